Source: an optimization exercise on an open RTL-to-GDS flow (aim: small area). Production flows keep margins and buffers that such runs may drop. The RTL was checked by simulation tests, not by an equivalence proof against the original design. Runs are listed by start time; runs that overlapped did not see each other's results, and the first one shown may already differ from the original design. Not every run is shown, and edits may drop behaviour that the tests do not exercise. Power is estimated from default activity; no workload was simulated.

**design/flow/design.v**
```verilog
module conv3x3_window_mac #(
  parameter int unsigned FEATURE_MAP_SIZE = 14,
  parameter int unsigned KERNEL_SIZE      = 3,
  parameter int unsigned SHIFT            = 7,
  parameter int unsigned ACC_W            = 22
) (
  input  logic        clk,
  input  logic        rst,
  input  logic        en,
  input  logic        clear,
  input  logic [7:0]  tap1,
  input  logic [7:0]  tap2,
  input  logic [7:0]  tap3,
  input  logic [7:0]  tap4,
  input  logic [7:0]  tap5,
  input  logic [7:0]  tap6,
  input  logic [7:0]  tap7,
  input  logic [7:0]  tap8,
  input  logic [7:0]  tap9,
  input  logic [71:0] weights,
  input  logic [15:0] bias,
  output logic [7:0]  out_data,
  output logic        out_valid,
  output logic [3:0]  out_row,
  output logic [3:0]  out_col,
  output logic        frame_done
);
  localparam int unsigned Edge    = KERNEL_SIZE - 1;
  localparam int unsigned OutLast = FEATURE_MAP_SIZE - KERNEL_SIZE;
  logic [7:0]              tap [9];
  logic [3:0]              row_q, col_q;
  logic                    last_col, last_row, win_ok;
  logic                    v0_q, v1_q, v2_q;
  logic [3:0]              r0_q, c0_q, r1_q, c1_q, r2_q, c2_q;
  logic signed [16:0]      prod_d [9];
  logic signed [16:0]      prod_q [9];
  logic signed [ACC_W-1:0] acc_d, acc_q;
  logic [ACC_W-1:0]        y_d;
  logic [7:0]              data_d;
  logic                    fd_d;
  logic [7:0]              out_data_q;
  logic                    out_valid_q, frame_done_q;
  logic [3:0]              out_row_q, out_col_q;
  assign tap[0] = tap1;
  assign tap[1] = tap2;
  assign tap[2] = tap3;
  assign tap[3] = tap4;
  assign tap[4] = tap5;
  assign tap[5] = tap6;
  assign tap[6] = tap7;
  assign tap[7] = tap8;
  assign tap[8] = tap9;
  assign last_col = (col_q == 4'(FEATURE_MAP_SIZE - 1));
  assign last_row = (row_q == 4'(FEATURE_MAP_SIZE - 1));
  assign win_ok   = en && (row_q >= 4'(Edge)) && (col_q >= 4'(Edge));
  always_comb begin
    for (int k = 0; k < 9; k++) begin
      prod_d[k] = $signed({1'b0, tap[k]}) * $signed(weights[8*k +: 8]);
    end
  end
  always_comb begin
    acc_d = {{(ACC_W-16){bias[15]}}, bias};
    for (int k = 0; k < 9; k++) begin
      acc_d = acc_d + {{(ACC_W-17){prod_q[k][16]}}, prod_q[k]};
    end
  end
  always_comb begin
    y_d    = acc_q >>> SHIFT;
    data_d = acc_q[ACC_W-1] ? 8'd0 : ((|y_d[ACC_W-1:8]) ? 8'hff : y_d[7:0]);
    fd_d   = (r2_q == 4'(OutLast)) && (c2_q == 4'(OutLast));
  end
  always_ff @(posedge clk or posedge rst) begin
    if (rst) begin
      row_q <= '0;
      col_q <= '0;
    end else if (clear) begin
      row_q <= '0;
      col_q <= '0;
    end else if (en) begin
      if (last_col) begin
        col_q <= '0;
        row_q <= last_row ? 4'd0 : row_q + 4'd1;
      end else begin
        col_q <= col_q + 4'd1;
      end
    end
  end
  always_ff @(posedge clk or posedge rst) begin
    if (rst) begin
      v0_q         <= 1'b0;
      v1_q         <= 1'b0;
      v2_q         <= 1'b0;
      out_valid_q  <= 1'b0;
      frame_done_q <= 1'b0;
      {r0_q, c0_q, r1_q, c1_q, r2_q, c2_q} <= '0;
      for (int k = 0; k < 9; k++) prod_q[k] <= '0;
      acc_q        <= '0;
      out_data_q   <= '0;
      out_row_q    <= '0;
      out_col_q    <= '0;
    end else begin
      v0_q         <= win_ok && !clear;
      v1_q         <= v0_q && !clear;
      v2_q         <= v1_q && !clear;
      out_valid_q  <= v2_q && !clear;
      frame_done_q <= v2_q && !clear && fd_d;
      if (win_ok) begin
        r0_q <= row_q - 4'(Edge);
        c0_q <= col_q - 4'(Edge);
      end
      if (v0_q) begin
        for (int k = 0; k < 9; k++) prod_q[k] <= prod_d[k];
        r1_q <= r0_q;
        c1_q <= c0_q;
      end
      if (v1_q) begin
        acc_q <= acc_d;
        r2_q  <= r1_q;
        c2_q  <= c1_q;
      end
      if (v2_q && !clear) begin
        out_data_q <= data_d;
        out_row_q  <= r2_q;
        out_col_q  <= c2_q;
      end
    end
  end
  assign out_data   = out_data_q;
  assign out_valid  = out_valid_q;
  assign out_row    = out_row_q;
  assign out_col    = out_col_q;
  assign frame_done = frame_done_q;
endmodule
```
**design/flow/constraint.sdc**
```tcl
create_clock -name core_clock -period 6.5 [get_ports {clk}]
set_input_delay 1.3000 -clock core_clock [delete_from_list [all_inputs] [get_ports {clk}]]
set_output_delay 1.3000 -clock core_clock [all_outputs]
set_load 0.01 [all_outputs]
```
**design/flow/config.mk**
```make
export PLATFORM = sky130hd
export DESIGN_NAME = conv3x3_window_mac
export DESIGN_NICKNAME = conv3x3_window_mac
export VERILOG_FILES = /design/flow/design.v
export SDC_FILE = /design/flow/constraint.sdc
export NUM_CORES = 4
export LEC_CHECK = 0
export CAP_MARGIN = 20
export CORE_MARGIN = 2
export CORE_UTILIZATION = 40
export SLEW_MARGIN = 20
```
**design/flow/run.sh**
```bash
#!/bin/bash
# synth_recipe.tcl (not shown) runs the flow's synth.tcl, then flattens the netlist and writes it again
# the make line also repeats each setting of config.mk as NAME=value (left out here)
make -C /OpenROAD-flow-scripts/flow DESIGN_CONFIG=/design/flow/config.mk WORK_HOME=/design/flow/orfs CLKGATE_MAP_FILE= SYNTH_SCRIPT=/design/flow/synth_recipe.tcl finish
```
==> results of run 1 <==
[cells by family after synthesis]
kind of cell | Yosys count | synth area share [%]
buf+inv | 754 | 8.90
mux | 104 | 3.66
xor+xnor | 77 | 2.12
compound gates | 371 | 7.57
fa+ha+maj | 887 | 46.0
simple gates | 886 | 14.4
flops | 221 | 17.4
[worst max path at each step]
stage | end | slack (ps) | depth (start not counted)
after CTS | acc_q[19] | 630 | 19
after global routing | acc_q[19] | 370 | 19
final | acc_q[19] | 610 | 19
after detailed placement | acc_q[19] | 100 | 19
after floorplan | acc_q[14] | 890 | 18
after global placement | acc_q[19] | 110 | 19
[routing by layer]
metal,vias up,routed length [µm]
met3,76,2560
met2,340,35700
li1,10800,-
met5,-,0
met1,11000,34500
met4,0,1350
[metrics by stage]
stage | hold slack [ps] | setup WS (ps) | area, µm²
final | 487 | 611 | 35900
after global routing | 517 | 365 | 35900
after CTS | 492 | 629 | 35900
after detailed placement | 468 | 104 | 35100
after global placement | 478 | 111 | 35100
after floorplan | 452 | 894 | 31800
[critical path, stage by stage]
cell and delay [ps]:
clkdlybuf4s50_1 470, inv_1 80, fa_1 540, inv_1 50, fa_1 490, fa_1 430
fa_1 510, inv_1 50, fa_1 470, inv_1 50, ha_1 300, a21o_1 200
a21oi_2 180, o221ai_2 150, o21ai_1 260, a31oi_2 200, a21boi_2 230, xnor2_1 80
mux2_2 260
[cell usage in the layout, fill, tap and decap left out, types with 7 or more instances in the layout]
master	count
mux2_2	100
nor3_1	38
buf_4	35
nand2b_1	62
a211oi_1	8
dfrtp_1	220
fa_1	473
and3_1	10
a21o_1	34
nand4_1	16
o21a_1	20
o21bai_1	8
nand3_1	34
a21boi_0	11
a31o_2	7
or3_1	11
xnor2_1	66
nor2_1	80
o21ai_0	76
o311ai_0	9
clkbuf_16	25
nor2b_1	13
o211ai_1	11
inv_1	707
xor2_1	11
nand2_1	291
o21ai_1	11
and2_1	305
o31ai_1	26
ha_1	414
a21oi_1	99
clkdlybuf4s50_1	181
a31oi_1	9
[area by class of cell]
cell class / count / area (µm²)
Fill cell: 7693 / 43000
Multi-Input combinational cell: 2325 / 23500
Sequential cell: 221 / 5530
Inverter: 709 / 2670
Timing Repair Buffer: 218 / 2110
Tap cell: 1050 / 1310
Clock buffer: 35 / 713
Clock inverter: 8 / 75.1
==> flow_metrics.env, run 1 <==
export IMPL_met3_usage_pct=1.73
export IMPL_min_path_type="flip-flop to flip-flop"
export IMPL_port_buffer_count=181
export IMPL_hold_viol_final=0
export IMPL_report_final_setup_viol=0
export IMPL_clock_sinks=221
export IMPL_worst_pin_slew_ps=1080
export IMPL_detail_route_drc_violations=0
export IMPL_maxClockFrequency_mhz=170
export IMPL_globalRouteOverflowTotal=0
export IMPL_final_max_slew_violation_count=0
export IMPL_dpl_hpwl_mm=62.5
export IMPL_timing_critical_path_required_ps=6910
export IMPL_syn_avg_cell_area_um2=9.65
export IMPL_worstSetupEndpointType="flip-flop"
export IMPL_worst_setup_path_type="primary input to flip-flop"
export IMPL_grt_antenna_before_repair=0
export IMPL_die_width_um=286
export IMPL_max_slew_margin_rel_pct=27.8
export IMPL_route_vias_total=22200
export IMPL_tritoncts="built"
export IMPL_clock_insertion_delay_worst_skew_ps=550
export IMPL_start_util_pct=40.4
export IMPL_hold_buffers=0
export IMPL_synth_to_final_area_change_pct=12.7
export IMPL_gp_weighted_congestion=0.860
export IMPL_die_y_um=286
export IMPL_min_period_ps=5890
export IMPL_grt_usage_pct=18.9
export IMPL_grt_max_degree=120
export IMPL_critPathLaunch="bias[6]"
export IMPL_worst_ep_arrival_time_ps=6290
export IMPL_post_synth_num_cell_types=66
export IMPL_cts_max_path_buffers=3
export IMPL_synth_top_cells_by_area="fa_1 30%, dfrtp_1 17%, ha_1 16%"
export IMPL_route_final_wire_length_mm=74.1
export IMPL_share_of_yosys_cell_area_claimed_by_the_top_area_cell_type_pct=29.7
export IMPL_nNetsFinal=4551
export IMPL_rrSetupSlack_ps=1320
export IMPL_worst_path_max_fanout=4
export IMPL_largest_register_ffs=153
export IMPL_place_inst=4523
export IMPL_synth_largest_area_cell="fa_1"
export IMPL_synthesis_nets=4351
export IMPL_grt_pass1_vias=23400
export IMPL_globalRouteMet1Util_pct=26.4
export IMPL_core_area_um2=78900
export IMPL_cts_htree_levels=1
export IMPL_boundaryPins=182
export IMPL_utilization_pct=45.5
export IMPL_setup_tns_final_ps=0
export IMPL_post_synth_most_frequent_cells="709 x inv_1, 473 x fa_1, 414 x ha_1"
export IMPL_cts_repair_resize_count=0
export IMPL_status="complete, no violations"
export IMPL_grt_setup_unrepaired="false"
export IMPL_fraction_of_the_cycle_the_final_worst_path_needs_pct=90.6
export IMPL_regToRegStartpoint="prod_q[5][2]"
export IMPL_rows=103
export IMPL_path_clk_slew_ps=60
export IMPL_post_layout_nonfiller_instances=4566
export IMPL_drt_iter0_drc=1026
export IMPL_synth_seq_cells=221
export IMPL_grt_pass1_wl_mm=124
export IMPL_use_met2_pct=32.2
export IMPL_postCtsSetupBuffers=0
export IMPL_drt_antenna_net_count=0
export IMPL_drt_wirelength_per_cell_um=16.2
export IMPL_timing_clock_skew_ps=34.4
export IMPL_reg2reg_depth=16
export IMPL_biggest_registers_after_layout="prod_q: 153 flops, acc_q: 15 flops, out_data_q: 8 flops"
export IMPL_largest_register="prod_q"
export IMPL_timing_hold_worst_path_depth=2
export IMPL_synth_edff_count=0
export IMPL_clock_tree_root_cell="clkbuf_16"
export IMPL_cts_buffers_inserted=25
export IMPL_layout_drive_gt1_share_pct=5.89
export IMPL_antenna_diode_count=0
export IMPL_regToRegEndpoint="acc_q[19]"
export IMPL_grt_busiest_layer="met2"
export IMPL_synth_warning_count=4
export IMPL_post_drt_via_cell_ratio=4.87
export IMPL_yosysMostFrequentCell="inv_1"
export IMPL_hold_path_startpoint="out_data_q[6]"
export IMPL_yosysSeqAreaShare_pct=17.4
export IMPL_ys_dominant_reg_cell="dfrtp_1"
export IMPL_min_to="out_data_q[6]"
export IMPL_die_area_um2=81900
export IMPL_first_pass_iters=5
export IMPL_synthesis_instances=3300
export IMPL_synth_cell_area_um2=31800
export IMPL_worstSetupStartpointType="primary input"
export IMPL_timing_max_cap_violations=0
export IMPL_synthArstFlopShare_pct=100
Power of run 1 is not shown: the default activity estimate is doubtful for this run.
## Run 2: large edit since run 1, in outline
design/flow/design.v: 133 -> 3576 lines; modules unchanged: 0
  conv3x3_window_mac: edited, 133 -> 3576 lines, shown in part
==> module conv3x3_window_mac as of run 2, first 65 of 3576 lines <==
module conv3x3_window_mac (
  input  logic        clk,
  input  logic        rst,
  input  logic        en,
  input  logic        clear,
  input  logic [7:0]  tap1,
  input  logic [7:0]  tap2,
  input  logic [7:0]  tap3,
  input  logic [7:0]  tap4,
  input  logic [7:0]  tap5,
  input  logic [7:0]  tap6,
  input  logic [7:0]  tap7,
  input  logic [7:0]  tap8,
  input  logic [7:0]  tap9,
  input  logic [71:0] weights,
  input  logic [15:0] bias,
  output logic [7:0]  out_data,
  output logic        out_valid,
  output logic [3:0]  out_row,
  output logic [3:0]  out_col,
  output logic        frame_done
);
  logic [7:0] tap [9];
  assign tap[0] = tap1;
  assign tap[1] = tap2;
  assign tap[2] = tap3;
  assign tap[3] = tap4;
  assign tap[4] = tap5;
  assign tap[5] = tap6;
  assign tap[6] = tap7;
  assign tap[7] = tap8;
  assign tap[8] = tap9;
  logic [3:0] row_q, col_q;
  logic [3:0] hist_q;
  logic       last_col, last_row;
  assign last_col = (col_q == 4'd13);
  assign last_row = (row_q == 4'd13);
  always_ff @(posedge clk or posedge rst) begin
    if (rst) begin
      row_q  <= '0;
      col_q  <= '0;
      hist_q <= '0;
    end else if (clear) begin
      row_q  <= '0;
      col_q  <= '0;
      hist_q <= '0;
    end else begin
      hist_q <= {hist_q[2:0], en};
      if (en) begin
        if (last_col) begin
          col_q <= '0;
          row_q <= last_row ? 4'd0 : row_q + 4'd1;
        end else begin
          col_q <= col_q + 4'd1;
        end
      end
    end
  end
  logic [2:0] back;       
  logic       borrow;
  logic [3:0] col_e, row_e;
  always_comb begin
    back   = 3'd1 + {2'd0, hist_q[0]} + {2'd0, hist_q[1]} + {2'd0, hist_q[2]};
    borrow = (col_q < {1'b0, back});
    col_e  = borrow ? col_q + 4'd14 - {1'b0, back} : col_q - {1'b0, back};
==> run 2 against run 1 <==
  * Setup slack worse by 260 ps
  * Core utilization up 3.6 points
  * Non-clock buffer count up 93
  * Clock skew down 26 ps
  * Sequential share of layout area down 9.5 points
  * Global-route usage up 7.2 points
  * Cell count down 45%
  * Synthesized cell count down 48%
  * Largest cell class unchanged
==> flow_metrics.env, run 2 <==
export IMPL_cts_htree_levels=3
export IMPL_port_buffer_count=181
export IMPL_post_synth_most_frequent_cells="573 x fa_1, 481 x nand2_1, 264 x inv_1"
export IMPL_worst_pin_slew_ps=531
export IMPL_placement_stage_cell_area_um2=20900
export IMPL_total_switching_power_mw=5.61
export IMPL_power_per_unit_of_standard_cell_area_nw_per_um2=519
export IMPL_max_slew_margin_rel_pct=64.5
export IMPL_largest_register="x1_q"
export IMPL_place_inst=2494
export IMPL_globalRouteOverflowTotal=0
export IMPL_die_width_um=213
export IMPL_final_cell_area_um2=21200
export IMPL_clock_insertion_delay_worst_skew_ps=340
export IMPL_grt_pass1_wl_mm=85.3
export IMPL_hold_buffers=0
export IMPL_post_layout_nonfiller_instances=2511
export IMPL_tritoncts="built"
export IMPL_grt_max_degree=14
export IMPL_rows=76
export IMPL_synth_top_cells_by_area="fa_1 65%, nand2_1 10%, inv_1 5.7%"
export IMPL_hold_viol_final=0
export IMPL_power_frac_clock_pct=4.1
export IMPL_worstSetupStartpointType="primary input"
export IMPL_grt_pass1_vias=14200
export IMPL_grt_setup_unrepaired="false"
export IMPL_timing_clock_skew_ps=8.62
export IMPL_synthesis_nets=2469
export IMPL_boundaryPins=182
export IMPL_die_y_um=213
export IMPL_total_power_mw=11.0
export IMPL_worstSetupEndpointType="flip-flop"
export IMPL_fraction_of_the_cycle_the_final_worst_path_needs_pct=94.5
export IMPL_min_period_ps=6140
export IMPL_start_util_pct=40.6
export IMPL_layout_drive_gt1_share_pct=8.21
export IMPL_die_area_um2=45500
export IMPL_layout_commonest_cell="fa_1"
export IMPL_cts_max_path_buffers=2
export IMPL_internal_power_mw=5.38
export IMPL_hold_slack_ps=319
export IMPL_drt_iter0_drc=1071
export IMPL_dpl_hpwl_mm=52.4
export IMPL_synth_warning_count=2
export IMPL_syn_avg_cell_area_um2=10.3
export IMPL_worst_setup_path_type="primary input to flip-flop"
export IMPL_postCtsSetupBuffers=0
export IMPL_min_path_type="flip-flop to flip-flop"
export IMPL_clock_tree_root_cell="clkbuf_16"
export IMPL_switching_share_pct=51.0
export IMPL_clock_sinks=60
export IMPL_largest_register_ffs=32
export IMPL_cts_buffers_inserted=9
export IMPL_p_leak_nw=8.92
export IMPL_gp_weighted_congestion=1.05
export IMPL_synthArstFlopShare_pct=20.0
export IMPL_sequentialPowerShare_pct=7.9
export IMPL_post_drt_via_cell_ratio=5.07
export IMPL_report_final_setup_viol=0
export IMPL_grt_usage_pct=26.1
export IMPL_comb_power_share_pct=88.0
export IMPL_ys_dominant_reg_cell="dfxtp_1"
export IMPL_first_pass_iters=5
export IMPL_vdd_ir_drop_max_v=0.000480
export IMPL_biggest_registers_after_layout="x1_q: 32 flops, out_q: 8 flops, y_q: 8 flops"
export IMPL_synth_edff_count=0
export IMPL_share_of_yosys_cell_area_claimed_by_the_top_area_cell_type_pct=65.4
export IMPL_final_max_slew_violation_count=0
export IMPL_worst_path_max_fanout=5
export IMPL_maxClockFrequency_mhz=163
export IMPL_status="complete, no violations"
export IMPL_pre_cts_setup_slack_ps=32.4
export IMPL_worst_ep_arrival_time_ps=6360
export IMPL_synth_largest_area_cell="fa_1"
export IMPL_grt_antenna_before_repair=0
export IMPL_timing_critical_path_required_ps=6710
export IMPL_path_clk_slew_ps=60
export IMPL_layout_cells_most_common_list="573 x fa_1, 481 x nand2_1, 264 x inv_1, 181 x clkdlybuf4s50_1, 108 x buf_4"
export IMPL_route_vias_total=12700
export IMPL_timing_final_ws_setup_ps=355
export IMPL_drt_wirelength_per_cell_um=22.4
export IMPL_detail_route_drc_violations=0
export IMPL_drt_antenna_net_count=0
export IMPL_yosysSeqAreaShare_pct=7.19
export IMPL_post_synth_num_cell_types=48
export IMPL_synth_seq_cells=60
export IMPL_timing_max_cap_violations=0
export IMPL_synthesis_instances=1707
export IMPL_nNetsFinal=2682
export IMPL_synth_to_final_area_change_pct=20.9
export IMPL_synth_cell_area_um2=17500
export IMPL_route_final_wire_length_mm=56.2
export IMPL_core_area_um2=43200
export IMPL_yosysMostFrequentCell="fa_1"
export IMPL_cts_repair_resize_count=0
## run 2: critical path: stages
cell	delay [ps]
clkdlybuf4s50_1	750
buf_4	200
nand2_1	70
fa_1	540
fa_1	450
fa_1	470
fa_1	450
fa_1	500
fa_1	600
inv_1	80
fa_1	450
fa_1	480
## run 2: cell type report
type | instances | area (µm²)
fillers | 4070 | 22000
clock inverters | 7 | 56.3
flip-flops and latches | 60 | 1260
inverters | 264 | 991
repair buffers | 311 | 3060
multi-input cells | 1274 | 14900
diodes | 1 | 2.50
well taps | 585 | 732
clock buffers | 9 | 225
## run 2: path summary, 6_finish.rpt
path,start,end,cells after the start,slack [ps]
worst max-delay path,tap8[2],x1_q[16],12,360
worst min-delay path,y_q[5],out_q[5],0,320
worst max register to register,x1_q[10],y_q[1],15,680
worst min register to register,y_q[5],out_q[5],0,320
max in group asynchronous,rst,row_q[0],2,4860
min in group asynchronous,rst,col_q[1],2,1290
## run 2: power by group through the flow
stage | combinational, mW | clock, mW | sequential, mW
after detailed placement | 10.0 | 0 | 0.883
final | 9.67 | 0.454 | 0.870
after global placement | 9.87 | 0 | 0.879
after global routing | 11.2 | 0.491 | 0.889
after floorplan | 6.61 | 0 | 0.884
after CTS | 10.1 | 0.472 | 0.875
## run 2: kinds of logic after synthesis
group	Yosys count	share of synthesized area, %
AOI/OAI and AO/OA	34	1.36
xor gates and xnor gates	6	0.300
adders and majority gates	598	67.2
buffers and inverters	373	8.05
DFF	60	7.19
muxes	1	0.0642
and+or+nand+nor	635	15.8
## run 2: per-stage QoR
stage | TNS, ps | utilization [%]
3_5_place_dp | 0 | 48.4
6_report | 0 | 49.1
3_3_place_gp | -24.9 | 48.4
2_1_floorplan | 0 | -
4_1_cts | 0 | 49.1
5_1_grt | 0 | 49.1
## run 2: metal layers
metal | wire [µm] | track usage (%) | vias to the layer above
met5 | 0 | 0 | -
met4 | 1700 | 7.06 | 0
met1 | 21900 | 35.9 | 6656
met2 | 26800 | 41.8 | 688
li1 | - | - | 5291
met3 | 5880 | 6.27 | 87
==> run 3: too many edits to list; what changed since run 2 <==
design/flow/design.v: 3576 -> 3576 lines; modules unchanged: 0
  conv3x3_window_mac: edited, 3576 -> 3576 lines, shown in part
==> module conv3x3_window_mac as of run 3, first 65 of 3576 lines <==
module conv3x3_window_mac (
  input  logic        clk,
  input  logic        rst,
  input  logic        en,
  input  logic        clear,
  input  logic [7:0]  tap1,
  input  logic [7:0]  tap2,
  input  logic [7:0]  tap3,
  input  logic [7:0]  tap4,
  input  logic [7:0]  tap5,
  input  logic [7:0]  tap6,
  input  logic [7:0]  tap7,
  input  logic [7:0]  tap8,
  input  logic [7:0]  tap9,
  input  logic [71:0] weights,
  input  logic [15:0] bias,
  output logic [7:0]  out_data,
  output logic        out_valid,
  output logic [3:0]  out_row,
  output logic [3:0]  out_col,
  output logic        frame_done
);
  logic [7:0] tap [9];
  assign tap[0] = tap1;
  assign tap[1] = tap2;
  assign tap[2] = tap3;
  assign tap[3] = tap4;
  assign tap[4] = tap5;
  assign tap[5] = tap6;
  assign tap[6] = tap7;
  assign tap[7] = tap8;
  assign tap[8] = tap9;
  logic [3:0] row_q, col_q;
  logic [3:0] hist_q;
  logic       last_col, last_row;
  assign last_col = (col_q == 4'd13);
  assign last_row = (row_q == 4'd13);
  always_ff @(posedge clk or posedge rst) begin
    if (rst) begin
      row_q  <= '0;
      col_q  <= '0;
      hist_q <= '0;
    end else if (clear) begin
      row_q  <= '0;
      col_q  <= '0;
      hist_q <= '0;
    end else begin
      hist_q <= {hist_q[2:0], en};
      if (en) begin
        if (last_col) begin
          col_q <= '0;
          row_q <= last_row ? 4'd0 : row_q + 4'd1;
        end else begin
          col_q <= col_q + 4'd1;
        end
      end
    end
  end
  logic [2:0] back;       
  logic       borrow;
  logic [3:0] col_e, row_e;
  always_comb begin
    back   = 3'd1 + {2'd0, hist_q[0]} + {2'd0, hist_q[1]} + {2'd0, hist_q[2]};
    borrow = (col_q < {1'b0, back});
    col_e  = borrow ? col_q + 4'd14 - {1'b0, back} : col_q - {1'b0, back};
removed: design/flow/run.sh
==> design/flow/flow/run.sh (new file) <==
#!/bin/bash
# Standard ORFS layout with two changes:
#  * after synthesis, flow/polopt.py re-chooses the polarity of each full adder and
#    two-input gate to drop the inverters that Yosys' adder extraction leaves between
#    adders (registers and their names are untouched);
#  * the port buffers are plain sky130_fd_sc_hd__buf_1 cells (see BUFFER_PORTS_ARGS).
set -euo pipefail
R=orfs/results/sky130hd/conv3x3_window_mac/base
bash standard.sh synth > synth.log 2>&1
cp $R/1_2_yosys.v $R/1_2_yosys.std.v
python3 flow/polopt.py $R/1_2_yosys.std.v $R/1_2_yosys.v > polopt.log 2>&1
rm -f $R/1_synth.odb $R/1_synth.sdc
bash standard.sh finish "BUFFER_PORTS_ARGS=${BUF_ARGS:--buffer_cell sky130_fd_sc_hd__buf_1}" > layout.log 2>&1
==> design/flow/flow/polopt.py (new file) <==
#!/usr/bin/env python3
"""Inverter cleanup for a mapped sky130hd netlist (Yosys write_verilog output).

Full adders are self-dual: FA(~a,~b,~c) = (~sum, ~carry).  Yosys' extract_fa picks
the polarity of each extracted adder on its own, which leaves inverters between
adders.  This pass chooses, for every full adder and for every simple two-input
gate (AND/NAND, OR/NOR, XOR/XNOR), whether it works on complemented signals, so as
to minimise the inverters needed, then rewrites the netlist.  Registers are untouched.

usage: polopt.py IN.v OUT.v
"""
import re, sys, random, collections

src = open(sys.argv[1]).read()
PFX = 'sky130_fd_sc_hd__'
cell_re = re.compile(r'^(\s*)' + PFX + r'(\w+)\s+(\S+)\s*\((.*?)\);\s*$', re.S | re.M)
pin_re = re.compile(r'\.(\w+)\(\s*(.*?)\s*\)\s*(?:,|$)', re.S)

AREA = {'inv_1': 3.7536, 'and2_1': 6.256, 'nand2_1': 3.7536, 'or2_1': 6.256,
        'nor2_1': 3.7536, 'xor2_1': 8.7584, 'xnor2_1': 8.7584}
FLIP = {'and2_1': 'nand2_1', 'nand2_1': 'and2_1', 'or2_1': 'nor2_1', 'nor2_1': 'or2_1',
        'xor2_1': 'xnor2_1', 'xnor2_1': 'xor2_1'}
OUTPIN = {'and2_1': 'X', 'nand2_1': 'Y', 'or2_1': 'X', 'nor2_1': 'Y', 'xor2_1': 'X',
          'xnor2_1': 'Y'}
OUTS = {'X', 'Y', 'Q', 'Q_N', 'SUM', 'COUT', 'HI', 'LO'}

cells = []   # dict(type, name, pins(list of [pin, net]), span)
for m in cell_re.finditer(src):
    pins = [[p, n.strip()] for p, n in pin_re.findall(m.group(4))]
    cells.append({'type': m.group(2), 'name': m.group(3), 'pins': pins,
                  'span': m.span(), 'indent': m.group(1)})

fixed_nets = set()
ports = set()
for m in re.finditer(r'^\s*(input|output|inout)\s+(\[(\d+):(\d+)\]\s*)?(\S+);', src, re.M):
    name = m.group(5)
    if m.group(2):
        hi, lo = int(m.group(3)), int(m.group(4))
        for i in range(min(hi, lo), max(hi, lo) + 1):
            ports.add('%s[%d]' % (name, i))
    ports.add(name)
fixed_nets |= ports
for m in re.finditer(r'^\s*assign\s+(.*?);', src, re.M | re.S):
    for tok in re.findall(r'\\\S+|[A-Za-z_][\w$]*(?:\s*\[\d+\])?', m.group(1)):
        fixed_nets.add(tok.replace(' ', ''))
        fixed_nets.add(tok.split('[')[0])

def norm(n):
    return n.replace(' ', '')

driver = {}
consumers = collections.defaultdict(list)
for ci, c in enumerate(cells):
    for k, (p, n) in enumerate(c['pins']):
        if p in OUTS:
            driver[norm(n)] = (ci, p)
        else:
            consumers[norm(n)].append((ci, k))

def is_inv(c):
    return c['type'].startswith('inv_') or c['type'].startswith('clkinv_')

removable = set()
for ci, c in enumerate(cells):
    if is_inv(c):
        out = norm(dict(c['pins'])['Y'])
        if out not in fixed_nets and out.split('[')[0] not in fixed_nets:
            removable.add(ci)

root_cache = {}
def root(n):
    if n in root_cache:
        return root_cache[n]
    d = driver.get(n)
    if d is not None and d[0] in removable:
        r, par = root(norm(dict(cells[d[0]]['pins'])['A']))
        res = (r, par ^ 1)
    else:
        res = (n, 0)
    root_cache[n] = res
    return res

# collect consumers per root (skipping removable inverters)
rcons = collections.defaultdict(list)   # root -> list of (ci, pinidx, parity)
for n, lst in consumers.items():
    r, par = root(n)
    for (ci, k) in lst:
        if ci in removable:
            continue
        rcons[r].append((ci, k, par))

def is_fa(c):
    return c['type'].startswith('fa_')

# variables: fa cells and flippable gates
var_of_cell = {}
nvar = 0
for ci, c in enumerate(cells):
    if is_fa(c) or c['type'] in FLIP:
        outs = [norm(n) for p, n in c['pins'] if p in OUTS]
        if any(o in fixed_nets or o.split('[')[0] in fixed_nets for o in outs):
            continue
        var_of_cell[ci] = nvar
        nvar += 1
val = [0] * nvar

def phase(r):
    d = driver.get(r)
    if d is None:
        return 0
    v = var_of_cell.get(d[0])
    return val[v] if v is not None else 0

def need_inv(r):
    ph = phase(r)
    for (ci, k, par) in rcons[r]:
        fl = 0
        if is_fa(cells[ci]) and ci in var_of_cell:
            fl = val[var_of_cell[ci]]
        if par ^ ph ^ fl:
            return True
    return False

def gate_area(ci):
    c = cells[ci]
    t = c['type']
    if t in FLIP and ci in var_of_cell and val[var_of_cell[ci]]:
        t = FLIP[t]
    return AREA.get(t, 0.0)

# roots affected by each variable
roots_of_var = collections.defaultdict(set)
for r, lst in rcons.items():
    d = driver.get(r)
    if d is not None and d[0] in var_of_cell:
        roots_of_var[var_of_cell[d[0]]].add(r)
    for (ci, k, par) in lst:
        if is_fa(cells[ci]) and ci in var_of_cell:
            roots_of_var[var_of_cell[ci]].add(r)
cell_of_var = {v: ci for ci, v in var_of_cell.items()}

def local_cost(v):
    ci = cell_of_var[v]
    return sum(AREA['inv_1'] for r in roots_of_var[v] if need_inv(r)) + gate_area(ci)

def total():
    return sum(AREA['inv_1'] for r in rcons if need_inv(r)) + \
        sum(gate_area(ci) for ci in var_of_cell)

start = total()
# compound moves: a full adder together with the flippable gates that feed only it
group = {}
for v, ci in cell_of_var.items():
    g = [v]
    if is_fa(cells[ci]):
        for p, n in cells[ci]['pins']:
            if p in OUTS:
                continue
            r, par = root(norm(n))
            d = driver.get(r)
            if d is not None and d[0] in var_of_cell and not is_fa(cells[d[0]]) \
                    and len(rcons[r]) == 1:
                g.append(var_of_cell[d[0]])
    group[v] = g

def group_cost(g):
    rs = set()
    for v in g:
        rs |= roots_of_var[v]
    return sum(AREA['inv_1'] for r in rs if need_inv(r)) + \
        sum(gate_area(cell_of_var[v]) for v in g)

def descend():
    improved = True
    while improved:
        improved = False
        order = list(range(nvar)); rng.shuffle(order)
        for v in order:
            for g in ([v], group[v]):
                before = group_cost(g)
                for x in g: val[x] ^= 1
                after = group_cost(g)
                if after < before - 1e-9:
                    improved = True
                    break
                for x in g: val[x] ^= 1

best_val, best = list(val), start
rng = random.Random(1)
inits = []
for fa_v in (0, 1):
    for g_v in (0, 1):
        inits.append([fa_v if is_fa(cells[cell_of_var[v]]) else g_v for v in range(nvar)])
for it in range(len(inits) + 6):
    if it < len(inits):
        val = list(inits[it])
    else:
        val = list(best_val)
        for v in rng.sample(range(nvar), max(1, nvar // 20)):
            val[v] ^= 1
    descend()
    t = total()
    if t < best - 1e-9:
        best, best_val = t, list(val)
val = best_val
sys.stderr.write('polopt: %d vars, cost %.1f -> %.1f (removable inverters %d)\n'
                 % (nvar, start, best, len(removable)))

# ---- rewrite ----
newinv = {}      # root -> inverted net name
extra = []
cnt = [0]
def inv_net(r):
    if r not in newinv:
        cnt[0] += 1
        nn = '_polinv_%d_' % cnt[0]
        newinv[r] = nn
        extra.append((nn, r))
    return newinv[r]

for r, lst in rcons.items():
    ph = phase(r)
    for (ci, k, par) in lst:
        fl = 0
        if is_fa(cells[ci]) and ci in var_of_cell:
            fl = val[var_of_cell[ci]]
        cells[ci]['pins'][k][1] = inv_net(r) if (par ^ ph ^ fl) else r

for ci, v in var_of_cell.items():
    c = cells[ci]
    if val[v] and c['type'] in FLIP:
        t = c['type']; nt = FLIP[t]
        c['pins'] = [[OUTPIN[nt] if p == OUTPIN[t] else p, n] for p, n in c['pins']]
        c['type'] = nt

def fmt_net(n):
    return n + ' ' if n.startswith('\\') else n

def fmt(c):
    body = ',\n'.join('%s  .%s(%s)' % (c['indent'], p, fmt_net(n)) for p, n in c['pins'])
    return '%s%s%s %s (\n%s\n%s);' % (c['indent'], PFX, c['type'], c['name'], body, c['indent'])

out = []
pos = 0
for ci, c in enumerate(cells):
    a, b = c['span']
    out.append(src[pos:a])
    if ci not in removable:
        out.append(fmt(c) + '\n')
    pos = b
tail = src[pos:]
decl = ''.join('  wire %s;\n' % nn for nn, r in extra)
decl += ''.join('  %sinv_1 %s_c (\n    .A(%s),\n    .Y(%s)\n  );\n' % (PFX, nn, fmt_net(r), nn)
                for nn, r in extra)
i = tail.rfind('endmodule')
out.append(tail[:i] + decl + tail[i:])
open(sys.argv[2], 'w').write(''.join(out))
==> design/flow/standard.sh (new file) <==
#!/bin/bash
# synth_recipe.tcl (not shown) runs the flow's synth.tcl, then flattens the netlist and writes it again
# the make line also repeats each setting of config.mk as NAME=value (left out here)
make -C /OpenROAD-flow-scripts/flow DESIGN_CONFIG=/design/flow/config.mk WORK_HOME=/design/flow/orfs CLKGATE_MAP_FILE= SYNTH_SCRIPT=/design/flow/synth_recipe.tcl "${@:-finish}"
==> run 3 against run 2 <==
  * Highest routed layer unchanged
  * Critical path type unchanged
  * Cell count shrank 13%
  * Hold slack gained 3.3 ps
  * Global-route usage grew 1.8 points
  * Routed wire length shrank 0.95%
  * Still clean
  * Critical path depth shrank 1
  * Clock skew grew 1.3 ps
  * Synthesized cell count shrank 18%
==> flow_metrics.env, run 3 <==
export IMPL_status="complete, no violations"
export IMPL_clock_tree_root_cell="clkbuf_16"
export IMPL_hold_buffers=0
export IMPL_area_taken_by_multi_input_logic_gates_um2=14700
export IMPL_die_area_um2=42200
export IMPL_clock_insertion_delay_worst_skew_ps=330
export IMPL_fillers=3804
export IMPL_drt_wirelength_per_cell_um=25.5
export IMPL_critPathLaunch="weights[44]"
export IMPL_timing_critical_path_max_delay_family="adder cells"
export IMPL_postCtsSetupBuffers=0
export IMPL_core_area_um2=39900
export IMPL_route_final_wire_length_mm=55.7
export IMPL_worstSetupStartpointType="primary input"
export IMPL_first_pass_iters=5
export IMPL_synth_warning_count=2
export IMPL_synth_cell_area_um2=16200
export IMPL_dpl_hpwl_mm=52.0
export IMPL_cts_repair_resize_count=0
export IMPL_min_period_ps=5960
export IMPL_final_max_slew_violation_count=0
export IMPL_start_util_pct=40.7
export IMPL_cts_htree_levels=3
export IMPL_report_final_setup_viol=0
export IMPL_post_drt_via_cell_ratio=5.36
export IMPL_rows=73
export IMPL_die_width_um=205
export IMPL_globalRouteOverflowTotal=0
export IMPL_cts_max_path_buffers=2
export IMPL_grt_setup_unrepaired="false"
export IMPL_met2_wirelength_mm=25.9
export IMPL_largest_register="x1_q"
export IMPL_synthesis_instances=1406
export IMPL_grt_max_degree=13
export IMPL_timing_clock_skew_ps=9.89
export IMPL_clock_sinks=57
export IMPL_grt_usage_pct=28.0
export IMPL_layout_cells_most_common_list="568 x fa_1, 515 x nand2_1, 181 x buf_1, 72 x and2_1"
export IMPL_min_path_type="flip-flop to flip-flop"
export IMPL_boundaryPins=182
export IMPL_synth_to_final_area_change_pct=12.8
export IMPL_worst_pin_slew_ps=628
export IMPL_biggest_registers_after_layout="x1_q: 29 flops, out_q: 8 flops, y_q: 8 flops"
export IMPL_regToRegStartpoint="x1_q[0]"
export IMPL_max_slew_margin_rel_pct=58.1
export IMPL_nNetsFinal=2419
export IMPL_cp_slowest_cell="fa_1"
export IMPL_gp_weighted_congestion=0.985
export IMPL_highest_layer="met4"
export IMPL_worst_ep_arrival_time_ps=6170
export IMPL_syn_avg_cell_area_um2=11.5
export IMPL_path_buf_inv=2
export IMPL_grt_antenna_before_repair=1
export IMPL_wl_met3_mm=5.16
export IMPL_setup_tns_final_ps=0
export IMPL_die_y_um=205
export IMPL_route_vias_total=11700
export IMPL_grt_pass1_wl_mm=83.1
export IMPL_timing_max_cap_violations=0
export IMPL_port_buffer_count=181
export IMPL_largest_register_ffs=29
export IMPL_cts_buffers_inserted=9
export IMPL_layout_drive_gt1_share_pct=5.60
export IMPL_drt_antenna_net_count=0
export IMPL_grt_pass1_vias=13300
export IMPL_hold_viol_final=0
export IMPL_maxClockFrequency_mhz=168
export IMPL_worstPathCellList="buf_1 > buf_4 > nand2_1 > fa_1 > fa_1 > fa_1 > fa_1 > fa_1 > fa_1 > fa_1 > fa_1"
export IMPL_max_stage_delay_ps=600
export IMPL_timing_critical_path_required_ps=6710
export IMPL_tritoncts="built"
export IMPL_area_sequential_um2=1200
export IMPL_synthesis_nets=2170
export IMPL_worst_setup_path_type="primary input to flip-flop"
export IMPL_drt_iter0_drc=1082
export IMPL_detail_route_drc_violations=0
export IMPL_worst_path_max_fanout=5
export IMPL_fraction_of_the_cycle_the_final_worst_path_needs_pct=91.6
export IMPL_worstSetupEndpointType="flip-flop"
export IMPL_hold_path_startpoint="y_q[6]"
export IMPL_wl_met1_mm=21.8
export IMPL_layout_commonest_cell="fa_1"
export IMPL_crit_top_cell="fa_1"
export IMPL_path_clk_slew_ps=60
run 3: worst register-to-register path, delay by kind of cell (launching register included):
family / cells / cell delay [ps]
compound gates: 1 / 140
fa+ha+maj: 12 / 4500
flops: 1 / 330
simple gates: 1 / 460
run 3: through the flow:
stage	area (µm²)	std cells	hold slack [ps]	utilization (%)	worst slack, ps
2_1_floorplan	16200	1406	310	-	884
3_3_place_gp	18000	2169	312	45.2	260
3_5_place_dp	18000	2169	312	45.2	249
4_1_cts	18300	2185	324	45.9	616
5_1_grt	18300	2186	328	45.9	446
6_report	18300	2186	323	45.9	544
run 3: path summary, 6_finish.rpt:
path	end	slack, ps	depth (start not counted)
max	x1_q[9]	540	11
min	out_q[6]	320	0
max reg2reg	y_q[3]	920	14
min reg2reg	out_q[6]	320	0
max in group asynchronous	row_q[2]	5220	2
min in group asynchronous	col_q[1]	950	2
run 3: cell type report:
class / instances / area share [%]
Tap cell: 525 / 3.59
Clock inverter: 6 / 0.321
Sequential cell: 57 / 6.56
Multi-Input combinational cell: 1272 / 80.4
Timing Repair Buffer: 248 / 6.46
Antenna cell: 1 / 0.0137
Clock buffer: 10 / 1.25
Inverter: 67 / 1.37
run 3: metal layers:
metal | track usage, % | vias up
met1 | 38.8 | 6190
met5 | 0 | -
met4 | 11.7 | 0
met2 | 42.8 | 655
met3 | 6.02 | 107
li1 | - | 4761
Power of run 3 is not shown: the default activity estimate is doubtful for this run.
==> run 4, diff against run 3 <==
--- a/design/flow/design.v
+++ b/design/flow/design.v
@@ -1813,7 +1813,7 @@
   logic s1166;
   logic c1167;
   logic s1168;
-  logic [28:0] x1_q;
+  logic [25:0] x1_q;
   logic [19:7] h_sum;
   logic [19:7] acc;
   assign pp0_0_0 = ~(tap[0][0] & weights[0]);
@@ -3157,413 +3157,413 @@
   assign c763 = (c643 & s756) | (c645 & (c643 ^ s756));
   assign s764 = s758 ^ s760 ^ c647;
   assign c765 = (s758 & s760) | (c647 & (s758 ^ s760));
-  assign s766 = 1'b1 ^ ~bias[10] ^ pp0_3_7;
-  assign c767 = (1'b1 & ~bias[10]) | (pp0_3_7 & (1'b1 ^ ~bias[10]));
-  assign s768 = pp0_4_6 ^ pp0_5_5 ^ pp0_6_4;
-  assign c769 = (pp0_4_6 & pp0_5_5) | (pp0_6_4 & (pp0_4_6 ^ pp0_5_5));
-  assign s770 = pp0_7_3 ^ pp1_3_7 ^ pp1_4_6;
-  assign c771 = (pp0_7_3 & pp1_3_7) | (pp1_4_6 & (pp0_7_3 ^ pp1_3_7));
-  assign s772 = pp1_5_5 ^ pp1_6_4 ^ pp1_7_3;
-  assign c773 = (pp1_5_5 & pp1_6_4) | (pp1_7_3 & (pp1_5_5 ^ pp1_6_4));
-  assign s774 = pp2_3_7 ^ pp2_4_6 ^ pp2_5_5;
-  assign c775 = (pp2_3_7 & pp2_4_6) | (pp2_5_5 & (pp2_3_7 ^ pp2_4_6));
-  assign s776 = pp2_6_4 ^ pp2_7_3 ^ pp3_3_7;
-  assign c777 = (pp2_6_4 & pp2_7_3) | (pp3_3_7 & (pp2_6_4 ^ pp2_7_3));
-  assign s778 = pp3_4_6 ^ pp3_5_5 ^ pp3_6_4;
-  assign c779 = (pp3_4_6 & pp3_5_5) | (pp3_6_4 & (pp3_4_6 ^ pp3_5_5));
-  assign s780 = pp3_7_3 ^ pp4_3_7 ^ pp4_4_6;
-  assign c781 = (pp3_7_3 & pp4_3_7) | (pp4_4_6 & (pp3_7_3 ^ pp4_3_7));
-  assign s782 = pp4_5_5 ^ pp4_6_4 ^ pp4_7_3;
-  assign c783 = (pp4_5_5 & pp4_6_4) | (pp4_7_3 & (pp4_5_5 ^ pp4_6_4));
-  assign s784 = pp5_3_7 ^ pp5_4_6 ^ pp5_5_5;
-  assign c785 = (pp5_3_7 & pp5_4_6) | (pp5_5_5 & (pp5_3_7 ^ pp5_4_6));
-  assign s786 = pp5_6_4 ^ pp5_7_3 ^ pp6_3_7;
-  assign c787 = (pp5_6_4 & pp5_7_3) | (pp6_3_7 & (pp5_6_4 ^ pp5_7_3));
-  assign s788 = pp6_4_6 ^ pp6_5_5 ^ pp6_6_4;
-  assign c789 = (pp6_4_6 & pp6_5_5) | (pp6_6_4 & (pp6_4_6 ^ pp6_5_5));
-  assign s790 = pp6_7_3 ^ pp7_3_7 ^ pp7_4_6;
-  assign c791 = (pp6_7_3 & pp7_3_7) | (pp7_4_6 & (pp6_7_3 ^ pp7_3_7));
-  assign s792 = pp7_5_5 ^ pp7_6_4 ^ pp7_7_3;
-  assign c793 = (pp7_5_5 & pp7_6_4) | (pp7_7_3 & (pp7_5_5 ^ pp7_6_4));
-  assign s794 = pp8_3_7 ^ pp8_4_6 ^ pp8_5_5;
-  assign c795 = (pp8_3_7 & pp8_4_6) | (pp8_5_5 & (pp8_3_7 ^ pp8_4_6));
-  assign s796 = pp8_6_4 ^ pp8_7_3 ^ c653;
-  assign c797 = (pp8_6_4 & pp8_7_3) | (c653 & (pp8_6_4 ^ pp8_7_3));
-  assign s798 = c655 ^ c657 ^ c659;
-  assign c799 = (c655 & c657) | (c659 & (c655 ^ c657));
-  assign s800 = c661 ^ c663 ^ c665;
-  assign c801 = (c661 & c663) | (c665 & (c661 ^ c663));
-  assign s802 = c667 ^ c669 ^ c671;
-  assign c803 = (c667 & c669) | (c671 & (c667 ^ c669));
-  assign s804 = c673 ^ c675 ^ c677;
-  assign c805 = (c673 & c675) | (c677 & (c673 ^ c675));
-  assign s806 = c679 ^ c681 ^ c683;
-  assign c807 = (c679 & c681) | (c683 & (c679 ^ c681));
-  assign s808 = c685 ^ c687 ^ s766;
-  assign c809 = (c685 & c687) | (s766 & (c685 ^ c687));
-  assign s810 = s768 ^ s770 ^ s772;
-  assign c811 = (s768 & s770) | (s772 & (s768 ^ s770));
-  assign s812 = s774 ^ s776 ^ s778;
-  assign c813 = (s774 & s776) | (s778 & (s774 ^ s776));
-  assign s814 = s780 ^ s782 ^ s784;
-  assign c815 = (s780 & s782) | (s784 & (s780 ^ s782));
-  assign s816 = s786 ^ s788 ^ s790;
-  assign c817 = (s786 & s788) | (s790 & (s786 ^ s788));
-  assign s818 = s792 ^ s794 ^ c689;
-  assign c819 = (s792 & s794) | (c689 & (s792 ^ s794));
-  assign s820 = c691 ^ c693 ^ c695;
-  assign c821 = (c691 & c693) | (c695 & (c691 ^ c693));
-  assign s822 = c697 ^ c699 ^ c701;
-  assign c823 = (c697 & c699) | (c701 & (c697 ^ c699));
-  assign s824 = s796 ^ c703 ^ c705;
-  assign c825 = (s796 & c703) | (c705 & (s796 ^ c703));
-  assign s826 = c707 ^ c709 ^ c711;
-  assign c827 = (c707 & c709) | (c711 & (c707 ^ c709));
-  assign s828 = c713 ^ s798 ^ s800;
-  assign c829 = (c713 & s798) | (s800 & (c713 ^ s798));
-  assign s830 = s802 ^ s804 ^ s806;
-  assign c831 = (s802 & s804) | (s806 & (s802 ^ s804));
-  assign s832 = s808 ^ s810 ^ s812;
-  assign c833 = (s808 & s810) | (s812 & (s808 ^ s810));
-  assign s834 = s814 ^ s816 ^ c715;
-  assign c835 = (s814 & s816) | (c715 & (s814 ^ s816));
-  assign s836 = s818 ^ c717 ^ c719;
-  assign c837 = (s818 & c717) | (c719 & (s818 ^ c717));
-  assign s838 = c721 ^ c723 ^ c725;
-  assign c839 = (c721 & c723) | (c725 & (c721 ^ c723));
-  assign s840 = c727 ^ s820 ^ s822;
-  assign c841 = (c727 & s820) | (s822 & (c727 ^ s820));
-  assign s842 = c729 ^ c731 ^ s824;
-  assign c843 = (c729 & c731) | (s824 & (c729 ^ c731));
-  assign s844 = s826 ^ s828 ^ s830;
-  assign c845 = (s826 & s828) | (s830 & (s826 ^ s828));
-  assign s846 = s832 ^ c733 ^ s834;
-  assign c847 = (s832 & c733) | (s834 & (s832 ^ c733));
-  assign s848 = c735 ^ c737 ^ c739;
-  assign c849 = (c735 & c737) | (c739 & (c735 ^ c737));
-  assign s850 = s836 ^ c741 ^ c743;
-  assign c851 = (s836 & c741) | (c743 & (s836 ^ c741));
-  assign s852 = s838 ^ s840 ^ c745;
-  assign c853 = (s838 & s840) | (c745 & (s838 ^ s840));
-  assign s854 = s842 ^ s844 ^ c747;
-  assign c855 = (s842 & s844) | (c747 & (s842 ^ s844));
-  assign s856 = s846 ^ c749 ^ c751;
-  assign c857 = (s846 & c749) | (c751 & (s846 ^ c749));
-  assign s858 = s848 ^ c753 ^ s850;
-  assign c859 = (s848 & c753) | (s850 & (s848 ^ c753));
-  assign s860 = s852 ^ c755 ^ s854;
-  assign c861 = (s852 & c755) | (s854 & (s852 ^ c755));
-  assign s862 = c757 ^ s856 ^ c759;
-  assign c863 = (c757 & s856) | (c759 & (c757 ^ s856));
-  assign s864 = s858 ^ c761 ^ s860;
-  assign c865 = (s858 & c761) | (s860 & (s858 ^ c761));
-  assign s866 = c763 ^ s862 ^ s864;
-  assign c867 = (c763 & s862) | (s864 & (c763 ^ s862));
-  assign s868 = 1'b1 ^ ~bias[11] ^ pp0_4_7;
-  assign c869 = (1'b1 & ~bias[11]) | (pp0_4_7 & (1'b1 ^ ~bias[11]));
-  assign s870 = pp0_5_6 ^ pp0_6_5 ^ pp0_7_4;
-  assign c871 = (pp0_5_6 & pp0_6_5) | (pp0_7_4 & (pp0_5_6 ^ pp0_6_5));
-  assign s872 = pp1_4_7 ^ pp1_5_6 ^ pp1_6_5;
-  assign c873 = (pp1_4_7 & pp1_5_6) | (pp1_6_5 & (pp1_4_7 ^ pp1_5_6));
-  assign s874 = pp1_7_4 ^ pp2_4_7 ^ pp2_5_6;
-  assign c875 = (pp1_7_4 & pp2_4_7) | (pp2_5_6 & (pp1_7_4 ^ pp2_4_7));
-  assign s876 = pp2_6_5 ^ pp2_7_4 ^ pp3_4_7;
-  assign c877 = (pp2_6_5 & pp2_7_4) | (pp3_4_7 & (pp2_6_5 ^ pp2_7_4));
-  assign s878 = pp3_5_6 ^ pp3_6_5 ^ pp3_7_4;
-  assign c879 = (pp3_5_6 & pp3_6_5) | (pp3_7_4 & (pp3_5_6 ^ pp3_6_5));
-  assign s880 = pp4_4_7 ^ pp4_5_6 ^ pp4_6_5;
-  assign c881 = (pp4_4_7 & pp4_5_6) | (pp4_6_5 & (pp4_4_7 ^ pp4_5_6));
-  assign s882 = pp4_7_4 ^ pp5_4_7 ^ pp5_5_6;
-  assign c883 = (pp4_7_4 & pp5_4_7) | (pp5_5_6 & (pp4_7_4 ^ pp5_4_7));
-  assign s884 = pp5_6_5 ^ pp5_7_4 ^ pp6_4_7;
-  assign c885 = (pp5_6_5 & pp5_7_4) | (pp6_4_7 & (pp5_6_5 ^ pp5_7_4));
-  assign s886 = pp6_5_6 ^ pp6_6_5 ^ pp6_7_4;
-  assign c887 = (pp6_5_6 & pp6_6_5) | (pp6_7_4 & (pp6_5_6 ^ pp6_6_5));
-  assign s888 = pp7_4_7 ^ pp7_5_6 ^ pp7_6_5;
-  assign c889 = (pp7_4_7 & pp7_5_6) | (pp7_6_5 & (pp7_4_7 ^ pp7_5_6));
-  assign s890 = pp7_7_4 ^ pp8_4_7 ^ pp8_5_6;
-  assign c891 = (pp7_7_4 & pp8_4_7) | (pp8_5_6 & (pp7_7_4 ^ pp8_4_7));
-  assign s892 = pp8_6_5 ^ pp8_7_4 ^ c767;
-  assign c893 = (pp8_6_5 & pp8_7_4) | (c767 & (pp8_6_5 ^ pp8_7_4));
-  assign s894 = c769 ^ c771 ^ c773;
-  assign c895 = (c769 & c771) | (c773 & (c769 ^ c771));
-  assign s896 = c775 ^ c777 ^ c779;
-  assign c897 = (c775 & c777) | (c779 & (c775 ^ c777));
-  assign s898 = c781 ^ c783 ^ c785;
-  assign c899 = (c781 & c783) | (c785 & (c781 ^ c783));
-  assign s900 = c787 ^ c789 ^ c791;
-  assign c901 = (c787 & c789) | (c791 & (c787 ^ c789));
-  assign s902 = c793 ^ c795 ^ s868;
-  assign c903 = (c793 & c795) | (s868 & (c793 ^ c795));
-  assign s904 = s870 ^ s872 ^ s874;
-  assign c905 = (s870 & s872) | (s874 & (s870 ^ s872));
-  assign s906 = s876 ^ s878 ^ s880;
-  assign c907 = (s876 & s878) | (s880 & (s876 ^ s878));
-  assign s908 = s882 ^ s884 ^ s886;
-  assign c909 = (s882 & s884) | (s886 & (s882 ^ s884));
-  assign s910 = s888 ^ s890 ^ c797;
-  assign c911 = (s888 & s890) | (c797 & (s888 ^ s890));
-  assign s912 = s892 ^ c799 ^ c801;
-  assign c913 = (s892 & c799) | (c801 & (s892 ^ c799));
-  assign s914 = c803 ^ c805 ^ c807;
-  assign c915 = (c803 & c805) | (c807 & (c803 ^ c805));
-  assign s916 = c809 ^ c811 ^ c813;
-  assign c917 = (c809 & c811) | (c813 & (c809 ^ c811));
-  assign s918 = c815 ^ c817 ^ s894;
-  assign c919 = (c815 & c817) | (s894 & (c815 ^ c817));
-  assign s920 = s896 ^ s898 ^ s900;
-  assign c921 = (s896 & s898) | (s900 & (s896 ^ s898));
-  assign s922 = s902 ^ s904 ^ s906;
-  assign c923 = (s902 & s904) | (s906 & (s902 ^ s904));
-  assign s924 = s908 ^ c819 ^ s910;
-  assign c925 = (s908 & c819) | (s910 & (s908 ^ c819));
-  assign s926 = c821 ^ c823 ^ c825;
-  assign c927 = (c821 & c823) | (c825 & (c821 ^ c823));
-  assign s928 = c827 ^ c829 ^ c831;
-  assign c929 = (c827 & c829) | (c831 & (c827 ^ c829));
-  assign s930 = s912 ^ s914 ^ c833;
-  assign c931 = (s912 & s914) | (c833 & (s912 ^ s914));
-  assign s932 = s916 ^ s918 ^ s920;
-  assign c933 = (s916 & s918) | (s920 & (s916 ^ s918));
-  assign s934 = s922 ^ c835 ^ s924;
-  assign c935 = (s922 & c835) | (s924 & (s922 ^ c835));
-  assign s936 = c837 ^ c839 ^ c841;
-  assign c937 = (c837 & c839) | (c841 & (c837 ^ c839));
-  assign s938 = s926 ^ c843 ^ c845;
-  assign c939 = (s926 & c843) | (c845 & (s926 ^ c843));
-  assign s940 = s928 ^ s930 ^ s932;
-  assign c941 = (s928 & s930) | (s932 & (s928 ^ s930));
-  assign s942 = c847 ^ s934 ^ c849;
-  assign c943 = (c847 & s934) | (c849 & (c847 ^ s934));
-  assign s944 = c851 ^ c853 ^ s936;
-  assign c945 = (c851 & c853) | (s936 & (c851 ^ c853));
-  assign s946 = s938 ^ s940 ^ c855;
-  assign c947 = (s938 & s940) | (c855 & (s938 ^ s940));
-  assign s948 = c857 ^ s942 ^ c859;
-  assign c949 = (c857 & s942) | (c859 & (c857 ^ s942));
-  assign s950 = s944 ^ c861 ^ s946;
-  assign c951 = (s944 & c861) | (s946 & (s944 ^ c861));
-  assign s952 = c863 ^ s948 ^ c865;
-  assign c953 = (c863 & s948) | (c865 & (c863 ^ s948));
-  assign s954 = ~bias[12] ^ pp0_5_7 ^ pp0_6_6;
-  assign c955 = (~bias[12] & pp0_5_7) | (pp0_6_6 & (~bias[12] ^ pp0_5_7));
-  assign s956 = pp0_7_5 ^ pp1_5_7 ^ pp1_6_6;
-  assign c957 = (pp0_7_5 & pp1_5_7) | (pp1_6_6 & (pp0_7_5 ^ pp1_5_7));
-  assign s958 = pp1_7_5 ^ pp2_5_7 ^ pp2_6_6;
-  assign c959 = (pp1_7_5 & pp2_5_7) | (pp2_6_6 & (pp1_7_5 ^ pp2_5_7));
-  assign s960 = pp2_7_5 ^ pp3_5_7 ^ pp3_6_6;
-  assign c961 = (pp2_7_5 & pp3_5_7) | (pp3_6_6 & (pp2_7_5 ^ pp3_5_7));
-  assign s962 = pp3_7_5 ^ pp4_5_7 ^ pp4_6_6;
-  assign c963 = (pp3_7_5 & pp4_5_7) | (pp4_6_6 & (pp3_7_5 ^ pp4_5_7));
-  assign s964 = pp4_7_5 ^ pp5_5_7 ^ pp5_6_6;
-  assign c965 = (pp4_7_5 & pp5_5_7) | (pp5_6_6 & (pp4_7_5 ^ pp5_5_7));
-  assign s966 = pp5_7_5 ^ pp6_5_7 ^ pp6_6_6;
-  assign c967 = (pp5_7_5 & pp6_5_7) | (pp6_6_6 & (pp5_7_5 ^ pp6_5_7));
-  assign s968 = pp6_7_5 ^ pp7_5_7 ^ pp7_6_6;
-  assign c969 = (pp6_7_5 & pp7_5_7) | (pp7_6_6 & (pp6_7_5 ^ pp7_5_7));
-  assign s970 = pp7_7_5 ^ pp8_5_7 ^ pp8_6_6;
-  assign c971 = (pp7_7_5 & pp8_5_7) | (pp8_6_6 & (pp7_7_5 ^ pp8_5_7));
-  assign s972 = pp8_7_5 ^ c869 ^ c871;
-  assign c973 = (pp8_7_5 & c869) | (c871 & (pp8_7_5 ^ c869));
-  assign s974 = c873 ^ c875 ^ c877;
-  assign c975 = (c873 & c875) | (c877 & (c873 ^ c875));
-  assign s976 = c879 ^ c881 ^ c883;
-  assign c977 = (c879 & c881) | (c883 & (c879 ^ c881));
-  assign s978 = c885 ^ c887 ^ c889;
-  assign c979 = (c885 & c887) | (c889 & (c885 ^ c887));
-  assign s980 = c891 ^ s954 ^ s956;
-  assign c981 = (c891 & s954) | (s956 & (c891 ^ s954));
-  assign s982 = s958 ^ s960 ^ s962;
-  assign c983 = (s958 & s960) | (s962 & (s958 ^ s960));
-  assign s984 = s964 ^ s966 ^ s968;
-  assign c985 = (s964 & s966) | (s968 & (s964 ^ s966));
-  assign s986 = s970 ^ c893 ^ c895;
-  assign c987 = (s970 & c893) | (c895 & (s970 ^ c893));
-  assign s988 = c897 ^ c899 ^ c901;
-  assign c989 = (c897 & c899) | (c901 & (c897 ^ c899));
-  assign s990 = c903 ^ s972 ^ c905;
-  assign c991 = (c903 & s972) | (c905 & (c903 ^ s972));
-  assign s992 = c907 ^ c909 ^ s974;
-  assign c993 = (c907 & c909) | (s974 & (c907 ^ c909));
-  assign s994 = s976 ^ s978 ^ s980;
-  assign c995 = (s976 & s978) | (s980 & (s976 ^ s978));
-  assign s996 = s982 ^ s984 ^ c911;
-  assign c997 = (s982 & s984) | (c911 & (s982 ^ s984));
-  assign s998 = c913 ^ c915 ^ s986;
-  assign c999 = (c913 & c915) | (s986 & (c913 ^ c915));
-  assign s1000 = c917 ^ c919 ^ c921;
-  assign c1001 = (c917 & c919) | (c921 & (c917 ^ c919));
-  assign s1002 = s988 ^ s990 ^ c923;
-  assign c1003 = (s988 & s990) | (c923 & (s988 ^ s990));
-  assign s1004 = s992 ^ s994 ^ c925;
-  assign c1005 = (s992 & s994) | (c925 & (s992 ^ s994));
-  assign s1006 = s996 ^ c927 ^ c929;
-  assign c1007 = (s996 & c927) | (c929 & (s996 ^ c927));
-  assign s1008 = s998 ^ c931 ^ c933;
-  assign c1009 = (s998 & c931) | (c933 & (s998 ^ c931));
-  assign s1010 = s1000 ^ s1002 ^ c935;
-  assign c1011 = (s1000 & s1002) | (c935 & (s1000 ^ s1002));
-  assign s1012 = s1004 ^ c937 ^ s1006;
-  assign c1013 = (s1004 & c937) | (s1006 & (s1004 ^ c937));
-  assign s1014 = c939 ^ c941 ^ s1008;
-  assign c1015 = (c939 & c941) | (s1008 & (c939 ^ c941));
-  assign s1016 = s1010 ^ c943 ^ c945;
-  assign c1017 = (s1010 & c943) | (c945 & (s1010 ^ c943));
-  assign s1018 = s1012 ^ s1014 ^ c947;
-  assign c1019 = (s1012 & s1014) | (c947 & (s1012 ^ s1014));
-  assign s1020 = c949 ^ s1016 ^ s1018;
-  assign c1021 = (c949 & s1016) | (s1018 & (c949 ^ s1016));
-  assign s1022 = ~bias[13] ^ pp0_6_7 ^ pp0_7_6;
-  assign c1023 = (~bias[13] & pp0_6_7) | (pp0_7_6 & (~bias[13] ^ pp0_6_7));
-  assign s1024 = pp1_6_7 ^ pp1_7_6 ^ pp2_6_7;
-  assign c1025 = (pp1_6_7 & pp1_7_6) | (pp2_6_7 & (pp1_6_7 ^ pp1_7_6));
-  assign s1026 = pp2_7_6 ^ pp3_6_7 ^ pp3_7_6;
-  assign c1027 = (pp2_7_6 & pp3_6_7) | (pp3_7_6 & (pp2_7_6 ^ pp3_6_7));
-  assign s1028 = pp4_6_7 ^ pp4_7_6 ^ pp5_6_7;
-  assign c1029 = (pp4_6_7 & pp4_7_6) | (pp5_6_7 & (pp4_6_7 ^ pp4_7_6));
-  assign s1030 = pp5_7_6 ^ pp6_6_7 ^ pp6_7_6;
-  assign c1031 = (pp5_7_6 & pp6_6_7) | (pp6_7_6 & (pp5_7_6 ^ pp6_6_7));
-  assign s1032 = pp7_6_7 ^ pp7_7_6 ^ pp8_6_7;
-  assign c1033 = (pp7_6_7 & pp7_7_6) | (pp8_6_7 & (pp7_6_7 ^ pp7_7_6));
-  assign s1034 = pp8_7_6 ^ c955 ^ c957;
-  assign c1035 = (pp8_7_6 & c955) | (c957 & (pp8_7_6 ^ c955));
-  assign s1036 = c959 ^ c961 ^ c963;
-  assign c1037 = (c959 & c961) | (c963 & (c959 ^ c961));
-  assign s1038 = c965 ^ c967 ^ c969;
-  assign c1039 = (c965 & c967) | (c969 & (c965 ^ c967));
-  assign s1040 = c971 ^ s1022 ^ s1024;
-  assign c1041 = (c971 & s1022) | (s1024 & (c971 ^ s1022));
-  assign s1042 = s1026 ^ s1028 ^ s1030;
-  assign c1043 = (s1026 & s1028) | (s1030 & (s1026 ^ s1028));
-  assign s1044 = s1032 ^ c973 ^ c975;
-  assign c1045 = (s1032 & c973) | (c975 & (s1032 ^ c973));
-  assign s1046 = c977 ^ c979 ^ c981;
-  assign c1047 = (c977 & c979) | (c981 & (c977 ^ c979));
-  assign s1048 = c983 ^ c985 ^ s1034;
-  assign c1049 = (c983 & c985) | (s1034 & (c983 ^ c985));
-  assign s1050 = s1036 ^ s1038 ^ s1040;
-  assign c1051 = (s1036 & s1038) | (s1040 & (s1036 ^ s1038));
-  assign s1052 = s1042 ^ c987 ^ c989;
-  assign c1053 = (s1042 & c987) | (c989 & (s1042 ^ c987));
-  assign s1054 = c991 ^ s1044 ^ c993;
-  assign c1055 = (c991 & s1044) | (c993 & (c991 ^ s1044));
-  assign s1056 = c995 ^ s1046 ^ s1048;
-  assign c1057 = (c995 & s1046) | (s1048 & (c995 ^ s1046));
-  assign s1058 = s1050 ^ c997 ^ c999;
-  assign c1059 = (s1050 & c997) | (c999 & (s1050 ^ c997));
-  assign s1060 = s1052 ^ c1001 ^ c1003;
-  assign c1061 = (s1052 & c1001) | (c1003 & (s1052 ^ c1001));
-  assign s1062 = s1054 ^ s1056 ^ c1005;
-  assign c1063 = (s1054 & s1056) | (c1005 & (s1054 ^ s1056));
-  assign s1064 = c1007 ^ s1058 ^ c1009;
-  assign c1065 = (c1007 & s1058) | (c1009 & (c1007 ^ s1058));
-  assign s1066 = s1060 ^ c1011 ^ s1062;
-  assign c1067 = (s1060 & c1011) | (s1062 & (s1060 ^ c1011));
-  assign s1068 = c1013 ^ s1064 ^ c1015;
-  assign c1069 = (c1013 & s1064) | (c1015 & (c1013 ^ s1064));
-  assign s1070 = s1066 ^ c1017 ^ s1068;
-  assign c1071 = (s1066 & c1017) | (s1068 & (s1066 ^ c1017));
-  assign s1072 = ~bias[14] ^ pp0_7_7 ^ pp1_7_7;
-  assign c1073 = (~bias[14] & pp0_7_7) | (pp1_7_7 & (~bias[14] ^ pp0_7_7));
-  assign s1074 = pp2_7_7 ^ pp3_7_7 ^ pp4_7_7;
-  assign c1075 = (pp2_7_7 & pp3_7_7) | (pp4_7_7 & (pp2_7_7 ^ pp3_7_7));
-  assign s1076 = pp5_7_7 ^ pp6_7_7 ^ pp7_7_7;
-  assign c1077 = (pp5_7_7 & pp6_7_7) | (pp7_7_7 & (pp5_7_7 ^ pp6_7_7));
-  assign s1078 = pp8_7_7 ^ c1023 ^ c1025;
-  assign c1079 = (pp8_7_7 & c1023) | (c1025 & (pp8_7_7 ^ c1023));
-  assign s1080 = c1027 ^ c1029 ^ c1031;
-  assign c1081 = (c1027 & c1029) | (c1031 & (c1027 ^ c1029));
-  assign s1082 = c1033 ^ s1072 ^ s1074;
-  assign c1083 = (c1033 & s1072) | (s1074 & (c1033 ^ s1072));
-  assign s1084 = s1076 ^ c1035 ^ c1037;
-  assign c1085 = (s1076 & c1035) | (c1037 & (s1076 ^ c1035));
-  assign s1086 = c1039 ^ c1041 ^ c1043;
-  assign c1087 = (c1039 & c1041) | (c1043 & (c1039 ^ c1041));
-  assign s1088 = s1078 ^ s1080 ^ s1082;
-  assign c1089 = (s1078 & s1080) | (s1082 & (s1078 ^ s1080));
-  assign s1090 = c1045 ^ c1047 ^ c1049;
-  assign c1091 = (c1045 & c1047) | (c1049 & (c1045 ^ c1047));
-  assign s1092 = s1084 ^ c1051 ^ s1086;
-  assign c1093 = (s1084 & c1051) | (s1086 & (s1084 ^ c1051));
-  assign s1094 = s1088 ^ c1053 ^ c1055;
-  assign c1095 = (s1088 & c1053) | (c1055 & (s1088 ^ c1053));
-  assign s1096 = c1057 ^ s1090 ^ s1092;
-  assign c1097 = (c1057 & s1090) | (s1092 & (c1057 ^ s1090));
-  assign s1098 = c1059 ^ s1094 ^ c1061;
-  assign c1099 = (c1059 & s1094) | (c1061 & (c1059 ^ s1094));
-  assign s1100 = s1096 ^ c1063 ^ c1065;
-  assign c1101 = (s1096 & c1063) | (c1065 & (s1096 ^ c1063));
-  assign s1102 = s1098 ^ c1067 ^ s1100;
-  assign c1103 = (s1098 & c1067) | (s1100 & (s1098 ^ c1067));
-  assign s1104 = bias[15] ^ c1073 ^ c1075;
-  assign c1105 = (bias[15] & c1073) | (c1075 & (bias[15] ^ c1073));
-  assign s1106 = c1077 ^ c1079 ^ c1081;
-  assign c1107 = (c1077 & c1079) | (c1081 & (c1077 ^ c1079));
-  assign s1108 = c1083 ^ s1104 ^ c1085;
-  assign c1109 = (c1083 & s1104) | (c1085 & (c1083 ^ s1104));
-  assign s1110 = c1087 ^ s1106 ^ c1089;
-  assign c1111 = (c1087 & s1106) | (c1089 & (c1087 ^ s1106));
-  assign s1112 = c1091 ^ s1108 ^ c1093;
-  assign c1113 = (c1091 & s1108) | (c1093 & (c1091 ^ s1108));
-  assign s1114 = s1110 ^ c1095 ^ c1097;
-  assign c1115 = (s1110 & c1095) | (c1097 & (s1110 ^ c1095));
-  assign s1116 = s1112 ^ c1099 ^ s1114;
-  assign c1117 = (s1112 & c1099) | (s1114 & (s1112 ^ c1099));
-  assign s1118 = c1101 ^ s1116 ^ c1103;
-  assign c1119 = (c1101 & s1116) | (c1103 & (c1101 ^ s1116));
-  assign s1120 = 1'b1 ^ c1105 ^ c1107;
-  assign c1121 = (1'b1 & c1105) | (c1107 & (1'b1 ^ c1105));
-  assign s1122 = c1109 ^ s1120 ^ c1111;
-  assign c1123 = (c1109 & s1120) | (c1111 & (c1109 ^ s1120));
-  assign s1124 = c1113 ^ s1122 ^ c1115;
-  assign c1125 = (c1113 & s1122) | (c1115 & (c1113 ^ s1122));
-  assign s1126 = 1'b1 ^ c1121 ^ c1123;
-  assign c1127 = (1'b1 & c1121) | (c1123 & (1'b1 ^ c1121));
-  assign s1128 = x1_q[0] ^ x1_q[1];
-  assign c1129 = x1_q[0] & x1_q[1];
-  assign s1130 = x1_q[2] ^ x1_q[3] ^ c1129;
-  assign c1131 = (x1_q[2] & x1_q[3]) | (c1129 & (x1_q[2] ^ x1_q[3]));
-  assign s1132 = x1_q[4] ^ x1_q[5] ^ x1_q[6];
-  assign c1133 = (x1_q[4] & x1_q[5]) | (x1_q[6] & (x1_q[4] ^ x1_q[5]));
-  assign s1134 = x1_q[7] ^ s1132 ^ c1131;
-  assign c1135 = (x1_q[7] & s1132) | (c1131 & (x1_q[7] ^ s1132));
-  assign s1136 = x1_q[8] ^ x1_q[9] ^ c1133;
-  assign c1137 = (x1_q[8] & x1_q[9]) | (c1133 & (x1_q[8] ^ x1_q[9]));
-  assign s1138 = s1136 ^ c1135;
-  assign c1139 = s1136 & c1135;
-  assign s1140 = x1_q[10] ^ x1_q[11] ^ x1_q[12];
-  assign c1141 = (x1_q[10] & x1_q[11]) | (x1_q[12] & (x1_q[10] ^ x1_q[11]));
-  assign s1142 = s1140 ^ c1137 ^ c1139;
-  assign c1143 = (s1140 & c1137) | (c1139 & (s1140 ^ c1137));
-  assign s1144 = x1_q[13] ^ x1_q[14] ^ x1_q[15];
-  assign c1145 = (x1_q[13] & x1_q[14]) | (x1_q[15] & (x1_q[13] ^ x1_q[14]));
+  assign s766 = s762 ^ c649 ^ s764;
+  assign c767 = (s762 & c649) | (s764 & (s762 ^ c649));
+  assign s768 = 1'b1 ^ ~bias[10] ^ pp0_3_7;
+  assign c769 = (1'b1 & ~bias[10]) | (pp0_3_7 & (1'b1 ^ ~bias[10]));
+  assign s770 = pp0_4_6 ^ pp0_5_5 ^ pp0_6_4;
+  assign c771 = (pp0_4_6 & pp0_5_5) | (pp0_6_4 & (pp0_4_6 ^ pp0_5_5));
+  assign s772 = pp0_7_3 ^ pp1_3_7 ^ pp1_4_6;
+  assign c773 = (pp0_7_3 & pp1_3_7) | (pp1_4_6 & (pp0_7_3 ^ pp1_3_7));
+  assign s774 = pp1_5_5 ^ pp1_6_4 ^ pp1_7_3;
+  assign c775 = (pp1_5_5 & pp1_6_4) | (pp1_7_3 & (pp1_5_5 ^ pp1_6_4));
+  assign s776 = pp2_3_7 ^ pp2_4_6 ^ pp2_5_5;
+  assign c777 = (pp2_3_7 & pp2_4_6) | (pp2_5_5 & (pp2_3_7 ^ pp2_4_6));
+  assign s778 = pp2_6_4 ^ pp2_7_3 ^ pp3_3_7;
+  assign c779 = (pp2_6_4 & pp2_7_3) | (pp3_3_7 & (pp2_6_4 ^ pp2_7_3));
+  assign s780 = pp3_4_6 ^ pp3_5_5 ^ pp3_6_4;
+  assign c781 = (pp3_4_6 & pp3_5_5) | (pp3_6_4 & (pp3_4_6 ^ pp3_5_5));
+  assign s782 = pp3_7_3 ^ pp4_3_7 ^ pp4_4_6;
+  assign c783 = (pp3_7_3 & pp4_3_7) | (pp4_4_6 & (pp3_7_3 ^ pp4_3_7));
+  assign s784 = pp4_5_5 ^ pp4_6_4 ^ pp4_7_3;
+  assign c785 = (pp4_5_5 & pp4_6_4) | (pp4_7_3 & (pp4_5_5 ^ pp4_6_4));
+  assign s786 = pp5_3_7 ^ pp5_4_6 ^ pp5_5_5;
+  assign c787 = (pp5_3_7 & pp5_4_6) | (pp5_5_5 & (pp5_3_7 ^ pp5_4_6));
+  assign s788 = pp5_6_4 ^ pp5_7_3 ^ pp6_3_7;
+  assign c789 = (pp5_6_4 & pp5_7_3) | (pp6_3_7 & (pp5_6_4 ^ pp5_7_3));
+  assign s790 = pp6_4_6 ^ pp6_5_5 ^ pp6_6_4;
+  assign c791 = (pp6_4_6 & pp6_5_5) | (pp6_6_4 & (pp6_4_6 ^ pp6_5_5));
+  assign s792 = pp6_7_3 ^ pp7_3_7 ^ pp7_4_6;
+  assign c793 = (pp6_7_3 & pp7_3_7) | (pp7_4_6 & (pp6_7_3 ^ pp7_3_7));
+  assign s794 = pp7_5_5 ^ pp7_6_4 ^ pp7_7_3;
+  assign c795 = (pp7_5_5 & pp7_6_4) | (pp7_7_3 & (pp7_5_5 ^ pp7_6_4));
+  assign s796 = pp8_3_7 ^ pp8_4_6 ^ pp8_5_5;
+  assign c797 = (pp8_3_7 & pp8_4_6) | (pp8_5_5 & (pp8_3_7 ^ pp8_4_6));
+  assign s798 = pp8_6_4 ^ pp8_7_3 ^ c653;
+  assign c799 = (pp8_6_4 & pp8_7_3) | (c653 & (pp8_6_4 ^ pp8_7_3));
+  assign s800 = c655 ^ c657 ^ c659;
+  assign c801 = (c655 & c657) | (c659 & (c655 ^ c657));
+  assign s802 = c661 ^ c663 ^ c665;
+  assign c803 = (c661 & c663) | (c665 & (c661 ^ c663));
+  assign s804 = c667 ^ c669 ^ c671;
+  assign c805 = (c667 & c669) | (c671 & (c667 ^ c669));
+  assign s806 = c673 ^ c675 ^ c677;
+  assign c807 = (c673 & c675) | (c677 & (c673 ^ c675));
+  assign s808 = c679 ^ c681 ^ c683;
+  assign c809 = (c679 & c681) | (c683 & (c679 ^ c681));
+  assign s810 = c685 ^ c687 ^ s768;
+  assign c811 = (c685 & c687) | (s768 & (c685 ^ c687));
+  assign s812 = s770 ^ s772 ^ s774;
+  assign c813 = (s770 & s772) | (s774 & (s770 ^ s772));
+  assign s814 = s776 ^ s778 ^ s780;
+  assign c815 = (s776 & s778) | (s780 & (s776 ^ s778));
+  assign s816 = s782 ^ s784 ^ s786;
+  assign c817 = (s782 & s784) | (s786 & (s782 ^ s784));
+  assign s818 = s788 ^ s790 ^ s792;
+  assign c819 = (s788 & s790) | (s792 & (s788 ^ s790));
+  assign s820 = s794 ^ s796 ^ c689;
+  assign c821 = (s794 & s796) | (c689 & (s794 ^ s796));
+  assign s822 = c691 ^ c693 ^ c695;
+  assign c823 = (c691 & c693) | (c695 & (c691 ^ c693));
+  assign s824 = c697 ^ c699 ^ c701;
+  assign c825 = (c697 & c699) | (c701 & (c697 ^ c699));
+  assign s826 = s798 ^ c703 ^ c705;
+  assign c827 = (s798 & c703) | (c705 & (s798 ^ c703));
+  assign s828 = c707 ^ c709 ^ c711;
+  assign c829 = (c707 & c709) | (c711 & (c707 ^ c709));
+  assign s830 = c713 ^ s800 ^ s802;
+  assign c831 = (c713 & s800) | (s802 & (c713 ^ s800));
+  assign s832 = s804 ^ s806 ^ s808;
+  assign c833 = (s804 & s806) | (s808 & (s804 ^ s806));
+  assign s834 = s810 ^ s812 ^ s814;
+  assign c835 = (s810 & s812) | (s814 & (s810 ^ s812));
+  assign s836 = s816 ^ s818 ^ c715;
+  assign c837 = (s816 & s818) | (c715 & (s816 ^ s818));
+  assign s838 = s820 ^ c717 ^ c719;
+  assign c839 = (s820 & c717) | (c719 & (s820 ^ c717));
+  assign s840 = c721 ^ c723 ^ c725;
+  assign c841 = (c721 & c723) | (c725 & (c721 ^ c723));
+  assign s842 = c727 ^ s822 ^ s824;
+  assign c843 = (c727 & s822) | (s824 & (c727 ^ s822));
+  assign s844 = c729 ^ c731 ^ s826;
+  assign c845 = (c729 & c731) | (s826 & (c729 ^ c731));
+  assign s846 = s828 ^ s830 ^ s832;
+  assign c847 = (s828 & s830) | (s832 & (s828 ^ s830));
+  assign s848 = s834 ^ c733 ^ s836;
+  assign c849 = (s834 & c733) | (s836 & (s834 ^ c733));
+  assign s850 = c735 ^ c737 ^ c739;
+  assign c851 = (c735 & c737) | (c739 & (c735 ^ c737));
+  assign s852 = s838 ^ c741 ^ c743;
+  assign c853 = (s838 & c741) | (c743 & (s838 ^ c741));
+  assign s854 = s840 ^ s842 ^ c745;
+  assign c855 = (s840 & s842) | (c745 & (s840 ^ s842));
+  assign s856 = s844 ^ s846 ^ c747;
+  assign c857 = (s844 & s846) | (c747 & (s844 ^ s846));
+  assign s858 = s848 ^ c749 ^ c751;
+  assign c859 = (s848 & c749) | (c751 & (s848 ^ c749));
+  assign s860 = s850 ^ c753 ^ s852;
+  assign c861 = (s850 & c753) | (s852 & (s850 ^ c753));
+  assign s862 = s854 ^ c755 ^ s856;
+  assign c863 = (s854 & c755) | (s856 & (s854 ^ c755));
+  assign s864 = c757 ^ s858 ^ c759;
+  assign c865 = (c757 & s858) | (c759 & (c757 ^ s858));
+  assign s866 = s860 ^ c761 ^ s862;
+  assign c867 = (s860 & c761) | (s862 & (s860 ^ c761));
+  assign s868 = c763 ^ s864 ^ s866;
+  assign c869 = (c763 & s864) | (s866 & (c763 ^ s864));
+  assign s870 = 1'b1 ^ ~bias[11] ^ pp0_4_7;
+  assign c871 = (1'b1 & ~bias[11]) | (pp0_4_7 & (1'b1 ^ ~bias[11]));
+  assign s872 = pp0_5_6 ^ pp0_6_5 ^ pp0_7_4;
+  assign c873 = (pp0_5_6 & pp0_6_5) | (pp0_7_4 & (pp0_5_6 ^ pp0_6_5));
+  assign s874 = pp1_4_7 ^ pp1_5_6 ^ pp1_6_5;
+  assign c875 = (pp1_4_7 & pp1_5_6) | (pp1_6_5 & (pp1_4_7 ^ pp1_5_6));
+  assign s876 = pp1_7_4 ^ pp2_4_7 ^ pp2_5_6;
+  assign c877 = (pp1_7_4 & pp2_4_7) | (pp2_5_6 & (pp1_7_4 ^ pp2_4_7));
+  assign s878 = pp2_6_5 ^ pp2_7_4 ^ pp3_4_7;
+  assign c879 = (pp2_6_5 & pp2_7_4) | (pp3_4_7 & (pp2_6_5 ^ pp2_7_4));
+  assign s880 = pp3_5_6 ^ pp3_6_5 ^ pp3_7_4;
+  assign c881 = (pp3_5_6 & pp3_6_5) | (pp3_7_4 & (pp3_5_6 ^ pp3_6_5));
+  assign s882 = pp4_4_7 ^ pp4_5_6 ^ pp4_6_5;
+  assign c883 = (pp4_4_7 & pp4_5_6) | (pp4_6_5 & (pp4_4_7 ^ pp4_5_6));
+  assign s884 = pp4_7_4 ^ pp5_4_7 ^ pp5_5_6;
+  assign c885 = (pp4_7_4 & pp5_4_7) | (pp5_5_6 & (pp4_7_4 ^ pp5_4_7));
+  assign s886 = pp5_6_5 ^ pp5_7_4 ^ pp6_4_7;
+  assign c887 = (pp5_6_5 & pp5_7_4) | (pp6_4_7 & (pp5_6_5 ^ pp5_7_4));
+  assign s888 = pp6_5_6 ^ pp6_6_5 ^ pp6_7_4;
+  assign c889 = (pp6_5_6 & pp6_6_5) | (pp6_7_4 & (pp6_5_6 ^ pp6_6_5));
+  assign s890 = pp7_4_7 ^ pp7_5_6 ^ pp7_6_5;
+  assign c891 = (pp7_4_7 & pp7_5_6) | (pp7_6_5 & (pp7_4_7 ^ pp7_5_6));
+  assign s892 = pp7_7_4 ^ pp8_4_7 ^ pp8_5_6;
+  assign c893 = (pp7_7_4 & pp8_4_7) | (pp8_5_6 & (pp7_7_4 ^ pp8_4_7));
+  assign s894 = pp8_6_5 ^ pp8_7_4 ^ c769;
+  assign c895 = (pp8_6_5 & pp8_7_4) | (c769 & (pp8_6_5 ^ pp8_7_4));
+  assign s896 = c771 ^ c773 ^ c775;
+  assign c897 = (c771 & c773) | (c775 & (c771 ^ c773));
+  assign s898 = c777 ^ c779 ^ c781;
+  assign c899 = (c777 & c779) | (c781 & (c777 ^ c779));
+  assign s900 = c783 ^ c785 ^ c787;
+  assign c901 = (c783 & c785) | (c787 & (c783 ^ c785));
+  assign s902 = c789 ^ c791 ^ c793;
+  assign c903 = (c789 & c791) | (c793 & (c789 ^ c791));
+  assign s904 = c795 ^ c797 ^ s870;
+  assign c905 = (c795 & c797) | (s870 & (c795 ^ c797));
+  assign s906 = s872 ^ s874 ^ s876;
+  assign c907 = (s872 & s874) | (s876 & (s872 ^ s874));
+  assign s908 = s878 ^ s880 ^ s882;
+  assign c909 = (s878 & s880) | (s882 & (s878 ^ s880));
+  assign s910 = s884 ^ s886 ^ s888;
+  assign c911 = (s884 & s886) | (s888 & (s884 ^ s886));
+  assign s912 = s890 ^ s892 ^ c799;
+  assign c913 = (s890 & s892) | (c799 & (s890 ^ s892));
+  assign s914 = s894 ^ c801 ^ c803;
+  assign c915 = (s894 & c801) | (c803 & (s894 ^ c801));
+  assign s916 = c805 ^ c807 ^ c809;
+  assign c917 = (c805 & c807) | (c809 & (c805 ^ c807));
+  assign s918 = c811 ^ c813 ^ c815;
+  assign c919 = (c811 & c813) | (c815 & (c811 ^ c813));
+  assign s920 = c817 ^ c819 ^ s896;
+  assign c921 = (c817 & c819) | (s896 & (c817 ^ c819));
+  assign s922 = s898 ^ s900 ^ s902;
+  assign c923 = (s898 & s900) | (s902 & (s898 ^ s900));
+  assign s924 = s904 ^ s906 ^ s908;
+  assign c925 = (s904 & s906) | (s908 & (s904 ^ s906));
+  assign s926 = s910 ^ c821 ^ s912;
+  assign c927 = (s910 & c821) | (s912 & (s910 ^ c821));
+  assign s928 = c823 ^ c825 ^ c827;
+  assign c929 = (c823 & c825) | (c827 & (c823 ^ c825));
+  assign s930 = c829 ^ c831 ^ c833;
+  assign c931 = (c829 & c831) | (c833 & (c829 ^ c831));
+  assign s932 = s914 ^ s916 ^ c835;
+  assign c933 = (s914 & s916) | (c835 & (s914 ^ s916));
+  assign s934 = s918 ^ s920 ^ s922;
+  assign c935 = (s918 & s920) | (s922 & (s918 ^ s920));
+  assign s936 = s924 ^ c837 ^ s926;
+  assign c937 = (s924 & c837) | (s926 & (s924 ^ c837));
+  assign s938 = c839 ^ c841 ^ c843;
+  assign c939 = (c839 & c841) | (c843 & (c839 ^ c841));
+  assign s940 = s928 ^ c845 ^ c847;
+  assign c941 = (s928 & c845) | (c847 & (s928 ^ c845));
+  assign s942 = s930 ^ s932 ^ s934;
+  assign c943 = (s930 & s932) | (s934 & (s930 ^ s932));
+  assign s944 = c849 ^ s936 ^ c851;
+  assign c945 = (c849 & s936) | (c851 & (c849 ^ s936));
+  assign s946 = c853 ^ c855 ^ s938;
+  assign c947 = (c853 & c855) | (s938 & (c853 ^ c855));
+  assign s948 = s940 ^ s942 ^ c857;
+  assign c949 = (s940 & s942) | (c857 & (s940 ^ s942));
+  assign s950 = c859 ^ s944 ^ c861;
+  assign c951 = (c859 & s944) | (c861 & (c859 ^ s944));
+  assign s952 = s946 ^ c863 ^ s948;
+  assign c953 = (s946 & c863) | (s948 & (s946 ^ c863));
+  assign s954 = c865 ^ s950 ^ c867;
+  assign c955 = (c865 & s950) | (c867 & (c865 ^ s950));
+  assign s956 = ~bias[12] ^ pp0_5_7 ^ pp0_6_6;
+  assign c957 = (~bias[12] & pp0_5_7) | (pp0_6_6 & (~bias[12] ^ pp0_5_7));
+  assign s958 = pp0_7_5 ^ pp1_5_7 ^ pp1_6_6;
+  assign c959 = (pp0_7_5 & pp1_5_7) | (pp1_6_6 & (pp0_7_5 ^ pp1_5_7));
+  assign s960 = pp1_7_5 ^ pp2_5_7 ^ pp2_6_6;
+  assign c961 = (pp1_7_5 & pp2_5_7) | (pp2_6_6 & (pp1_7_5 ^ pp2_5_7));
+  assign s962 = pp2_7_5 ^ pp3_5_7 ^ pp3_6_6;
+  assign c963 = (pp2_7_5 & pp3_5_7) | (pp3_6_6 & (pp2_7_5 ^ pp3_5_7));
+  assign s964 = pp3_7_5 ^ pp4_5_7 ^ pp4_6_6;
+  assign c965 = (pp3_7_5 & pp4_5_7) | (pp4_6_6 & (pp3_7_5 ^ pp4_5_7));
+  assign s966 = pp4_7_5 ^ pp5_5_7 ^ pp5_6_6;
+  assign c967 = (pp4_7_5 & pp5_5_7) | (pp5_6_6 & (pp4_7_5 ^ pp5_5_7));
+  assign s968 = pp5_7_5 ^ pp6_5_7 ^ pp6_6_6;
+  assign c969 = (pp5_7_5 & pp6_5_7) | (pp6_6_6 & (pp5_7_5 ^ pp6_5_7));
+  assign s970 = pp6_7_5 ^ pp7_5_7 ^ pp7_6_6;
+  assign c971 = (pp6_7_5 & pp7_5_7) | (pp7_6_6 & (pp6_7_5 ^ pp7_5_7));
+  assign s972 = pp7_7_5 ^ pp8_5_7 ^ pp8_6_6;
+  assign c973 = (pp7_7_5 & pp8_5_7) | (pp8_6_6 & (pp7_7_5 ^ pp8_5_7));
+  assign s974 = pp8_7_5 ^ c871 ^ c873;
+  assign c975 = (pp8_7_5 & c871) | (c873 & (pp8_7_5 ^ c871));
+  assign s976 = c875 ^ c877 ^ c879;
+  assign c977 = (c875 & c877) | (c879 & (c875 ^ c877));
+  assign s978 = c881 ^ c883 ^ c885;
+  assign c979 = (c881 & c883) | (c885 & (c881 ^ c883));
+  assign s980 = c887 ^ c889 ^ c891;
+  assign c981 = (c887 & c889) | (c891 & (c887 ^ c889));
+  assign s982 = c893 ^ s956 ^ s958;
+  assign c983 = (c893 & s956) | (s958 & (c893 ^ s956));
+  assign s984 = s960 ^ s962 ^ s964;
+  assign c985 = (s960 & s962) | (s964 & (s960 ^ s962));
+  assign s986 = s966 ^ s968 ^ s970;
+  assign c987 = (s966 & s968) | (s970 & (s966 ^ s968));
+  assign s988 = s972 ^ c895 ^ c897;
+  assign c989 = (s972 & c895) | (c897 & (s972 ^ c895));
+  assign s990 = c899 ^ c901 ^ c903;
+  assign c991 = (c899 & c901) | (c903 & (c899 ^ c901));
+  assign s992 = c905 ^ s974 ^ c907;
+  assign c993 = (c905 & s974) | (c907 & (c905 ^ s974));
+  assign s994 = c909 ^ c911 ^ s976;
+  assign c995 = (c909 & c911) | (s976 & (c909 ^ c911));
+  assign s996 = s978 ^ s980 ^ s982;
+  assign c997 = (s978 & s980) | (s982 & (s978 ^ s980));
+  assign s998 = s984 ^ s986 ^ c913;
+  assign c999 = (s984 & s986) | (c913 & (s984 ^ s986));
+  assign s1000 = c915 ^ c917 ^ s988;
+  assign c1001 = (c915 & c917) | (s988 & (c915 ^ c917));
+  assign s1002 = c919 ^ c921 ^ c923;
+  assign c1003 = (c919 & c921) | (c923 & (c919 ^ c921));
+  assign s1004 = s990 ^ s992 ^ c925;
+  assign c1005 = (s990 & s992) | (c925 & (s990 ^ s992));
+  assign s1006 = s994 ^ s996 ^ c927;
+  assign c1007 = (s994 & s996) | (c927 & (s994 ^ s996));
+  assign s1008 = s998 ^ c929 ^ c931;
+  assign c1009 = (s998 & c929) | (c931 & (s998 ^ c929));
+  assign s1010 = s1000 ^ c933 ^ c935;
+  assign c1011 = (s1000 & c933) | (c935 & (s1000 ^ c933));
+  assign s1012 = s1002 ^ s1004 ^ c937;
+  assign c1013 = (s1002 & s1004) | (c937 & (s1002 ^ s1004));
+  assign s1014 = s1006 ^ c939 ^ s1008;
+  assign c1015 = (s1006 & c939) | (s1008 & (s1006 ^ c939));
+  assign s1016 = c941 ^ c943 ^ s1010;
+  assign c1017 = (c941 & c943) | (s1010 & (c941 ^ c943));
+  assign s1018 = s1012 ^ c945 ^ c947;
+  assign c1019 = (s1012 & c945) | (c947 & (s1012 ^ c945));
+  assign s1020 = s1014 ^ s1016 ^ c949;
+  assign c1021 = (s1014 & s1016) | (c949 & (s1014 ^ s1016));
+  assign s1022 = c951 ^ s1018 ^ s1020;
+  assign c1023 = (c951 & s1018) | (s1020 & (c951 ^ s1018));
+  assign s1024 = ~bias[13] ^ pp0_6_7 ^ pp0_7_6;
+  assign c1025 = (~bias[13] & pp0_6_7) | (pp0_7_6 & (~bias[13] ^ pp0_6_7));
+  assign s1026 = pp1_6_7 ^ pp1_7_6 ^ pp2_6_7;
+  assign c1027 = (pp1_6_7 & pp1_7_6) | (pp2_6_7 & (pp1_6_7 ^ pp1_7_6));
+  assign s1028 = pp2_7_6 ^ pp3_6_7 ^ pp3_7_6;
+  assign c1029 = (pp2_7_6 & pp3_6_7) | (pp3_7_6 & (pp2_7_6 ^ pp3_6_7));
+  assign s1030 = pp4_6_7 ^ pp4_7_6 ^ pp5_6_7;
+  assign c1031 = (pp4_6_7 & pp4_7_6) | (pp5_6_7 & (pp4_6_7 ^ pp4_7_6));
+  assign s1032 = pp5_7_6 ^ pp6_6_7 ^ pp6_7_6;
+  assign c1033 = (pp5_7_6 & pp6_6_7) | (pp6_7_6 & (pp5_7_6 ^ pp6_6_7));
+  assign s1034 = pp7_6_7 ^ pp7_7_6 ^ pp8_6_7;
+  assign c1035 = (pp7_6_7 & pp7_7_6) | (pp8_6_7 & (pp7_6_7 ^ pp7_7_6));
+  assign s1036 = pp8_7_6 ^ c957 ^ c959;
+  assign c1037 = (pp8_7_6 & c957) | (c959 & (pp8_7_6 ^ c957));
+  assign s1038 = c961 ^ c963 ^ c965;
+  assign c1039 = (c961 & c963) | (c965 & (c961 ^ c963));
+  assign s1040 = c967 ^ c969 ^ c971;
+  assign c1041 = (c967 & c969) | (c971 & (c967 ^ c969));
+  assign s1042 = c973 ^ s1024 ^ s1026;
+  assign c1043 = (c973 & s1024) | (s1026 & (c973 ^ s1024));
+  assign s1044 = s1028 ^ s1030 ^ s1032;
+  assign c1045 = (s1028 & s1030) | (s1032 & (s1028 ^ s1030));
+  assign s1046 = s1034 ^ c975 ^ c977;
+  assign c1047 = (s1034 & c975) | (c977 & (s1034 ^ c975));
+  assign s1048 = c979 ^ c981 ^ c983;
+  assign c1049 = (c979 & c981) | (c983 & (c979 ^ c981));
+  assign s1050 = c985 ^ c987 ^ s1036;
+  assign c1051 = (c985 & c987) | (s1036 & (c985 ^ c987));
+  assign s1052 = s1038 ^ s1040 ^ s1042;
+  assign c1053 = (s1038 & s1040) | (s1042 & (s1038 ^ s1040));
+  assign s1054 = s1044 ^ c989 ^ c991;
+  assign c1055 = (s1044 & c989) | (c991 & (s1044 ^ c989));
+  assign s1056 = c993 ^ s1046 ^ c995;
+  assign c1057 = (c993 & s1046) | (c995 & (c993 ^ s1046));
+  assign s1058 = c997 ^ s1048 ^ s1050;
+  assign c1059 = (c997 & s1048) | (s1050 & (c997 ^ s1048));
+  assign s1060 = s1052 ^ c999 ^ c1001;
+  assign c1061 = (s1052 & c999) | (c1001 & (s1052 ^ c999));
+  assign s1062 = s1054 ^ c1003 ^ c1005;
+  assign c1063 = (s1054 & c1003) | (c1005 & (s1054 ^ c1003));
+  assign s1064 = s1056 ^ s1058 ^ c1007;
+  assign c1065 = (s1056 & s1058) | (c1007 & (s1056 ^ s1058));
+  assign s1066 = c1009 ^ s1060 ^ c1011;
+  assign c1067 = (c1009 & s1060) | (c1011 & (c1009 ^ s1060));
+  assign s1068 = s1062 ^ c1013 ^ s1064;
+  assign c1069 = (s1062 & c1013) | (s1064 & (s1062 ^ c1013));
+  assign s1070 = c1015 ^ s1066 ^ c1017;
+  assign c1071 = (c1015 & s1066) | (c1017 & (c1015 ^ s1066));
+  assign s1072 = s1068 ^ c1019 ^ s1070;
+  assign c1073 = (s1068 & c1019) | (s1070 & (s1068 ^ c1019));
+  assign s1074 = c1021 ^ s1072 ^ c1023;
+  assign c1075 = (c1021 & s1072) | (c1023 & (c1021 ^ s1072));
+  assign s1076 = ~bias[14] ^ pp0_7_7 ^ pp1_7_7;
+  assign c1077 = (~bias[14] & pp0_7_7) | (pp1_7_7 & (~bias[14] ^ pp0_7_7));
+  assign s1078 = pp2_7_7 ^ pp3_7_7 ^ pp4_7_7;
+  assign c1079 = (pp2_7_7 & pp3_7_7) | (pp4_7_7 & (pp2_7_7 ^ pp3_7_7));
+  assign s1080 = pp5_7_7 ^ pp6_7_7 ^ pp7_7_7;
+  assign c1081 = (pp5_7_7 & pp6_7_7) | (pp7_7_7 & (pp5_7_7 ^ pp6_7_7));
+  assign s1082 = pp8_7_7 ^ c1025 ^ c1027;
+  assign c1083 = (pp8_7_7 & c1025) | (c1027 & (pp8_7_7 ^ c1025));
+  assign s1084 = c1029 ^ c1031 ^ c1033;
+  assign c1085 = (c1029 & c1031) | (c1033 & (c1029 ^ c1031));
+  assign s1086 = c1035 ^ s1076 ^ s1078;
+  assign c1087 = (c1035 & s1076) | (s1078 & (c1035 ^ s1076));
+  assign s1088 = s1080 ^ c1037 ^ c1039;
+  assign c1089 = (s1080 & c1037) | (c1039 & (s1080 ^ c1037));
+  assign s1090 = c1041 ^ c1043 ^ c1045;
+  assign c1091 = (c1041 & c1043) | (c1045 & (c1041 ^ c1043));
+  assign s1092 = s1082 ^ s1084 ^ s1086;
+  assign c1093 = (s1082 & s1084) | (s1086 & (s1082 ^ s1084));
+  assign s1094 = c1047 ^ c1049 ^ c1051;
+  assign c1095 = (c1047 & c1049) | (c1051 & (c1047 ^ c1049));
+  assign s1096 = s1088 ^ c1053 ^ s1090;
+  assign c1097 = (s1088 & c1053) | (s1090 & (s1088 ^ c1053));
+  assign s1098 = s1092 ^ c1055 ^ c1057;
+  assign c1099 = (s1092 & c1055) | (c1057 & (s1092 ^ c1055));
+  assign s1100 = c1059 ^ s1094 ^ s1096;
+  assign c1101 = (c1059 & s1094) | (s1096 & (c1059 ^ s1094));
+  assign s1102 = c1061 ^ s1098 ^ c1063;
+  assign c1103 = (c1061 & s1098) | (c1063 & (c1061 ^ s1098));
+  assign s1104 = s1100 ^ c1065 ^ c1067;
+  assign c1105 = (s1100 & c1065) | (c1067 & (s1100 ^ c1065));
+  assign s1106 = s1102 ^ c1069 ^ s1104;
+  assign c1107 = (s1102 & c1069) | (s1104 & (s1102 ^ c1069));
+  assign s1108 = c1071 ^ s1106 ^ c1073;
+  assign c1109 = (c1071 & s1106) | (c1073 & (c1071 ^ s1106));
+  assign s1110 = bias[15] ^ c1077 ^ c1079;
+  assign c1111 = (bias[15] & c1077) | (c1079 & (bias[15] ^ c1077));
+  assign s1112 = c1081 ^ c1083 ^ c1085;
+  assign c1113 = (c1081 & c1083) | (c1085 & (c1081 ^ c1083));
+  assign s1114 = c1087 ^ s1110 ^ c1089;
+  assign c1115 = (c1087 & s1110) | (c1089 & (c1087 ^ s1110));
+  assign s1116 = c1091 ^ s1112 ^ c1093;
+  assign c1117 = (c1091 & s1112) | (c1093 & (c1091 ^ s1112));
+  assign s1118 = c1095 ^ s1114 ^ c1097;
+  assign c1119 = (c1095 & s1114) | (c1097 & (c1095 ^ s1114));
+  assign s1120 = s1116 ^ c1099 ^ c1101;
+  assign c1121 = (s1116 & c1099) | (c1101 & (s1116 ^ c1099));
+  assign s1122 = s1118 ^ c1103 ^ s1120;
+  assign c1123 = (s1118 & c1103) | (s1120 & (s1118 ^ c1103));
+  assign s1124 = c1105 ^ s1122 ^ c1107;
+  assign c1125 = (c1105 & s1122) | (c1107 & (c1105 ^ s1122));
+  assign s1126 = 1'b1 ^ c1111 ^ c1113;
+  assign c1127 = (1'b1 & c1111) | (c1113 & (1'b1 ^ c1111));
+  assign s1128 = c1115 ^ s1126 ^ c1117;
+  assign c1129 = (c1115 & s1126) | (c1117 & (c1115 ^ s1126));
+  assign s1130 = c1119 ^ s1128 ^ c1121;
+  assign c1131 = (c1119 & s1128) | (c1121 & (c1119 ^ s1128));
+  assign s1132 = 1'b1 ^ c1127 ^ c1129;
+  assign c1133 = (1'b1 & c1127) | (c1129 & (1'b1 ^ c1127));
+  assign s1134 = x1_q[0] ^ x1_q[1];
+  assign c1135 = x1_q[0] & x1_q[1];
+  assign s1136 = x1_q[2] ^ x1_q[3] ^ c1135;
+  assign c1137 = (x1_q[2] & x1_q[3]) | (c1135 & (x1_q[2] ^ x1_q[3]));
+  assign s1138 = x1_q[4] ^ x1_q[5] ^ c1137;
+  assign c1139 = (x1_q[4] & x1_q[5]) | (c1137 & (x1_q[4] ^ x1_q[5]));
+  assign s1140 = x1_q[6] ^ x1_q[7] ^ x1_q[8];
+  assign c1141 = (x1_q[6] & x1_q[7]) | (x1_q[8] & (x1_q[6] ^ x1_q[7]));
+  assign s1142 = s1140 ^ c1139;
+  assign c1143 = s1140 & c1139;
+  assign s1144 = x1_q[10] ^ x1_q[11] ^ x1_q[9];
+  assign c1145 = (x1_q[10] & x1_q[11]) | (x1_q[9] & (x1_q[10] ^ x1_q[11]));
   assign s1146 = c1141 ^ s1144 ^ c1143;
   assign c1147 = (c1141 & s1144) | (c1143 & (c1141 ^ s1144));
-  assign s1148 = x1_q[16] ^ x1_q[17] ^ x1_q[18];
-  assign c1149 = (x1_q[16] & x1_q[17]) | (x1_q[18] & (x1_q[16] ^ x1_q[17]));
+  assign s1148 = x1_q[12] ^ x1_q[13] ^ x1_q[14];
+  assign c1149 = (x1_q[12] & x1_q[13]) | (x1_q[14] & (x1_q[12] ^ x1_q[13]));
   assign s1150 = c1145 ^ s1148 ^ c1147;
   assign c1151 = (c1145 & s1148) | (c1147 & (c1145 ^ s1148));
-  assign s1152 = x1_q[19] ^ x1_q[20] ^ x1_q[21];
-  assign c1153 = (x1_q[19] & x1_q[20]) | (x1_q[21] & (x1_q[19] ^ x1_q[20]));
-  assign s1154 = c1149 ^ s1152 ^ c1151;
-  assign c1155 = (c1149 & s1152) | (c1151 & (c1149 ^ s1152));
-  assign s1156 = x1_q[22] ^ c1153 ^ c1155;
-  assign c1157 = (x1_q[22] & c1153) | (c1155 & (x1_q[22] ^ c1153));
-  assign s1158 = x1_q[23] ^ x1_q[24] ^ x1_q[25];
-  assign c1159 = (x1_q[23] & x1_q[24]) | (x1_q[25] & (x1_q[23] ^ x1_q[24]));
+  assign s1152 = x1_q[15] ^ c1149 ^ c1151;
+  assign c1153 = (x1_q[15] & c1149) | (c1151 & (x1_q[15] ^ c1149));
+  assign s1154 = x1_q[16] ^ x1_q[17] ^ c1153;
+  assign c1155 = (x1_q[16] & x1_q[17]) | (c1153 & (x1_q[16] ^ x1_q[17]));
+  assign s1156 = x1_q[18] ^ x1_q[19] ^ c1155;
+  assign c1157 = (x1_q[18] & x1_q[19]) | (c1155 & (x1_q[18] ^ x1_q[19]));
+  assign s1158 = x1_q[20] ^ x1_q[21] ^ x1_q[22];
+  assign c1159 = (x1_q[20] & x1_q[21]) | (x1_q[22] & (x1_q[20] ^ x1_q[21]));
   assign s1160 = s1158 ^ c1157;
   assign c1161 = s1158 & c1157;
-  assign s1162 = x1_q[26] ^ x1_q[27] ^ c1159;
-  assign c1163 = (x1_q[26] & x1_q[27]) | (c1159 & (x1_q[26] ^ x1_q[27]));
+  assign s1162 = x1_q[23] ^ x1_q[24] ^ c1159;
+  assign c1163 = (x1_q[23] & x1_q[24]) | (c1159 & (x1_q[23] ^ x1_q[24]));
   assign s1164 = s1162 ^ c1161;
   assign c1165 = s1162 & c1161;
-  assign s1166 = x1_q[28] ^ c1163 ^ c1165;
-  assign c1167 = (x1_q[28] & c1163) | (c1165 & (x1_q[28] ^ c1163));
+  assign s1166 = x1_q[25] ^ c1163 ^ c1165;
+  assign c1167 = (x1_q[25] & c1163) | (c1165 & (x1_q[25] ^ c1163));
   assign s1168 = 1'b1 ^ c1167;
   always_ff @(posedge clk) begin
-    x1_q <= {c1127, c1125, s1126, c1119, s1124, c1117, s1118, c1071, s1102, c1069, c1021, s1070, c1019, c953, s1020, c951, s952, c867, s950, s866, c765, c651, s764, c649, s762, s650, c525, s524, c399};
+    x1_q <= {c1133, c1131, s1132, c1125, s1130, c1123, c1109, s1124, c1075, s1108, s1074, c955, s1022, c953, s954, c869, s952, c767, s868, c765, s766, c651, s650, c525, s524, c399};
   end
-  assign h_sum = {s1168, s1166, s1164, s1160, s1156, s1154, s1150, s1146, s1142, s1138, s1134, s1130, s1128};
+  assign h_sum = {s1168, s1166, s1164, s1160, s1156, s1154, s1152, s1150, s1146, s1142, s1138, s1136, s1134};
   logic [7:0] sat;
   assign acc = ~h_sum;
   assign sat = acc[19] ? 8'd0 : ((|acc[18:15]) ? 8'hff : acc[14:7]);
==> design/flow/flow/polopt.py (replaced) <==
#!/usr/bin/env python3
"""Inverter cleanup for a mapped sky130hd netlist (Yosys write_verilog output).

Full adders are self-dual: FA(~a,~b,~c) = (~sum, ~carry).  Yosys' extract_fa picks
the polarity of each extracted adder on its own, which leaves inverters between
adders.  This pass chooses, for every full adder, every simple two-input gate
(AND/NAND, OR/NOR, XOR/XNOR) and every half adder (which may be split into an XOR/XNOR
and an AND/NAND/OR/NOR gate), whether it works on and/or produces complemented
signals, so as to minimise inverter and gate area, then rewrites the netlist.
Registers and ports are untouched.

usage: polopt.py IN.v OUT.v
"""
import re, sys, random, collections, math

src = open(sys.argv[1]).read()
PFX = 'sky130_fd_sc_hd__'
cell_re = re.compile(r'^(\s*)' + PFX + r'(\w+)\s+(\S+)\s*\((.*?)\);\s*$', re.S | re.M)
pin_re = re.compile(r'\.(\w+)\(\s*(.*?)\s*\)\s*(?:,|$)', re.S)

INV_A = 3.7536
AREA = {'and2_1': 6.256, 'nand2_1': 3.7536, 'or2_1': 6.256, 'nor2_1': 3.7536,
        'xor2_1': 8.7584, 'xnor2_1': 8.7584, 'ha_1': 12.512}
FLIP = {'and2_1': 'nand2_1', 'nand2_1': 'and2_1', 'or2_1': 'nor2_1', 'nor2_1': 'or2_1',
        'xor2_1': 'xnor2_1', 'xnor2_1': 'xor2_1'}
OUTPIN = {'and2_1': 'X', 'nand2_1': 'Y', 'or2_1': 'X', 'nor2_1': 'Y', 'xor2_1': 'X',
          'xnor2_1': 'Y'}
OUTS = {'X', 'Y', 'Q', 'Q_N', 'SUM', 'COUT', 'HI', 'LO'}

cells = []
for m in cell_re.finditer(src):
    pins = [[p, n.strip()] for p, n in pin_re.findall(m.group(4))]
    cells.append({'type': m.group(2), 'name': m.group(3), 'pins': pins,
                  'span': m.span(), 'indent': m.group(1)})

fixed_nets = set()
for m in re.finditer(r'^\s*(input|output|inout)\s+(\[(\d+):(\d+)\]\s*)?(\S+);', src, re.M):
    name = m.group(5)
    if m.group(2):
        hi, lo = int(m.group(3)), int(m.group(4))
        for i in range(min(hi, lo), max(hi, lo) + 1):
            fixed_nets.add('%s[%d]' % (name, i))
    fixed_nets.add(name)
for m in re.finditer(r'^\s*assign\s+(.*?);', src, re.M | re.S):
    for tok in re.findall(r'\\\S+|[A-Za-z_][\w$]*(?:\s*\[\d+\])?', m.group(1)):
        fixed_nets.add(tok.replace(' ', ''))
        fixed_nets.add(tok.split('[')[0])

def norm(n):
    return n.replace(' ', '')

def is_fixed(n):
    return n in fixed_nets or n.split('[')[0] in fixed_nets

driver = {}
consumers = collections.defaultdict(list)
for ci, c in enumerate(cells):
    for k, (p, n) in enumerate(c['pins']):
        if p in OUTS:
            driver[norm(n)] = (ci, p)
        else:
            consumers[norm(n)].append((ci, k))

def kind(c):
    t = c['type']
    if t.startswith('inv_') or t.startswith('clkinv_'):
        return 'inv'
    if t.startswith('fa_'):
        return 'fa'
    if t == 'ha_1':
        return 'ha'
    if t in FLIP:
        return 'gate'
    return 'fixed'

removable = set()
for ci, c in enumerate(cells):
    if kind(c) == 'inv' and not is_fixed(norm(dict(c['pins'])['Y'])):
        removable.add(ci)

root_cache = {}
def root(n):
    if n in root_cache:
        return root_cache[n]
    d = driver.get(n)
    if d is not None and d[0] in removable:
        r, par = root(norm(dict(cells[d[0]]['pins'])['A']))
        res = (r, par ^ 1)
    else:
        res = (n, 0)
    root_cache[n] = res
    return res

rcons = collections.defaultdict(list)   # root -> [(ci, pinidx, parity)]
for n, lst in consumers.items():
    r, par = root(n)
    for (ci, k) in lst:
        if ci not in removable:
            rcons[r].append((ci, k, par))

# ---- variables ----
# fa: one var (flip).  gate: one var (output flip).  ha: three vars (in, sum, carry).
val = []
cvars = {}      # ci -> list of var ids
for ci, c in enumerate(cells):
    k = kind(c)
    if k not in ('fa', 'gate', 'ha'):
        continue
    outs = [norm(n) for p, n in c['pins'] if p in OUTS]
    if any(is_fixed(o) for o in outs):
        continue
    n = 3 if k == 'ha' else 1
    cvars[ci] = list(range(len(val), len(val) + n))
    val += [0] * n
nvar = len(val)
cell_of_var = {}
for ci, vs in cvars.items():
    for v in vs:
        cell_of_var[v] = ci

def out_phase(ci, pin):
    vs = cvars.get(ci)
    if vs is None:
        return 0
    k = kind(cells[ci])
    if k == 'ha':
        return val[vs[1]] if pin == 'SUM' else val[vs[2]]
    return val[vs[0]]

def in_flip(ci):
    vs = cvars.get(ci)
    if vs is None:
        return 0
    k = kind(cells[ci])
    if k == 'fa':
        return val[vs[0]]
    if k == 'ha':
        return val[vs[0]]
    return 0

def phase(r):
    d = driver.get(r)
    if d is None:
        return 0
    return out_phase(d[0], d[1])

def need_inv(r):
    ph = phase(r)
    for (ci, k, par) in rcons[r]:
        if par ^ ph ^ in_flip(ci):
            return True
    return False

def cell_area(ci):
    vs = cvars.get(ci)
    c = cells[ci]
    k = kind(c)
    if vs is None:
        return AREA.get(c['type'], 0.0)
    if k == 'fa':
        return 0.0
    if k == 'gate':
        return AREA[FLIP[c['type']]] if val[vs[0]] else AREA[c['type']]
    pin, ps, pc = (val[x] for x in vs)
    if (pin, ps, pc) == (0, 0, 0):
        return AREA['ha_1']
    return AREA['xor2_1'] + (3.7536 if pin ^ pc else 6.256)

roots_of_cell = collections.defaultdict(set)
for r, lst in rcons.items():
    d = driver.get(r)
    if d is not None and d[0] in cvars:
        roots_of_cell[d[0]].add(r)
    for (ci, k, par) in lst:
        if ci in cvars and kind(cells[ci]) in ('fa', 'ha'):
            roots_of_cell[ci].add(r)

def group_cost(cs):
    rs = set()
    for ci in cs:
        rs |= roots_of_cell[ci]
    return sum(INV_A for r in rs if need_inv(r)) + sum(cell_area(ci) for ci in cs)

def total():
    return sum(INV_A for r in rcons if need_inv(r)) + sum(cell_area(ci) for ci in cvars)

# compound moves: an adder together with the flippable gates that feed only it
excl = {}
for ci in cvars:
    g = []
    if kind(cells[ci]) in ('fa', 'ha'):
        for p, n in cells[ci]['pins']:
            if p in OUTS:
                continue
            r, par = root(norm(n))
            d = driver.get(r)
            if d is not None and d[0] in cvars and kind(cells[d[0]]) == 'gate' \
                    and len(rcons[r]) == 1:
                g.append(d[0])
    excl[ci] = g

rng = random.Random(1)
start = total()
best, best_val = start, list(val)

def try_move(vs, T):
    cs = set(cell_of_var[v] for v in vs)
    before = group_cost(cs)
    for v in vs: val[v] ^= 1
    d = group_cost(cs) - before
    if d <= 1e-9 and (d < -1e-9 or T > 0) or (T > 0 and rng.random() < math.exp(-d / T)):
        return d
    for v in vs: val[v] ^= 1
    return None

def moves():
    v = rng.randrange(nvar)
    ci = cell_of_var[v]
    r = rng.random()
    if r < 0.4 or not excl[ci]:
        return [v]
    return [v] + [cvars[g][0] for g in excl[ci]]

def descend():
    improved = True
    while improved:
        improved = False
        for v in rng.sample(range(nvar), nvar):
            ci = cell_of_var[v]
            for mv in ([v], [v] + [cvars[g][0] for g in excl[ci]]):
                if try_move(mv, 0) is not None:
                    improved = True
                    break

# starting points: as synthesised, every adder flipped, and a topological vote in
# which each adder takes the polarity most of its adder-driven inputs already have
def topo_init():
    order, state = [], {}
    for c0 in cvars:
        if kind(cells[c0]) != 'fa' or state.get(c0):
            continue
        stack = [(c0, 0)]
        while stack:
            x, k = stack.pop()
            if k == 0:
                if state.get(x):
                    continue
                state[x] = 1
                stack.append((x, 1))
                for p, n in cells[x]['pins']:
                    if p in OUTS:
                        continue
                    d = driver.get(root(norm(n))[0])
                    if d is not None and d[0] in cvars and kind(cells[d[0]]) == 'fa' \
                            and not state.get(d[0]):
                        stack.append((d[0], 0))
            elif state[x] == 1:
                state[x] = 2
                order.append(x)
    for v in range(nvar):
        val[v] = 0
    for ci in order:
        votes = [0, 0]
        for p, n in cells[ci]['pins']:
            if p in OUTS:
                continue
            r, par = root(norm(n))
            d = driver.get(r)
            if d is None:
                continue
            if d[0] in cvars and kind(cells[d[0]]) == 'fa':
                votes[par ^ out_phase(d[0], d[1])] += 1
            elif d[0] not in cvars:
                votes[par] += 1
        val[cvars[ci][0]] = 1 if votes[1] > votes[0] else 0

for init in range(3):
    for v in range(nvar):
        val[v] = 0
    if init == 1:
        for ci, vs in cvars.items():
            if kind(cells[ci]) == 'fa':
                val[vs[0]] = 1
    if init == 2:
        topo_init()
    descend()
    t = total()
    if t < best - 1e-9:
        best, best_val = t, list(val)

for it in range(3):
    val[:] = best_val
    cur = total()
    T0, T1, steps = 4.0, 0.05, 80 * nvar
    for i in range(steps):
        T = T0 * (T1 / T0) ** (i / steps)
        d = try_move(moves(), T)
        if d is not None:
            cur += d
            if cur < best - 1e-9:
                best, best_val = cur, list(val)
    val[:] = best_val
    descend()
    t = total()
    if t < best - 1e-9:
        best, best_val = t, list(val)
val[:] = best_val
best = total()
sys.stderr.write('polopt: %d vars, cost %.1f -> %.1f (removable inverters %d)\n'
                 % (nvar, start, best, len(removable)))

# ---- rewrite ----
newinv = {}
extra = []
def inv_net(r):
    if r not in newinv:
        nn = '_polinv_%d_' % (len(newinv) + 1)
        newinv[r] = nn
        extra.append((nn, r))
    return newinv[r]

for r, lst in rcons.items():
    ph = phase(r)
    for (ci, k, par) in lst:
        cells[ci]['pins'][k][1] = inv_net(r) if (par ^ ph ^ in_flip(ci)) else r

def fmt_net(n):
    return n + ' ' if n.startswith('\\') else n

def fmt_cell(indent, typ, name, pins):
    body = ',\n'.join('%s  .%s(%s)' % (indent, p, fmt_net(n)) for p, n in pins)
    return '%s%s%s %s (\n%s\n%s);' % (indent, PFX, typ, name, body, indent)

text = {}
for ci, vs in cvars.items():
    c = cells[ci]
    k = kind(c)
    if k == 'gate' and val[vs[0]]:
        t = c['type']; nt = FLIP[t]
        c['pins'] = [[OUTPIN[nt] if p == OUTPIN[t] else p, n] for p, n in c['pins']]
        c['type'] = nt
    if k == 'ha':
        pin, ps, pc = (val[x] for x in vs)
        if (pin, ps, pc) != (0, 0, 0):
            P = dict(c['pins'])
            a, b = P['A'], P['B']
            parts = []
            if 'SUM' in P and P['SUM']:
                st = 'xnor2_1' if ps else 'xor2_1'
                parts.append(fmt_cell(c['indent'], st, c['name'] + '_s',
                                      [['A', a], ['B', b], [OUTPIN[st], P['SUM']]]))
            if 'COUT' in P and P['COUT']:
                ct = {(0, 0): 'and2_1', (0, 1): 'nand2_1', (1, 0): 'nor2_1',
                      (1, 1): 'or2_1'}[(pin, pc)]
                parts.append(fmt_cell(c['indent'], ct, c['name'] + '_c',
                                      [['A', a], ['B', b], [OUTPIN[ct], P['COUT']]]))
            text[ci] = '\n'.join(parts)

out = []
pos = 0
for ci, c in enumerate(cells):
    a, b = c['span']
    out.append(src[pos:a])
    if ci not in removable:
        out.append(text.get(ci, fmt_cell(c['indent'], c['type'], c['name'], c['pins'])) + '\n')
    pos = b
tail = src[pos:]
decl = ''.join('  wire %s;\n' % nn for nn, r in extra)
decl += ''.join('  %sinv_1 %s_c (\n    .A(%s),\n    .Y(%s)\n  );\n' % (PFX, nn, fmt_net(r), nn)
                for nn, r in extra)
i = tail.rfind('endmodule')
out.append(tail[:i] + decl + tail[i:])
open(sys.argv[2], 'w').write(''.join(out))
--- a/design/flow/config.mk
+++ b/design/flow/config.mk
@@ -8,4 +8,6 @@
 export CAP_MARGIN = 20
 export CORE_MARGIN = 2
 export CORE_UTILIZATION = 40
+export CTS_BUF_LIST = sky130_fd_sc_hd__clkbuf_8
+export GPL_TIMING_DRIVEN = 0
 export SLEW_MARGIN = 20
==> run 4 against run 3 <==
  * Still clean
  * Clock skew up 5.1 ps
  * Non-clock buffer count down 62
  * Routed wire length down 4.5%
  * Core utilization down 1.8 points
  * Critical path type unchanged
  * Highest routed layer unchanged
==> flow_metrics.env, run 4 <==
export IMPL_fraction_of_the_cycle_the_final_worst_path_needs_pct=95.8
export IMPL_drt_wirelength_per_cell_um=25.4
export IMPL_fillers=3736
export IMPL_min_path_type="flip-flop to flip-flop"
export IMPL_die_area_um2=41600
export IMPL_first_pass_iters=6
export IMPL_worst_pin_slew_ps=816
export IMPL_postCtsSetupBuffers=0
export IMPL_worstSetupEndpointType="flip-flop"
export IMPL_grt_antenna_before_repair=0
export IMPL_reg2reg_depth=15
export IMPL_final_max_slew_violation_count=0
export IMPL_cts_htree_levels=2
export IMPL_layout_drive_gt1_share_pct=1.15
export IMPL_worst_path_max_fanout=8
export IMPL_clock_sinks=54
export IMPL_placement_stage_cell_area_um2=17300
export IMPL_synthesis_nets=2121
export IMPL_timing_critical_path_required_ps=6720
export IMPL_globalRouteOverflowTotal=0
export IMPL_rows=73
export IMPL_grt_setup_unrepaired="false"
export IMPL_post_drt_via_cell_ratio=5.54
export IMPL_timing_max_cap_violations=0
export IMPL_route_vias_total=11600
export IMPL_drt_antenna_net_count=0
export IMPL_regToRegStartpoint="x1_q[0]"
export IMPL_report_final_setup_viol=0
export IMPL_maxClockFrequency_mhz=161
export IMPL_route_final_wire_length_mm=53.2
export IMPL_worst_setup_path_type="primary input to flip-flop"
export IMPL_dpl_hpwl_mm=48.1
export IMPL_drt_iter0_drc=1187
export IMPL_tritoncts="built"
export IMPL_die_width_um=204
export IMPL_core_area_um2=39500
export IMPL_start_util_pct=40.4
export IMPL_detail_route_drc_violations=0
export IMPL_min_to="out_q[5]"
export IMPL_max_slew_margin_rel_pct=45.6
export IMPL_synthesis_instances=1378
export IMPL_worstSetupStartpointType="primary input"
export IMPL_clock_tree_root_cell="clkbuf_8"
export IMPL_timing_clock_skew_ps=15.0
export IMPL_nNetsFinal=2309
export IMPL_gp_weighted_congestion=0.983
export IMPL_worst_ep_arrival_time_ps=6440
export IMPL_hold_buffers=0
export IMPL_largest_register_ffs=26
export IMPL_grt_usage_pct=27.0
export IMPL_setup_tns_final_ps=0
export IMPL_cts_max_path_buffers=2
export IMPL_synth_to_final_area_change_pct=8.99
export IMPL_biggest_registers_after_layout="x1_q: 26 flops, out_q: 8 flops, y_q: 8 flops"
export IMPL_regToRegEndpoint="y_q[4]"
export IMPL_path_clk_slew_ps=110
export IMPL_layout_commonest_cell="fa_1"
export IMPL_min_period_ps=6230
export IMPL_clock_insertion_delay_worst_skew_ps=330
export IMPL_rrSetupSlack_ps=950
export IMPL_largest_register="x1_q"
export IMPL_hold_path_startpoint="y_q[5]"
export IMPL_grt_pass1_wl_mm=80.6
export IMPL_die_y_um=204
export IMPL_hold_viol_final=0
export IMPL_boundaryPins=182
export IMPL_layout_cells_most_common_list="568 x fa_1, 518 x nand2_1, 182 x buf_1, 73 x and2_1, 42 x dfxtp_1"
export IMPL_grt_pass1_vias=13100
export IMPL_timing_hold_worst_path_depth=0
export IMPL_cts_buffers_inserted=5
export IMPL_syn_avg_cell_area_um2=11.6
export IMPL_status="complete, no violations"
export IMPL_cts_repair_resize_count=0
export IMPL_synth_warning_count=2
export IMPL_synth_cell_area_um2=16000
export IMPL_final_cell_area_um2=17400
export IMPL_grt_max_degree=20
export IMPL_port_buffer_count=181
-- run 4: layout make-up --
cell class / instances / area, µm² / area share [%]
antenna: 1 / 2.50 / 0.0144
tap: 525 / 657 / 3.77
clock buffer: 5 / 68.8 / 0.395
sequential: 54 / 1140 / 6.55
buffer: 5 / 33.8 / 0.194
clock inverter: 3 / 28.8 / 0.165
inverter: 34 / 128 / 0.733
multi-input combinational: 1285 / 14700 / 84.3
timing repair buffer: 181 / 679 / 3.90
-- run 4: worst max path at each step --
stage,from,endpoint,slack (ps),cells past startpoint
4_1_cts,weights[12],x1_q[15],360,12
5_1_grt,weights[1],x1_q[15],160,12
3_5_place_dp,tap1[5],x1_q[15],-20,12
2_1_floorplan,weights[31],x1_q[15],800,10
6_report,weights[2],x1_q[15],270,12
3_3_place_gp,tap2[2],x1_q[0],-40,13
-- run 4: critical path, cell delays in order --
cell	delay, ps
buf_1	600
nand2_1	190
fa_1	520
fa_1	410
fa_1	470
fa_1	480
fa_1	420
fa_1	400
fa_1	390
fa_1	450
fa_1	390
fa_1	430
-- run 4: per-stage QoR --
stage / util, % / hold slack, ps / setup slack [ps] / instances
floorplan: - / 310 / 797 / 1378
global placement: 43.8 / 313 / -36.4 / 2084
detailed placement: 43.8 / 312 / -16.8 / 2084
CTS: 44.0 / 341 / 365 / 2092
global route: 44.0 / 352 / 156 / 2092
finish: 44.1 / 337 / 272 / 2093
-- run 4: routing by layer --
| layer | track usage, % | wire length [µm] | vias to the layer above | part of all wire (%) |
|---|---|---|---|---|
| met5 | 0 | 0 | - | 0 |
| met2 | 42.9 | 25200 | 750 | 47 |
| met3 | 4.96 | 5280 | 147 | 9.9 |
| met1 | 36.7 | 19800 | 6113 | 37 |
| li1 | - | - | 4580 | - |
| met4 | 11.4 | 2960 | 0 | 5.6 |
Power of run 4 is not shown: the default activity estimate is doubtful for this run.
==> run 5, diff against run 4 <==
--- a/design/flow/design.v
+++ b/design/flow/design.v
@@ -30,45 +30,37 @@
   assign tap[6] = tap7;
   assign tap[7] = tap8;
   assign tap[8] = tap9;
-  logic [3:0] row_q, col_q;
+  logic [3:0] row_q, col_q;    
   logic [3:0] hist_q;
-  logic       last_col, last_row;
-  assign last_col = (col_q == 4'd13);
-  assign last_row = (row_q == 4'd13);
+  logic       adv, last_col, last_row;
+  assign adv      = hist_q[3];
+  assign last_col = (col_q == 4'd11);
+  assign last_row = (row_q == 4'd11);
   always_ff @(posedge clk or posedge rst) begin
     if (rst) begin
-      row_q  <= '0;
-      col_q  <= '0;
+      row_q  <= 4'd14;
+      col_q  <= 4'd14;
       hist_q <= '0;
     end else if (clear) begin
-      row_q  <= '0;
-      col_q  <= '0;
+      row_q  <= 4'd14;
+      col_q  <= 4'd14;
       hist_q <= '0;
     end else begin
       hist_q <= {hist_q[2:0], en};
-      if (en) begin
+      if (adv) begin
         if (last_col) begin
-          col_q <= '0;
-          row_q <= last_row ? 4'd0 : row_q + 4'd1;
+          col_q <= 4'd14;
+          row_q <= last_row ? 4'd14 : row_q + 4'd1;
         end else begin
           col_q <= col_q + 4'd1;
         end
       end
     end
   end
-  logic [2:0] back;       
-  logic       borrow;
-  logic [3:0] col_e, row_e;
-  always_comb begin
-    back   = 3'd1 + {2'd0, hist_q[0]} + {2'd0, hist_q[1]} + {2'd0, hist_q[2]};
-    borrow = (col_q < {1'b0, back});
-    col_e  = borrow ? col_q + 4'd14 - {1'b0, back} : col_q - {1'b0, back};
-    row_e  = borrow ? ((row_q == 4'd0) ? 4'd13 : row_q - 4'd1) : row_q;
-  end
-  assign out_valid  = hist_q[3] && (row_e >= 4'd2) && (col_e >= 4'd2);
-  assign frame_done = hist_q[3] && (row_e == 4'd13) && (col_e == 4'd13);
-  assign out_row    = row_e - 4'd2;
-  assign out_col    = col_e - 4'd2;
+  assign out_valid  = hist_q[3] && !(row_q[3] && row_q[2]) && !(col_q[3] && col_q[2]);
+  assign frame_done = hist_q[3] && last_row && last_col;
+  assign out_row    = row_q;
+  assign out_col    = col_q;
   logic pp0_0_0;
   logic pp0_0_1;
   logic pp0_0_2;
==> run 5 against run 4 <==
  * Still clean on timing, DRC and antenna
  * Critical path depth is 1 lower
  * Hold slack got worse by 3.4 ps
  * Clock skew is 0.59 ps higher
  * Non-clock buffer count stayed put
  * Sequential share of layout area up 0.24 points
  * Die area is 3.1% lower
  * Global-route usage down 0.066 points
  * Register-to-register slack gained 110 ps
  * Cell count down 4.0%
  * Fmax fell by 0.73%
  * Routed wire length is 3.4% lower
  * Highest routed layer unchanged
==> flow_metrics.env, run 5 <==
export IMPL_status="complete, no violations"
export IMPL_timing_critical_path_required_ps=6690
export IMPL_grt_pass1_wl_mm=78.9
export IMPL_detail_route_drc_violations=0
export IMPL_min_path_type="flip-flop to flip-flop"
export IMPL_timing_clock_skew_ps=15.6
export IMPL_hold_viol_final=0
export IMPL_layout_commonest_cell="fa_1"
export IMPL_hold_path_startpoint="y_q[5]"
export IMPL_layout_cells_most_common_list="565 x fa_1, 513 x nand2_1, 181 x buf_1, 76 x and2_1, 42 x dfxtp_1"
export IMPL_first_pass_iters=5
export IMPL_timing_hold_worst_path_depth=0
export IMPL_area_sequential_um2=1150
export IMPL_globalRouteOverflowTotal=0
export IMPL_drt_antenna_net_count=0
export IMPL_rrSetupSlack_ps=1060
export IMPL_pre_cts_setup_slack_ps=-96.3
export IMPL_biggest_registers_after_layout="x1_q: 26 flops, out_q: 8 flops, y_q: 8 flops"
export IMPL_cts_buffers_inserted=5
export IMPL_regToRegEndpoint="y_q[7]"
export IMPL_grt_antenna_before_repair=0
export IMPL_synth_to_final_area_change_pct=9.31
export IMPL_place_inst=2001
export IMPL_boundaryPins=182
export IMPL_worstPathCellList="buf_1 > nand2_1 > fa_1 > fa_1 > fa_1 > fa_1 > fa_1 > fa_1 > fa_1 > fa_1 > fa_1"
export IMPL_fraction_of_the_cycle_the_final_worst_path_needs_pct=96.5
export IMPL_clock_sinks=54
export IMPL_setup_tns_final_ps=0
export IMPL_cts_htree_levels=2
export IMPL_synthesis_instances=1302
export IMPL_synthesis_nets=2037
export IMPL_die_width_um=201
export IMPL_grt_usage_pct=26.9
export IMPL_path_clk_slew_ps=90
export IMPL_grt_max_degree=18
export IMPL_worst_setup_path_type="primary input to flip-flop"
export IMPL_die_area_um2=40300
export IMPL_syn_avg_cell_area_um2=11.9
export IMPL_start_util_pct=40.3
export IMPL_rows=72
export IMPL_max_stage_delay_ps=680
export IMPL_grt_setup_unrepaired="false"
export IMPL_max_slew_margin_rel_pct=51.5
export IMPL_final_max_slew_violation_count=0
export IMPL_synth_warning_count=2
export IMPL_worst_path_max_fanout=8
export IMPL_min_to="out_q[5]"
export IMPL_regToRegStartpoint="x1_q[0]"
export IMPL_synth_cell_area_um2=15500
export IMPL_port_buffer_count=181
export IMPL_core_area_um2=38400
export IMPL_worst_ep_arrival_time_ps=6470
export IMPL_cp_slowest_cell="fa_1"
export IMPL_route_final_wire_length_mm=51.4
export IMPL_fillers=3754
export IMPL_grt_pass1_vias=12700
export IMPL_tritoncts="built"
export IMPL_report_final_setup_viol=0
export IMPL_min_period_ps=6270
export IMPL_reg2reg_depth=15
export IMPL_timing_final_ws_setup_ps=227
export IMPL_area_taken_by_multi_input_logic_gates_um2=14200
export IMPL_worstSetupStartpointType="primary input"
export IMPL_cts_max_path_buffers=2
export IMPL_nNetsFinal=2225
export IMPL_gp_weighted_congestion=0.946
export IMPL_drt_wirelength_per_cell_um=25.6
export IMPL_largest_register_ffs=26
export IMPL_maxClockFrequency_mhz=159
export IMPL_utilization_pct=44.1
export IMPL_post_drt_via_cell_ratio=5.52
export IMPL_post_layout_nonfiller_instances=2009
export IMPL_dpl_hpwl_mm=47.2
export IMPL_worstSetupEndpointType="flip-flop"
export IMPL_route_vias_total=11100
export IMPL_crit_top_cell="fa_1"
export IMPL_clock_insertion_delay_worst_skew_ps=320
export IMPL_layout_drive_gt1_share_pct=1.34
export IMPL_drt_iter0_drc=1030
export IMPL_hold_buffers=0
export IMPL_worst_pin_slew_ps=727
export IMPL_antenna_diode_count=0
export IMPL_clock_tree_root_cell="clkbuf_8"
export IMPL_largest_register="x1_q"
export IMPL_timing_max_cap_violations=0
export IMPL_die_y_um=201
## run 5: layout make-up
type / instances / area share [%]
clock buffers: 5 / 0.407
inverters: 22 / 0.488
clock inverters: 3 / 0.252
repair buffers: 181 / 4.02
multi-input cells: 1221 / 84.0
flip-flops and latches: 54 / 6.79
plain buffers: 5 / 0.207
well taps: 518 / 3.83
## run 5: worst max path at each step
stage           startpoint  endpoint  slack (ps)  cells past startpoint
2_1_floorplan  weights[31]  x1_q[15]         740                     10
3_3_place_gp   weights[43]  x1_q[15]         -80                     11
3_5_place_dp   weights[43]  x1_q[15]        -100                     11
4_1_cts            tap2[2]   x1_q[0]         270                     14
5_1_grt            tap2[2]   x1_q[0]           7                     14
6_report           tap6[4]  x1_q[15]         230                     11
## run 5: repair_timing
| action | 4_1_cts | 5_1_grt |
|---|---|---|
| setup buffers | 0 | 0 |
| resized for setup | 0 | 1 |
| endpoints found under the setup margin | 0 | 1 |
| hold endpoints to repair | 0 | 0 |
## run 5: critical path: cells and delay by family
kind / cells / cell delay [ps]
AND/OR/NAND/NOR: 1 / 180
buffers and inverters: 1 / 450
adder cells (fa/ha/maj): 9 / 4510
## run 5: routing by layer
layer / track usage, % / part of all wire (%) / vias up / wire (µm)
met5: 0 / 0 / - / 0
met4: 10.8 / 4.9 / 0 / 2530
met3: 4.48 / 9.6 / 120 / 4920
met2: 43.0 / 48 / 737 / 24600
met1: 37.2 / 38 / 5917 / 19300
li1: - / - / 4316 / -
## run 5: per-stage QoR
stage | hold slack [ps] | instance area (µm²)
finish | 333 | 16900
global route | 345 | 16900
CTS | 338 | 16900
detailed placement | 313 | 16800
global placement | 315 | 16800
floorplan | 310 | 15500
Power of run 5 is not shown: the default activity estimate is doubtful for this run.
==> run 6, diff against run 5 <==
==> design/flow/flow/run.sh (replaced) <==
#!/bin/bash
# Standard ORFS layout with two changes:
#  * after synthesis, flow/polopt.py re-chooses the polarity of each full adder and
#    two-input gate to drop the inverters that Yosys' adder extraction leaves between
#    adders (registers and their names are untouched);
#  * the port buffers are plain sky130_fd_sc_hd__buf_1 cells (see BUFFER_PORTS_ARGS);
#  * clock tree synthesis inserts no dummy loads.
set -euo pipefail
R=orfs/results/sky130hd/conv3x3_window_mac/base
bash standard.sh synth > synth.log 2>&1
cp $R/1_2_yosys.v $R/1_2_yosys.std.v
python3 flow/polopt.py $R/1_2_yosys.std.v $R/1_2_yosys.v > polopt.log 2>&1
rm -f $R/1_synth.odb $R/1_synth.sdc
bash standard.sh finish "BUFFER_PORTS_ARGS=-buffer_cell sky130_fd_sc_hd__buf_1" \
  "CTS_ARGS=-sink_clustering_enable -repair_clock_nets -dont_use_dummy_load -buf_list sky130_fd_sc_hd__clkbuf_8" \
  > layout.log 2>&1
==> run 6 against run 5 <==
  * First-iteration DRC count up 4.8%
  * Still clean on timing, DRC and antenna
  * Routed wire length about the same
  * Sequential cell count unchanged
  * Critical endpoint is now x1_q[0]
  * Setup slack worse by 24 ps
  * Synthesized area unchanged
  * Die area unchanged
  * Clock skew up 9.7 ps
==> flow_metrics.env, run 6 <==
export IMPL_min_path_type="flip-flop to flip-flop"
export IMPL_die_width_um=201
export IMPL_dpl_hpwl_mm=47.2
export IMPL_reg2reg_depth=15
export IMPL_final_cell_area_um2=16900
export IMPL_postCtsSetupBuffers=0
export IMPL_regToRegEndpoint="y_q[7]"
export IMPL_timing_max_cap_violations=0
export IMPL_grt_pass1_wl_mm=78.9
export IMPL_start_util_pct=40.3
export IMPL_worstSetupStartpointType="primary input"
export IMPL_hold_path_startpoint="y_q[5]"
export IMPL_pre_cts_setup_slack_ps=-96.3
export IMPL_boundaryPins=182
export IMPL_rrSetupSlack_ps=1040
export IMPL_timing_clock_skew_ps=25.3
export IMPL_regToRegStartpoint="x1_q[0]"
export IMPL_post_drt_via_cell_ratio=5.52
export IMPL_die_y_um=201
export IMPL_rows=72
export IMPL_final_max_slew_violation_count=0
export IMPL_worst_pin_slew_ps=704
export IMPL_tritoncts="built"
export IMPL_utilization_pct=44.0
export IMPL_min_period_ps=6300
export IMPL_globalRouteOverflowTotal=0
export IMPL_detail_route_drc_violations=0
export IMPL_hold_buffers=0
export IMPL_grt_usage_pct=27.0
export IMPL_report_final_setup_viol=0
export IMPL_grt_antenna_before_repair=0
export IMPL_max_slew_margin_rel_pct=53.1
export IMPL_first_pass_iters=5
export IMPL_gp_weighted_congestion=0.946
export IMPL_port_buffer_count=181
export IMPL_cts_max_path_buffers=2
export IMPL_met3_usage_pct=4.48
export IMPL_layout_commonest_cell="fa_1"
export IMPL_route_vias_total=11100
export IMPL_die_area_um2=40300
export IMPL_grt_pass1_vias=12700
export IMPL_synthesis_nets=2037
export IMPL_largest_register="x1_q"
export IMPL_clock_insertion_delay_worst_skew_ps=320
export IMPL_largest_register_ffs=26
export IMPL_layout_cells_most_common_list="565 x fa_1, 513 x nand2_1, 181 x buf_1, 76 x and2_1, 42 x dfxtp_1"
export IMPL_nNetsFinal=2225
export IMPL_min_to="out_q[5]"
export IMPL_synth_cell_area_um2=15500
export IMPL_drt_iter0_drc=1079
export IMPL_timing_hold_worst_path_depth=0
export IMPL_timing_critical_path_required_ps=6710
export IMPL_worst_setup_path_type="primary input to flip-flop"
export IMPL_maxClockFrequency_mhz=159
export IMPL_synthesis_instances=1302
export IMPL_fillers=3756
export IMPL_globalRouteMet1Util_pct=37.2
export IMPL_placement_stage_cell_area_um2=16800
export IMPL_use_met2_pct=43.0
export IMPL_drt_antenna_net_count=0
export IMPL_path_clk_slew_ps=100
export IMPL_post_layout_nonfiller_instances=2006
export IMPL_clock_sinks=54
export IMPL_route_final_wire_length_mm=51.4
export IMPL_grt_busiest_layer="met2"
export IMPL_layout_drive_gt1_share_pct=1.21
export IMPL_cts_buffers_inserted=5
export IMPL_synth_to_final_area_change_pct=9.03
export IMPL_hold_viol_final=0
export IMPL_clock_tree_root_cell="clkbuf_8"
export IMPL_grt_max_degree=17
export IMPL_fraction_of_the_cycle_the_final_worst_path_needs_pct=96.9
export IMPL_grt_setup_unrepaired="false"
export IMPL_timing_final_ws_setup_ps=202
export IMPL_biggest_registers_after_layout="x1_q: 26 flops, out_q: 8 flops, y_q: 8 flops"
export IMPL_drt_wirelength_per_cell_um=25.6
export IMPL_place_inst=2001
export IMPL_worst_path_max_fanout=8
export IMPL_syn_avg_cell_area_um2=11.9
export IMPL_cts_repair_resize_count=0
export IMPL_antenna_diode_count=0
export IMPL_status="complete, no violations"
export IMPL_core_area_um2=38400
export IMPL_cts_htree_levels=2
export IMPL_worstSetupEndpointType="flip-flop"
export IMPL_synth_warning_count=2
export IMPL_worst_ep_arrival_time_ps=6510
[run 6: how the worst max path moves through the flow]
stage                            from        to  slack [ps]  depth (start not counted)
after floorplan           weights[31]  x1_q[15]         740                         10
after global placement    weights[43]  x1_q[15]         -80                         11
after detailed placement  weights[43]  x1_q[15]        -100                         11
after CTS                 weights[43]  x1_q[15]         260                         11
after global routing          tap2[2]   x1_q[0]           9                         14
final                         tap2[2]   x1_q[0]         200                         14
[run 6: cell type report]
| cell class | count | area (µm²) | area share, % |
|---|---|---|---|
| plain buffers | 5 | 35.0 | 0.208 |
| clock buffers | 5 | 68.8 | 0.408 |
| inverters | 22 | 82.6 | 0.490 |
| multi-input cells | 1221 | 14200 | 84.2 |
| flip-flops and latches | 54 | 1150 | 6.81 |
| well taps | 518 | 648 | 3.84 |
| repair buffers | 181 | 681 | 4.03 |
[run 6: stage by stage]
step / setup TNS (ps) / hold slack, ps
CTS: 0 / 335
global route: 0 / 345
detailed placement: -188 / 313
finish: 0 / 330
global placement: -113 / 315
floorplan: 0 / 310
[run 6: worst max-delay path: stages]
cell      delay (ps)
buf_1            450
nand2_1          200
fa_1             500
fa_1             500
fa_1             560
fa_1             430
fa_1             390
fa_1             510
fa_1             430
fa_1             520
nor2_1            70
a221oi_1         220
o21ai_0          130
o22ai_1          300
[run 6: routing by layer]
layer  part of all wire, %  up-vias  wire (µm)
met5                     0        -          0
met4                   4.9        0       2520
met1                    38     5924      19300
met3                   9.5      115       4870
li1                      -     4313          -
met2                    48      721      24700
Power of run 6 is not shown: the default activity estimate is doubtful for this run.
## Run 7: large edit since run 6, in outline
design/flow/design.v: 3568 -> 3568 lines; modules unchanged: 0
  conv3x3_window_mac: edited, 3568 -> 3568 lines, shown in part
==> module conv3x3_window_mac as of run 7, first 65 of 3568 lines <==
module conv3x3_window_mac (
  input  logic        clk,
  input  logic        rst,
  input  logic        en,
  input  logic        clear,
  input  logic [7:0]  tap1,
  input  logic [7:0]  tap2,
  input  logic [7:0]  tap3,
  input  logic [7:0]  tap4,
  input  logic [7:0]  tap5,
  input  logic [7:0]  tap6,
  input  logic [7:0]  tap7,
  input  logic [7:0]  tap8,
  input  logic [7:0]  tap9,
  input  logic [71:0] weights,
  input  logic [15:0] bias,
  output logic [7:0]  out_data,
  output logic        out_valid,
  output logic [3:0]  out_row,
  output logic [3:0]  out_col,
  output logic        frame_done
);
  logic [7:0] tap [9];
  assign tap[0] = tap1;
  assign tap[1] = tap2;
  assign tap[2] = tap3;
  assign tap[3] = tap4;
  assign tap[4] = tap5;
  assign tap[5] = tap6;
  assign tap[6] = tap7;
  assign tap[7] = tap8;
  assign tap[8] = tap9;
  logic [3:0] row_q, col_q;    
  logic [3:0] hist_q;
  logic       adv, last_col, last_row;
  assign adv      = hist_q[3];
  assign last_col = (col_q == 4'd11);
  assign last_row = (row_q == 4'd11);
  always_ff @(posedge clk or posedge rst) begin
    if (rst) begin
      row_q  <= 4'd14;
      col_q  <= 4'd14;
      hist_q <= '0;
    end else if (clear) begin
      row_q  <= 4'd14;
      col_q  <= 4'd14;
      hist_q <= '0;
    end else begin
      hist_q <= {hist_q[2:0], en};
      if (adv) begin
        if (last_col) begin
          col_q <= 4'd14;
          row_q <= last_row ? 4'd14 : row_q + 4'd1;
        end else begin
          col_q <= col_q + 4'd1;
        end
      end
    end
  end
  assign out_valid  = hist_q[3] && !(row_q[3] && row_q[2]) && !(col_q[3] && col_q[2]);
  assign frame_done = hist_q[3] && last_row && last_col;
  assign out_row    = row_q;
  assign out_col    = col_q;
  logic pp0_0_0;
  logic pp0_0_1;
--- a/design/flow/flow/run.sh
+++ b/design/flow/flow/run.sh
@@ -1,5 +1,5 @@
 #!/bin/bash
-# Standard ORFS layout with two changes:
+# Standard ORFS layout with three changes:
 #  * after synthesis, flow/polopt.py re-chooses the polarity of each full adder and
 #    two-input gate to drop the inverters that Yosys' adder extraction leaves between
 #    adders (registers and their names are untouched);
==> run 7 against run 6 <==
  * Hold slack improved by 2.2 ps
  * Critical path depth fell by 3
  * Cell count rose by 0.15%
  * Via count rose by 2.4%
  * First-iteration DRC count fell by 4.3%
  * Sequential cell count rose by 1
  * Clock skew fell by 2.0 ps
  * Fmax rose by 0.55%
  * Core utilization rose by 0.42 points
  * Critical endpoint is now x1_q[5]
==> flow_metrics.env, run 7 <==
export IMPL_grt_setup_unrepaired="false"
export IMPL_final_max_slew_violation_count=0
export IMPL_timing_critical_path_required_ps=6710
export IMPL_cp_slowest_cell="buf_1"
export IMPL_nNetsFinal=2236
export IMPL_clock_insertion_delay_worst_skew_ps=320
export IMPL_critical_path_cell_count=11
export IMPL_path_buf_inv=1
export IMPL_worstSetupEndpointType="flip-flop"
export IMPL_layout_cells_most_common_list="581 x nand2_1, 565 x fa_1, 179 x buf_1, 43 x dfxtp_1, 35 x inv_1"
export IMPL_core_area_um2=37800
export IMPL_worst_pin_slew_ps=855
export IMPL_boundaryPins=182
export IMPL_clock_sinks=55
export IMPL_rows=71
export IMPL_largest_register_ffs=27
export IMPL_pre_cts_setup_slack_ps=-75.2
export IMPL_layout_drive_gt1_share_pct=1.07
export IMPL_port_buffer_count=178
export IMPL_grt_pass1_vias=12700
export IMPL_hold_viol_final=0
export IMPL_grt_antenna_before_repair=0
export IMPL_worst_setup_path_type="primary input to flip-flop"
export IMPL_path_clk_slew_ps=100
export IMPL_cts_repair_resize_count=0
export IMPL_worstSetupStartpointType="primary input"
export IMPL_cts_max_path_buffers=2
export IMPL_largest_register="x1_q"
export IMPL_min_period_ps=6260
export IMPL_detail_route_drc_violations=0
export IMPL_drt_antenna_net_count=0
export IMPL_synth_to_final_area_change_pct=8.95
export IMPL_drt_iter0_drc=1033
export IMPL_crit_top_cell="fa_1"
export IMPL_worstPathCellList="buf_1 > nand2_1 > fa_1 > fa_1 > fa_1 > fa_1 > fa_1 > fa_1 > fa_1 > fa_1 > fa_1"
export IMPL_timing_max_cap_violations=0
export IMPL_antenna_diode_count=0
export IMPL_synth_cell_area_um2=15400
export IMPL_cts_htree_levels=2
export IMPL_report_final_setup_viol=0
export IMPL_postCtsSetupBuffers=0
export IMPL_route_vias_total=11300
export IMPL_worst_path_max_fanout=8
export IMPL_grt_pass1_wl_mm=79.5
export IMPL_maxClockFrequency_mhz=160
export IMPL_critPathLaunch="weights[36]"
export IMPL_drt_wirelength_per_cell_um=27.0
export IMPL_grt_max_degree=17
export IMPL_die_area_um2=40000
export IMPL_die_width_um=200
export IMPL_max_slew_margin_rel_pct=43.0
export IMPL_min_path_type="flip-flop to flip-flop"
export IMPL_fraction_of_the_cycle_the_final_worst_path_needs_pct=96.4
export IMPL_clock_tree_root_cell="clkbuf_8"
export IMPL_synth_warning_count=2
export IMPL_status="complete, no violations"
export IMPL_start_util_pct=40.7
export IMPL_gp_weighted_congestion=0.984
export IMPL_max_stage_delay_ps=620
export IMPL_hold_buffers=0
export IMPL_post_drt_via_cell_ratio=5.64
export IMPL_globalRouteOverflowTotal=0
export IMPL_regToRegStartpoint="x1_q[0]"
export IMPL_grt_usage_pct=28.5
export IMPL_layout_commonest_cell="nand2_1"
export IMPL_reg2reg_depth=15
export IMPL_timing_critical_path_max_delay_family="adder cells"
export IMPL_regToRegEndpoint="y_q[5]"
export IMPL_tritoncts="built"
export IMPL_synthesis_nets=2051
export IMPL_placement_stage_cell_area_um2=16700
export IMPL_timing_clock_skew_ps=23.2
export IMPL_syn_avg_cell_area_um2=11.7
export IMPL_rrSetupSlack_ps=920
export IMPL_biggest_registers_after_layout="x1_q: 27 flops, out_q: 8 flops, y_q: 8 flops"
export IMPL_cts_buffers_inserted=5
export IMPL_die_y_um=200
export IMPL_final_cell_area_um2=16800
export IMPL_route_final_wire_length_mm=54.2
export IMPL_dpl_hpwl_mm=48.2
export IMPL_worst_ep_arrival_time_ps=6470
export IMPL_synthesis_instances=1315
export IMPL_timing_final_ws_setup_ps=237
export IMPL_critical_path_endpoint="x1_q[5]"
export IMPL_first_pass_iters=7
-- run 7: worst min path at each step --
stage,startpoint,cells past startpoint,to
floorplan,y_q[0],0,out_q[0]
global placement,y_q[6],0,out_q[6]
detailed placement,y_q[0],0,out_q[0]
CTS,y_q[6],0,out_q[6]
global route,y_q[7],0,out_q[7]
finish,y_q[6],0,out_q[6]
-- run 7: through the flow --
step / cells / utilization, % / setup TNS, ps / hold slack, ps
final: 2009 / 44.4 / 0 / 333
after global routing: 2009 / 44.4 / 0 / 342
after CTS: 2009 / 44.4 / 0 / 336
after detailed placement: 2004 / 44.2 / -148 / 313
after global placement: 2004 / 44.2 / -76.7 / 314
after floorplan: 1315 / - / 0 / 310
-- run 7: cell type report --
cell class,instances,area [µm²]
clock buffer,5,68.8
fill,3680,21000
buffer,6,22.5
tap,511,639
multi-input combinational,1219,14100
sequential,55,1170
inverter,35,131
timing repair buffer,178,668
-- run 7: layer usage --
layer | wire length, µm | global-route usage [%] | share of wire (%)
met5 | 0 | 0 | 0
met4 | 3180 | 14.0 | 5.9
met3 | 5100 | 4.33 | 9.4
met2 | 26000 | 45.4 | 48
met1 | 19900 | 38.5 | 37
Power of run 7 is not shown: the default activity estimate is doubtful for this run.
==> run 8, diff against run 7 <==
--- a/design/flow/design.v
+++ b/design/flow/design.v
@@ -1805,7 +1805,7 @@
   logic s1166;
   logic c1167;
   logic s1168;
-  logic [26:0] x1_q;
+  logic [25:0] x1_q;
   logic [19:7] h_sum;
   logic [19:7] acc;
   assign pp0_0_0 = ~(tap[0][0] & weights[0]);
@@ -2780,9 +2780,9 @@
   assign c394 = (s385 & c285) | (s387 & (s385 ^ c285));
   assign s395 = s389 ^ c287 ^ s391;
   assign c396 = (s389 & c287) | (s391 & (s389 ^ c287));
-  assign s397 = ~bias[6] ^ s393 ^ c289;
-  assign c398 = (~bias[6] & s393) | (c289 & (~bias[6] ^ s393));
-  assign c399 = (s395 & c290) | (s397 & (s395 | c290));
+  assign s397 = s393 ^ c289 ^ s395;
+  assign c398 = (s393 & c289) | (s395 & (s393 ^ c289));
+  assign c399 = (~bias[6] & c290) | (s397 & (~bias[6] | c290));
   assign s400 = pp0_0_7 ^ pp0_1_6 ^ pp0_2_5;
   assign c401 = (pp0_0_7 & pp0_1_6) | (pp0_2_5 & (pp0_0_7 ^ pp0_1_6));
   assign s402 = pp0_3_4 ^ pp0_4_3 ^ pp0_5_2;
@@ -2907,8 +2907,8 @@
   assign c521 = (s514 & c392) | (s516 & (s514 ^ c392));
   assign s522 = c394 ^ s518 ^ c396;
   assign c523 = (c394 & s518) | (c396 & (c394 ^ s518));
-  assign s524 = s520 ^ c398 ^ s522;
-  assign c525 = (s520 & c398) | (s522 & (s520 ^ c398));
+  assign s524 = s520 ^ s522 ^ c398;
+  assign c525 = (s520 & s522) | (c398 & (s520 ^ s522));
   assign s526 = 1'b1 ^ pp0_1_7 ^ pp0_2_6;
   assign c527 = (1'b1 & pp0_1_7) | (pp0_2_6 & (1'b1 ^ pp0_1_7));
   assign s528 = pp0_3_5 ^ pp0_4_4 ^ pp0_5_3;
@@ -3331,14 +3331,14 @@
   assign c945 = (c851 & s936) | (c853 & (c851 ^ s936));
   assign s946 = c855 ^ s938 ^ s940;
   assign c947 = (c855 & s938) | (s940 & (c855 ^ s938));
-  assign s948 = c849 ^ s942 ^ c857;
-  assign c949 = (c849 & s942) | (c857 & (c849 ^ s942));
-  assign s950 = c859 ^ s944 ^ c861;
-  assign c951 = (c859 & s944) | (c861 & (c859 ^ s944));
-  assign s952 = s946 ^ s948 ^ c863;
-  assign c953 = (s946 & s948) | (c863 & (s946 ^ s948));
-  assign s954 = s950 ^ c867 ^ s952;
-  assign c955 = (s950 & c867) | (s952 & (s950 ^ c867));
+  assign s948 = c857 ^ c859 ^ s944;
+  assign c949 = (c857 & c859) | (s944 & (c857 ^ c859));
+  assign s950 = c849 ^ s942 ^ c861;
+  assign c951 = (c849 & s942) | (c861 & (c849 ^ s942));
+  assign s952 = s946 ^ c863 ^ s948;
+  assign c953 = (s946 & c863) | (s948 & (s946 ^ c863));
+  assign s954 = c865 ^ s950 ^ c867;
+  assign c955 = (c865 & s950) | (c867 & (c865 ^ s950));
   assign s956 = pp0_5_7 ^ pp0_6_6 ^ pp1_5_7;
   assign c957 = (pp0_5_7 & pp0_6_6) | (pp1_5_7 & (pp0_5_7 ^ pp0_6_6));
   assign s958 = pp1_6_6 ^ pp2_5_7 ^ pp2_6_6;
@@ -3403,10 +3403,10 @@
   assign c1017 = (s1006 & c943) | (s1010 & (s1006 ^ c943));
   assign s1018 = s1012 ^ c945 ^ s1014;
   assign c1019 = (s1012 & c945) | (s1014 & (s1012 ^ c945));
-  assign s1020 = c947 ^ s1016 ^ c949;
-  assign c1021 = (c947 & s1016) | (c949 & (c947 ^ s1016));
-  assign s1022 = c951 ^ s1018 ^ c953;
-  assign c1023 = (c951 & s1018) | (c953 & (c951 ^ s1018));
+  assign s1020 = c947 ^ c949 ^ s1018;
+  assign c1021 = (c947 & c949) | (s1018 & (c947 ^ c949));
+  assign s1022 = s1016 ^ c951 ^ c953;
+  assign c1023 = (s1016 & c951) | (c953 & (s1016 ^ c951));
   assign s1024 = pp0_6_7 ^ pp1_6_7 ^ pp2_6_7;
   assign c1025 = (pp0_6_7 & pp1_6_7) | (pp2_6_7 & (pp0_6_7 ^ pp1_6_7));
   assign s1026 = ~bias[13] ^ pp0_7_6 ^ pp1_7_6;
@@ -3513,49 +3513,49 @@
   assign c1127 = (c1113 & c1115) | (s1124 & (c1113 ^ c1115));
   assign s1128 = c1117 ^ s1126 ^ c1119;
   assign c1129 = (c1117 & s1126) | (c1119 & (c1117 ^ s1126));
-  assign s1130 = 1'b1 ^ c1125 ^ c1127;
-  assign c1131 = (1'b1 & c1125) | (c1127 & (1'b1 ^ c1125));
-  assign s1132 = x1_q[0] ^ x1_q[1];
-  assign c1133 = x1_q[0] & x1_q[1];
-  assign s1134 = x1_q[2] ^ x1_q[3] ^ c1133;
-  assign c1135 = (x1_q[2] & x1_q[3]) | (c1133 & (x1_q[2] ^ x1_q[3]));
-  assign s1136 = x1_q[4] ^ x1_q[5] ^ c1135;
-  assign c1137 = (x1_q[4] & x1_q[5]) | (c1135 & (x1_q[4] ^ x1_q[5]));
-  assign s1138 = x1_q[6] ^ x1_q[7] ^ x1_q[8];
-  assign c1139 = (x1_q[6] & x1_q[7]) | (x1_q[8] & (x1_q[6] ^ x1_q[7]));
-  assign s1140 = s1138 ^ c1137;
-  assign c1141 = s1138 & c1137;
-  assign s1142 = x1_q[10] ^ x1_q[11] ^ x1_q[9];
-  assign c1143 = (x1_q[10] & x1_q[11]) | (x1_q[9] & (x1_q[10] ^ x1_q[11]));
-  assign s1144 = c1139 ^ s1142 ^ c1141;
-  assign c1145 = (c1139 & s1142) | (c1141 & (c1139 ^ s1142));
-  assign s1146 = x1_q[12] ^ x1_q[13] ^ x1_q[14];
-  assign c1147 = (x1_q[12] & x1_q[13]) | (x1_q[14] & (x1_q[12] ^ x1_q[13]));
-  assign s1148 = c1143 ^ s1146 ^ c1145;
-  assign c1149 = (c1143 & s1146) | (c1145 & (c1143 ^ s1146));
-  assign s1150 = x1_q[15] ^ x1_q[16] ^ x1_q[17];
-  assign c1151 = (x1_q[15] & x1_q[16]) | (x1_q[17] & (x1_q[15] ^ x1_q[16]));
-  assign s1152 = c1147 ^ s1150 ^ c1149;
-  assign c1153 = (c1147 & s1150) | (c1149 & (c1147 ^ s1150));
-  assign s1154 = x1_q[18] ^ c1151 ^ c1153;
-  assign c1155 = (x1_q[18] & c1151) | (c1153 & (x1_q[18] ^ c1151));
-  assign s1156 = x1_q[19] ^ x1_q[20] ^ c1155;
-  assign c1157 = (x1_q[19] & x1_q[20]) | (c1155 & (x1_q[19] ^ x1_q[20]));
-  assign s1158 = x1_q[21] ^ x1_q[22] ^ x1_q[23];
-  assign c1159 = (x1_q[21] & x1_q[22]) | (x1_q[23] & (x1_q[21] ^ x1_q[22]));
-  assign s1160 = s1158 ^ c1157;
-  assign c1161 = s1158 & c1157;
-  assign s1162 = x1_q[24] ^ x1_q[25] ^ c1159;
-  assign c1163 = (x1_q[24] & x1_q[25]) | (c1159 & (x1_q[24] ^ x1_q[25]));
+  assign s1130 = s1128 ^ c1121 ^ c1123;
+  assign c1131 = (s1128 & c1121) | (c1123 & (s1128 ^ c1121));
+  assign s1132 = 1'b1 ^ c1125 ^ c1127;
+  assign c1133 = (1'b1 & c1125) | (c1127 & (1'b1 ^ c1125));
+  assign s1134 = x1_q[0] ^ x1_q[1];
+  assign c1135 = x1_q[0] & x1_q[1];
+  assign s1136 = x1_q[2] ^ x1_q[3] ^ c1135;
+  assign c1137 = (x1_q[2] & x1_q[3]) | (c1135 & (x1_q[2] ^ x1_q[3]));
+  assign s1138 = x1_q[4] ^ x1_q[5] ^ c1137;
+  assign c1139 = (x1_q[4] & x1_q[5]) | (c1137 & (x1_q[4] ^ x1_q[5]));
+  assign s1140 = x1_q[6] ^ x1_q[7] ^ x1_q[8];
+  assign c1141 = (x1_q[6] & x1_q[7]) | (x1_q[8] & (x1_q[6] ^ x1_q[7]));
+  assign s1142 = s1140 ^ c1139;
+  assign c1143 = s1140 & c1139;
+  assign s1144 = x1_q[10] ^ x1_q[11] ^ x1_q[9];
+  assign c1145 = (x1_q[10] & x1_q[11]) | (x1_q[9] & (x1_q[10] ^ x1_q[11]));
+  assign s1146 = c1141 ^ s1144 ^ c1143;
+  assign c1147 = (c1141 & s1144) | (c1143 & (c1141 ^ s1144));
+  assign s1148 = x1_q[12] ^ x1_q[13] ^ x1_q[14];
+  assign c1149 = (x1_q[12] & x1_q[13]) | (x1_q[14] & (x1_q[12] ^ x1_q[13]));
+  assign s1150 = c1145 ^ s1148 ^ c1147;
+  assign c1151 = (c1145 & s1148) | (c1147 & (c1145 ^ s1148));
+  assign s1152 = x1_q[15] ^ x1_q[16] ^ x1_q[17];
+  assign c1153 = (x1_q[15] & x1_q[16]) | (x1_q[17] & (x1_q[15] ^ x1_q[16]));
+  assign s1154 = c1149 ^ s1152 ^ c1151;
+  assign c1155 = (c1149 & s1152) | (c1151 & (c1149 ^ s1152));
+  assign s1156 = x1_q[18] ^ c1153 ^ c1155;
+  assign c1157 = (x1_q[18] & c1153) | (c1155 & (x1_q[18] ^ c1153));
+  assign s1158 = x1_q[19] ^ x1_q[20] ^ c1157;
+  assign c1159 = (x1_q[19] & x1_q[20]) | (c1157 & (x1_q[19] ^ x1_q[20]));
+  assign s1160 = x1_q[21] ^ c1159;
+  assign c1161 = x1_q[21] & c1159;
+  assign s1162 = x1_q[22] ^ x1_q[23] ^ x1_q[24];
+  assign c1163 = (x1_q[22] & x1_q[23]) | (x1_q[24] & (x1_q[22] ^ x1_q[23]));
   assign s1164 = s1162 ^ c1161;
   assign c1165 = s1162 & c1161;
-  assign s1166 = x1_q[26] ^ c1163 ^ c1165;
-  assign c1167 = (x1_q[26] & c1163) | (c1165 & (x1_q[26] ^ c1163));
+  assign s1166 = x1_q[25] ^ c1163 ^ c1165;
+  assign c1167 = (x1_q[25] & c1163) | (c1165 & (x1_q[25] ^ c1163));
   assign s1168 = 1'b1 ^ c1167;
   always_ff @(posedge clk) begin
-    x1_q <= {c1131, c1129, s1130, c1123, c1121, s1128, c1107, s1122, s1106, c1023, s1072, c1021, c955, s1022, s1020, s954, c869, c865, s868, c767, s864, s766, c651, s650, c525, s524, c399};
+    x1_q <= {c1133, c1131, c1129, s1132, s1130, c1107, s1122, s1106, c1023, s1072, c1021, s1022, c955, s1020, c869, s954, s952, s868, c767, s864, s766, c651, s650, c525, s524, c399};
   end
-  assign h_sum = {s1168, s1166, s1164, s1160, s1156, s1154, s1152, s1148, s1144, s1140, s1136, s1134, s1132};
+  assign h_sum = {s1168, s1166, s1164, s1160, s1158, s1156, s1154, s1150, s1146, s1142, s1138, s1136, s1134};
   logic [7:0] sat;
   assign acc = ~h_sum;
   assign sat = acc[19] ? 8'd0 : ((|acc[18:15]) ? 8'hff : acc[14:7]);
==> run 8 against run 7 <==
  * Still clean on timing, DRC and antenna
  * Die area decreased by 0.15%
  * Clock skew increased by 5.5 ps
  * Highest routed layer unchanged
  * Register-to-register slack about the same
  * Non-clock buffer count unchanged
  * Hold slack got worse by 1.6 ps
  * Via count decreased by 1.5%
  * Cell count about the same
  * Count of clock-buffer cells in the layout unchanged
  * Routed wire length decreased by 2.6%
==> flow_metrics.env, run 8 <==
export IMPL_setup_tns_final_ps=0
export IMPL_worst_path_max_fanout=8
export IMPL_max_slew_margin_rel_pct=47.4
export IMPL_route_final_wire_length_mm=52.8
export IMPL_timing_max_cap_violations=0
export IMPL_antenna_diode_count=0
export IMPL_tritoncts="built"
export IMPL_synthesis_instances=1315
export IMPL_globalRouteOverflowTotal=0
export IMPL_hold_slack_ps=331
export IMPL_timing_clock_skew_ps=28.7
export IMPL_path_buf_inv=1
export IMPL_pre_cts_setup_slack_ps=-218
export IMPL_post_drt_via_cell_ratio=5.56
export IMPL_regToRegStartpoint="x1_q[0]"
export IMPL_worst_pin_slew_ps=789
export IMPL_nNetsFinal=2237
export IMPL_synth_to_final_area_change_pct=9.00
export IMPL_path_clk_slew_ps=80
export IMPL_timing_final_ws_setup_ps=138
export IMPL_route_vias_total=11200
export IMPL_grt_max_degree=19
export IMPL_boundaryPins=182
export IMPL_syn_avg_cell_area_um2=11.7
export IMPL_layout_commonest_cell="nand2_1"
export IMPL_die_y_um=200
export IMPL_maxClockFrequency_mhz=157
export IMPL_layout_cells_most_common_list="583 x nand2_1, 565 x fa_1, 179 x buf_1, 42 x dfxtp_1, 34 x inv_1"
export IMPL_final_max_slew_violation_count=0
export IMPL_rrSetupSlack_ps=930
export IMPL_timing_hold_worst_path_depth=0
export IMPL_first_pass_iters=8
export IMPL_hold_path_startpoint="y_q[4]"
export IMPL_reg2reg_depth=15
export IMPL_final_cell_area_um2=16700
export IMPL_die_area_um2=40000
export IMPL_timing_critical_path_max_delay_family="adder cells"
export IMPL_largest_register_ffs=26
export IMPL_largest_register="x1_q"
export IMPL_grt_usage_pct=27.9
export IMPL_status="complete, no violations"
export IMPL_report_final_setup_viol=0
export IMPL_port_buffer_count=179
export IMPL_grt_pass1_wl_mm=77.8
export IMPL_fillers=3652
export IMPL_worstSetupStartpointType="primary input"
export IMPL_synth_cell_area_um2=15400
export IMPL_biggest_registers_after_layout="x1_q: 26 flops, out_q: 8 flops, y_q: 8 flops"
export IMPL_core_area_um2=37800
export IMPL_dpl_hpwl_mm=47.1
export IMPL_cts_max_path_buffers=2
export IMPL_grt_pass1_vias=12400
export IMPL_clock_tree_root_cell="clkbuf_8"
export IMPL_detail_route_drc_violations=0
export IMPL_cts_repair_resize_count=0
export IMPL_max_stage_delay_ps=570
export IMPL_grt_antenna_before_repair=0
export IMPL_hold_viol_final=0
export IMPL_grt_setup_unrepaired="false"
export IMPL_min_to="out_q[4]"
export IMPL_gp_weighted_congestion=0.996
export IMPL_worstSetupEndpointType="flip-flop"
export IMPL_cts_buffers_inserted=5
export IMPL_clock_insertion_delay_worst_skew_ps=330
export IMPL_crit_top_cell="fa_1"
export IMPL_start_util_pct=40.7
export IMPL_synth_warning_count=2
export IMPL_hold_buffers=0
export IMPL_rows=71
export IMPL_postCtsSetupBuffers=0
export IMPL_drt_iter0_drc=944
export IMPL_min_period_ps=6360
export IMPL_layout_drive_gt1_share_pct=1.07
export IMPL_worst_ep_arrival_time_ps=6540
export IMPL_drt_antenna_net_count=0
export IMPL_die_width_um=200
export IMPL_cp_slowest_cell="buf_1"
export IMPL_clock_sinks=54
export IMPL_worstPathCellList="buf_1 > nand2_1 > fa_1 > fa_1 > fa_1 > fa_1 > fa_1 > fa_1 > fa_1 > fa_1 > fa_1 > fa_1"
export IMPL_placement_stage_cell_area_um2=16700
export IMPL_regToRegEndpoint="y_q[1]"
export IMPL_worst_setup_path_type="primary input to flip-flop"
export IMPL_timing_critical_path_required_ps=6680
export IMPL_min_path_type="flip-flop to flip-flop"
export IMPL_cts_htree_levels=2
export IMPL_synthesis_nets=2051
export IMPL_drt_wirelength_per_cell_um=26.3
export IMPL_fraction_of_the_cycle_the_final_worst_path_needs_pct=97.9
-- run 8: final cells by class --
type	count	area [µm²]	share of cell area [%]
multi-input cells	1222	14100	84.0
plain buffers	5	18.8	0.112
flip-flops and latches	54	1150	6.86
clock buffers	5	68.8	0.411
well taps	511	639	3.82
inverters	34	128	0.763
repair buffers	179	673	4.02
-- run 8: stage by stage --
step           instances  utilization (%)
2_1_floorplan       1315                -
3_3_place_gp        2005             44.1
3_5_place_dp        2005             44.1
4_1_cts             2010             44.3
5_1_grt             2010             44.3
6_report            2010             44.3
-- run 8: worst max-delay path by stage --
stage	end	cells past startpoint	slack (ps)	startpoint
global placement	x1_q[21]	12	-220	tap5[3]
global route	x1_q[21]	12	20	tap7[4]
CTS	x1_q[21]	12	120	tap5[3]
finish	x1_q[21]	12	140	tap7[4]
floorplan	x1_q[21]	13	590	weights[7]
detailed placement	x1_q[21]	12	-220	tap5[3]
-- run 8: worst reg2reg max path: stages, from the launching register on --
cell and delay, ps:
dfxtp_1 310, ha_1 200, fa_1 380, fa_1 410, ha_1 260, fa_1 470
fa_1 480, fa_1 460, fa_1 420, fa_1 390, ha_1 190, ha_1 210
fa_1 490, and4b_1 180, clkbuf_1 410, a21oi_1 200
-- run 8: routing by layer --
layer	GRT usage [%]	up-vias	routed length [µm]
li1	-	4331	-
met1	37.2	5914	19000
met2	43.1	783	24900
met3	5.83	143	5380
met4	15.1	0	3490
met5	0	-	0
Power of run 8 is not shown: the default activity estimate is doubtful for this run.
==> run 9, diff against run 8 <==
--- a/design/flow/flow/run.sh
+++ b/design/flow/flow/run.sh
@@ -2,7 +2,8 @@
 # Standard ORFS layout with three changes:
 #  * after synthesis, flow/polopt.py re-chooses the polarity of each full adder and
 #    two-input gate to drop the inverters that Yosys' adder extraction leaves between
-#    adders (registers and their names are untouched);
+#    adders, and puts the latest-arriving input of each full adder on its fastest pin
+#    (registers and their names are untouched);
 #  * the port buffers are plain sky130_fd_sc_hd__buf_1 cells (see BUFFER_PORTS_ARGS);
 #  * clock tree synthesis inserts no dummy loads.
 set -euo pipefail
--- a/design/flow/flow/polopt.py
+++ b/design/flow/flow/polopt.py
@@ -324,6 +324,57 @@
     for (ci, k, par) in lst:
         cells[ci]['pins'][k][1] = inv_net(r) if (par ^ ph ^ in_flip(ci)) else r
 
+# ---- full-adder pin order: latest-arriving input on CIN, next on B ----
+# A rough arrival-time estimate (ns from the clock edge); the pins of a full adder
+# are interchangeable, and CIN is its fastest input, then B, then A.
+DEL = {'fa': {'A': 0.52, 'B': 0.50, 'CIN': 0.47}}
+arr_cache = {}
+newdrv = {}
+for ci, c in enumerate(cells):
+    if ci in removable:
+        continue
+    for p, n in c['pins']:
+        if p in OUTS:
+            newdrv[norm(n)] = (ci, p)
+for nn, r in extra:
+    newdrv[nn] = ('inv', r)
+def arrival(n):
+    if n in arr_cache:
+        return arr_cache[n]
+    arr_cache[n] = 0.0
+    d = newdrv.get(n)
+    if d is None:
+        t = 1.9          # input port through its buffer
+    elif d[0] == 'inv':
+        t = arrival(d[1]) + 0.08
+    else:
+        c = cells[d[0]]
+        k = kind(c)
+        if c['type'].startswith('df'):
+            t = 0.75
+        else:
+            ins = [(p, norm(x)) for p, x in c['pins'] if p not in OUTS]
+            if k == 'fa':
+                t = max(arrival(x) + DEL['fa'].get(p, 0.5) for p, x in ins)
+            else:
+                t = max([arrival(x) for p, x in ins] + [0.0]) + 0.2
+    arr_cache[n] = t
+    return t
+swaps = 0
+order = sorted((ci for ci in range(len(cells)) if ci not in removable and kind(cells[ci]) == 'fa'),
+               key=lambda ci: max(arrival(norm(n)) for p, n in cells[ci]['pins'] if p not in OUTS))
+for ci in order:
+    c = cells[ci]
+    ins = [n for p, n in c['pins'] if p in ('A', 'B', 'CIN')]
+    ins.sort(key=lambda n: arrival(norm(n)))
+    want = {'A': ins[0], 'B': ins[1], 'CIN': ins[2]}
+    newpins = [[p, want.get(p, n)] for p, n in c['pins']]
+    if newpins != c['pins']:
+        swaps += 1
+    c['pins'] = newpins
+    arr_cache.clear()
+sys.stderr.write('polopt: reordered the inputs of %d full adders\n' % swaps)
+
 def fmt_net(n):
     return n + ' ' if n.startswith('\\') else n
 
==> run 9 against run 8 <==
  * First-iteration DRC count grew 3.8%
  * Critical path type unchanged
  * Sequential share of layout area about the same
  * Synthesized area stayed put
==> flow_metrics.env, run 9 <==
export IMPL_status="complete, no violations"
export IMPL_final_max_slew_violation_count=0
export IMPL_crit_top_cell="fa_1"
export IMPL_met2_wirelength_mm=25.1
export IMPL_clock_insertion_delay_worst_skew_ps=320
export IMPL_nNetsFinal=2237
export IMPL_wl_met1_mm=19.1
export IMPL_synthesis_instances=1315
export IMPL_drt_wirelength_per_cell_um=26.3
export IMPL_worstSetupStartpointType="primary input"
export IMPL_rows=71
export IMPL_syn_avg_cell_area_um2=11.7
export IMPL_fillers=3648
export IMPL_wl_met3_mm=5.12
export IMPL_gp_weighted_congestion=0.976
export IMPL_worst_pin_slew_ps=742
export IMPL_biggest_registers_after_layout="x1_q: 26 flops, out_q: 8 flops, y_q: 8 flops"
export IMPL_largest_register_ffs=26
export IMPL_layout_drive_gt1_share_pct=1.47
export IMPL_synth_warning_count=2
export IMPL_tritoncts="built"
export IMPL_max_slew_margin_rel_pct=50.5
export IMPL_die_area_um2=40000
export IMPL_cp_slowest_cell="fa_1"
export IMPL_route_final_wire_length_mm=52.9
export IMPL_die_y_um=200
export IMPL_synth_cell_area_um2=15400
export IMPL_grt_setup_unrepaired="false"
export IMPL_max_stage_delay_ps=620
export IMPL_fraction_of_the_cycle_the_final_worst_path_needs_pct=98.6
export IMPL_die_width_um=200
export IMPL_timing_critical_path_required_ps=6690
export IMPL_drt_antenna_net_count=0
export IMPL_timing_clock_skew_ps=13.8
export IMPL_min_path_type="flip-flop to flip-flop"
export IMPL_first_pass_iters=5
export IMPL_layout_commonest_cell="nand2_1"
export IMPL_hold_slack_ps=318
export IMPL_maxClockFrequency_mhz=156
export IMPL_worst_setup_path_type="primary input to flip-flop"
export IMPL_dpl_hpwl_mm=47.6
export IMPL_pre_cts_setup_slack_ps=-269
export IMPL_grt_max_degree=16
export IMPL_boundaryPins=182
export IMPL_core_area_um2=37800
export IMPL_route_vias_total=11200
export IMPL_timing_max_cap_violations=0
export IMPL_grt_antenna_before_repair=0
export IMPL_detail_route_drc_violations=0
export IMPL_min_period_ps=6410
export IMPL_utilization_pct=44.3
export IMPL_grt_pass1_wl_mm=79.6
export IMPL_post_layout_nonfiller_instances=2010
export IMPL_report_final_setup_viol=0
export IMPL_synth_to_final_area_change_pct=9.05
export IMPL_synthesis_nets=2051
export IMPL_clock_sinks=54
export IMPL_timing_hold_worst_path_depth=0
export IMPL_place_inst=2005
export IMPL_cts_buffers_inserted=5
export IMPL_area_sequential_um2=1150
export IMPL_worst_path_max_fanout=8
export IMPL_port_buffer_count=179
export IMPL_start_util_pct=40.7
export IMPL_cts_max_path_buffers=2
export IMPL_highest_layer="met4"
export IMPL_hold_viol_final=0
export IMPL_grt_pass1_vias=12700
export IMPL_worstSetupEndpointType="flip-flop"
export IMPL_cts_htree_levels=2
export IMPL_globalRouteOverflowTotal=0
export IMPL_worst_ep_arrival_time_ps=6600
export IMPL_drt_iter0_drc=980
export IMPL_worstPathCellList="buf_1 > nand2_1 > fa_1 > fa_1 > fa_1 > fa_1 > fa_1 > fa_1 > fa_1 > fa_1 > fa_1 > fa_1"
export IMPL_post_drt_via_cell_ratio=5.59
export IMPL_antenna_diode_count=0
export IMPL_reg2reg_depth=15
export IMPL_largest_register="x1_q"
export IMPL_layout_cells_most_common_list="583 x nand2_1, 565 x fa_1, 173 x buf_1, 42 x dfxtp_1, 34 x inv_1"
export IMPL_area_taken_by_multi_input_logic_gates_um2=14100
export IMPL_path_clk_slew_ps=90
export IMPL_clock_tree_root_cell="clkbuf_8"
export IMPL_grt_usage_pct=28.3
export IMPL_timing_final_ws_setup_ps=93.1
run 9: worst paths after layout:
| path | slack [ps] | end | from |
|---|---|---|---|
| hold / removal | 320 | out_q[7] | y_q[7] |
| max in group asynchronous | 5220 | row_q[2] | rst |
| setup reg to reg | 1130 | y_q[7] | x1_q[0] |
| hold reg to reg | 320 | out_q[7] | y_q[7] |
| setup / recovery | 90 | x1_q[21] | tap1[5] |
| min in group asynchronous | 940 | hist_q[0] | rst |
run 9: final cells by class:
class | count | area share [%]
timing repair buffer | 179 | 4.07
sequential | 54 | 6.86
tap | 511 | 3.82
buffer | 5 | 0.112
clock buffer | 5 | 0.411
multi-input combinational | 1222 | 84.0
inverter | 34 | 0.762
run 9: layer usage:
metal | up-vias | global-route usage [%]
met5 | - | 0
met4 | 0 | 15.4
met3 | 142 | 5.06
met2 | 727 | 44.5
met1 | 6025 | 37.8
li1 | 4336 | -
run 9: worst max-delay path: cells and delay by family:
family | cells | cell delay [ps]
buffers and inverters | 1 | 510
adders and majority gates | 10 | 4610
and+or+nand+nor | 1 | 170
run 9: timing repair:
| action | in CTS | in global routing |
|---|---|---|
| hold buffers | 0 | 0 |
| hold endpoints to repair | 0 | 0 |
| setup buffers | 0 | 0 |
| gates resized for setup | 0 | 8 |
| endpoints found under the setup margin | 0 | 1 |
run 9: per-stage QoR:
| stage | setup TNS [ps] | instance area (µm²) |
|---|---|---|
| 2_1_floorplan | 0 | 15400 |
| 3_3_place_gp | -669 | 16700 |
| 3_5_place_dp | -847 | 16700 |
| 4_1_cts | 0 | 16700 |
| 5_1_grt | 0 | 16700 |
| 6_report | 0 | 16700 |
Power of run 9 is not shown: the default activity estimate is doubtful for this run.
==> run 10, diff against run 9 <==
--- a/design/flow/design.v
+++ b/design/flow/design.v
@@ -1805,7 +1805,7 @@
   logic s1166;
   logic c1167;
   logic s1168;
-  logic [25:0] x1_q;
+  logic [24:0] x1_q;
   logic [19:7] h_sum;
   logic [19:7] acc;
   assign pp0_0_0 = ~(tap[0][0] & weights[0]);
@@ -2495,10 +2495,10 @@
   assign c109 = (s90 & s92) | (s94 & (s90 ^ s92));
   assign s110 = c52 ^ c54 ^ c56;
   assign c111 = (c52 & c54) | (c56 & (c52 ^ c54));
-  assign s112 = c58 ^ c60 ^ s100;
-  assign c113 = (c58 & c60) | (s100 & (c58 ^ c60));
-  assign s114 = s96 ^ s98 ^ s102;
-  assign c115 = (s96 & s98) | (s102 & (s96 ^ s98));
+  assign s112 = c58 ^ c60 ^ s96;
+  assign c113 = (c58 & c60) | (s96 & (c58 ^ c60));
+  assign s114 = s98 ^ s100 ^ s102;
+  assign c115 = (s98 & s100) | (s102 & (s98 ^ s100));
   assign s116 = s104 ^ s106 ^ s108;
   assign c117 = (s104 & s106) | (s108 & (s104 ^ s106));
   assign s118 = c62 ^ c64 ^ s110;
@@ -2558,10 +2558,10 @@
   assign c172 = (s143 & s145) | (s147 & (s143 ^ s145));
   assign s173 = s149 ^ s151 ^ s153;
   assign c174 = (s149 & s151) | (s153 & (s149 ^ s151));
-  assign s175 = s155 ^ c101 ^ c97;
-  assign c176 = (s155 & c101) | (c97 & (s155 ^ c101));
-  assign s177 = c99 ^ c103 ^ c105;
-  assign c178 = (c99 & c103) | (c105 & (c99 ^ c103));
+  assign s175 = s155 ^ c97 ^ c99;
+  assign c176 = (s155 & c97) | (c99 & (s155 ^ c97));
+  assign s177 = c101 ^ c103 ^ c105;
+  assign c178 = (c101 & c103) | (c105 & (c101 ^ c103));
   assign s179 = c107 ^ c109 ^ s157;
   assign c180 = (c107 & c109) | (s157 & (c107 ^ c109));
   assign s181 = s159 ^ s161 ^ s163;
@@ -3457,105 +3457,105 @@
   assign c1071 = (s1064 & c1017) | (s1066 & (s1064 ^ c1017));
   assign s1072 = c1019 ^ s1068 ^ s1070;
   assign c1073 = (c1019 & s1068) | (s1070 & (c1019 ^ s1068));
-  assign s1074 = ~bias[14] ^ pp0_7_7 ^ pp1_7_7;
-  assign c1075 = (~bias[14] & pp0_7_7) | (pp1_7_7 & (~bias[14] ^ pp0_7_7));
-  assign s1076 = pp2_7_7 ^ pp3_7_7 ^ pp4_7_7;
-  assign c1077 = (pp2_7_7 & pp3_7_7) | (pp4_7_7 & (pp2_7_7 ^ pp3_7_7));
-  assign s1078 = pp5_7_7 ^ pp6_7_7 ^ pp7_7_7;
-  assign c1079 = (pp5_7_7 & pp6_7_7) | (pp7_7_7 & (pp5_7_7 ^ pp6_7_7));
-  assign s1080 = c1025 ^ c1029 ^ c1033;
-  assign c1081 = (c1025 & c1029) | (c1033 & (c1025 ^ c1029));
-  assign s1082 = pp8_7_7 ^ c1027 ^ c1031;
-  assign c1083 = (pp8_7_7 & c1027) | (c1031 & (pp8_7_7 ^ c1027));
-  assign s1084 = c1035 ^ s1074 ^ s1076;
-  assign c1085 = (c1035 & s1074) | (s1076 & (c1035 ^ s1074));
-  assign s1086 = c1037 ^ c1039 ^ c1043;
-  assign c1087 = (c1037 & c1039) | (c1043 & (c1037 ^ c1039));
-  assign s1088 = s1078 ^ c1041 ^ c1045;
-  assign c1089 = (s1078 & c1041) | (c1045 & (s1078 ^ c1041));
-  assign s1090 = s1080 ^ s1082 ^ s1084;
-  assign c1091 = (s1080 & s1082) | (s1084 & (s1080 ^ s1082));
-  assign s1092 = c1047 ^ c1049 ^ c1053;
-  assign c1093 = (c1047 & c1049) | (c1053 & (c1047 ^ c1049));
-  assign s1094 = c1051 ^ s1088 ^ s1090;
-  assign c1095 = (c1051 & s1088) | (s1090 & (c1051 ^ s1088));
-  assign s1096 = s1086 ^ c1055 ^ c1059;
-  assign c1097 = (s1086 & c1055) | (c1059 & (s1086 ^ c1055));
-  assign s1098 = c1057 ^ s1092 ^ s1094;
-  assign c1099 = (c1057 & s1092) | (s1094 & (c1057 ^ s1092));
-  assign s1100 = c1061 ^ c1063 ^ s1096;
-  assign c1101 = (c1061 & c1063) | (s1096 & (c1061 ^ c1063));
-  assign s1102 = s1098 ^ c1065 ^ c1067;
-  assign c1103 = (s1098 & c1065) | (c1067 & (s1098 ^ c1065));
-  assign s1104 = s1100 ^ c1069 ^ s1102;
-  assign c1105 = (s1100 & c1069) | (s1102 & (s1100 ^ c1069));
-  assign s1106 = c1071 ^ s1104 ^ c1073;
-  assign c1107 = (c1071 & s1104) | (c1073 & (c1071 ^ s1104));
-  assign s1108 = c1075 ^ c1077 ^ c1079;
-  assign c1109 = (c1075 & c1077) | (c1079 & (c1075 ^ c1077));
-  assign s1110 = c1083 ^ c1085 ^ s1108;
-  assign c1111 = (c1083 & c1085) | (s1108 & (c1083 ^ c1085));
-  assign s1112 = bias[15] ^ c1081 ^ c1087;
-  assign c1113 = (bias[15] & c1081) | (c1087 & (bias[15] ^ c1081));
-  assign s1114 = c1089 ^ c1091 ^ s1110;
-  assign c1115 = (c1089 & c1091) | (s1110 & (c1089 ^ c1091));
-  assign s1116 = s1112 ^ c1093 ^ c1095;
-  assign c1117 = (s1112 & c1093) | (c1095 & (s1112 ^ c1093));
-  assign s1118 = s1114 ^ c1097 ^ c1099;
-  assign c1119 = (s1114 & c1097) | (c1099 & (s1114 ^ c1097));
-  assign s1120 = s1116 ^ c1101 ^ s1118;
-  assign c1121 = (s1116 & c1101) | (s1118 & (s1116 ^ c1101));
-  assign s1122 = c1103 ^ s1120 ^ c1105;
-  assign c1123 = (c1103 & s1120) | (c1105 & (c1103 ^ s1120));
-  assign s1124 = 1'b1 ^ c1109 ^ c1111;
-  assign c1125 = (1'b1 & c1109) | (c1111 & (1'b1 ^ c1109));
-  assign s1126 = c1113 ^ c1115 ^ s1124;
-  assign c1127 = (c1113 & c1115) | (s1124 & (c1113 ^ c1115));
-  assign s1128 = c1117 ^ s1126 ^ c1119;
-  assign c1129 = (c1117 & s1126) | (c1119 & (c1117 ^ s1126));
-  assign s1130 = s1128 ^ c1121 ^ c1123;
-  assign c1131 = (s1128 & c1121) | (c1123 & (s1128 ^ c1121));
-  assign s1132 = 1'b1 ^ c1125 ^ c1127;
-  assign c1133 = (1'b1 & c1125) | (c1127 & (1'b1 ^ c1125));
-  assign s1134 = x1_q[0] ^ x1_q[1];
-  assign c1135 = x1_q[0] & x1_q[1];
-  assign s1136 = x1_q[2] ^ x1_q[3] ^ c1135;
-  assign c1137 = (x1_q[2] & x1_q[3]) | (c1135 & (x1_q[2] ^ x1_q[3]));
-  assign s1138 = x1_q[4] ^ x1_q[5] ^ c1137;
-  assign c1139 = (x1_q[4] & x1_q[5]) | (c1137 & (x1_q[4] ^ x1_q[5]));
-  assign s1140 = x1_q[6] ^ x1_q[7] ^ x1_q[8];
-  assign c1141 = (x1_q[6] & x1_q[7]) | (x1_q[8] & (x1_q[6] ^ x1_q[7]));
-  assign s1142 = s1140 ^ c1139;
-  assign c1143 = s1140 & c1139;
-  assign s1144 = x1_q[10] ^ x1_q[11] ^ x1_q[9];
-  assign c1145 = (x1_q[10] & x1_q[11]) | (x1_q[9] & (x1_q[10] ^ x1_q[11]));
-  assign s1146 = c1141 ^ s1144 ^ c1143;
-  assign c1147 = (c1141 & s1144) | (c1143 & (c1141 ^ s1144));
-  assign s1148 = x1_q[12] ^ x1_q[13] ^ x1_q[14];
-  assign c1149 = (x1_q[12] & x1_q[13]) | (x1_q[14] & (x1_q[12] ^ x1_q[13]));
-  assign s1150 = c1145 ^ s1148 ^ c1147;
-  assign c1151 = (c1145 & s1148) | (c1147 & (c1145 ^ s1148));
-  assign s1152 = x1_q[15] ^ x1_q[16] ^ x1_q[17];
-  assign c1153 = (x1_q[15] & x1_q[16]) | (x1_q[17] & (x1_q[15] ^ x1_q[16]));
-  assign s1154 = c1149 ^ s1152 ^ c1151;
-  assign c1155 = (c1149 & s1152) | (c1151 & (c1149 ^ s1152));
-  assign s1156 = x1_q[18] ^ c1153 ^ c1155;
-  assign c1157 = (x1_q[18] & c1153) | (c1155 & (x1_q[18] ^ c1153));
-  assign s1158 = x1_q[19] ^ x1_q[20] ^ c1157;
-  assign c1159 = (x1_q[19] & x1_q[20]) | (c1157 & (x1_q[19] ^ x1_q[20]));
-  assign s1160 = x1_q[21] ^ c1159;
-  assign c1161 = x1_q[21] & c1159;
-  assign s1162 = x1_q[22] ^ x1_q[23] ^ x1_q[24];
-  assign c1163 = (x1_q[22] & x1_q[23]) | (x1_q[24] & (x1_q[22] ^ x1_q[23]));
+  assign s1074 = c1021 ^ s1072 ^ c1023;
+  assign c1075 = (c1021 & s1072) | (c1023 & (c1021 ^ s1072));
+  assign s1076 = ~bias[14] ^ pp0_7_7 ^ pp1_7_7;
+  assign c1077 = (~bias[14] & pp0_7_7) | (pp1_7_7 & (~bias[14] ^ pp0_7_7));
+  assign s1078 = pp2_7_7 ^ pp3_7_7 ^ pp4_7_7;
+  assign c1079 = (pp2_7_7 & pp3_7_7) | (pp4_7_7 & (pp2_7_7 ^ pp3_7_7));
+  assign s1080 = pp5_7_7 ^ pp6_7_7 ^ pp7_7_7;
+  assign c1081 = (pp5_7_7 & pp6_7_7) | (pp7_7_7 & (pp5_7_7 ^ pp6_7_7));
+  assign s1082 = c1025 ^ c1029 ^ c1033;
+  assign c1083 = (c1025 & c1029) | (c1033 & (c1025 ^ c1029));
+  assign s1084 = pp8_7_7 ^ c1027 ^ c1031;
+  assign c1085 = (pp8_7_7 & c1027) | (c1031 & (pp8_7_7 ^ c1027));
+  assign s1086 = c1035 ^ s1076 ^ s1078;
+  assign c1087 = (c1035 & s1076) | (s1078 & (c1035 ^ s1076));
+  assign s1088 = c1037 ^ c1039 ^ c1043;
+  assign c1089 = (c1037 & c1039) | (c1043 & (c1037 ^ c1039));
+  assign s1090 = s1080 ^ c1041 ^ c1045;
+  assign c1091 = (s1080 & c1041) | (c1045 & (s1080 ^ c1041));
+  assign s1092 = s1082 ^ s1084 ^ s1086;
+  assign c1093 = (s1082 & s1084) | (s1086 & (s1082 ^ s1084));
+  assign s1094 = c1047 ^ c1049 ^ c1053;
+  assign c1095 = (c1047 & c1049) | (c1053 & (c1047 ^ c1049));
+  assign s1096 = c1051 ^ s1090 ^ s1092;
+  assign c1097 = (c1051 & s1090) | (s1092 & (c1051 ^ s1090));
+  assign s1098 = s1088 ^ c1055 ^ c1059;
+  assign c1099 = (s1088 & c1055) | (c1059 & (s1088 ^ c1055));
+  assign s1100 = c1057 ^ s1094 ^ s1096;
+  assign c1101 = (c1057 & s1094) | (s1096 & (c1057 ^ s1094));
+  assign s1102 = c1061 ^ c1063 ^ s1098;
+  assign c1103 = (c1061 & c1063) | (s1098 & (c1061 ^ c1063));
+  assign s1104 = s1100 ^ c1065 ^ c1067;
+  assign c1105 = (s1100 & c1065) | (c1067 & (s1100 ^ c1065));
+  assign s1106 = s1102 ^ c1069 ^ s1104;
+  assign c1107 = (s1102 & c1069) | (s1104 & (s1102 ^ c1069));
+  assign s1108 = c1071 ^ s1106 ^ c1073;
+  assign c1109 = (c1071 & s1106) | (c1073 & (c1071 ^ s1106));
+  assign s1110 = c1077 ^ c1079 ^ c1081;
+  assign c1111 = (c1077 & c1079) | (c1081 & (c1077 ^ c1079));
+  assign s1112 = c1085 ^ c1087 ^ s1110;
+  assign c1113 = (c1085 & c1087) | (s1110 & (c1085 ^ c1087));
+  assign s1114 = bias[15] ^ c1083 ^ c1089;
+  assign c1115 = (bias[15] & c1083) | (c1089 & (bias[15] ^ c1083));
+  assign s1116 = c1091 ^ c1093 ^ s1112;
+  assign c1117 = (c1091 & c1093) | (s1112 & (c1091 ^ c1093));
+  assign s1118 = s1114 ^ c1095 ^ c1097;
+  assign c1119 = (s1114 & c1095) | (c1097 & (s1114 ^ c1095));
+  assign s1120 = s1116 ^ c1099 ^ c1101;
+  assign c1121 = (s1116 & c1099) | (c1101 & (s1116 ^ c1099));
+  assign s1122 = s1118 ^ c1103 ^ s1120;
+  assign c1123 = (s1118 & c1103) | (s1120 & (s1118 ^ c1103));
+  assign s1124 = c1105 ^ s1122 ^ c1107;
+  assign c1125 = (c1105 & s1122) | (c1107 & (c1105 ^ s1122));
+  assign s1126 = 1'b1 ^ c1111 ^ c1113;
+  assign c1127 = (1'b1 & c1111) | (c1113 & (1'b1 ^ c1111));
+  assign s1128 = c1115 ^ c1117 ^ s1126;
+  assign c1129 = (c1115 & c1117) | (s1126 & (c1115 ^ c1117));
+  assign s1130 = c1119 ^ s1128 ^ c1121;
+  assign c1131 = (c1119 & s1128) | (c1121 & (c1119 ^ s1128));
+  assign s1132 = s1130 ^ c1123 ^ c1125;
+  assign c1133 = (s1130 & c1123) | (c1125 & (s1130 ^ c1123));
+  assign s1134 = 1'b1 ^ c1127 ^ c1129;
+  assign c1135 = (1'b1 & c1127) | (c1129 & (1'b1 ^ c1127));
+  assign s1136 = x1_q[0] ^ x1_q[1];
+  assign c1137 = x1_q[0] & x1_q[1];
+  assign s1138 = x1_q[2] ^ x1_q[3] ^ c1137;
+  assign c1139 = (x1_q[2] & x1_q[3]) | (c1137 & (x1_q[2] ^ x1_q[3]));
+  assign s1140 = x1_q[4] ^ x1_q[5] ^ c1139;
+  assign c1141 = (x1_q[4] & x1_q[5]) | (c1139 & (x1_q[4] ^ x1_q[5]));
+  assign s1142 = x1_q[6] ^ x1_q[7] ^ x1_q[8];
+  assign c1143 = (x1_q[6] & x1_q[7]) | (x1_q[8] & (x1_q[6] ^ x1_q[7]));
+  assign s1144 = s1142 ^ c1141;
+  assign c1145 = s1142 & c1141;
+  assign s1146 = x1_q[9] ^ x1_q[10] ^ x1_q[11];
+  assign c1147 = (x1_q[9] & x1_q[10]) | (x1_q[11] & (x1_q[9] ^ x1_q[10]));
+  assign s1148 = c1143 ^ s1146 ^ c1145;
+  assign c1149 = (c1143 & s1146) | (c1145 & (c1143 ^ s1146));
+  assign s1150 = x1_q[12] ^ x1_q[13] ^ x1_q[14];
+  assign c1151 = (x1_q[12] & x1_q[13]) | (x1_q[14] & (x1_q[12] ^ x1_q[13]));
+  assign s1152 = c1147 ^ s1150 ^ c1149;
+  assign c1153 = (c1147 & s1150) | (c1149 & (c1147 ^ s1150));
+  assign s1154 = x1_q[15] ^ c1151 ^ c1153;
+  assign c1155 = (x1_q[15] & c1151) | (c1153 & (x1_q[15] ^ c1151));
+  assign s1156 = x1_q[16] ^ x1_q[17] ^ c1155;
+  assign c1157 = (x1_q[16] & x1_q[17]) | (c1155 & (x1_q[16] ^ x1_q[17]));
+  assign s1158 = x1_q[18] ^ x1_q[19] ^ c1157;
+  assign c1159 = (x1_q[18] & x1_q[19]) | (c1157 & (x1_q[18] ^ x1_q[19]));
+  assign s1160 = x1_q[20] ^ c1159;
+  assign c1161 = x1_q[20] & c1159;
+  assign s1162 = x1_q[21] ^ x1_q[22] ^ x1_q[23];
+  assign c1163 = (x1_q[21] & x1_q[22]) | (x1_q[23] & (x1_q[21] ^ x1_q[22]));
   assign s1164 = s1162 ^ c1161;
   assign c1165 = s1162 & c1161;
-  assign s1166 = x1_q[25] ^ c1163 ^ c1165;
-  assign c1167 = (x1_q[25] & c1163) | (c1165 & (x1_q[25] ^ c1163));
+  assign s1166 = x1_q[24] ^ c1163 ^ c1165;
+  assign c1167 = (x1_q[24] & c1163) | (c1165 & (x1_q[24] ^ c1163));
   assign s1168 = 1'b1 ^ c1167;
   always_ff @(posedge clk) begin
-    x1_q <= {c1133, c1131, c1129, s1132, s1130, c1107, s1122, s1106, c1023, s1072, c1021, s1022, c955, s1020, c869, s954, s952, s868, c767, s864, s766, c651, s650, c525, s524, c399};
+    x1_q <= {c1135, c1133, c1131, s1134, s1132, c1109, s1124, c1075, s1108, s1074, s1022, c955, s1020, c869, s954, s952, s868, c767, s864, s766, c651, s650, c525, s524, c399};
   end
-  assign h_sum = {s1168, s1166, s1164, s1160, s1158, s1156, s1154, s1150, s1146, s1142, s1138, s1136, s1134};
+  assign h_sum = {s1168, s1166, s1164, s1160, s1158, s1156, s1154, s1152, s1148, s1144, s1140, s1138, s1136};
   logic [7:0] sat;
   assign acc = ~h_sum;
   assign sat = acc[19] ? 8'd0 : ((|acc[18:15]) ? 8'hff : acc[14:7]);
==> run 10 against run 9 <==
  * Still clean on timing, DRC and antenna
  * Core utilization up 0.073 points
  * Count of clock-buffer cells in the layout is the same
  * Sequential cell count is 1 lower
  * Final area rose by 0.16%
  * Register-to-register slack better by 90 ps
  * Cell count about the same
  * Setup slack improved by 12 ps
  * Routed wire length fell by 1.2%
  * Clock skew increased by 8.0 ps
  * Fmax increased by 0.18%
  * Highest routed layer unchanged
==> flow_metrics.env, run 10 <==
export IMPL_status="complete, no violations"
export IMPL_pre_cts_setup_slack_ps=-342
export IMPL_largest_register_ffs=25
export IMPL_dpl_hpwl_mm=47.2
export IMPL_layout_commonest_cell="nand2_1"
export IMPL_grt_busiest_layer="met2"
export IMPL_grt_setup_unrepaired="false"
export IMPL_report_final_setup_viol=0
export IMPL_worstSetupEndpointType="flip-flop"
export IMPL_core_area_um2=37800
export IMPL_timing_final_ws_setup_ps=105
export IMPL_cts_max_path_buffers=2
export IMPL_worst_setup_path_type="primary input to flip-flop"
export IMPL_min_path_type="flip-flop to flip-flop"
export IMPL_synth_cell_area_um2=15300
export IMPL_met3_usage_pct=5.68
export IMPL_regToRegStartpoint="x1_q[0]"
export IMPL_worst_pin_slew_ps=661
export IMPL_maxClockFrequency_mhz=156
export IMPL_clock_insertion_delay_worst_skew_ps=320
export IMPL_use_met2_pct=43.1
export IMPL_globalRouteOverflowTotal=0
export IMPL_biggest_registers_after_layout="x1_q: 25 flops, out_q: 8 flops, y_q: 8 flops"
export IMPL_min_period_ps=6400
export IMPL_clock_sinks=53
export IMPL_timing_critical_path_required_ps=6700
export IMPL_antenna_diode_count=0
export IMPL_hold_path_startpoint="y_q[7]"
export IMPL_critPathLaunch="tap6[3]"
export IMPL_final_max_slew_violation_count=0
export IMPL_die_area_um2=39900
export IMPL_gp_weighted_congestion=0.989
export IMPL_synthesis_nets=2052
export IMPL_route_vias_total=11000
export IMPL_grt_usage_pct=27.6
export IMPL_hold_viol_final=0
export IMPL_worst_ep_arrival_time_ps=6590
export IMPL_timing_max_cap_violations=0
export IMPL_rows=71
export IMPL_worstSetupStartpointType="primary input"
export IMPL_detail_route_drc_violations=0
export IMPL_route_final_wire_length_mm=52.2
export IMPL_nNetsFinal=2238
export IMPL_synth_warning_count=2
export IMPL_port_buffer_count=179
export IMPL_grt_pass1_vias=12400
export IMPL_max_slew_margin_rel_pct=55.9
export IMPL_cts_buffers_inserted=5
export IMPL_first_pass_iters=5
export IMPL_path_clk_slew_ps=90
export IMPL_drt_antenna_net_count=0
export IMPL_layout_cells_most_common_list="582 x nand2_1, 565 x fa_1, 145 x buf_1, 41 x dfxtp_1, 37 x inv_1"
export IMPL_drt_iter0_drc=993
export IMPL_area_taken_by_multi_input_logic_gates_um2=14100
export IMPL_die_width_um=200
export IMPL_layout_drive_gt1_share_pct=3.33
export IMPL_die_y_um=200
export IMPL_grt_max_degree=16
export IMPL_synthesis_instances=1317
export IMPL_grt_pass1_wl_mm=77.1
export IMPL_timing_clock_skew_ps=21.8
export IMPL_area_sequential_um2=1130
export IMPL_boundaryPins=182
export IMPL_worst_path_max_fanout=8
export IMPL_fillers=3663
export IMPL_grt_antenna_before_repair=0
export IMPL_largest_register="x1_q"
export IMPL_synth_to_final_area_change_pct=9.28
export IMPL_start_util_pct=40.6
export IMPL_clock_tree_root_cell="clkbuf_8"
export IMPL_fraction_of_the_cycle_the_final_worst_path_needs_pct=98.4
export IMPL_globalRouteMet1Util_pct=36.8
export IMPL_syn_avg_cell_area_um2=11.7
export IMPL_drt_wirelength_per_cell_um=26.0
export IMPL_tritoncts="built"
export IMPL_post_drt_via_cell_ratio=5.48
export IMPL_cts_htree_levels=2
==> run 10: final cells by class <==
type / instances / share of cell area [%]
multi-input combinational: 1222 / 83.8
timing repair buffer: 179 / 4.27
buffer: 5 / 0.112
clock buffer: 5 / 0.410
tap: 511 / 3.81
sequential: 53 / 6.73
inverter: 37 / 0.828
==> run 10: repair_timing <==
| item | in CTS | in global routing |
|---|---|---|
| hold buffers | 0 | 0 |
| setup buffers | 0 | 0 |
| setup endpoints to repair | 0 | 3 |
| resized for setup | 0 | 35 |
==> run 10: worst max-delay path: stages <==
cell and delay (ps):
buf_1 450, nand2_1 170, fa_1 590, fa_1 450
fa_1 530, fa_1 570, fa_1 410, fa_1 450
fa_1 410, fa_1 420, fa_1 380, fa_1 440
==> run 10: per-layer routing <==
metal  routed length (µm)  vias to the layer above
met5                    0                        -
met3                 5040                      119
li1                     -                     4333
met1                19300                     5897
met4                 3270                        0
met2                24700                      680
==> run 10: final timing paths <==
kind	to	slack (ps)	cells past startpoint
worst max-delay path	x1_q[15]	100	12
worst min-delay path	out_q[7]	330	0
worst max register to register	y_q[3]	1220	15
worst min register to register	out_q[7]	330	0
max in group asynchronous	col_q[2]	5220	2
min in group asynchronous	hist_q[0]	940	2
==> run 10: per-stage QoR <==
| step | hold slack (ps) | instance area, µm² | TNS [ps] | cells | utilization, % |
|---|---|---|---|---|---|
| 3_5_place_dp | 316 | 16700 | -1370 | 2007 | 44.1 |
| 5_1_grt | 348 | 16800 | 0 | 2012 | 44.4 |
| 6_report | 335 | 16800 | 0 | 2012 | 44.4 |
| 4_1_cts | 340 | 16700 | 0 | 2012 | 44.3 |
| 2_1_floorplan | 310 | 15300 | 0 | 1317 | - |
| 3_3_place_gp | 316 | 16700 | -1140 | 2007 | 44.1 |
Power of run 10 is not shown: the default activity estimate is doubtful for this run.
==> run 11, diff against run 10 <==
==> design/flow/design.v: back to that of run 8 <==
--- a/design/flow/flow/run.sh
+++ b/design/flow/flow/run.sh
@@ -2,8 +2,7 @@
 # Standard ORFS layout with three changes:
 #  * after synthesis, flow/polopt.py re-chooses the polarity of each full adder and
 #    two-input gate to drop the inverters that Yosys' adder extraction leaves between
-#    adders, and puts the latest-arriving input of each full adder on its fastest pin
-#    (registers and their names are untouched);
+#    adders (registers and their names are untouched);
 #  * the port buffers are plain sky130_fd_sc_hd__buf_1 cells (see BUFFER_PORTS_ARGS);
 #  * clock tree synthesis inserts no dummy loads.
 set -euo pipefail
--- a/design/flow/flow/polopt.py
+++ b/design/flow/flow/polopt.py
@@ -324,57 +324,6 @@
     for (ci, k, par) in lst:
         cells[ci]['pins'][k][1] = inv_net(r) if (par ^ ph ^ in_flip(ci)) else r
 
-# ---- full-adder pin order: latest-arriving input on CIN, next on B ----
-# A rough arrival-time estimate (ns from the clock edge); the pins of a full adder
-# are interchangeable, and CIN is its fastest input, then B, then A.
-DEL = {'fa': {'A': 0.52, 'B': 0.50, 'CIN': 0.47}}
-arr_cache = {}
-newdrv = {}
-for ci, c in enumerate(cells):
-    if ci in removable:
-        continue
-    for p, n in c['pins']:
-        if p in OUTS:
-            newdrv[norm(n)] = (ci, p)
-for nn, r in extra:
-    newdrv[nn] = ('inv', r)
-def arrival(n):
-    if n in arr_cache:
-        return arr_cache[n]
-    arr_cache[n] = 0.0
-    d = newdrv.get(n)
-    if d is None:
-        t = 1.9          # input port through its buffer
-    elif d[0] == 'inv':
-        t = arrival(d[1]) + 0.08
-    else:
-        c = cells[d[0]]
-        k = kind(c)
-        if c['type'].startswith('df'):
-            t = 0.75
-        else:
-            ins = [(p, norm(x)) for p, x in c['pins'] if p not in OUTS]
-            if k == 'fa':
-                t = max(arrival(x) + DEL['fa'].get(p, 0.5) for p, x in ins)
-            else:
-                t = max([arrival(x) for p, x in ins] + [0.0]) + 0.2
-    arr_cache[n] = t
-    return t
-swaps = 0
-order = sorted((ci for ci in range(len(cells)) if ci not in removable and kind(cells[ci]) == 'fa'),
-               key=lambda ci: max(arrival(norm(n)) for p, n in cells[ci]['pins'] if p not in OUTS))
-for ci in order:
-    c = cells[ci]
-    ins = [n for p, n in c['pins'] if p in ('A', 'B', 'CIN')]
-    ins.sort(key=lambda n: arrival(norm(n)))
-    want = {'A': ins[0], 'B': ins[1], 'CIN': ins[2]}
-    newpins = [[p, want.get(p, n)] for p, n in c['pins']]
-    if newpins != c['pins']:
-        swaps += 1
-    c['pins'] = newpins
-    arr_cache.clear()
-sys.stderr.write('polopt: reordered the inputs of %d full adders\n' % swaps)
-
 def fmt_net(n):
     return n + ' ' if n.startswith('\\') else n
 
--- a/design/flow/config.mk
+++ b/design/flow/config.mk
@@ -7,7 +7,7 @@
 export LEC_CHECK = 0
 export CAP_MARGIN = 20
 export CORE_MARGIN = 2
-export CORE_UTILIZATION = 40
+export CORE_UTILIZATION = 60
 export CTS_BUF_LIST = sky130_fd_sc_hd__clkbuf_8
 export GPL_TIMING_DRIVEN = 0
 export SLEW_MARGIN = 20
==> run 11 against run 10 <==
  * Fmax is 0.53% higher
  * Register-to-register slack worse by 280 ps
  * Final area decreased by 1.6%
  * Sequential share of layout area increased by 0.23 points
  * Cell count down 9.1%
  * Die area decreased by 33%
  * Synthesized cell count decreased by 0.15%
  * Clock skew up 11 ps
  * Sequential cell count is 1 higher
  * Via count increased by 2.7%
  * Critical path depth is the same
==> flow_metrics.env, run 11 <==
export IMPL_worst_path_max_fanout=8
export IMPL_synthesis_instances=1315
export IMPL_synth_to_final_area_change_pct=7.51
export IMPL_grt_max_degree=20
export IMPL_cp_slowest_cell="buf_1"
export IMPL_worstSetupEndpointType="flip-flop"
export IMPL_nNetsFinal=2237
export IMPL_drt_antenna_net_count=0
export IMPL_grt_pass1_wl_mm=77.9
export IMPL_antenna_diode_count=0
export IMPL_synthesis_nets=2051
export IMPL_die_width_um=164
export IMPL_final_max_slew_violation_count=0
export IMPL_max_slew_margin_rel_pct=45.0
export IMPL_port_buffer_count=179
export IMPL_min_path_type="flip-flop to flip-flop"
export IMPL_synth_warning_count=2
export IMPL_core_area_um2=25200
export IMPL_final_cell_area_um2=16500
export IMPL_cts_max_path_buffers=2
export IMPL_placement_stage_cell_area_um2=16400
export IMPL_place_inst=1824
export IMPL_grt_pass1_vias=12600
export IMPL_layout_drive_gt1_share_pct=1.00
export IMPL_timing_critical_path_required_ps=6680
export IMPL_drt_wirelength_per_cell_um=28.8
export IMPL_report_final_setup_viol=0
export IMPL_cts_htree_levels=2
export IMPL_tritoncts="built"
export IMPL_hold_buffers=0
export IMPL_timing_max_cap_violations=0
export IMPL_setup_tns_final_ps=0
export IMPL_max_stage_delay_ps=600
export IMPL_globalRouteOverflowTotal=0
export IMPL_worst_setup_path_type="primary input to flip-flop"
export IMPL_route_vias_total=11300
export IMPL_clock_sinks=54
export IMPL_worstSetupStartpointType="primary input"
export IMPL_largest_register="x1_q"
export IMPL_layout_commonest_cell="nand2_1"
export IMPL_synth_cell_area_um2=15400
export IMPL_largest_register_ffs=26
export IMPL_grt_setup_unrepaired="false"
export IMPL_start_util_pct=61.0
export IMPL_post_layout_nonfiller_instances=1829
export IMPL_path_clk_slew_ps=80
export IMPL_detail_route_drc_violations=0
export IMPL_area_taken_by_multi_input_logic_gates_um2=14100
export IMPL_area_sequential_um2=1150
export IMPL_hold_slack_ps=320
export IMPL_fillers=2039
export IMPL_maxClockFrequency_mhz=157
export IMPL_cts_repair_resize_count=0
export IMPL_worst_ep_arrival_time_ps=6550
export IMPL_min_period_ps=6360
export IMPL_layout_cells_most_common_list="583 x nand2_1, 565 x fa_1, 180 x buf_1, 42 x dfxtp_1, 34 x inv_1"
export IMPL_die_y_um=164
export IMPL_first_pass_iters=5
export IMPL_grt_usage_pct=42.4
export IMPL_die_area_um2=26900
export IMPL_fraction_of_the_cycle_the_final_worst_path_needs_pct=97.9
export IMPL_cts_buffers_inserted=5
export IMPL_post_drt_via_cell_ratio=6.19
export IMPL_rows=58
export IMPL_dpl_hpwl_mm=46.5
export IMPL_hold_viol_final=0
export IMPL_syn_avg_cell_area_um2=11.7
export IMPL_grt_antenna_before_repair=0
export IMPL_timing_clock_skew_ps=32.3
export IMPL_boundaryPins=182
export IMPL_route_final_wire_length_mm=52.6
export IMPL_gp_weighted_congestion=1.01
export IMPL_worst_pin_slew_ps=826
export IMPL_postCtsSetupBuffers=0
export IMPL_status="complete, no violations"
export IMPL_drt_iter0_drc=1495
export IMPL_biggest_registers_after_layout="x1_q: 26 flops, out_q: 8 flops, y_q: 8 flops"
export IMPL_crit_top_cell="fa_1"
export IMPL_clock_tree_root_cell="clkbuf_8"
export IMPL_worstPathCellList="buf_1 > nand2_1 > fa_1 > fa_1 > fa_1 > fa_1 > fa_1 > fa_1 > fa_1 > fa_1 > fa_1 > fa_1"
export IMPL_clock_insertion_delay_worst_skew_ps=330
-- run 11: metrics by stage --
stage / util (%) / setup WS [ps]
floorplan: - / 589
global placement: 65.3 / -88.6
detailed placement: 65.3 / -126
CTS: 65.6 / 209
global route: 65.6 / 19.5
finish: 65.6 / 138
-- run 11: cell type report --
class                           count  share of cell area [%]
Sequential cell                    54                    6.96
Tap cell                          330                    2.50
Buffer                              5                   0.114
Timing Repair Buffer              179                    4.07
Multi-Input combinational cell   1222                    85.2
Clock buffer                        5                   0.417
Inverter                           34                   0.773
-- run 11: critical path, delay by kind of cell --
family        cells  cell delay (ps)
fa+ha+maj        10             4430
buf+inv           1              600
simple gates      1              200
-- run 11: path summary, 6_finish.rpt --
check	start	to	slack, ps	cells after the start
hold / removal	y_q[5]	out_q[5]	320	0
setup / recovery	tap5[2]	x1_q[21]	140	12
hold reg to reg	y_q[5]	out_q[5]	320	0
setup reg to reg	x1_q[0]	y_q[7]	940	15
min in group asynchronous	rst	col_q[0]	920	2
max in group asynchronous	rst	row_q[1]	5220	2
-- run 11: routing by layer --
layer  GRT usage (%)  part of all wire (%)
met5               0                     0
met4            33.0                    10
met3            7.42                    10
met2            64.9                    47
met1            54.5                    32
Power of run 11 is not shown: the default activity estimate is doubtful for this run.
==> run 12, diff against run 11 <==
--- a/design/flow/design.v
+++ b/design/flow/design.v
@@ -1805,7 +1805,7 @@
   logic s1166;
   logic c1167;
   logic s1168;
-  logic [25:0] x1_q;
+  logic [22:0] x1_q;
   logic [19:7] h_sum;
   logic [19:7] acc;
   assign pp0_0_0 = ~(tap[0][0] & weights[0]);
@@ -3157,30 +3157,30 @@
   assign c771 = (pp0_5_5 & pp0_6_4) | (pp1_3_7 & (pp0_5_5 ^ pp0_6_4));
   assign s772 = pp1_4_6 ^ pp1_5_5 ^ pp1_6_4;
   assign c773 = (pp1_4_6 & pp1_5_5) | (pp1_6_4 & (pp1_4_6 ^ pp1_5_5));
-  assign s774 = ~bias[10] ^ pp0_7_3 ^ pp1_7_3;
-  assign c775 = (~bias[10] & pp0_7_3) | (pp1_7_3 & (~bias[10] ^ pp0_7_3));
-  assign s776 = pp2_3_7 ^ pp2_4_6 ^ pp2_5_5;
-  assign c777 = (pp2_3_7 & pp2_4_6) | (pp2_5_5 & (pp2_3_7 ^ pp2_4_6));
-  assign s778 = pp2_6_4 ^ pp3_3_7 ^ pp3_4_6;
-  assign c779 = (pp2_6_4 & pp3_3_7) | (pp3_4_6 & (pp2_6_4 ^ pp3_3_7));
+  assign s774 = pp2_3_7 ^ pp2_4_6 ^ pp2_5_5;
+  assign c775 = (pp2_3_7 & pp2_4_6) | (pp2_5_5 & (pp2_3_7 ^ pp2_4_6));
+  assign s776 = pp2_6_4 ^ pp3_3_7 ^ pp3_4_6;
+  assign c777 = (pp2_6_4 & pp3_3_7) | (pp3_4_6 & (pp2_6_4 ^ pp3_3_7));
+  assign s778 = pp0_7_3 ^ pp1_7_3 ^ pp2_7_3;
+  assign c779 = (pp0_7_3 & pp1_7_3) | (pp2_7_3 & (pp0_7_3 ^ pp1_7_3));
   assign s780 = pp3_5_5 ^ pp3_6_4 ^ pp4_3_7;
   assign c781 = (pp3_5_5 & pp3_6_4) | (pp4_3_7 & (pp3_5_5 ^ pp3_6_4));
   assign s782 = pp4_4_6 ^ pp4_5_5 ^ pp4_6_4;
   assign c783 = (pp4_4_6 & pp4_5_5) | (pp4_6_4 & (pp4_4_6 ^ pp4_5_5));
-  assign s784 = pp2_7_3 ^ pp3_7_3 ^ pp4_7_3;
-  assign c785 = (pp2_7_3 & pp3_7_3) | (pp4_7_3 & (pp2_7_3 ^ pp3_7_3));
-  assign s786 = pp5_3_7 ^ pp5_4_6 ^ pp5_5_5;
-  assign c787 = (pp5_3_7 & pp5_4_6) | (pp5_5_5 & (pp5_3_7 ^ pp5_4_6));
-  assign s788 = pp5_6_4 ^ pp6_3_7 ^ pp6_4_6;
-  assign c789 = (pp5_6_4 & pp6_3_7) | (pp6_4_6 & (pp5_6_4 ^ pp6_3_7));
+  assign s784 = pp5_3_7 ^ pp5_4_6 ^ pp5_5_5;
+  assign c785 = (pp5_3_7 & pp5_4_6) | (pp5_5_5 & (pp5_3_7 ^ pp5_4_6));
+  assign s786 = pp5_6_4 ^ pp6_3_7 ^ pp6_4_6;
+  assign c787 = (pp5_6_4 & pp6_3_7) | (pp6_4_6 & (pp5_6_4 ^ pp6_3_7));
+  assign s788 = pp3_7_3 ^ pp4_7_3 ^ pp5_7_3;
+  assign c789 = (pp3_7_3 & pp4_7_3) | (pp5_7_3 & (pp3_7_3 ^ pp4_7_3));
   assign s790 = pp6_5_5 ^ pp6_6_4 ^ pp7_3_7;
   assign c791 = (pp6_5_5 & pp6_6_4) | (pp7_3_7 & (pp6_5_5 ^ pp6_6_4));
   assign s792 = pp7_4_6 ^ pp7_5_5 ^ pp7_6_4;
   assign c793 = (pp7_4_6 & pp7_5_5) | (pp7_6_4 & (pp7_4_6 ^ pp7_5_5));
-  assign s794 = pp5_7_3 ^ pp6_7_3 ^ pp7_7_3;
-  assign c795 = (pp5_7_3 & pp6_7_3) | (pp7_7_3 & (pp5_7_3 ^ pp6_7_3));
-  assign s796 = pp8_3_7 ^ pp8_4_6 ^ pp8_5_5;
-  assign c797 = (pp8_3_7 & pp8_4_6) | (pp8_5_5 & (pp8_3_7 ^ pp8_4_6));
+  assign s794 = pp8_3_7 ^ pp8_4_6 ^ pp8_5_5;
+  assign c795 = (pp8_3_7 & pp8_4_6) | (pp8_5_5 & (pp8_3_7 ^ pp8_4_6));
+  assign s796 = pp6_7_3 ^ pp7_7_3 ^ pp8_7_3;
+  assign c797 = (pp6_7_3 & pp7_7_3) | (pp8_7_3 & (pp6_7_3 ^ pp7_7_3));
   assign s798 = pp8_6_4 ^ c653 ^ c655;
   assign c799 = (pp8_6_4 & c653) | (c655 & (pp8_6_4 ^ c653));
   assign s800 = c657 ^ c659 ^ c663;
@@ -3189,373 +3189,373 @@
   assign c803 = (c665 & c667) | (c669 & (c665 ^ c667));
   assign s804 = c671 ^ c675 ^ c677;
   assign c805 = (c671 & c675) | (c677 & (c671 ^ c675));
-  assign s806 = pp8_7_3 ^ c661 ^ c673;
-  assign c807 = (pp8_7_3 & c661) | (c673 & (pp8_7_3 ^ c661));
-  assign s808 = c679 ^ c681 ^ c683;
-  assign c809 = (c679 & c681) | (c683 & (c679 ^ c681));
+  assign s806 = c679 ^ c681 ^ c683;
+  assign c807 = (c679 & c681) | (c683 & (c679 ^ c681));
+  assign s808 = c661 ^ c673 ^ c685;
+  assign c809 = (c661 & c673) | (c685 & (c661 ^ c673));
   assign s810 = c687 ^ s768 ^ s770;
   assign c811 = (c687 & s768) | (s770 & (c687 ^ s768));
-  assign s812 = s772 ^ s776 ^ s778;
-  assign c813 = (s772 & s776) | (s778 & (s772 ^ s776));
-  assign s814 = s780 ^ s782 ^ s786;
-  assign c815 = (s780 & s782) | (s786 & (s780 ^ s782));
-  assign s816 = c685 ^ s774 ^ s784;
-  assign c817 = (c685 & s774) | (s784 & (c685 ^ s774));
-  assign s818 = s788 ^ s790 ^ s792;
-  assign c819 = (s788 & s790) | (s792 & (s788 ^ s790));
-  assign s820 = s796 ^ c689 ^ c691;
-  assign c821 = (s796 & c689) | (c691 & (s796 ^ c689));
+  assign s812 = s772 ^ s774 ^ s776;
+  assign c813 = (s772 & s774) | (s776 & (s772 ^ s774));
+  assign s814 = s780 ^ s782 ^ s784;
+  assign c815 = (s780 & s782) | (s784 & (s780 ^ s782));
+  assign s816 = s786 ^ s790 ^ s792;
+  assign c817 = (s786 & s790) | (s792 & (s786 ^ s790));
+  assign s818 = s778 ^ s788 ^ s796;
+  assign c819 = (s778 & s788) | (s796 & (s778 ^ s788));
+  assign s820 = s794 ^ c689 ^ c691;
+  assign c821 = (s794 & c689) | (c691 & (s794 ^ c689));
   assign s822 = c693 ^ c695 ^ c699;
   assign c823 = (c693 & c695) | (c699 & (c693 ^ c695));
   assign s824 = c701 ^ c703 ^ c705;
   assign c825 = (c701 & c703) | (c705 & (c701 ^ c703));
   assign s826 = c707 ^ c711 ^ c713;
   assign c827 = (c707 & c711) | (c713 & (c707 ^ c711));
-  assign s828 = s794 ^ c697 ^ c709;
-  assign c829 = (s794 & c697) | (c709 & (s794 ^ c697));
-  assign s830 = s798 ^ s800 ^ s802;
-  assign c831 = (s798 & s800) | (s802 & (s798 ^ s800));
-  assign s832 = s804 ^ s808 ^ s810;
-  assign c833 = (s804 & s808) | (s810 & (s804 ^ s808));
-  assign s834 = s812 ^ s814 ^ s818;
-  assign c835 = (s812 & s814) | (s818 & (s812 ^ s814));
-  assign s836 = s806 ^ s816 ^ c723;
-  assign c837 = (s806 & s816) | (c723 & (s806 ^ s816));
-  assign s838 = c715 ^ c717 ^ c719;
-  assign c839 = (c715 & c717) | (c719 & (c715 ^ c717));
-  assign s840 = c721 ^ c725 ^ c727;
-  assign c841 = (c721 & c725) | (c727 & (c721 ^ c725));
-  assign s842 = s820 ^ s822 ^ c729;
-  assign c843 = (s820 & s822) | (c729 & (s820 ^ s822));
-  assign s844 = c731 ^ s824 ^ s826;
-  assign c845 = (c731 & s824) | (s826 & (c731 ^ s824));
-  assign s846 = s830 ^ s832 ^ s834;
-  assign c847 = (s830 & s832) | (s834 & (s830 ^ s832));
-  assign s848 = s828 ^ c739 ^ s836;
-  assign c849 = (s828 & c739) | (s836 & (s828 ^ c739));
-  assign s850 = c733 ^ c735 ^ c737;
-  assign c851 = (c733 & c735) | (c737 & (c733 ^ c735));
-  assign s852 = s838 ^ c741 ^ c743;
-  assign c853 = (s838 & c741) | (c743 & (s838 ^ c741));
-  assign s854 = s840 ^ s842 ^ c745;
-  assign c855 = (s840 & s842) | (c745 & (s840 ^ s842));
-  assign s856 = s844 ^ s846 ^ c747;
-  assign c857 = (s844 & s846) | (c747 & (s844 ^ s846));
-  assign s858 = c749 ^ c751 ^ s850;
-  assign c859 = (c749 & c751) | (s850 & (c749 ^ c751));
-  assign s860 = s852 ^ c753 ^ s854;
-  assign c861 = (s852 & c753) | (s854 & (s852 ^ c753));
-  assign s862 = s856 ^ c755 ^ c757;
-  assign c863 = (s856 & c755) | (c757 & (s856 ^ c755));
-  assign s864 = s848 ^ c759 ^ s858;
-  assign c865 = (s848 & c759) | (s858 & (s848 ^ c759));
-  assign s866 = s860 ^ c761 ^ s862;
-  assign c867 = (s860 & c761) | (s862 & (s860 ^ c761));
-  assign s868 = c763 ^ s866 ^ c765;
-  assign c869 = (c763 & s866) | (c765 & (c763 ^ s866));
+  assign s828 = s798 ^ s800 ^ s802;
+  assign c829 = (s798 & s800) | (s802 & (s798 ^ s800));
+  assign s830 = c697 ^ c709 ^ s808;
+  assign c831 = (c697 & c709) | (s808 & (c697 ^ c709));
+  assign s832 = s804 ^ s806 ^ s810;
+  assign c833 = (s804 & s806) | (s810 & (s804 ^ s806));
+  assign s834 = s812 ^ s814 ^ s816;
+  assign c835 = (s812 & s814) | (s816 & (s812 ^ s814));
+  assign s836 = c715 ^ c717 ^ c719;
+  assign c837 = (c715 & c717) | (c719 & (c715 ^ c717));
+  assign s838 = c721 ^ c725 ^ c727;
+  assign c839 = (c721 & c725) | (c727 & (c721 ^ c725));
+  assign s840 = s820 ^ s822 ^ c729;
+  assign c841 = (s820 & s822) | (c729 & (s820 ^ s822));
+  assign s842 = c731 ^ s824 ^ s826;
+  assign c843 = (c731 & s824) | (s826 & (c731 ^ s824));
+  assign s844 = s818 ^ c723 ^ s830;
+  assign c845 = (s818 & c723) | (s830 & (s818 ^ c723));
+  assign s846 = s828 ^ s832 ^ s834;
+  assign c847 = (s828 & s832) | (s834 & (s828 ^ s832));
+  assign s848 = c733 ^ c735 ^ c737;
+  assign c849 = (c733 & c735) | (c737 & (c733 ^ c735));
+  assign s850 = s836 ^ c741 ^ c743;
+  assign c851 = (s836 & c741) | (c743 & (s836 ^ c741));
+  assign s852 = s838 ^ s840 ^ c745;
+  assign c853 = (s838 & s840) | (c745 & (s838 ^ s840));
+  assign s854 = c739 ^ s844 ^ s842;
+  assign c855 = (c739 & s844) | (s842 & (c739 ^ s844));
+  assign s856 = s846 ^ c747 ^ c749;
+  assign c857 = (s846 & c747) | (c749 & (s846 ^ c747));
+  assign s858 = c751 ^ s848 ^ s850;
+  assign c859 = (c751 & s848) | (s850 & (c751 ^ s848));
+  assign s860 = c753 ^ s852 ^ s854;
+  assign c861 = (c753 & s852) | (s854 & (c753 ^ s852));
+  assign s862 = c755 ^ s856 ^ c757;
+  assign c863 = (c755 & s856) | (c757 & (c755 ^ s856));
+  assign s864 = c759 ^ s858 ^ s860;
+  assign c865 = (c759 & s858) | (s860 & (c759 ^ s858));
+  assign s866 = c761 ^ s862 ^ c763;
+  assign c867 = (c761 & s862) | (c763 & (c761 ^ s862));
+  assign s868 = s864 ^ c765 ^ s866;
+  assign c869 = (s864 & c765) | (s866 & (s864 ^ c765));
   assign s870 = 1'b1 ^ pp0_4_7 ^ pp0_5_6;
   assign c871 = (1'b1 & pp0_4_7) | (pp0_5_6 & (1'b1 ^ pp0_4_7));
   assign s872 = pp0_6_5 ^ pp1_4_7 ^ pp1_5_6;
   assign c873 = (pp0_6_5 & pp1_4_7) | (pp1_5_6 & (pp0_6_5 ^ pp1_4_7));
   assign s874 = pp1_6_5 ^ pp2_4_7 ^ pp2_5_6;
   assign c875 = (pp1_6_5 & pp2_4_7) | (pp2_5_6 & (pp1_6_5 ^ pp2_4_7));
-  assign s876 = ~bias[11] ^ pp0_7_4 ^ pp1_7_4;
-  assign c877 = (~bias[11] & pp0_7_4) | (pp1_7_4 & (~bias[11] ^ pp0_7_4));
-  assign s878 = pp2_6_5 ^ pp3_4_7 ^ pp3_5_6;
-  assign c879 = (pp2_6_5 & pp3_4_7) | (pp3_5_6 & (pp2_6_5 ^ pp3_4_7));
+  assign s876 = pp2_6_5 ^ pp3_4_7 ^ pp3_5_6;
+  assign c877 = (pp2_6_5 & pp3_4_7) | (pp3_5_6 & (pp2_6_5 ^ pp3_4_7));
+  assign s878 = pp0_7_4 ^ pp1_7_4 ^ pp2_7_4;
+  assign c879 = (pp0_7_4 & pp1_7_4) | (pp2_7_4 & (pp0_7_4 ^ pp1_7_4));
   assign s880 = pp3_6_5 ^ pp4_4_7 ^ pp4_5_6;
   assign c881 = (pp3_6_5 & pp4_4_7) | (pp4_5_6 & (pp3_6_5 ^ pp4_4_7));
   assign s882 = pp4_6_5 ^ pp5_4_7 ^ pp5_5_6;
   assign c883 = (pp4_6_5 & pp5_4_7) | (pp5_5_6 & (pp4_6_5 ^ pp5_4_7));
-  assign s884 = pp2_7_4 ^ pp3_7_4 ^ pp4_7_4;
-  assign c885 = (pp2_7_4 & pp3_7_4) | (pp4_7_4 & (pp2_7_4 ^ pp3_7_4));
-  assign s886 = pp5_6_5 ^ pp6_4_7 ^ pp6_5_6;
-  assign c887 = (pp5_6_5 & pp6_4_7) | (pp6_5_6 & (pp5_6_5 ^ pp6_4_7));
+  assign s884 = pp5_6_5 ^ pp6_4_7 ^ pp6_5_6;
+  assign c885 = (pp5_6_5 & pp6_4_7) | (pp6_5_6 & (pp5_6_5 ^ pp6_4_7));
+  assign s886 = pp3_7_4 ^ pp4_7_4 ^ pp5_7_4;
+  assign c887 = (pp3_7_4 & pp4_7_4) | (pp5_7_4 & (pp3_7_4 ^ pp4_7_4));
   assign s888 = pp6_6_5 ^ pp7_4_7 ^ pp7_5_6;
   assign c889 = (pp6_6_5 & pp7_4_7) | (pp7_5_6 & (pp6_6_5 ^ pp7_4_7));
   assign s890 = pp7_6_5 ^ pp8_4_7 ^ pp8_5_6;
   assign c891 = (pp7_6_5 & pp8_4_7) | (pp8_5_6 & (pp7_6_5 ^ pp8_4_7));
-  assign s892 = pp5_7_4 ^ pp6_7_4 ^ pp7_7_4;
-  assign c893 = (pp5_7_4 & pp6_7_4) | (pp7_7_4 & (pp5_7_4 ^ pp6_7_4));
+  assign s892 = pp6_7_4 ^ pp7_7_4 ^ pp8_7_4;
+  assign c893 = (pp6_7_4 & pp7_7_4) | (pp8_7_4 & (pp6_7_4 ^ pp7_7_4));
   assign s894 = pp8_6_5 ^ c769 ^ c771;
   assign c895 = (pp8_6_5 & c769) | (c771 & (pp8_6_5 ^ c769));
-  assign s896 = c773 ^ c777 ^ c779;
-  assign c897 = (c773 & c777) | (c779 & (c773 ^ c777));
-  assign s898 = c781 ^ c783 ^ c787;
-  assign c899 = (c781 & c783) | (c787 & (c781 ^ c783));
-  assign s900 = pp8_7_4 ^ c775 ^ c785;
-  assign c901 = (pp8_7_4 & c775) | (c785 & (pp8_7_4 ^ c775));
-  assign s902 = c789 ^ c791 ^ c793;
-  assign c903 = (c789 & c791) | (c793 & (c789 ^ c791));
-  assign s904 = c797 ^ s870 ^ s872;
-  assign c905 = (c797 & s870) | (s872 & (c797 ^ s870));
-  assign s906 = s874 ^ s878 ^ s880;
-  assign c907 = (s874 & s878) | (s880 & (s874 ^ s878));
-  assign s908 = s882 ^ s886 ^ s888;
-  assign c909 = (s882 & s886) | (s888 & (s882 ^ s886));
-  assign s910 = c795 ^ s876 ^ s884;
-  assign c911 = (c795 & s876) | (s884 & (c795 ^ s876));
+  assign s896 = c773 ^ c775 ^ c777;
+  assign c897 = (c773 & c775) | (c777 & (c773 ^ c775));
+  assign s898 = c781 ^ c783 ^ c785;
+  assign c899 = (c781 & c783) | (c785 & (c781 ^ c783));
+  assign s900 = c787 ^ c791 ^ c793;
+  assign c901 = (c787 & c791) | (c793 & (c787 ^ c791));
+  assign s902 = c779 ^ c789 ^ c797;
+  assign c903 = (c779 & c789) | (c797 & (c779 ^ c789));
+  assign s904 = c795 ^ s870 ^ s872;
+  assign c905 = (c795 & s870) | (s872 & (c795 ^ s870));
+  assign s906 = s874 ^ s876 ^ s880;
+  assign c907 = (s874 & s876) | (s880 & (s874 ^ s876));
+  assign s908 = s882 ^ s884 ^ s888;
+  assign c909 = (s882 & s884) | (s888 & (s882 ^ s884));
+  assign s910 = s878 ^ s886 ^ s892;
+  assign c911 = (s878 & s886) | (s892 & (s878 ^ s886));
   assign s912 = s890 ^ c799 ^ c801;
   assign c913 = (s890 & c799) | (c801 & (s890 ^ c799));
-  assign s914 = c803 ^ c805 ^ c809;
-  assign c915 = (c803 & c805) | (c809 & (c803 ^ c805));
+  assign s914 = c803 ^ c805 ^ c807;
+  assign c915 = (c803 & c805) | (c807 & (c803 ^ c805));
   assign s916 = c811 ^ c813 ^ c815;
   assign c917 = (c811 & c813) | (c815 & (c811 ^ c813));
-  assign s918 = s892 ^ c807 ^ c817;
-  assign c919 = (s892 & c807) | (c817 & (s892 ^ c807));
-  assign s920 = c819 ^ s894 ^ s896;
-  assign c921 = (c819 & s894) | (s896 & (c819 ^ s894));
-  assign s922 = s898 ^ s902 ^ s904;
-  assign c923 = (s898 & s902) | (s904 & (s898 ^ s902));
-  assign s924 = s900 ^ s906 ^ s908;
-  assign c925 = (s900 & s906) | (s908 & (s900 ^ s906));
+  assign s918 = c817 ^ s894 ^ s896;
+  assign c919 = (c817 & s894) | (s896 & (c817 ^ s894));
+  assign s920 = c809 ^ c819 ^ s902;
+  assign c921 = (c809 & c819) | (s902 & (c809 ^ c819));
+  assign s922 = s898 ^ s900 ^ s904;
+  assign c923 = (s898 & s900) | (s904 & (s898 ^ s900));
+  assign s924 = s906 ^ s908 ^ s910;
+  assign c925 = (s906 & s908) | (s910 & (s906 ^ s908));
   assign s926 = c821 ^ c823 ^ c825;
   assign c927 = (c821 & c823) | (c825 & (c821 ^ c823));
-  assign s928 = c827 ^ c831 ^ s912;
-  assign c929 = (c827 & c831) | (s912 & (c827 ^ c831));
-  assign s930 = s910 ^ c829 ^ s918;
-  assign c931 = (s910 & c829) | (s918 & (s910 ^ c829));
-  assign s932 = s914 ^ c833 ^ c835;
-  assign c933 = (s914 & c833) | (c835 & (s914 ^ c833));
-  assign s934 = s916 ^ s920 ^ s922;
-  assign c935 = (s916 & s920) | (s922 & (s916 ^ s920));
-  assign s936 = s924 ^ c839 ^ c841;
-  assign c937 = (s924 & c839) | (c841 & (s924 ^ c839));
-  assign s938 = c843 ^ s926 ^ c845;
-  assign c939 = (c843 & s926) | (c845 & (c843 ^ s926));
-  assign s940 = s928 ^ c847 ^ s932;
-  assign c941 = (s928 & c847) | (s932 & (s928 ^ c847));
-  assign s942 = c837 ^ s930 ^ s934;
-  assign c943 = (c837 & s930) | (s934 & (c837 ^ s930));
-  assign s944 = c851 ^ s936 ^ c853;
-  assign c945 = (c851 & s936) | (c853 & (c851 ^ s936));
-  assign s946 = c855 ^ s938 ^ s940;
-  assign c947 = (c855 & s938) | (s940 & (c855 ^ s938));
-  assign s948 = c857 ^ c859 ^ s944;
-  assign c949 = (c857 & c859) | (s944 & (c857 ^ c859));
-  assign s950 = c849 ^ s942 ^ c861;
-  assign c951 = (c849 & s942) | (c861 & (c849 ^ s942));
-  assign s952 = s946 ^ c863 ^ s948;
-  assign c953 = (s946 & c863) | (s948 & (s946 ^ c863));
-  assign s954 = c865 ^ s950 ^ c867;
-  assign c955 = (c865 & s950) | (c867 & (c865 ^ s950));
+  assign s928 = c827 ^ c829 ^ s912;
+  assign c929 = (c827 & c829) | (s912 & (c827 ^ c829));
+  assign s930 = s914 ^ c833 ^ c835;
+  assign c931 = (s914 & c833) | (c835 & (s914 ^ c833));
+  assign s932 = s916 ^ s918 ^ s922;
+  assign c933 = (s916 & s918) | (s922 & (s916 ^ s918));
+  assign s934 = c831 ^ s920 ^ s924;
+  assign c935 = (c831 & s920) | (s924 & (c831 ^ s920));
+  assign s936 = c837 ^ c839 ^ c841;
+  assign c937 = (c837 & c839) | (c841 & (c837 ^ c839));
+  assign s938 = s926 ^ c843 ^ s928;
+  assign c939 = (s926 & c843) | (s928 & (s926 ^ c843));
+  assign s940 = c847 ^ s930 ^ s932;
+  assign c941 = (c847 & s930) | (s932 & (c847 ^ s930));
+  assign s942 = c849 ^ c851 ^ s936;
+  assign c943 = (c849 & c851) | (s936 & (c849 ^ c851));
+  assign s944 = c845 ^ s934 ^ c855;
+  assign c945 = (c845 & s934) | (c855 & (c845 ^ s934));
+  assign s946 = c853 ^ s938 ^ s940;
+  assign c947 = (c853 & s938) | (s940 & (c853 ^ s938));
+  assign s948 = c857 ^ c859 ^ s942;
+  assign c949 = (c857 & c859) | (s942 & (c857 ^ c859));
+  assign s950 = s944 ^ c861 ^ s946;
+  assign c951 = (s944 & c861) | (s946 & (s944 ^ c861));
+  assign s952 = c863 ^ s948 ^ c865;
+  assign c953 = (c863 & s948) | (c865 & (c863 ^ s948));
+  assign s954 = s950 ^ c867 ^ s952;
+  assign c955 = (s950 & c867) | (s952 & (s950 ^ c867));
   assign s956 = pp0_5_7 ^ pp0_6_6 ^ pp1_5_7;
   assign c957 = (pp0_5_7 & pp0_6_6) | (pp1_5_7 & (pp0_5_7 ^ pp0_6_6));
   assign s958 = pp1_6_6 ^ pp2_5_7 ^ pp2_6_6;
   assign c959 = (pp1_6_6 & pp2_5_7) | (pp2_6_6 & (pp1_6_6 ^ pp2_5_7));
-  assign s960 = ~bias[12] ^ pp0_7_5 ^ pp1_7_5;
-  assign c961 = (~bias[12] & pp0_7_5) | (pp1_7_5 & (~bias[12] ^ pp0_7_5));
+  assign s960 = pp0_7_5 ^ pp1_7_5 ^ pp2_7_5;
+  assign c961 = (pp0_7_5 & pp1_7_5) | (pp2_7_5 & (pp0_7_5 ^ pp1_7_5));
   assign s962 = pp3_5_7 ^ pp3_6_6 ^ pp4_5_7;
   assign c963 = (pp3_5_7 & pp3_6_6) | (pp4_5_7 & (pp3_5_7 ^ pp3_6_6));
   assign s964 = pp4_6_6 ^ pp5_5_7 ^ pp5_6_6;
   assign c965 = (pp4_6_6 & pp5_5_7) | (pp5_6_6 & (pp4_6_6 ^ pp5_5_7));
-  assign s966 = pp2_7_5 ^ pp3_7_5 ^ pp4_7_5;
-  assign c967 = (pp2_7_5 & pp3_7_5) | (pp4_7_5 & (pp2_7_5 ^ pp3_7_5));
+  assign s966 = pp3_7_5 ^ pp4_7_5 ^ pp5_7_5;
+  assign c967 = (pp3_7_5 & pp4_7_5) | (pp5_7_5 & (pp3_7_5 ^ pp4_7_5));
   assign s968 = pp6_5_7 ^ pp6_6_6 ^ pp7_5_7;
   assign c969 = (pp6_5_7 & pp6_6_6) | (pp7_5_7 & (pp6_5_7 ^ pp6_6_6));
   assign s970 = pp7_6_6 ^ pp8_5_7 ^ pp8_6_6;
   assign c971 = (pp7_6_6 & pp8_5_7) | (pp8_6_6 & (pp7_6_6 ^ pp8_5_7));
-  assign s972 = pp5_7_5 ^ pp6_7_5 ^ pp7_7_5;
-  assign c973 = (pp5_7_5 & pp6_7_5) | (pp7_7_5 & (pp5_7_5 ^ pp6_7_5));
+  assign s972 = pp6_7_5 ^ pp7_7_5 ^ pp8_7_5;
+  assign c973 = (pp6_7_5 & pp7_7_5) | (pp8_7_5 & (pp6_7_5 ^ pp7_7_5));
   assign s974 = c871 ^ c873 ^ c875;
   assign c975 = (c871 & c873) | (c875 & (c871 ^ c873));
-  assign s976 = c879 ^ c881 ^ c883;
-  assign c977 = (c879 & c881) | (c883 & (c879 ^ c881));
-  assign s978 = pp8_7_5 ^ c877 ^ c885;
-  assign c979 = (pp8_7_5 & c877) | (c885 & (pp8_7_5 ^ c877));
-  assign s980 = c887 ^ c889 ^ c891;
-  assign c981 = (c887 & c889) | (c891 & (c887 ^ c889));
+  assign s976 = c877 ^ c881 ^ c883;
+  assign c977 = (c877 & c881) | (c883 & (c877 ^ c881));
+  assign s978 = c885 ^ c889 ^ c891;
+  assign c979 = (c885 & c889) | (c891 & (c885 ^ c889));
+  assign s980 = c879 ^ c887 ^ c893;
+  assign c981 = (c879 & c887) | (c893 & (c879 ^ c887));
   assign s982 = s956 ^ s958 ^ s962;
   assign c983 = (s956 & s958) | (s962 & (s956 ^ s958));
   assign s984 = s964 ^ s968 ^ s970;
   assign c985 = (s964 & s968) | (s970 & (s964 ^ s968));
-  assign s986 = c893 ^ s960 ^ s966;
-  assign c987 = (c893 & s960) | (s966 & (c893 ^ s960));
+  assign s986 = s960 ^ s966 ^ s972;
+  assign c987 = (s960 & s966) | (s972 & (s960 ^ s966));
   assign s988 = c895 ^ c897 ^ c899;
   assign c989 = (c895 & c897) | (c899 & (c895 ^ c897));
-  assign s990 = c903 ^ c905 ^ c907;
-  assign c991 = (c903 & c905) | (c907 & (c903 ^ c905));
+  assign s990 = c901 ^ c905 ^ c907;
+  assign c991 = (c901 & c905) | (c907 & (c901 ^ c905));
   assign s992 = c909 ^ s974 ^ s976;
   assign c993 = (c909 & s974) | (s976 & (c909 ^ s974));
-  assign s994 = s972 ^ c901 ^ c911;
-  assign c995 = (s972 & c901) | (c911 & (s972 ^ c901));
-  assign s996 = s980 ^ s982 ^ s984;
-  assign c997 = (s980 & s982) | (s984 & (s980 ^ s982));
-  assign s998 = s978 ^ s986 ^ c919;
-  assign c999 = (s978 & s986) | (c919 & (s978 ^ s986));
-  assign s1000 = c913 ^ c915 ^ c917;
-  assign c1001 = (c913 & c915) | (c917 & (c913 ^ c915));
-  assign s1002 = c921 ^ s988 ^ c923;
-  assign c1003 = (c921 & s988) | (c923 & (c921 ^ s988));
-  assign s1004 = c925 ^ s990 ^ s992;
-  assign c1005 = (c925 & s990) | (s992 & (c925 ^ s990));
-  assign s1006 = s994 ^ c931 ^ s998;
-  assign c1007 = (s994 & c931) | (s998 & (s994 ^ c931));
-  assign s1008 = s996 ^ c927 ^ c929;
-  assign c1009 = (s996 & c927) | (c929 & (s996 ^ c927));
-  assign s1010 = c933 ^ s1000 ^ c935;
-  assign c1011 = (c933 & s1000) | (c935 & (c933 ^ s1000));
-  assign s1012 = s1002 ^ s1004 ^ c937;
-  assign c1013 = (s1002 & s1004) | (c937 & (s1002 ^ s1004));
-  assign s1014 = c939 ^ s1008 ^ c941;
-  assign c1015 = (c939 & s1008) | (c941 & (c939 ^ s1008));
-  assign s1016 = s1006 ^ c943 ^ s1010;
-  assign c1017 = (s1006 & c943) | (s1010 & (s1006 ^ c943));
-  assign s1018 = s1012 ^ c945 ^ s1014;
-  assign c1019 = (s1012 & c945) | (s1014 & (s1012 ^ c945));
-  assign s1020 = c947 ^ c949 ^ s1018;
-  assign c1021 = (c947 & c949) | (s1018 & (c947 ^ c949));
-  assign s1022 = s1016 ^ c951 ^ c953;
-  assign c1023 = (s1016 & c951) | (c953 & (s1016 ^ c951));
+  assign s994 = c903 ^ c911 ^ s980;
+  assign c995 = (c903 & c911) | (s980 & (c903 ^ c911));
+  assign s996 = s978 ^ s982 ^ s984;
+  assign c997 = (s978 & s982) | (s984 & (s978 ^ s982));
+  assign s998 = c913 ^ c915 ^ c917;
+  assign c999 = (c913 & c915) | (c917 & (c913 ^ c915));
+  assign s1000 = c919 ^ s988 ^ c923;
+  assign c1001 = (c919 & s988) | (c923 & (c919 ^ s988));
+  assign s1002 = c925 ^ s990 ^ s992;
+  assign c1003 = (c925 & s990) | (s992 & (c925 ^ s990));
+  assign s1004 = s986 ^ c921 ^ s994;
+  assign c1005 = (s986 & c921) | (s994 & (s986 ^ c921));
+  assign s1006 = s996 ^ c927 ^ c929;
+  assign c1007 = (s996 & c927) | (c929 & (s996 ^ c927));
+  assign s1008 = c931 ^ s998 ^ c933;
+  assign c1009 = (c931 & s998) | (c933 & (c931 ^ s998));
+  assign s1010 = s1000 ^ c935 ^ s1004;
+  assign c1011 = (s1000 & c935) | (s1004 & (s1000 ^ c935));
+  assign s1012 = s1002 ^ c937 ^ s1006;
+  assign c1013 = (s1002 & c937) | (s1006 & (s1002 ^ c937));
+  assign s1014 = c939 ^ c941 ^ s1008;
+  assign c1015 = (c939 & c941) | (s1008 & (c939 ^ c941));
+  assign s1016 = c943 ^ s1012 ^ c947;
+  assign c1017 = (c943 & s1012) | (c947 & (c943 ^ s1012));
+  assign s1018 = s1010 ^ c945 ^ s1014;
+  assign c1019 = (s1010 & c945) | (s1014 & (s1010 ^ c945));
+  assign s1020 = c949 ^ s1016 ^ c951;
+  assign c1021 = (c949 & s1016) | (c951 & (c949 ^ s1016));
+  assign s1022 = s1018 ^ c953 ^ s1020;
+  assign c1023 = (s1018 & c953) | (s1020 & (s1018 ^ c953));
   assign s1024 = pp0_6_7 ^ pp1_6_7 ^ pp2_6_7;
   assign c1025 = (pp0_6_7 & pp1_6_7) | (pp2_6_7 & (pp0_6_7 ^ pp1_6_7));
-  assign s1026 = ~bias[13] ^ pp0_7_6 ^ pp1_7_6;
-  assign c1027 = (~bias[13] & pp0_7_6) | (pp1_7_6 & (~bias[13] ^ pp0_7_6));
+  assign s1026 = pp0_7_6 ^ pp1_7_6 ^ pp2_7_6;
+  assign c1027 = (pp0_7_6 & pp1_7_6) | (pp2_7_6 & (pp0_7_6 ^ pp1_7_6));
   assign s1028 = pp3_6_7 ^ pp4_6_7 ^ pp5_6_7;
   assign c1029 = (pp3_6_7 & pp4_6_7) | (pp5_6_7 & (pp3_6_7 ^ pp4_6_7));
-  assign s1030 = pp2_7_6 ^ pp3_7_6 ^ pp4_7_6;
-  assign c1031 = (pp2_7_6 & pp3_7_6) | (pp4_7_6 & (pp2_7_6 ^ pp3_7_6));
+  assign s1030 = pp3_7_6 ^ pp4_7_6 ^ pp5_7_6;
+  assign c1031 = (pp3_7_6 & pp4_7_6) | (pp5_7_6 & (pp3_7_6 ^ pp4_7_6));
   assign s1032 = pp6_6_7 ^ pp7_6_7 ^ pp8_6_7;
   assign c1033 = (pp6_6_7 & pp7_6_7) | (pp8_6_7 & (pp6_6_7 ^ pp7_6_7));
-  assign s1034 = pp5_7_6 ^ pp6_7_6 ^ pp7_7_6;
-  assign c1035 = (pp5_7_6 & pp6_7_6) | (pp7_7_6 & (pp5_7_6 ^ pp6_7_6));
+  assign s1034 = pp6_7_6 ^ pp7_7_6 ^ pp8_7_6;
+  assign c1035 = (pp6_7_6 & pp7_7_6) | (pp8_7_6 & (pp6_7_6 ^ pp7_7_6));
   assign s1036 = c957 ^ c959 ^ c963;
   assign c1037 = (c957 & c959) | (c963 & (c957 ^ c959));
   assign s1038 = c965 ^ c969 ^ c971;
   assign c1039 = (c965 & c969) | (c971 & (c965 ^ c969));
-  assign s1040 = pp8_7_6 ^ c961 ^ c967;
-  assign c1041 = (pp8_7_6 & c961) | (c967 & (pp8_7_6 ^ c961));
+  assign s1040 = c961 ^ c967 ^ c973;
+  assign c1041 = (c961 & c967) | (c973 & (c961 ^ c967));
   assign s1042 = s1024 ^ s1028 ^ s1032;
   assign c1043 = (s1024 & s1028) | (s1032 & (s1024 ^ s1028));
-  assign s1044 = c973 ^ s1026 ^ s1030;
-  assign c1045 = (c973 & s1026) | (s1030 & (c973 ^ s1026));
-  assign s1046 = c975 ^ c977 ^ c981;
-  assign c1047 = (c975 & c977) | (c981 & (c975 ^ c977));
+  assign s1044 = s1026 ^ s1030 ^ s1034;
+  assign c1045 = (s1026 & s1030) | (s1034 & (s1026 ^ s1030));
+  assign s1046 = c975 ^ c977 ^ c979;
+  assign c1047 = (c975 & c977) | (c979 & (c975 ^ c977));
   assign s1048 = c983 ^ c985 ^ s1036;
   assign c1049 = (c983 & c985) | (s1036 & (c983 ^ c985));
-  assign s1050 = s1034 ^ c979 ^ c987;
-  assign c1051 = (s1034 & c979) | (c987 & (s1034 ^ c979));
-  assign s1052 = s1038 ^ s1040 ^ s1042;
-  assign c1053 = (s1038 & s1040) | (s1042 & (s1038 ^ s1040));
+  assign s1050 = c981 ^ c987 ^ s1040;
+  assign c1051 = (c981 & c987) | (s1040 & (c981 ^ c987));
+  assign s1052 = s1038 ^ s1042 ^ s1044;
+  assign c1053 = (s1038 & s1042) | (s1044 & (s1038 ^ s1042));
   assign s1054 = c989 ^ c991 ^ c993;
   assign c1055 = (c989 & c991) | (c993 & (c989 ^ c991));
-  assign s1056 = s1044 ^ c995 ^ s1050;
-  assign c1057 = (s1044 & c995) | (s1050 & (s1044 ^ c995));
-  assign s1058 = s1046 ^ c997 ^ s1048;
-  assign c1059 = (s1046 & c997) | (s1048 & (s1046 ^ c997));
-  assign s1060 = s1052 ^ c1001 ^ c1003;
-  assign c1061 = (s1052 & c1001) | (c1003 & (s1052 ^ c1001));
-  assign s1062 = c1005 ^ s1054 ^ s1058;
-  assign c1063 = (c1005 & s1054) | (s1058 & (c1005 ^ s1054));
-  assign s1064 = c999 ^ s1056 ^ c1007;
-  assign c1065 = (c999 & s1056) | (c1007 & (c999 ^ s1056));
-  assign s1066 = c1009 ^ c1011 ^ s1060;
-  assign c1067 = (c1009 & c1011) | (s1060 & (c1009 ^ c1011));
-  assign s1068 = s1062 ^ c1013 ^ c1015;
-  assign c1069 = (s1062 & c1013) | (c1015 & (s1062 ^ c1013));
-  assign s1070 = s1064 ^ c1017 ^ s1066;
-  assign c1071 = (s1064 & c1017) | (s1066 & (s1064 ^ c1017));
-  assign s1072 = c1019 ^ s1068 ^ s1070;
-  assign c1073 = (c1019 & s1068) | (s1070 & (c1019 ^ s1068));
-  assign s1074 = ~bias[14] ^ pp0_7_7 ^ pp1_7_7;
-  assign c1075 = (~bias[14] & pp0_7_7) | (pp1_7_7 & (~bias[14] ^ pp0_7_7));
-  assign s1076 = pp2_7_7 ^ pp3_7_7 ^ pp4_7_7;
-  assign c1077 = (pp2_7_7 & pp3_7_7) | (pp4_7_7 & (pp2_7_7 ^ pp3_7_7));
-  assign s1078 = pp5_7_7 ^ pp6_7_7 ^ pp7_7_7;
-  assign c1079 = (pp5_7_7 & pp6_7_7) | (pp7_7_7 & (pp5_7_7 ^ pp6_7_7));
+  assign s1056 = s1046 ^ c997 ^ s1048;
+  assign c1057 = (s1046 & c997) | (s1048 & (s1046 ^ c997));
+  assign s1058 = c995 ^ s1050 ^ s1052;
+  assign c1059 = (c995 & s1050) | (s1052 & (c995 ^ s1050));
+  assign s1060 = c999 ^ c1001 ^ c1003;
+  assign c1061 = (c999 & c1001) | (c1003 & (c999 ^ c1001));
+  assign s1062 = c1005 ^ s1054 ^ s1056;
+  assign c1063 = (c1005 & s1054) | (s1056 & (c1005 ^ s1054));
+  assign s1064 = c1007 ^ c1009 ^ s1060;
+  assign c1065 = (c1007 & c1009) | (s1060 & (c1007 ^ c1009));
+  assign s1066 = s1058 ^ c1011 ^ s1062;
+  assign c1067 = (s1058 & c1011) | (s1062 & (s1058 ^ c1011));
+  assign s1068 = c1013 ^ c1015 ^ s1064;
+  assign c1069 = (c1013 & c1015) | (s1064 & (c1013 ^ c1015));
+  assign s1070 = s1066 ^ c1017 ^ c1019;
+  assign c1071 = (s1066 & c1017) | (c1019 & (s1066 ^ c1017));
+  assign s1072 = s1068 ^ c1021 ^ s1070;
+  assign c1073 = (s1068 & c1021) | (s1070 & (s1068 ^ c1021));
+  assign s1074 = pp0_7_7 ^ pp1_7_7 ^ pp2_7_7;
+  assign c1075 = (pp0_7_7 & pp1_7_7) | (pp2_7_7 & (pp0_7_7 ^ pp1_7_7));
+  assign s1076 = pp3_7_7 ^ pp4_7_7 ^ pp5_7_7;
+  assign c1077 = (pp3_7_7 & pp4_7_7) | (pp5_7_7 & (pp3_7_7 ^ pp4_7_7));
+  assign s1078 = pp6_7_7 ^ pp7_7_7 ^ pp8_7_7;
+  assign c1079 = (pp6_7_7 & pp7_7_7) | (pp8_7_7 & (pp6_7_7 ^ pp7_7_7));
   assign s1080 = c1025 ^ c1029 ^ c1033;
   assign c1081 = (c1025 & c1029) | (c1033 & (c1025 ^ c1029));
-  assign s1082 = pp8_7_7 ^ c1027 ^ c1031;
-  assign c1083 = (pp8_7_7 & c1027) | (c1031 & (pp8_7_7 ^ c1027));
-  assign s1084 = c1035 ^ s1074 ^ s1076;
-  assign c1085 = (c1035 & s1074) | (s1076 & (c1035 ^ s1074));
+  assign s1082 = c1027 ^ c1031 ^ c1035;
+  assign c1083 = (c1027 & c1031) | (c1035 & (c1027 ^ c1031));
+  assign s1084 = s1074 ^ s1076 ^ s1078;
+  assign c1085 = (s1074 & s1076) | (s1078 & (s1074 ^ s1076));
   assign s1086 = c1037 ^ c1039 ^ c1043;
   assign c1087 = (c1037 & c1039) | (c1043 & (c1037 ^ c1039));
-  assign s1088 = s1078 ^ c1041 ^ c1045;
-  assign c1089 = (s1078 & c1041) | (c1045 & (s1078 ^ c1041));
-  assign s1090 = s1080 ^ s1082 ^ s1084;
-  assign c1091 = (s1080 & s1082) | (s1084 & (s1080 ^ s1082));
-  assign s1092 = c1047 ^ c1049 ^ c1053;
-  assign c1093 = (c1047 & c1049) | (c1053 & (c1047 ^ c1049));
-  assign s1094 = c1051 ^ s1088 ^ s1090;
-  assign c1095 = (c1051 & s1088) | (s1090 & (c1051 ^ s1088));
-  assign s1096 = s1086 ^ c1055 ^ c1059;
-  assign c1097 = (s1086 & c1055) | (c1059 & (s1086 ^ c1055));
-  assign s1098 = c1057 ^ s1092 ^ s1094;
-  assign c1099 = (c1057 & s1092) | (s1094 & (c1057 ^ s1092));
-  assign s1100 = c1061 ^ c1063 ^ s1096;
-  assign c1101 = (c1061 & c1063) | (s1096 & (c1061 ^ c1063));
-  assign s1102 = s1098 ^ c1065 ^ c1067;
-  assign c1103 = (s1098 & c1065) | (c1067 & (s1098 ^ c1065));
-  assign s1104 = s1100 ^ c1069 ^ s1102;
-  assign c1105 = (s1100 & c1069) | (s1102 & (s1100 ^ c1069));
-  assign s1106 = c1071 ^ s1104 ^ c1073;
-  assign c1107 = (c1071 & s1104) | (c1073 & (c1071 ^ s1104));
-  assign s1108 = c1075 ^ c1077 ^ c1079;
-  assign c1109 = (c1075 & c1077) | (c1079 & (c1075 ^ c1077));
-  assign s1110 = c1083 ^ c1085 ^ s1108;
-  assign c1111 = (c1083 & c1085) | (s1108 & (c1083 ^ c1085));
-  assign s1112 = bias[15] ^ c1081 ^ c1087;
-  assign c1113 = (bias[15] & c1081) | (c1087 & (bias[15] ^ c1081));
-  assign s1114 = c1089 ^ c1091 ^ s1110;
-  assign c1115 = (c1089 & c1091) | (s1110 & (c1089 ^ c1091));
-  assign s1116 = s1112 ^ c1093 ^ c1095;
-  assign c1117 = (s1112 & c1093) | (c1095 & (s1112 ^ c1093));
-  assign s1118 = s1114 ^ c1097 ^ c1099;
-  assign c1119 = (s1114 & c1097) | (c1099 & (s1114 ^ c1097));
-  assign s1120 = s1116 ^ c1101 ^ s1118;
-  assign c1121 = (s1116 & c1101) | (s1118 & (s1116 ^ c1101));
-  assign s1122 = c1103 ^ s1120 ^ c1105;
-  assign c1123 = (c1103 & s1120) | (c1105 & (c1103 ^ s1120));
-  assign s1124 = 1'b1 ^ c1109 ^ c1111;
-  assign c1125 = (1'b1 & c1109) | (c1111 & (1'b1 ^ c1109));
-  assign s1126 = c1113 ^ c1115 ^ s1124;
-  assign c1127 = (c1113 & c1115) | (s1124 & (c1113 ^ c1115));
-  assign s1128 = c1117 ^ s1126 ^ c1119;
-  assign c1129 = (c1117 & s1126) | (c1119 & (c1117 ^ s1126));
-  assign s1130 = s1128 ^ c1121 ^ c1123;
-  assign c1131 = (s1128 & c1121) | (c1123 & (s1128 ^ c1121));
-  assign s1132 = 1'b1 ^ c1125 ^ c1127;
-  assign c1133 = (1'b1 & c1125) | (c1127 & (1'b1 ^ c1125));
-  assign s1134 = x1_q[0] ^ x1_q[1];
-  assign c1135 = x1_q[0] & x1_q[1];
-  assign s1136 = x1_q[2] ^ x1_q[3] ^ c1135;
-  assign c1137 = (x1_q[2] & x1_q[3]) | (c1135 & (x1_q[2] ^ x1_q[3]));
-  assign s1138 = x1_q[4] ^ x1_q[5] ^ c1137;
-  assign c1139 = (x1_q[4] & x1_q[5]) | (c1137 & (x1_q[4] ^ x1_q[5]));
-  assign s1140 = x1_q[6] ^ x1_q[7] ^ x1_q[8];
-  assign c1141 = (x1_q[6] & x1_q[7]) | (x1_q[8] & (x1_q[6] ^ x1_q[7]));
-  assign s1142 = s1140 ^ c1139;
-  assign c1143 = s1140 & c1139;
-  assign s1144 = x1_q[10] ^ x1_q[11] ^ x1_q[9];
-  assign c1145 = (x1_q[10] & x1_q[11]) | (x1_q[9] & (x1_q[10] ^ x1_q[11]));
-  assign s1146 = c1141 ^ s1144 ^ c1143;
-  assign c1147 = (c1141 & s1144) | (c1143 & (c1141 ^ s1144));
-  assign s1148 = x1_q[12] ^ x1_q[13] ^ x1_q[14];
-  assign c1149 = (x1_q[12] & x1_q[13]) | (x1_q[14] & (x1_q[12] ^ x1_q[13]));
-  assign s1150 = c1145 ^ s1148 ^ c1147;
-  assign c1151 = (c1145 & s1148) | (c1147 & (c1145 ^ s1148));
-  assign s1152 = x1_q[15] ^ x1_q[16] ^ x1_q[17];
-  assign c1153 = (x1_q[15] & x1_q[16]) | (x1_q[17] & (x1_q[15] ^ x1_q[16]));
-  assign s1154 = c1149 ^ s1152 ^ c1151;
-  assign c1155 = (c1149 & s1152) | (c1151 & (c1149 ^ s1152));
-  assign s1156 = x1_q[18] ^ c1153 ^ c1155;
-  assign c1157 = (x1_q[18] & c1153) | (c1155 & (x1_q[18] ^ c1153));
-  assign s1158 = x1_q[19] ^ x1_q[20] ^ c1157;
-  assign c1159 = (x1_q[19] & x1_q[20]) | (c1157 & (x1_q[19] ^ x1_q[20]));
-  assign s1160 = x1_q[21] ^ c1159;
-  assign c1161 = x1_q[21] & c1159;
-  assign s1162 = x1_q[22] ^ x1_q[23] ^ x1_q[24];
-  assign c1163 = (x1_q[22] & x1_q[23]) | (x1_q[24] & (x1_q[22] ^ x1_q[23]));
+  assign s1088 = c1041 ^ c1045 ^ s1082;
+  assign c1089 = (c1041 & c1045) | (s1082 & (c1041 ^ c1045));
+  assign s1090 = s1080 ^ c1047 ^ c1049;
+  assign c1091 = (s1080 & c1047) | (c1049 & (s1080 ^ c1047));
+  assign s1092 = s1084 ^ c1051 ^ s1088;
+  assign c1093 = (s1084 & c1051) | (s1088 & (s1084 ^ c1051));
+  assign s1094 = s1086 ^ c1053 ^ c1055;
+  assign c1095 = (s1086 & c1053) | (c1055 & (s1086 ^ c1053));
+  assign s1096 = s1090 ^ c1057 ^ c1059;
+  assign c1097 = (s1090 & c1057) | (c1059 & (s1090 ^ c1057));
+  assign s1098 = c1061 ^ s1094 ^ c1063;
+  assign c1099 = (c1061 & s1094) | (c1063 & (c1061 ^ s1094));
+  assign s1100 = s1096 ^ c1065 ^ s1098;
+  assign c1101 = (s1096 & c1065) | (s1098 & (s1096 ^ c1065));
+  assign s1102 = s1092 ^ c1067 ^ c1069;
+  assign c1103 = (s1092 & c1067) | (c1069 & (s1092 ^ c1067));
+  assign s1104 = s1100 ^ c1071 ^ s1102;
+  assign c1105 = (s1100 & c1071) | (s1102 & (s1100 ^ c1071));
+  assign s1106 = c1075 ^ c1077 ^ c1079;
+  assign c1107 = (c1075 & c1077) | (c1079 & (c1075 ^ c1077));
+  assign s1108 = c1083 ^ c1085 ^ s1106;
+  assign c1109 = (c1083 & c1085) | (s1106 & (c1083 ^ c1085));
+  assign s1110 = c1081 ^ c1087 ^ c1089;
+  assign c1111 = (c1081 & c1087) | (c1089 & (c1081 ^ c1087));
+  assign s1112 = s1108 ^ c1091 ^ c1093;
+  assign c1113 = (s1108 & c1091) | (c1093 & (s1108 ^ c1091));
+  assign s1114 = s1110 ^ c1095 ^ c1097;
+  assign c1115 = (s1110 & c1095) | (c1097 & (s1110 ^ c1095));
+  assign s1116 = s1112 ^ c1099 ^ s1114;
+  assign c1117 = (s1112 & c1099) | (s1114 & (s1112 ^ c1099));
+  assign s1118 = c1101 ^ s1116 ^ c1103;
+  assign c1119 = (c1101 & s1116) | (c1103 & (c1101 ^ s1116));
+  assign s1120 = 1'b1 ^ c1107 ^ c1109;
+  assign c1121 = (1'b1 & c1107) | (c1109 & (1'b1 ^ c1107));
+  assign s1122 = c1111 ^ s1120 ^ c1113;
+  assign c1123 = (c1111 & s1120) | (c1113 & (c1111 ^ s1120));
+  assign s1124 = s1122 ^ c1115 ^ c1117;
+  assign c1125 = (s1122 & c1115) | (c1117 & (s1122 ^ c1115));
+  assign s1126 = 1'b1 ^ c1121 ^ c1123;
+  assign c1127 = (1'b1 & c1121) | (c1123 & (1'b1 ^ c1121));
+  assign s1128 = x1_q[0] ^ x1_q[1];
+  assign c1129 = x1_q[0] & x1_q[1];
+  assign s1130 = x1_q[2] ^ x1_q[3] ^ c1129;
+  assign c1131 = (x1_q[2] & x1_q[3]) | (c1129 & (x1_q[2] ^ x1_q[3]));
+  assign s1132 = x1_q[4] ^ x1_q[5] ^ c1131;
+  assign c1133 = (x1_q[4] & x1_q[5]) | (c1131 & (x1_q[4] ^ x1_q[5]));
+  assign s1134 = x1_q[6] ^ x1_q[7] ^ c1133;
+  assign c1135 = (x1_q[6] & x1_q[7]) | (c1133 & (x1_q[6] ^ x1_q[7]));
+  assign s1136 = ~bias[10] ^ s1134;
+  assign c1137 = ~bias[10] & s1134;
+  assign s1138 = x1_q[8] ^ x1_q[9] ^ ~bias[11];
+  assign c1139 = (x1_q[8] & x1_q[9]) | (~bias[11] & (x1_q[8] ^ x1_q[9]));
+  assign s1140 = c1135 ^ s1138 ^ c1137;
+  assign c1141 = (c1135 & s1138) | (c1137 & (c1135 ^ s1138));
+  assign s1142 = x1_q[10] ^ x1_q[11] ^ ~bias[12];
+  assign c1143 = (x1_q[10] & x1_q[11]) | (~bias[12] & (x1_q[10] ^ x1_q[11]));
+  assign s1144 = c1139 ^ s1142 ^ c1141;
+  assign c1145 = (c1139 & s1142) | (c1141 & (c1139 ^ s1142));
+  assign s1146 = x1_q[12] ^ x1_q[13] ^ ~bias[13];
+  assign c1147 = (x1_q[12] & x1_q[13]) | (~bias[13] & (x1_q[12] ^ x1_q[13]));
+  assign s1148 = c1143 ^ s1146 ^ c1145;
+  assign c1149 = (c1143 & s1146) | (c1145 & (c1143 ^ s1146));
+  assign s1150 = x1_q[14] ^ x1_q[15] ^ ~bias[14];
+  assign c1151 = (x1_q[14] & x1_q[15]) | (~bias[14] & (x1_q[14] ^ x1_q[15]));
+  assign s1152 = c1147 ^ s1150 ^ c1149;
+  assign c1153 = (c1147 & s1150) | (c1149 & (c1147 ^ s1150));
+  assign s1154 = x1_q[16] ^ x1_q[17] ^ bias[15];
+  assign c1155 = (x1_q[16] & x1_q[17]) | (bias[15] & (x1_q[16] ^ x1_q[17]));
+  assign s1156 = c1151 ^ s1154 ^ c1153;
+  assign c1157 = (c1151 & s1154) | (c1153 & (c1151 ^ s1154));
+  assign s1158 = x1_q[18] ^ x1_q[19] ^ c1155;
+  assign c1159 = (x1_q[18] & x1_q[19]) | (c1155 & (x1_q[18] ^ x1_q[19]));
+  assign s1160 = s1158 ^ c1157;
+  assign c1161 = s1158 & c1157;
+  assign s1162 = x1_q[20] ^ x1_q[21] ^ c1159;
+  assign c1163 = (x1_q[20] & x1_q[21]) | (c1159 & (x1_q[20] ^ x1_q[21]));
   assign s1164 = s1162 ^ c1161;
   assign c1165 = s1162 & c1161;
-  assign s1166 = x1_q[25] ^ c1163 ^ c1165;
-  assign c1167 = (x1_q[25] & c1163) | (c1165 & (x1_q[25] ^ c1163));
+  assign s1166 = x1_q[22] ^ c1163 ^ c1165;
+  assign c1167 = (x1_q[22] & c1163) | (c1165 & (x1_q[22] ^ c1163));
   assign s1168 = 1'b1 ^ c1167;
   always_ff @(posedge clk) begin
-    x1_q <= {c1133, c1131, c1129, s1132, s1130, c1107, s1122, s1106, c1023, s1072, c1021, s1022, c955, s1020, c869, s954, s952, s868, c767, s864, s766, c651, s650, c525, s524, c399};
+    x1_q <= {c1127, c1125, s1126, c1119, s1124, c1105, s1118, s1104, c1073, s1072, c1023, s1022, c955, s954, c869, s868, c767, s766, c651, s650, c525, s524, c399};
   end
-  assign h_sum = {s1168, s1166, s1164, s1160, s1158, s1156, s1154, s1150, s1146, s1142, s1138, s1136, s1134};
+  assign h_sum = {s1168, s1166, s1164, s1160, s1156, s1152, s1148, s1144, s1140, s1136, s1132, s1130, s1128};
   logic [7:0] sat;
   assign acc = ~h_sum;
   assign sat = acc[19] ? 8'd0 : ((|acc[18:15]) ? 8'hff : acc[14:7]);
==> run 12 against run 11 <==
  * First-iteration DRC count decreased by 8.8%
  * Sequential cell count shrank 3
  * Die area fell by 0.31%
  * Register-to-register slack got worse by 530 ps
==> flow_metrics.env, run 12 <==
export IMPL_status="complete, no violations"
export IMPL_report_final_setup_viol=0
export IMPL_synthesis_nets=2049
export IMPL_synth_to_final_area_change_pct=7.59
export IMPL_worstSetupEndpointType="flip-flop"
export IMPL_clock_insertion_delay_worst_skew_ps=310
export IMPL_max_slew_margin_rel_pct=43.8
export IMPL_worst_path_max_fanout=8
export IMPL_rrSetupSlack_ps=410
export IMPL_drt_antenna_net_count=0
export IMPL_die_width_um=164
export IMPL_grt_busiest_layer="met2"
export IMPL_first_pass_iters=6
export IMPL_post_drt_via_cell_ratio=6.21
export IMPL_synth_warning_count=2
export IMPL_grt_setup_unrepaired="false"
export IMPL_min_path_type="flip-flop to flip-flop"
export IMPL_timing_max_cap_violations=0
export IMPL_path_clk_slew_ps=60
export IMPL_worstSetupStartpointType="primary input"
export IMPL_layout_drive_gt1_share_pct=1.20
export IMPL_worst_ep_arrival_time_ps=6580
export IMPL_largest_register_ffs=23
export IMPL_placement_stage_cell_area_um2=16400
export IMPL_die_area_um2=26800
export IMPL_met3_usage_pct=7.15
export IMPL_timing_critical_path_required_ps=6670
export IMPL_grt_max_degree=17
export IMPL_port_buffer_count=181
export IMPL_hold_buffers=0
export IMPL_fraction_of_the_cycle_the_final_worst_path_needs_pct=98.6
export IMPL_syn_avg_cell_area_um2=11.6
export IMPL_gp_weighted_congestion=1.06
export IMPL_final_cell_area_um2=16500
export IMPL_core_area_um2=25100
export IMPL_die_y_um=164
export IMPL_antenna_diode_count=0
export IMPL_clock_sinks=51
export IMPL_dpl_hpwl_mm=45.2
export IMPL_largest_register="x1_q"
export IMPL_clock_tree_root_cell="clkbuf_8"
export IMPL_rows=58
export IMPL_tritoncts="built"
export IMPL_utilization_pct=65.6
export IMPL_fillers=2046
export IMPL_boundaryPins=182
export IMPL_detail_route_drc_violations=0
export IMPL_globalRouteMet1Util_pct=51.4
export IMPL_grt_antenna_before_repair=1
export IMPL_cts_max_path_buffers=2
export IMPL_timing_clock_skew_ps=23.7
export IMPL_use_met2_pct=64.8
export IMPL_route_vias_total=11400
export IMPL_grt_pass1_wl_mm=75.3
export IMPL_route_final_wire_length_mm=50.9
export IMPL_layout_commonest_cell="nand2_1"
export IMPL_synth_cell_area_um2=15300
export IMPL_globalRouteOverflowTotal=0
export IMPL_min_period_ps=6410
export IMPL_layout_cells_most_common_list="582 x nand2_1, 565 x fa_1, 181 x buf_1, 39 x dfxtp_1, 37 x inv_1"
export IMPL_grt_usage_pct=40.7
export IMPL_hold_viol_final=0
export IMPL_drt_iter0_drc=1364
export IMPL_final_max_slew_violation_count=0
export IMPL_maxClockFrequency_mhz=156
export IMPL_biggest_registers_after_layout="x1_q: 23 flops, out_q: 8 flops, y_q: 8 flops"
export IMPL_cts_buffers_inserted=5
export IMPL_synthesis_instances=1314
export IMPL_drt_wirelength_per_cell_um=27.8
export IMPL_start_util_pct=61.0
export IMPL_grt_pass1_vias=12500
export IMPL_nNetsFinal=2237
export IMPL_cts_htree_levels=2
export IMPL_worst_pin_slew_ps=843
export IMPL_worst_setup_path_type="primary input to flip-flop"
run 12: through the flow:
stage	setup slack, ps	hold slack, ps	setup TNS, ps	cells
final	93.0	329	0	1830
after global routing	43.5	334	0	1830
after global placement	-165	310	-812	1825
after floorplan	762	310	0	1314
after detailed placement	-178	314	-1120	1825
after CTS	137	333	0	1830
run 12: metal layers:
layer	vias up	share of wire, %
met5	-	0.026
met4	2	9.3
met3	240	11
met2	923	48
met1	5863	32
li1	4329	-
run 12: what timing repair did:
action                     in CTS  in global routing
setup buffers                   0                  0
gates resized for setup         0                  1
setup endpoints to repair       0                  1
run 12: area by class of cell:
type,instances,area [µm²],share of cell area (%)
multi-input combinational,1223,14100,85.4
sequential,51,1090,6.61
timing repair buffer,181,681,4.13
tap,330,413,2.51
inverter,37,139,0.843
clock buffer,5,68.8,0.418
buffer,3,11.3,0.0684
run 12: worst max-delay path, cell delays in order:
cell,delay [ps]
buf_1,570
nand2_1,180
fa_1,520
fa_1,700
fa_1,510
fa_1,410
fa_1,580
fa_1,450
fa_1,440
fa_1,500
fa_1,400
run 12: final timing paths:
| path | start | endpoint | depth (start not counted) |
|---|---|---|---|
| setup / recovery | tap4[4] | x1_q[11] | 11 |
| hold / removal | y_q[6] | out_q[6] | 0 |
| setup reg to reg | x1_q[0] | y_q[5] | 16 |
| hold reg to reg | y_q[6] | out_q[6] | 0 |
| max in group asynchronous | rst | col_q[2] | 2 |
| min in group asynchronous | rst | hist_q[0] | 2 |
Power of run 12 is not shown: the default activity estimate is doubtful for this run.

-- port drivers added, routing unchanged --
Ports are ideal in the flow. The routed layouts listed here were re-timed in OpenROAD.
Step 1 (the two cells are an assumption about what drives the block):
set clk [get_ports {clk}]
set_driving_cell -lib_cell sky130_fd_sc_hd__clkbuf_16 $clk
set_driving_cell -lib_cell sky130_fd_sc_hd__buf_2 [delete_from_list [all_inputs] $clk]
Step 2 moves the port delays by t, midway between the first and last clock arrival at a register: inputs arrive t later, outputs are due t later. That takes back most of the time a late clock gives input paths.
a / b / c = ideal ports / drivers / drivers and shift; a / b = the first two.
run | t, ns | setup slack, ns | latest minus earliest clock arrival (ns) | worst data-port slew with drivers (ns)
run 1 | 0.586 | 0.611 / 0.636 / 0.050 | 0.034 / 0.034 | 0.05
run 2 | 0.389 | 0.355 / 0.373 / -0.016 | 0.009 / 0.009 | 0.06
run 3 | 0.371 | 0.544 / 0.557 / 0.186 | 0.010 / 0.010 | 0.09
run 4 | 0.354 | 0.272 / 0.273 / -0.082 | 0.015 / 0.015 | 0.06
run 5 | 0.342 | 0.227 / 0.233 / -0.109 | 0.015 / 0.016 | 0.07
run 6 | 0.337 | 0.202 / 0.210 / -0.127 | 0.026 / 0.026 | 0.07
run 7 | 0.338 | 0.237 / 0.230 / -0.107 | 0.023 / 0.023 | 0.06
run 8 | 0.343 | 0.138 / 0.143 / -0.200 | 0.029 / 0.030 | 0.05
run 9 | 0.345 | 0.093 / 0.103 / -0.242 | 0.014 / 0.014 | 0.05
run 10 | 0.336 | 0.105 / 0.108 / -0.228 | 0.022 / 0.022 | 0.06
run 11 | 0.346 | 0.138 / 0.142 / -0.204 | 0.032 / 0.033 | 0.06
run 12 | 0.336 | 0.093 / 0.093 / -0.243 | 0.024 / 0.024 | 0.05
Met with ideal ports but missed after step 2: setup timing in 10 of these runs. For run 1, which loses most, drivers alone change the setup slack by +0.025 ns; drivers and shift together by -0.561 ns.
